Source: an optimization exercise on an open RTL-to-GDS flow (aim: small area). Production flows keep margins and buffers that such runs may drop. Function was checked by simulation only, so behaviour that the tests miss may differ from the original. The runs stand in the order in which they began. Some may have run side by side, so a run need not build on the results above it, and the first need not be the original design. Some runs may be left out. An edit can pass the tests and still lose a function that they never use. No driver is modelled on the clock port, so clocking that relies on it looks cheaper here than on a real chip. Power and IR drop assume default switching activity.

## flow/run.sh

```bash
#!/bin/bash
# synth_recipe.tcl (not shown) runs the flow's synth.tcl, then flattens the netlist and writes it again
# the make line also repeats each setting of config.mk as NAME=value (left out here)
make -C /OpenROAD-flow-scripts/flow DESIGN_CONFIG=/design/flow/config.mk WORK_HOME=/design/flow/orfs CLKGATE_MAP_FILE= SYNTH_SCRIPT=/design/flow/synth_recipe.tcl finish
```

## flow/config.mk

```make
export PLATFORM = sky130hd
export DESIGN_NAME = com_fifo_top
export DESIGN_NICKNAME = com_fifo_top
export VERILOG_FILES = /design/flow/design.v
export SDC_FILE = /design/flow/constraint.sdc
export NUM_CORES = 4
export LEC_CHECK = 0
export CAP_MARGIN = 20
export CORE_MARGIN = 2
export CORE_UTILIZATION = 40
export SLEW_MARGIN = 20
```

## flow/constraint.sdc

```tcl
create_clock -name core_clock -period 5.5 [get_ports {clk}]
set_input_delay 1.1000 -clock core_clock [delete_from_list [all_inputs] [get_ports {clk}]]
set_output_delay 1.1000 -clock core_clock [all_outputs]
set_load 0.01 [all_outputs]
```

## flow/design.v

```verilog
package com_pkg;
    typedef struct packed {
        logic [1:0]  ctx;
        logic [31:0] data;
    } loop_word_t;
    typedef logic [63:0] cmd_word_t;
    typedef struct packed {
        logic [1:0]  ctx;
        logic [31:0] data;
    } resp_word_t;
    typedef logic [15:0] reg_addr_t;
    typedef logic [15:0] reg_data_t;
endpackage
module sync_fifo #(
    parameter int  DEPTH = 16,
    parameter int  AFULL = 12,
    parameter int  WIDTH = 32
) (
    input  logic clk,
    input  logic rst,
    input  logic i_wr_en,
    input  logic [WIDTH-1:0] i_din,
    input  logic i_rd_en,
    output logic [WIDTH-1:0] o_dout,
    output logic o_valid,
    output logic o_full,
    output logic o_almost_full
);
    localparam int AW = $clog2(DEPTH);
    localparam int CW = $clog2(DEPTH + 1);
    logic [WIDTH-1:0] mem [DEPTH];   
    logic [AW-1:0]  wr_ptr;
    logic [AW-1:0]  rd_ptr;
    logic [CW-1:0]  count;           
    logic           do_wr;
    logic           do_rd;
    assign do_wr = i_wr_en & ~o_full;      
    assign do_rd = i_rd_en & o_valid;      
    assign o_valid       = (count != '0);
    assign o_full        = (count == CW'(DEPTH));
    assign o_almost_full = (count >= CW'(AFULL));
    assign o_dout        = mem[rd_ptr];    
    always_ff @(posedge clk) begin
        if (rst) begin
            wr_ptr <= '0;
            rd_ptr <= '0;
            count  <= '0;
        end
        else begin
            if (do_wr)
                wr_ptr <= wr_ptr + 1'b1;     
            if (do_rd)
                rd_ptr <= rd_ptr + 1'b1;
            if (do_wr && !do_rd)
                count <= count + 1'b1;
            else if (do_rd && !do_wr)
                count <= count - 1'b1;
        end
    end
    always_ff @(posedge clk) begin
        if (do_wr)
            mem[wr_ptr] <= i_din;
    end
endmodule
module rx_router (
    input  com_pkg::cmd_word_t  i_rx_data,
    input  logic                i_rx_valid,
    output logic                o_loop_wr,
    output com_pkg::loop_word_t o_loop_word,
    output logic                o_cmd_wr,
    output com_pkg::cmd_word_t  o_cmd_word
);
    logic magic_ok;      
    logic is_loop;
    logic is_cmd;
    assign magic_ok = i_rx_valid & (i_rx_data[7:0] == 8'h77);
    assign is_loop  = (i_rx_data[9:8] == 2'd2);
    assign is_cmd   = (i_rx_data[9:8] == 2'd3);
    assign o_loop_wr = magic_ok & is_loop;
    assign o_cmd_wr  = magic_ok & is_cmd;
    assign o_loop_word.data = i_rx_data[63:32];
    assign o_loop_word.ctx  = i_rx_data[11:10];
    assign o_cmd_word = i_rx_data;       
endmodule
module ctl_regfile (
    input  logic               clk,
    input  logic               rst,
    input  com_pkg::reg_addr_t i_rd_addr,
    output com_pkg::reg_data_t o_rd_data,
    input  logic               i_wr_en,
    input  com_pkg::reg_addr_t i_wr_addr,
    input  com_pkg::reg_data_t i_wr_mask,
    input  com_pkg::reg_data_t i_wr_value
);
    localparam int RO_BITS = 32'd24 * 8;
    localparam int RW_BITS = 32'd16 * 8;
    localparam int RO_IW   = $clog2(32'd24 / 2);     
    localparam int RW_IW   = $clog2(32'd16 / 2);
    logic [RO_BITS-1:0] ro;              
    logic [RW_BITS-1:0] rw;              
    logic [63:0]        uptime;
    logic [RO_IW-1:0]   rd_ro_idx;
    logic [RW_IW-1:0]   rd_rw_idx;
    logic [RW_IW-1:0]   wr_idx;
    logic               rd_ro_hit;
    logic               rd_rw_hit;
    logic               wr_hit;
    com_pkg::reg_data_t          ro_half;
    com_pkg::reg_data_t          rw_half;
    always_ff @(posedge clk) begin
        if (rst)
            uptime <= '0;
        else
            uptime <= uptime + 64'd1;
    end
    always_comb begin
        ro = '0;                                     
        ro[0*8 +: 16]    = 16'hAB89;
        ro[4*8 +: 32]    = 32'd24;
        ro[8*8 +: 8]       = 8'h01;
        ro[(8+1)*8 +: 8]   = 8'h02;
        ro[16*8 +: 64]   = uptime;
    end
    assign rd_ro_idx = i_rd_addr[RO_IW:1];           
    assign rd_rw_idx = i_rd_addr[RW_IW:1];
    assign rd_ro_hit = ~i_rd_addr[15] & (i_rd_addr[14:0] < 15'(32'd24));
    assign rd_rw_hit =  i_rd_addr[15] & (i_rd_addr[14:0] < 15'(32'd16));
    assign ro_half = ro[rd_ro_idx*16 +: 16];
    assign rw_half = rw[rd_rw_idx*16 +: 16];
    assign o_rd_data = rd_ro_hit ? ro_half :
                       rd_rw_hit ? rw_half : '0;
    assign wr_idx = i_wr_addr[RW_IW:1];
    assign wr_hit = i_wr_en & i_wr_addr[15] & (i_wr_addr[14:0] < 15'(32'd16));
    always_ff @(posedge clk) begin
        if (rst) begin
            rw                        <= '0;
            rw[0*8 +: 16]    <= 16'hEFCD;
            rw[4*8 +: 32]    <= 32'd16;
            rw[8*8 +: 64]  <= 64'h0;       
        end
        else if (wr_hit) begin
            rw[wr_idx*16 +: 16] <= (rw[wr_idx*16 +: 16] & ~i_wr_mask) |
                                   (i_wr_value & i_wr_mask);
        end
    end
endmodule
module ctl_engine (
    input  logic                clk,
    input  logic                rst,
    input  logic                i_cmd_valid,
    input  com_pkg::cmd_word_t  i_cmd_word,
    output logic                o_cmd_pop,
    output com_pkg::reg_addr_t  o_rd_addr,
    input  com_pkg::reg_data_t  i_rd_data,
    output logic                o_wr_en,
    output com_pkg::reg_addr_t  o_wr_addr,
    output com_pkg::reg_data_t  o_wr_mask,
    output com_pkg::reg_data_t  o_wr_value,
    output logic                o_resp_wr,
    output com_pkg::resp_word_t o_resp_word,
    input  logic                i_resp_afull
);
    logic is_read;
    logic is_write;
    logic do_read;       
    assign is_read  = i_cmd_word[12];
    assign is_write = i_cmd_word[13];
    assign o_cmd_pop = i_cmd_valid & ~i_resp_afull;
    assign do_read   = o_cmd_pop & is_read;
    assign o_rd_addr  = i_cmd_word[31:16];
    assign o_wr_addr  = i_cmd_word[31:16];
    assign o_wr_mask  = i_cmd_word[47:32];
    assign o_wr_value = i_cmd_word[63:48];
    assign o_wr_en    = o_cmd_pop & is_write;   
    always_ff @(posedge clk) begin
        if (rst)
            o_resp_wr <= 1'b0;
        else
            o_resp_wr <= do_read;
    end
    always_ff @(posedge clk) begin
        if (do_read) begin
            o_resp_word.data <= {o_rd_addr, i_rd_data};
            o_resp_word.ctx  <= 2'b00;
        end
    end
endmodule
module tx_arbiter (
    input  logic                clk,
    input  logic                rst,
    input  logic                i_loop_valid,
    input  com_pkg::loop_word_t i_loop_word,
    output logic                o_loop_pop,
    input  logic                i_resp_valid,
    input  com_pkg::resp_word_t i_resp_word,
    output logic                o_resp_pop,
    output logic [31:0]         o_tx_data,
    output logic [1:0]          o_tx_tag,
    output logic [1:0]          o_tx_ctx,
    output logic                o_tx_valid,
    input  logic                i_tx_ready
);
    logic take;          
    assign take       = ~o_tx_valid | i_tx_ready;
    assign o_loop_pop = take & i_loop_valid;
    assign o_resp_pop = take & ~i_loop_valid & i_resp_valid;    
    always_ff @(posedge clk) begin
        if (rst)
            o_tx_valid <= 1'b0;
        else if (take)
            o_tx_valid <= i_loop_valid | i_resp_valid;
    end
    always_ff @(posedge clk) begin
        if (o_loop_pop) begin
            o_tx_data <= i_loop_word.data;
            o_tx_tag  <= 2'd2;
            o_tx_ctx  <= i_loop_word.ctx;
        end
        else if (o_resp_pop) begin
            o_tx_data <= i_resp_word.data;
            o_tx_tag  <= 2'd3;
            o_tx_ctx  <= i_resp_word.ctx;
        end
    end
endmodule
module com_fifo_top (
    input  logic               clk,
    input  logic               rst,
    input  com_pkg::cmd_word_t i_rx_data,
    input  logic               i_rx_valid,
    output logic [31:0]        o_tx_data,
    output logic [1:0]         o_tx_tag,
    output logic [1:0]         o_tx_ctx,
    output logic               o_tx_valid,
    input  logic               i_tx_ready
);
    logic       loop_wr;
    com_pkg::loop_word_t loop_din;
    com_pkg::loop_word_t loop_dout;
    logic       loop_valid;
    logic       loop_pop;
    logic       cmd_wr;
    com_pkg::cmd_word_t  cmd_din;
    com_pkg::cmd_word_t  cmd_dout;
    logic       cmd_valid;
    logic       cmd_pop;
    com_pkg::reg_addr_t  rd_addr;
    com_pkg::reg_data_t  rd_data;
    logic       wr_en;
    com_pkg::reg_addr_t  wr_addr;
    com_pkg::reg_data_t  wr_mask;
    com_pkg::reg_data_t  wr_value;
    logic       resp_wr;
    com_pkg::resp_word_t resp_din;
    com_pkg::resp_word_t resp_dout;
    logic       resp_valid;
    logic       resp_pop;
    logic       resp_afull;
    rx_router u_rx_router (
        .i_rx_data   (i_rx_data),
        .i_rx_valid  (i_rx_valid),
        .o_loop_wr   (loop_wr),
        .o_loop_word (loop_din),
        .o_cmd_wr    (cmd_wr),
        .o_cmd_word  (cmd_din)
    );
    sync_fifo #(
        .DEPTH (16),
        .AFULL (16),
        .WIDTH (34)
    ) loop_fifo (
        .clk           (clk),
        .rst           (rst),
        .i_wr_en       (loop_wr),
        .i_din         (loop_din),
        .i_rd_en       (loop_pop),
        .o_dout        (loop_dout),
        .o_valid       (loop_valid),
        .o_full        (),
        .o_almost_full ()
    );
    sync_fifo #(
        .DEPTH (16),
        .AFULL (16),
        .WIDTH (64)
    ) cmd_rx_fifo (
        .clk           (clk),
        .rst           (rst),
        .i_wr_en       (cmd_wr),
        .i_din         (cmd_din),
        .i_rd_en       (cmd_pop),
        .o_dout        (cmd_dout),
        .o_valid       (cmd_valid),
        .o_full        (),
        .o_almost_full ()
    );
    ctl_engine u_ctl_engine (
        .clk          (clk),
        .rst          (rst),
        .i_cmd_valid  (cmd_valid),
        .i_cmd_word   (cmd_dout),
        .o_cmd_pop    (cmd_pop),
        .o_rd_addr    (rd_addr),
        .i_rd_data    (rd_data),
        .o_wr_en      (wr_en),
        .o_wr_addr    (wr_addr),
        .o_wr_mask    (wr_mask),
        .o_wr_value   (wr_value),
        .o_resp_wr    (resp_wr),
        .o_resp_word  (resp_din),
        .i_resp_afull (resp_afull)
    );
    ctl_regfile u_ctl_regfile (
        .clk        (clk),
        .rst        (rst),
        .i_rd_addr  (rd_addr),
        .o_rd_data  (rd_data),
        .i_wr_en    (wr_en),
        .i_wr_addr  (wr_addr),
        .i_wr_mask  (wr_mask),
        .i_wr_value (wr_value)
    );
    sync_fifo #(
        .DEPTH (16),
        .AFULL (12),
        .WIDTH (34)
    ) resp_fifo (
        .clk           (clk),
        .rst           (rst),
        .i_wr_en       (resp_wr),
        .i_din         (resp_din),
        .i_rd_en       (resp_pop),
        .o_dout        (resp_dout),
        .o_valid       (resp_valid),
        .o_full        (),
        .o_almost_full (resp_afull)
    );
    tx_arbiter u_tx_arbiter (
        .clk          (clk),
        .rst          (rst),
        .i_loop_valid (loop_valid),
        .i_loop_word  (loop_dout),
        .o_loop_pop   (loop_pop),
        .i_resp_valid (resp_valid),
        .i_resp_word  (resp_dout),
        .o_resp_pop   (resp_pop),
        .o_tx_data    (o_tx_data),
        .o_tx_tag     (o_tx_tag),
        .o_tx_ctx     (o_tx_ctx),
        .o_tx_valid   (o_tx_valid),
        .i_tx_ready   (i_tx_ready)
    );
endmodule
```

==> results.cfg, run 1 <==
[run_status]
status = complete, no violations

[logic_synthesis]
ys.flop_type = edfxtp_1
synth_top_area_frac = 0.691
synth.area.mux_share = 0.167
syn-cell-area_um2 = 83500
synth-xor-area-share = 0.00818
synth-seq-cells = 2168
synthMostInstantiatedCell = edfxtp_1
synthTopCellsByCount = edfxtp_1 (1,922), mux4_2 (566), dfxtp_1 (246)
postSynthAreaPerCell_um2 = 20.6
yosys.area_share.adder = 0.00626
synth-warning-count = 6
synth_cell_types = 57
synth_area_leader_cell = edfxtp_1
synthCells = 4050
synth_comb_area_leader = multiplexers
synth.area.top_cells = edfxtp_1 (69%), mux4_2 (15%), dfxtp_1 (5.9%)
synth_nets = 4158
synth_compound_area_frac = 0.0257
async_flop_share = 0
synth_edf_count = 1922
seq_area_frac_synth = 0.750
synthSimpleGateAreaFrac = 0.0301

[timing]
hold_viol = 0
relSlewSlack = 0.234
max_freq_mhz = 213
rsz0062_at_grt = no
finalCriticalPeriod_ns = 4.69
fin_crit_sh = 0.853
worstMarginPinSlew_ns = 1.15
slew_violations = 0
finClkSkew_ns = 0.0336
final-setup-viol-count = 0
fin_setup_tns_ns = 0

[pwr]
seqPwrFrac = 0.463
power.clock.fraction = 0.329
power_density_nw_per_um2 = 453
swShare = 0.280
p_int_mw = 31.1
p_total_mw = 43.2
power_switching_mw = 12.1
comb_power_share = 0.208
peakVddDrop_mv = 0.345
leakagePower_nw = 29.4

[job]
drv_cap = 0

[min_path]
min_path_type = reg -> reg
holdPathStages = 2
min_from = u_ctl_regfile.rw[92]
min_to = u_ctl_regfile.rw[92]

[detailed_routing]
vias = 40715
drc = 0
detail_route.first_pass.iterations = 5
antenna_left = 0
routedWlPerCell_um = 27.7
vias_per_cell = 5.61
drtIter0Drc = 3967
routed_wl_um = 201000

[place]
place_area_um2 = 88800
place_congestion = 0.812
port_buffers = 101
hpwl_um = 111000

[layout]
drive_gt1_frac = 0.264
final.fill_count = 17350
final_area_um2 = 95500
fin_util = 0.461
syn_to_final_growth_pct = 14.4
nNetsFinal = 4384

[critical_path]
startpoint_type = flop
worstSetupPathType = reg -> reg
cp_max_fo = 31
r2r_end = u_ctl_regfile.rw[93]
arrival_ns = 5.47
worstSetupEndpointType = flop
reg2reg_slack_ns = 0.81
r2r_cells = 10
cp.required_ns = 6.27

[global_routing]
antenna_found_initial = 34
grt_max_degree = 94
grt_pass1_vias = 41025
grt_overflow_total = 0
grt_pass1_wl_um = 290000
grt_usage = 0.189

[clock_tree]
ctsHtreeMaxLevel = 4
holdBufCountCts = 0
clkTransAtPathRegs_ns = 0.06
post-cts-setup-buffer-count = 0
cts.sinks = 2168
cts-resized-gates = 0
cts_tree = built
numCtsBuffers = 212
cts.path.max_buffers = 3
clock_tree.root_cell = clkbuf_16
insertion_delay_ns = 0.84

[floorplanning]
die-width_um = 461
die_area_um2 = 212000
die_y_um = 461
coreArea_um2 = 207000
placementRows = 167
num_io_pins = 105
start_util = 0.403
registers in the layout (all words and copies together), names as in the netlist, named ones only:
| signal | count |
|---|---|
| cmd_rx_fifo.rd_ptr | 4 |
| u_tx_arbiter.o_tx_valid | 1 |
| cmd_rx_fifo.wr_ptr | 4 |
| u_tx_arbiter.o_tx_tag | 1 |
| u_ctl_regfile.rw | 128 |
| u_ctl_engine.o_resp_wr | 1 |
| loop_fifo.count | 5 |
| resp_fifo.count | 5 |
| loop_fifo.wr_ptr | 4 |
| u_tx_arbiter.o_tx_ctx | 2 |
| u_ctl_engine.o_resp_word | 32 |
| resp_fifo.rd_ptr | 4 |
| u_tx_arbiter.o_tx_data | 32 |
| loop_fifo.mem | 544 |
| u_ctl_regfile.uptime | 64 |
| loop_fifo.rd_ptr | 4 |
| resp_fifo.wr_ptr | 4 |
| cmd_rx_fifo.count | 5 |
| resp_fifo.mem | 512 |
| cmd_rx_fifo.mem | 800 |
cell type report:
| class | instances | area (um2) | area share |
|---|---|---|---|
| Inverter | 30 | 114 | 0.00119 |
| Multi-Input combinational cell | 1641 | 20200 | 0.212 |
| Timing Repair Buffer | 223 | 2200 | 0.0230 |
| Sequential cell | 2168 | 62700 | 0.656 |
| Clock buffer | 278 | 5690 | 0.0595 |
| Tap cell | 2788 | 3490 | 0.0365 |
| Clock inverter | 118 | 1110 | 0.0116 |
| Antenna cell | 9 | 22.5 | 0.000236 |
layout by cell type, fill, tap and decap left out, drive strengths merged, types with 12 or more instances in the layout:
master | netlist | layout
xnor2 | 31 | 31
buf | 88 | 151
bufinv | 0 | 15
a21oi | 53 | 53
a22o | 86 | 86
mux2i | 31 | 31
clkdlybuf4s50 | 0 | 72
edfxtp | 1922 | 1922
nor2 | 189 | 189
clkinv | 0 | 85
nand3 | 43 | 43
o31ai | 12 | 12
clkbuf | 123 | 278
nand4 | 21 | 21
mux4 | 566 | 566
o22ai | 32 | 32
xor2 | 47 | 47
inv | 30 | 40
a22oi | 16 | 16
o21ai | 38 | 38
dfxtp | 246 | 246
nand2 | 162 | 162
nor3 | 25 | 25
o2bb2ai | 15 | 15
ha | 37 | 37
or3 | 25 | 25
and3 | 24 | 24
mux2 | 81 | 81
worst max-delay path by stage:
stage                 startpoint                   end  slack (ns)  cells past startpoint
finish                      flop  u_ctl_regfile.rw[93]        0.81                     10
global route                flop  u_ctl_regfile.rw[91]        0.48                     10
CTS                         flop  u_ctl_regfile.rw[91]        0.76                     10
detailed placement          flop  u_ctl_regfile.rw[91]        0.78                     10
global placement            flop  u_ctl_regfile.rw[80]        0.87                     10
floorplan           i_rx_data[7]   loop_fifo.mem[3][0]        0.29                      5
routing by layer:
metal	vias up	part of all wire	GRT usage	wire length, um
met1	21948	0.43	0.265	85600
li1	17170	-	-	-
met4	20	0.017	0.0404	3410
met3	270	0.067	0.0321	13400
met5	-	0.00063	0	127
met2	1307	0.49	0.310	98500
critical path, stage by stage, from the launching register on:
cell and delay [ns]:
dfxtp_4 0.51, buf_12 0.31, buf_4 0.24, mux4_2 0.50
a22o_1 0.26, or3_1 0.36, or4_1 0.51, nor4_4 0.56
and2_1 0.40, and3_1 0.71, a22o_1 0.22
power by group through the flow:
stage / logic [mW] / registers (mW) / clock network, mW
after CTS: 9.17 / 20.0 / 14.5
after global placement: 9.09 / 20.3 / 0
after global routing: 9.61 / 20.1 / 15.2
after floorplan: 6.01 / 19.9 / 0
after detailed placement: 9.15 / 20.4 / 0
final: 8.99 / 20.0 / 14.2
metrics by stage:
| stage | setup WS, ns | instances | hold WS (ns) |
|---|---|---|---|
| after global routing | 0.481 | 7249 | 0.476 |
| after floorplan | 0.291 | 4050 | 0.424 |
| final | 0.806 | 7255 | 0.462 |
| after CTS | 0.757 | 7246 | 0.458 |
| after detailed placement | 0.777 | 6850 | 0.444 |
| after global placement | 0.871 | 6849 | 0.433 |
kinds of logic (layout without fill, tap and decap cells):
| family | after synthesis | in the layout |
|---|---|---|
| buf+inv | 241 | 649 |
| other cells | 1 | 10 |
| flops | 2168 | 2168 |
| compound gates | 297 | 297 |
| mux | 678 | 678 |
| simple gates | 547 | 547 |
| fa+ha+maj | 40 | 40 |
| xor+xnor | 78 | 78 |
==> inputs of run 2 (changes only) <==
==> flow/design.v (replaced) <==
package com_pkg;
    typedef struct packed {
        logic [1:0]  ctx;
        logic [31:0] data;
    } loop_word_t;
    typedef logic [63:0] cmd_word_t;
    typedef struct packed {
        logic [1:0]  ctx;
        logic [31:0] data;
    } resp_word_t;
    typedef logic [15:0] reg_addr_t;
    typedef logic [15:0] reg_data_t;
endpackage
module sync_fifo #(
    parameter int  DEPTH = 16,
    parameter int  WIDTH = 32
) (
    input  logic             clk,
    input  logic             rst,
    input  logic             i_wr_en,
    input  logic [WIDTH-1:0] i_din,
    input  logic             i_rd_en,
    output logic [WIDTH-1:0] o_dout,
    output logic [DEPTH-1:0] o_head
);
    logic [DEPTH*WIDTH-1:0] mem;         
    logic [DEPTH-1:0]       head;
    assign o_head = head;
    always_ff @(posedge clk) begin
        if (i_wr_en)
            mem <= {mem[(DEPTH-1)*WIDTH-1:0], i_din};
    end
    always_ff @(posedge clk) begin
        if (rst)
            head <= '0;
        else if (i_wr_en && !i_rd_en)
            head <= {head[DEPTH-2:0], ~|head};
        else if (i_rd_en && !i_wr_en)
            head <= head >> 1;
    end
    always_comb begin
        o_dout = '0;
        for (int k = 0; k < DEPTH; k++)
            o_dout = o_dout | (mem[k*WIDTH +: WIDTH] & {WIDTH{head[k]}});
    end
endmodule
module rx_router (
    input  logic [63:0] i_rx_data,
    input  logic        i_rx_valid,
    output logic        o_loop_wr,
    output logic        o_cmd_wr
);
    logic magic_ok;
    assign magic_ok  = i_rx_valid & (i_rx_data[7:0] == 8'h77);
    assign o_loop_wr = magic_ok & (i_rx_data[9:8] == 2'd2);
    assign o_cmd_wr  = magic_ok & (i_rx_data[9:8] == 2'd3);
endmodule
module ctl_regfile (
    input  logic        clk,
    input  logic        rst,
    input  logic        i_cmd_wr,        
    input  logic [63:0] i_cmd,
    output logic [22:0] o_entry
);
    logic [15:0]  addr;
    logic [15:0]  mask;
    logic [15:0]  value;
    logic         rd;
    logic         rw_hit;
    logic         ro_hit;
    logic [127:0] rw;
    logic [15:0]  rw_half;
    logic [15:0]  ro_half;
    logic [15:0]  payload;
    assign addr  = i_cmd[31:16];
    assign mask  = i_cmd[47:32];
    assign value = i_cmd[63:48];
    assign rd    = i_cmd[12];
    assign rw_hit =  addr[15] & (addr[14:4] == '0);
    assign ro_hit = ~addr[15] & (addr[14:5] == '0) & ~(addr[4] & addr[3]);
    assign rw_half = rw[addr[3:1]*16 +: 16];
    always_comb begin
        case (addr[4:1])
            4'd0:    ro_half = 16'hAB89;
            4'd2:    ro_half = 16'(32'd24);
            4'd4:    ro_half = {8'h02, 8'h01};
            default: ro_half = 16'h0;            
        endcase
    end
    assign payload = rw_hit ? rw_half :
                     ro_hit ? ro_half : {6'b0, addr[14:5]};
    assign o_entry = {rw_hit | ro_hit | ~rd, addr[15] | ~rd, addr[4] | ~rd, addr[3:0], payload};
    always_ff @(posedge clk) begin
        if (rst) begin
            rw                     <= '0;
            rw[0*8 +: 16] <= 16'hEFCD;
            rw[4*8 +: 32] <= 32'd16;
        end
        else if (i_cmd_wr && i_cmd[13] && rw_hit) begin
            rw[addr[3:1]*16 +: 16] <= (rw_half & ~mask) | (value & mask);
        end
    end
endmodule
module ctl_engine (
    input  logic        clk,
    input  logic        rst,
    input  logic        i_cmd_valid,
    input  logic [22:0] i_entry,
    input  logic        i_resp_afull,
    output logic        o_cmd_pop,
    output logic        o_resp_wr,       
    output logic [22:0] o_resp,
    output logic        o_resp_pend      
);
    logic [63:0] uptime;
    logic        noop;
    logic        upt;
    logic [15:0] upt_half;
    always_ff @(posedge clk) begin
        if (rst)
            uptime <= '0;
        else
            uptime <= uptime + 64'd1;
    end
    assign noop = i_entry[22] &  i_entry[21] & i_entry[20];
    assign upt  = i_entry[22] & ~i_entry[21] & i_entry[20];
    assign upt_half = uptime[i_entry[18:17]*16 +: 16];
    assign o_cmd_pop = i_cmd_valid & ~i_resp_afull;
    assign o_resp_wr = o_cmd_pop & ~noop;
    assign o_resp    = {i_entry[22:16], upt ? upt_half : i_entry[15:0]};
    always_ff @(posedge clk) begin
        if (rst)
            o_resp_pend <= 1'b0;
        else
            o_resp_pend <= o_resp_wr;
    end
endmodule
module tx_arbiter (
    input  logic        clk,
    input  logic        rst,
    input  logic        i_loop_valid,
    input  logic [33:0] i_loop_word,     
    output logic        o_loop_pop,
    input  logic        i_resp_valid,
    input  logic [22:0] i_resp,          
    output logic        o_resp_pop,
    output logic [31:0] o_tx_data,
    output logic [1:0]  o_tx_tag,
    output logic [1:0]  o_tx_ctx,
    output logic        o_tx_valid,
    input  logic        i_tx_ready
);
    logic        take;
    logic        tag0;
    logic        hit;
    logic [31:0] resp_data;
    assign take       = ~o_tx_valid | i_tx_ready;
    assign o_loop_pop = take & i_loop_valid;
    assign o_resp_pop = take & ~i_loop_valid & i_resp_valid;
    assign hit       = i_resp[22];
    assign resp_data = {i_resp[21], i_resp[9:0] & {10{~hit}}, i_resp[20:16], i_resp[15:0] & {16{hit}}};
    always_ff @(posedge clk) begin
        if (rst)
            o_tx_valid <= 1'b0;
        else if (take)
            o_tx_valid <= i_loop_valid | i_resp_valid;
    end
    always_ff @(posedge clk) begin
        if (o_loop_pop) begin
            o_tx_data <= i_loop_word[31:0];
            tag0      <= 1'b0;
            o_tx_ctx  <= i_loop_word[33:32];
        end
        else if (o_resp_pop) begin
            o_tx_data <= resp_data;
            tag0      <= 1'b1;
            o_tx_ctx  <= 2'b00;
        end
    end
    assign o_tx_tag = {1'b1, tag0};      
endmodule
module com_fifo_top (
    input  logic               clk,
    input  logic               rst,
    input  com_pkg::cmd_word_t i_rx_data,
    input  logic               i_rx_valid,
    output logic [31:0]        o_tx_data,
    output logic [1:0]         o_tx_tag,
    output logic [1:0]         o_tx_ctx,
    output logic               o_tx_valid,
    input  logic               i_tx_ready
);
    logic        loop_wr;
    logic        cmd_wr;
    logic [15:0] loop_head;
    logic [33:0] loop_dout;
    logic        loop_valid;
    logic        loop_pop;
    logic [22:0] cmd_entry;
    logic [15:0] cmd_head;
    logic [22:0] cmd_dout;
    logic        cmd_valid;
    logic        cmd_pop;
    logic        resp_wr;
    logic [22:0] resp_din;
    logic        resp_pend;
    logic [12:0] resp_head;
    logic [22:0] resp_dout;
    logic        resp_valid;
    logic        resp_afull;
    logic        resp_pop;
    rx_router u_rx_router (
        .i_rx_data  (i_rx_data),
        .i_rx_valid (i_rx_valid),
        .o_loop_wr  (loop_wr),
        .o_cmd_wr   (cmd_wr)
    );
    sync_fifo #(
        .DEPTH (16),
        .WIDTH (34)
    ) loop_fifo (
        .clk     (clk),
        .rst     (rst),
        .i_wr_en (loop_wr & ~loop_head[16-1]),
        .i_din   ({i_rx_data[11:10], i_rx_data[63:32]}),
        .i_rd_en (loop_pop),
        .o_dout  (loop_dout),
        .o_head  (loop_head)
    );
    assign loop_valid = |loop_head;
    ctl_regfile u_ctl_regfile (
        .clk      (clk),
        .rst      (rst),
        .i_cmd_wr (cmd_wr & ~cmd_head[16-1]),
        .i_cmd    (i_rx_data),
        .o_entry  (cmd_entry)
    );
    sync_fifo #(
        .DEPTH (16),
        .WIDTH (23)
    ) cmd_rx_fifo (
        .clk     (clk),
        .rst     (rst),
        .i_wr_en (cmd_wr & ~cmd_head[16-1]),
        .i_din   (cmd_entry),
        .i_rd_en (cmd_pop),
        .o_dout  (cmd_dout),
        .o_head  (cmd_head)
    );
    assign cmd_valid = |cmd_head;
    ctl_engine u_ctl_engine (
        .clk          (clk),
        .rst          (rst),
        .i_cmd_valid  (cmd_valid),
        .i_entry      (cmd_dout),
        .i_resp_afull (resp_afull),
        .o_cmd_pop    (cmd_pop),
        .o_resp_wr    (resp_wr),
        .o_resp       (resp_din),
        .o_resp_pend  (resp_pend)
    );
    sync_fifo #(
        .DEPTH (12 + 1),
        .WIDTH (23)
    ) resp_fifo (
        .clk     (clk),
        .rst     (rst),
        .i_wr_en (resp_wr),
        .i_din   (resp_din),
        .i_rd_en (resp_pop),
        .o_dout  (resp_dout),
        .o_head  (resp_head)
    );
    assign resp_valid = (|resp_head[12:1]) | (resp_head[0] & ~resp_pend);
    assign resp_afull = resp_head[12] | (resp_head[12-1] & ~resp_pend);
    tx_arbiter u_tx_arbiter (
        .clk          (clk),
        .rst          (rst),
        .i_loop_valid (loop_valid),
        .i_loop_word  (loop_dout),
        .o_loop_pop   (loop_pop),
        .i_resp_valid (resp_valid),
        .i_resp       (resp_dout),
        .o_resp_pop   (resp_pop),
        .o_tx_data    (o_tx_data),
        .o_tx_tag     (o_tx_tag),
        .o_tx_ctx     (o_tx_ctx),
        .o_tx_valid   (o_tx_valid),
        .i_tx_ready   (i_tx_ready)
    );
endmodule
==> run 2 against run 1 <==
Effect of this change:
- design area shrank 33%
- worst setup slack gained 1.1 ns
- critical path depth shrank 1
- via count shrank 17%
- highest routed layer unchanged
- worst hold slack lost 0.025 ns
- synthesized cell count shrank 12%
- die area shrank 33%
- combinational power shrank 87%
==> results.cfg, run 2 <==
[run_status]
status = complete, no violations

[layout]
final_cell_mix = edfxtp_1 (1,245), a22oi_1 (348), dfxtp_1 (222), nand2_1 (170), o21ai_0 (165)
multi_input_area_um2 = 12600
final_common_cell = edfxtp_1
nNetsFinal = 3752
top_register = loop_fifo.mem
largest_register_ffs = 544
regArea_um2 = 42200
top_regs = loop_fifo.mem x544, cmd_rx_fifo.mem x368, resp_fifo.mem x299
syn_to_final_growth_pct = 14.1
fin_util = 0.461
final.fill_count = 11933
drive_gt1_frac = 0.101
final_area_um2 = 63600

[logic_synthesis]
synth_area_leader_cell = edfxtp_1
synthTopCellsByCount = edfxtp_1 (1,245), a22oi_1 (348), dfxtp_1 (240)
synth-xor-area-share = 0.00393
yosys.area_share.adder = 0.00247
synth_cell_types = 58
syn-cell-area_um2 = 55700
synth_nets = 3661
synthMostInstantiatedCell = edfxtp_1
ys.flop_type = edfxtp_1
synth.area.mux_share = 0.0282
synth-warning-count = 6
synth_edf_count = 1245
synth-seq-cells = 1485
synthCells = 3582
synthSimpleGateAreaFrac = 0.0616
synth_comb_area_leader = compound AO/OA/AOI/OAI gates
async_flop_share = 0
synth_compound_area_frac = 0.127
synth.area.top_cells = edfxtp_1 (67%), dfxtp_1 (8.6%), a22oi_1 (4.7%)
synth_top_area_frac = 0.671
postSynthAreaPerCell_um2 = 15.6
seq_area_frac_synth = 0.757

[timing]
relSlewSlack = 0.252
fin_setup_tns_ns = 0
hold_viol = 0
max_freq_mhz = 277
finalCriticalPeriod_ns = 3.61
worstMarginPinSlew_ns = 1.11
final-setup-viol-count = 0
holdWs_ns = 0.437
rsz0062_at_grt = no
finClkSkew_ns = 0.0201
slew_violations = 0
fin_crit_sh = 0.657

[floorplanning]
num_io_pins = 105
die-width_um = 377
placementRows = 136
coreArea_um2 = 138000
die_area_um2 = 142000
start_util = 0.404
die_y_um = 377

[critical_path]
worstPathCellList = a22o_1 > a221oi_1 > nand4_1 > a21oi_4 > ha_1 > mux2i_1 > nor2_1 > a21oi_1 > nor2_1
r2r-start = cmd_rx_fifo.head[0]
crit_start = cmd_rx_fifo.head[0]
cp_max_fo = 14
crit_slowest_cell = ha_1
cp_common_cell = nor2_1
r2r_cells = 9
cp_num_buf_inv = 0
worstSetupPathType = reg -> reg
startpoint_type = flop
path_delay_family = compound AO/OA/AOI/OAI gates
worstSetupEndpointType = flop
cp.required_ns = 6.12
cp.depth = 9
critPathMaxStageDelay_ns = 0.71
arrival_ns = 4.24

[global_routing]
grt_usage = 0.205
antenna_found_initial = 4
grt_overflow_total = 0
grt_pass1_wl_um = 216000
grt_max_degree = 174
grt_pass1_vias = 32202

[detailed_routing]
detail_route.first_pass.iterations = 6
antenna_left = 0
wl_met3_um = 12100
top_layer = met5
dr_wl_met2_um = 67600
wl_met1_um = 65300
vias = 33785
routed_wl_um = 148000
routedWlPerCell_um = 26.5
vias_per_cell = 6.05
drc = 0
drtIter0Drc = 4587

[place]
port_buffers = 101
place_area_um2 = 58900
place_congestion = 0.811
hpwl_um = 86100

[min_path]
holdPathStages = 0
min_path_type = reg -> reg
min_from = loop_fifo.mem[503]

[clock_tree]
clkTransAtPathRegs_ns = 0.06
cts.sinks = 1485
ctsHtreeMaxLevel = 4
cts-resized-gates = 0
clock_tree.root_cell = clkbuf_16
cts_tree = built
cts.path.max_buffers = 3
numCtsBuffers = 145
post-cts-setup-buffer-count = 0
holdBufCountCts = 0
insertion_delay_ns = 0.76

[pwr]
peakVddDrop_mv = 0.307
leakagePower_nw = 20.1
power_density_nw_per_um2 = 379

[job]
drv_cap = 0
==> run 2: layer usage <==
metal,GRT usage,up-vias
met5,0,-
met4,0.0563,2
met3,0.0371,189
met2,0.310,1508
met1,0.302,17434
li1,-,14652
==> run 2: worst reg2reg max path: stages, from the launching register on <==
cell	delay (ns)
dfxtp_1	0.56
a22o_1	0.32
a221oi_1	0.29
nand4_1	0.56
a21oi_4	0.49
ha_1	0.72
mux2i_1	0.28
nor2_1	0.06
a21oi_1	0.14
nor2_1	0.05
==> run 2: final cells by class <==
type	count	area share
clock buffers	196	0.0630
diodes	1	0.0000393
multi-input cells	1815	0.198
inverters	39	0.00230
flip-flops and latches	1485	0.664
well taps	1794	0.0353
repair buffers	187	0.0275
clock inverters	66	0.0101
==> run 2: path summary, 6_finish.rpt <==
kind	end	slack, ns
worst max-delay path	resp_fifo.head[6]	1.89
worst min register to register	loop_fifo.mem[537]	0.44
worst max register to register	resp_fifo.head[6]	1.89
worst min-delay path	loop_fifo.mem[537]	0.44
==> run 2: report_power, final <==
group / switching, mW / internal [mW]
logic: 0.861 / 0.353
registers: 0.263 / 12.8
clock network: 4.18 / 5.68
total: 5.31 / 18.8
==> run 2: metrics by stage <==
| stage | power [mW] | setup WS, ns | instances |
|---|---|---|---|
| floorplan | 14.0 | -10.85 | 3582 |
| global placement | 14.4 | 1.34 | 5319 |
| detailed placement | 14.5 | 1.35 | 5319 |
| CTS | 24.3 | 1.88 | 5581 |
| global route | 24.8 | 1.62 | 5583 |
| finish | 24.1 | 1.89 | 5583 |
==> run 2: cells by family after synthesis <==
family / Yosys count
compound gates: 983
fa+ha+maj: 11
xor+xnor: 25
other cells: 1
simple gates: 678
mux: 117
flops: 1485
buf+inv: 282
==> inputs of run 3 (changes only) <==
--- a/flow/design.v
+++ b/flow/design.v
@@ -61,6 +61,7 @@
     input  logic        i_cmd_wr,        
     input  logic [63:0] i_cmd,
-    output logic [22:0] o_entry
+    output logic [20:0] o_entry
 );
+    localparam logic [127:0] RW_INIT = 128'h0010_0000_EFCD;
     logic [15:0]  addr;
     logic [15:0]  mask;
@@ -68,36 +69,31 @@
     logic         rd;
     logic         rw_hit;
-    logic         ro_hit;
+    logic         upt_hit;
+    logic         wr_hit;
     logic [127:0] rw;
     logic [15:0]  rw_half;
-    logic [15:0]  ro_half;
-    logic [15:0]  payload;
     assign addr  = i_cmd[31:16];
     assign mask  = i_cmd[47:32];
     assign value = i_cmd[63:48];
     assign rd    = i_cmd[12];
-    assign rw_hit =  addr[15] & (addr[14:4] == '0);
-    assign ro_hit = ~addr[15] & (addr[14:5] == '0) & ~(addr[4] & addr[3]);
+    assign rw_hit  =  addr[15] & (addr[14:4] == '0);
+    assign upt_hit = ~addr[15] & (addr[14:3] == 12'h002);
     assign rw_half = rw[addr[3:1]*16 +: 16];
     always_comb begin
-        case (addr[4:1])
-            4'd0:    ro_half = 16'hAB89;
-            4'd2:    ro_half = 16'(32'd24);
-            4'd4:    ro_half = {8'h02, 8'h01};
-            default: ro_half = 16'h0;            
-        endcase
+        if (!rd)
+            o_entry = {3'b001, addr[1:0], addr};
+        else if (rw_hit)
+            o_entry = {1'b1, addr[3:0], rw_half};
+        else if (upt_hit)
+            o_entry = {2'b01, addr[2:0], addr};
+        else
+            o_entry = {3'b000, addr[1:0], addr};
     end
-    assign payload = rw_hit ? rw_half :
-                     ro_hit ? ro_half : {6'b0, addr[14:5]};
-    assign o_entry = {rw_hit | ro_hit | ~rd, addr[15] | ~rd, addr[4] | ~rd, addr[3:0], payload};
+    assign wr_hit = i_cmd_wr & i_cmd[13] & rw_hit;
     always_ff @(posedge clk) begin
-        if (rst) begin
-            rw                     <= '0;
-            rw[0*8 +: 16] <= 16'hEFCD;
-            rw[4*8 +: 32] <= 32'd16;
-        end
-        else if (i_cmd_wr && i_cmd[13] && rw_hit) begin
+        if (rst)
+            rw <= RW_INIT;
+        else if (wr_hit)
             rw[addr[3:1]*16 +: 16] <= (rw_half & ~mask) | (value & mask);
-        end
     end
 endmodule
@@ -106,9 +102,9 @@
     input  logic        rst,
     input  logic        i_cmd_valid,
-    input  logic [22:0] i_entry,
+    input  logic [20:0] i_entry,
     input  logic        i_resp_afull,
     output logic        o_cmd_pop,
     output logic        o_resp_wr,       
-    output logic [22:0] o_resp,
+    output logic [20:0] o_resp,
     output logic        o_resp_pend      
 );
@@ -123,10 +119,10 @@
             uptime <= uptime + 64'd1;
     end
-    assign noop = i_entry[22] &  i_entry[21] & i_entry[20];
-    assign upt  = i_entry[22] & ~i_entry[21] & i_entry[20];
+    assign noop = ~i_entry[20] & ~i_entry[19] & i_entry[18];
+    assign upt  = ~i_entry[20] &  i_entry[19];
     assign upt_half = uptime[i_entry[18:17]*16 +: 16];
     assign o_cmd_pop = i_cmd_valid & ~i_resp_afull;
     assign o_resp_wr = o_cmd_pop & ~noop;
-    assign o_resp    = {i_entry[22:16], upt ? upt_half : i_entry[15:0]};
+    assign o_resp    = {i_entry[20:16], upt ? upt_half : i_entry[15:0]};
     always_ff @(posedge clk) begin
         if (rst)
@@ -143,5 +139,5 @@
     output logic        o_loop_pop,
     input  logic        i_resp_valid,
-    input  logic [22:0] i_resp,          
+    input  logic [20:0] i_resp,          
     output logic        o_resp_pop,
     output logic [31:0] o_tx_data,
@@ -153,11 +149,33 @@
     logic        take;
     logic        tag0;
-    logic        hit;
+    logic        rw;
+    logic        upt;
+    logic        other;
+    logic        ro_const;
+    logic [15:0] ro_half;
     logic [31:0] resp_data;
     assign take       = ~o_tx_valid | i_tx_ready;
     assign o_loop_pop = take & i_loop_valid;
     assign o_resp_pop = take & ~i_loop_valid & i_resp_valid;
-    assign hit       = i_resp[22];
-    assign resp_data = {i_resp[21], i_resp[9:0] & {10{~hit}}, i_resp[20:16], i_resp[15:0] & {16{hit}}};
+    assign rw       = i_resp[20];
+    assign upt      = ~i_resp[20] & i_resp[19];
+    assign other    = ~i_resp[20] & ~i_resp[19];
+    assign ro_const = other & (i_resp[15:5] == '0);
+    always_comb begin
+        case (i_resp[4:1])
+            4'd0:    ro_half = 16'hAB89;
+            4'd2:    ro_half = 16'(32'd24);
+            4'd4:    ro_half = {8'h02, 8'h01};
+            default: ro_half = 16'h0;
+        endcase
+    end
+    always_comb begin
+        if (rw)
+            resp_data = {1'b1, 11'b0, i_resp[19:16], i_resp[15:0]};
+        else if (upt)
+            resp_data = {11'b0, 2'b10, i_resp[18:16], i_resp[15:0]};
+        else
+            resp_data = {i_resp[15:0], ro_const ? ro_half : 16'h0};
+    end
     always_ff @(posedge clk) begin
         if (rst)
@@ -197,14 +215,14 @@
     logic        loop_valid;
     logic        loop_pop;
-    logic [22:0] cmd_entry;
+    logic [20:0] cmd_entry;
     logic [15:0] cmd_head;
-    logic [22:0] cmd_dout;
+    logic [20:0] cmd_dout;
     logic        cmd_valid;
     logic        cmd_pop;
     logic        resp_wr;
-    logic [22:0] resp_din;
+    logic [20:0] resp_din;
     logic        resp_pend;
     logic [12:0] resp_head;
-    logic [22:0] resp_dout;
+    logic [20:0] resp_dout;
     logic        resp_valid;
     logic        resp_afull;
@@ -238,5 +256,5 @@
     sync_fifo #(
         .DEPTH (16),
-        .WIDTH (23)
+        .WIDTH (21)
     ) cmd_rx_fifo (
         .clk     (clk),
@@ -262,5 +280,5 @@
     sync_fifo #(
         .DEPTH (12 + 1),
-        .WIDTH (23)
+        .WIDTH (21)
     ) resp_fifo (
         .clk     (clk),
--- a/flow/config.mk
+++ b/flow/config.mk
@@ -9,3 +9,4 @@
 export CORE_MARGIN = 2
 export CORE_UTILIZATION = 40
+export CTS_BUF_LIST = sky130_fd_sc_hd__clkbuf_4
 export SLEW_MARGIN = 20
==> run 3 against run 2 <==
Effect of this change:
- register-to-register slack hardly changed
- global-route usage rose by 0.15 points
- non-clock buffer count fell by 3
- largest cell class unchanged
- largest power group unchanged
- critical endpoint is now resp_fifo.mem[10]
- first-iteration DRC count decreased by 14%
- design area decreased by 3.6%
- area after synthesis fell by 4.0%
- power down 7.5%
- fmax decreased by 0.38%
- core utilization is 0.092 points lower
==> results.cfg, run 3 <==
[clock_tree]
insertion_delay_ns = 1.27
post-cts-setup-buffer-count = 0
cts-resized-gates = 0
holdBufCountCts = 0
cts.sinks = 1427
clkTransAtPathRegs_ns = 0.07
ctsHtreeMaxLevel = 5
clock_tree.root_cell = clkbuf_4
numCtsBuffers = 378
cts_tree = built
cts.path.max_buffers = 4

[timing]
rsz0062_at_grt = no
max_freq_mhz = 276
final-setup-viol-count = 0
holdWs_ns = 0.361
fin_crit_sh = 0.659
relSlewSlack = 0.246
worstMarginPinSlew_ns = 1.12
fin_setup_tns_ns = 0
finClkSkew_ns = 0.109
slew_violations = 0
finalCriticalPeriod_ns = 3.63
setup_ws_ns = 1.87
hold_viol = 0

[layout]
nNetsFinal = 3891
syn_to_final_growth_pct = 14.6
final_cell_mix = edfxtp_1 (1,187), clkbuf_4 (546), a22oi_1 (321), dfxtp_1 (224), nand2_1 (203)
top_regs = loop_fifo.mem x544, cmd_rx_fifo.mem x336, resp_fifo.mem x273
final_area_um2 = 61300
final_common_cell = edfxtp_1
top_register = loop_fifo.mem
largest_register_ffs = 544
drive_gt1_frac = 0.185

[logic_synthesis]
synthCells = 3482
async_flop_share = 0
synth_top_area_frac = 0.666
seq_area_frac_synth = 0.756
synthTopCellsByCount = edfxtp_1 (1,187), a22oi_1 (321), dfxtp_1 (240)
synth.area.top_cells = edfxtp_1 (67%), dfxtp_1 (9.0%), a22oi_1 (4.5%)
synth_cell_types = 57
synth-warning-count = 6
syn-cell-area_um2 = 53500
synth-seq-cells = 1427
synth_nets = 3561
synth_edf_count = 1187
synthMostInstantiatedCell = edfxtp_1
synth_area_leader_cell = edfxtp_1
ys.flop_type = edfxtp_1
postSynthAreaPerCell_um2 = 15.4

[floorplanning]
placementRows = 134
coreArea_um2 = 133000
die_y_um = 370
die-width_um = 370
die_area_um2 = 137000
start_util = 0.402
num_io_pins = 105

[critical_path]
crit_slowest_cell = dfxtp_1
crit_start = cmd_rx_fifo.head[15]
cp_common_cell = buf_4
critPathMaxStageDelay_ns = 1.00
r2r-start = cmd_rx_fifo.head[15]
cp.required_ns = 6.55
startpoint_type = flop
arrival_ns = 4.67
worstSetupPathType = reg -> reg
cp_max_fo = 18
worstSetupEndpointType = flop
worstPathCellList = buf_4 > a22o_1 > a221oi_1 > and4_1 > nor2_2 > buf_4 > nor3_1 > a21oi_1

[place]
hpwl_um = 81600
port_buffers = 101
place_ws_ns = 1.26
place_congestion = 0.799
place_area_um2 = 56700

[detailed_routing]
detail_route.first_pass.iterations = 6
drc = 0
vias_per_cell = 5.76
antenna_left = 0
routedWlPerCell_um = 24.5
routed_wl_um = 144000
vias = 33697
drtIter0Drc = 3935

[global_routing]
grt_overflow_total = 0
grt_pass1_wl_um = 211000
grt_pass1_vias = 32858
grt_max_degree = 211
antenna_found_initial = 6
grt_usage = 0.206

[min_path]
min_from = loop_fifo.mem[254]
min_path_type = reg -> reg

[pwr]
leakagePower_nw = 19.7
power_density_nw_per_um2 = 364
peakVddDrop_mv = 0.262

[job]
drv_cap = 0

[run_status]
status = complete, no violations
## run 3: report_power, final
part,switching (mW),internal (mW)
Sequential,0.228,12.2
Clock,4.29,4.71
Combinational,0.652,0.246
Total,5.17,17.1
## run 3: final timing paths
| path | cells after the start | slack (ns) | endpoint |
|---|---|---|---|
| min reg2reg | 0 | 0.36 | loop_fifo.mem[288] |
| min | 0 | 0.36 | loop_fifo.mem[288] |
| max | 8 | 1.87 | resp_fifo.mem[10] |
| max reg2reg | 8 | 1.87 | resp_fifo.mem[10] |
## run 3: layout make-up
class / instances / area [um2]
fillers: 11796 / 71800
flip-flops and latches: 1427 / 40500
multi-input cells: 1793 / 12200
clock buffers: 546 / 4100
well taps: 1768 / 2210
repair buffers: 184 / 1750
clock inverters: 91 / 463
inverters: 28 / 109
diodes: 11 / 27.5
## run 3: layer usage
layer,wire length [um],up-vias,track usage
li1,-,14754,-
met1,62200,16862,0.296
met2,64400,1771,0.307
met3,12800,310,0.0422
met4,4210,0,0.0818
met5,0,-,0
## run 3: worst max-delay path, delay by kind of cell (launching register included)
family / cells / cell delay (ns)
AOI/OAI and AO/OA: 3 / 0.39
buffers and inverters: 2 / 0.74
DFF: 1 / 1.00
and+or+nand+nor: 3 / 1.31
## run 3: cell families (layout without fill, tap and decap cells)
| group | Yosys count | in the layout | synth area share |
|---|---|---|---|
| compound gates | 873 | 873 | 0.117 |
| xor+xnor | 55 | 55 | 0.00900 |
| fa+ha+maj | 11 | 11 | 0.00257 |
| buf+inv | 262 | 849 | 0.0187 |
| flops | 1427 | 1427 | 0.756 |
| mux | 136 | 136 | 0.0333 |
| other cells | 1 | 12 | 0.0000701 |
| simple gates | 717 | 717 | 0.0632 |
## run 3: per-stage QoR
stage	util	cells	total power, mW
after global routing	0.460	5845	23.2
after detailed placement	0.426	5198	13.5
final	0.460	5848	22.3
after global placement	0.426	5198	13.5
after CTS	0.460	5835	22.5
after floorplan	-	3482	13.1
==> inputs of run 4 (changes only) <==
--- a/flow/config.mk
+++ b/flow/config.mk
@@ -9,4 +9,6 @@
 export CORE_MARGIN = 2
 export CORE_UTILIZATION = 40
-export CTS_BUF_LIST = sky130_fd_sc_hd__clkbuf_4
+export CTS_BUF_LIST = sky130_fd_sc_hd__clkbuf_8
+export CTS_CLUSTER_DIAMETER = 50
+export CTS_CLUSTER_SIZE = 20
 export SLEW_MARGIN = 20
==> run 4 against run 3 <==
Effect of this change:
- sequential power about the same
- combinational power about the same
- wire length down 2.6%
- still clean on timing, DRC and antenna
- non-clock buffer count unchanged
- cell count down 6.9%
- first-iteration DRC count up 6.3%
- core utilization down 1.1 points
- critical endpoint is now resp_fifo.head[9]
==> results.cfg, run 4 <==
[critical_path]
r2r-start = cmd_rx_fifo.head[15]
path_delay_family = flip-flops
cp_max_fo = 15
r2r_cells = 10
cp.depth = 10
cp.required_ns = 6.16
cp_num_buf_inv = 1
startpoint_type = flop
r2r_end = resp_fifo.head[9]
crit_slowest_cell = dfxtp_1
crit_start = cmd_rx_fifo.head[15]
arrival_ns = 4.34
reg2reg_slack_ns = 1.82
worstSetupEndpointType = flop
worstPathCellList = buf_4 > a22o_1 > a221oi_1 > and4_1 > a21oi_4 > ha_1 > mux2i_1 > nor2_1 > a21oi_1 > nor2_1
setup.worst_path.end = resp_fifo.head[9]
cp_common_cell = nor2_1
critPathMaxStageDelay_ns = 1.01
worstSetupPathType = reg -> reg

[clock_tree]
ctsHtreeMaxLevel = 4
holdBufCountCts = 0
insertion_delay_ns = 0.89
cts-resized-gates = 0
clock_tree.root_cell = clkbuf_8
cts.sinks = 1427
cts.path.max_buffers = 3
post-cts-setup-buffer-count = 0
numCtsBuffers = 130
clkTransAtPathRegs_ns = 0.11
cts_tree = built

[floorplanning]
num_io_pins = 105
coreArea_um2 = 133000
start_util = 0.402
die-width_um = 370
die_area_um2 = 137000
placementRows = 134
die_y_um = 370

[logic_synthesis]
synthTopCellsByCount = edfxtp_1 (1,187), a22oi_1 (321), dfxtp_1 (240)
synth_edf_count = 1187
synth.area.top_cells = edfxtp_1 (67%), dfxtp_1 (9.0%), a22oi_1 (4.5%)
synthCells = 3482
synthMostInstantiatedCell = edfxtp_1
synth_cell_types = 57
postSynthAreaPerCell_um2 = 15.4
ys.flop_type = edfxtp_1
synth_top_area_frac = 0.666
synth-seq-cells = 1427
synth_nets = 3561
synth-warning-count = 6
synth_area_leader_cell = edfxtp_1
syn-cell-area_um2 = 53500
seq_area_frac_synth = 0.756
async_flop_share = 0

[layout]
layout.cells.non_filler = 5447
drive_gt1_frac = 0.114
top_regs = loop_fifo.mem x544, cmd_rx_fifo.mem x336, resp_fifo.mem x273
final.fill_count = 11764
multi_input_area_um2 = 12200
largest_register_ffs = 544
regArea_um2 = 40500
syn_to_final_growth_pct = 11.8
top_register = loop_fifo.mem
final_cell_mix = edfxtp_1 (1,187), a22oi_1 (321), dfxtp_1 (224), nand2_1 (203), nor2_1 (174)
final_common_cell = edfxtp_1
nNetsFinal = 3643

[run_status]
status = complete, no violations

[timing]
rsz0062_at_grt = no
worstMarginPinSlew_ns = 1.05
holdWs_ns = 0.404
max_freq_mhz = 272
relSlewSlack = 0.297
hold_viol = 0
fin_crit_sh = 0.668
finalCriticalPeriod_ns = 3.68
slew_violations = 0
final-setup-viol-count = 0
finClkSkew_ns = 0.0804

[global_routing]
grt_overflow_total = 0
antenna_found_initial = 5
grt_max_degree = 211
grt_pass1_vias = 30567
grt_pass1_wl_um = 204000
grt_usage = 0.201

[pwr]
power_density_nw_per_um2 = 343
leakagePower_nw = 18.5
comb_power_share = 0.044
seqPwrFrac = 0.604
peakVddDrop_mv = 0.249
p_int_mw = 15.6
power.clock.fraction = 0.353
power_switching_mw = 4.94
swShare = 0.241

[min_path]
min_path_type = reg -> reg
min_from = resp_fifo.mem[107]

[place]
hpwl_um = 81600
port_buffers = 101
place_congestion = 0.799
dp_cells = 5198

[job]
drv_cap = 0

[detailed_routing]
drc = 0
detail_route.first_pass.iterations = 6
routedWlPerCell_um = 25.7
vias = 31986
antenna_left = 0
vias_per_cell = 5.87
drtIter0Drc = 4182
routed_wl_um = 140000
## run 4: how the worst min path moves through the flow
stage	end	slack (ns)	cells past startpoint
finish	resp_fifo.mem[128]	0.40	0
global route	resp_fifo.mem[270]	0.43	0
CTS	resp_fifo.mem[98]	0.40	0
detailed placement	loop_fifo.mem[96]	0.43	0
global placement	cmd_rx_fifo.mem[240]	0.43	0
floorplan	u_ctl_regfile.rw[100]	0.42	2
## run 4: metal layers
layer | GRT usage | part of all wire | up-vias
met3 | 0.0342 | 0.086 | 204
met4 | 0.0633 | 0.025 | 2
li1 | - | - | 14004
met1 | 0.297 | 0.44 | 16270
met5 | 0 | 0.00014 | -
met2 | 0.302 | 0.45 | 1506
## run 4: layout make-up
class | count | area share
flip-flops and latches | 1427 | 0.677
multi-input cells | 1793 | 0.203
well taps | 1768 | 0.0370
clock buffers | 140 | 0.0322
repair buffers | 184 | 0.0292
clock inverters | 102 | 0.0196
inverters | 28 | 0.00182
diodes | 5 | 0.000209
## run 4: worst reg2reg max path: stages (launching register included)
cell      delay [ns]
dfxtp_1         1.01
buf_4           0.33
a22o_1          0.15
a221oi_1        0.05
and4_1          0.36
a21oi_4         0.34
ha_1            0.71
mux2i_1         0.27
nor2_1          0.06
a21oi_1         0.15
nor2_1          0.06
## run 4: cell families (layout without fill, tap and decap cells)
kind of cell             count (synthesis)  in the layout  share of synthesized area
AO/OA/AOI/OAI                          873            873                      0.117
flip-flops                            1427           1427                      0.756
AND/OR/NAND/NOR                        717            717                     0.0632
XOR/XNOR                                55             55                    0.00900
other                                    1              6                  0.0000701
multiplexers                           136            136                     0.0333
buffers and inverters                  262            454                     0.0187
adder cells (fa/ha/maj)                 11             11                    0.00257
## run 4: power groups by stage
stage	Clock, mW	Sequential [mW]	Combinational, mW
after floorplan	0	12.6	0.568
after global placement	0	12.6	0.889
after detailed placement	0	12.6	0.896
after CTS	7.41	12.4	0.896
after global routing	7.79	12.4	0.963
final	7.22	12.4	0.895
## run 4: stage by stage
step	instance area [um2]	setup WS [ns]	utilization	TNS (ns)	total power, mW
floorplan	53800	-10.77	-	-6129.67	13.1
global placement	56700	1.30	0.426	0	13.5
detailed placement	56700	1.26	0.426	0	13.5
CTS	59800	1.85	0.449	0	20.7
global route	59800	1.73	0.449	0	21.2
finish	59800	1.82	0.449	0	20.5
==> inputs of run 5 (changes only) <==
--- a/flow/config.mk
+++ b/flow/config.mk
@@ -9,6 +9,6 @@
 export CORE_MARGIN = 2
 export CORE_UTILIZATION = 40
-export CTS_BUF_LIST = sky130_fd_sc_hd__clkbuf_8
-export CTS_CLUSTER_DIAMETER = 50
-export CTS_CLUSTER_SIZE = 20
+export CTS_BUF_LIST = sky130_fd_sc_hd__clkbuf_16
+export CTS_CLUSTER_DIAMETER = 60
+export CTS_CLUSTER_SIZE = 30
 export SLEW_MARGIN = 20
==> run 5 against run 4 <==
Effect of this change:
- still clean
- power is 6.5% higher
- synthesized cell count stayed put
- wire length is 0.29% lower
- sequential power hardly changed
- count of clock-buffer cells in the layout is 33 lower
- clock power is 18% higher
- worst setup slack worse by 0.0022 ns
- register-to-register slack hardly changed
- clock skew is 0.0039 ns higher
- critical endpoint is now resp_fifo.mem[10]
- highest routed layer is now met4
==> results.cfg, run 5 <==
[critical_path]
cp_max_fo = 18
worstSetupEndpointType = flop
startpoint_type = flop
worstSetupPathType = reg -> reg
arrival_ns = 4.22
cp.required_ns = 6.04

[timing]
slew_violations = 0
finalCriticalPeriod_ns = 3.68
finClkSkew_ns = 0.0842
fin_crit_sh = 0.669
relSlewSlack = 0.231
holdWs_ns = 0.402
max_freq_mhz = 272
hold_viol = 0
fin_setup_tns_ns = 0
rsz0062_at_grt = no
final-setup-viol-count = 0
worstMarginPinSlew_ns = 1.14

[detailed_routing]
drc = 0
routedWlPerCell_um = 25.8
detail_route.first_pass.iterations = 5
antenna_left = 0
vias = 31773
drtIter0Drc = 3948
routed_wl_um = 139000
vias_per_cell = 5.88

[place]
dp_cells = 5198
place_congestion = 0.799
hpwl_um = 81600
port_buffers = 101

[clock_tree]
cts-resized-gates = 0
cts.path.max_buffers = 3
post-cts-setup-buffer-count = 0
holdBufCountCts = 0
insertion_delay_ns = 0.78
clock_tree.root_cell = clkbuf_16
clkTransAtPathRegs_ns = 0.09
cts.sinks = 1427
ctsHtreeMaxLevel = 3
cts_tree = built
numCtsBuffers = 106

[pwr]
leakagePower_nw = 18.9
seqPwrFrac = 0.567
power_switching_mw = 5.28
p_total_mw = 21.8
power_density_nw_per_um2 = 360
p_int_mw = 16.5
comb_power_share = 0.041
power.clock.fraction = 0.392
swShare = 0.242
peakVddDrop_mv = 0.280

[layout]
drive_gt1_frac = 0.105
final_cell_mix = edfxtp_1 (1,187), a22oi_1 (321), dfxtp_1 (224), nand2_1 (203), nor2_1 (174)
final.fill_count = 11642
syn_to_final_growth_pct = 13.3
final_common_cell = edfxtp_1
nNetsFinal = 3620
layout.cells.non_filler = 5403
largest_register_ffs = 544
regArea_um2 = 40500
top_register = loop_fifo.mem
top_regs = loop_fifo.mem x544, cmd_rx_fifo.mem x336, resp_fifo.mem x273
multi_input_area_um2 = 12200

[global_routing]
grt_pass1_vias = 30396
antenna_found_initial = 5
grt_usage = 0.200
grt_overflow_total = 0
grt_max_degree = 211
grt_pass1_wl_um = 204000

[floorplanning]
coreArea_um2 = 133000
num_io_pins = 105
placementRows = 134
die-width_um = 370
start_util = 0.402
die_area_um2 = 137000
die_y_um = 370

[run_status]
status = complete, no violations

[logic_synthesis]
synth_cell_types = 57
syn-cell-area_um2 = 53500
synth-seq-cells = 1427
synthMostInstantiatedCell = edfxtp_1
synth_area_leader_cell = edfxtp_1
ys.flop_type = edfxtp_1
synthCells = 3482
postSynthAreaPerCell_um2 = 15.4
synth-warning-count = 6
synth_top_area_frac = 0.666
synth_nets = 3561
synth.area.top_cells = edfxtp_1 (67%), dfxtp_1 (9.0%), a22oi_1 (4.5%)
seq_area_frac_synth = 0.756
async_flop_share = 0
synthTopCellsByCount = edfxtp_1 (1,187), a22oi_1 (321), dfxtp_1 (240)
synth_edf_count = 1187

[min_path]
min_path_type = reg -> reg

[job]
drv_cap = 0
-- run 5: power by group through the flow --
stage          registers (mW)  logic (mW)  clock network [mW]
4_1_cts                  12.4       0.894                8.70
2_1_floorplan            12.6       0.568                   0
3_3_place_gp             12.6       0.889                   0
6_report                 12.4       0.897                8.54
5_1_grt                  12.4       0.962                9.09
3_5_place_dp             12.6       0.896                   0
-- run 5: worst paths after layout --
check,slack [ns],depth (start not counted),to,from
max,1.82,8,resp_fifo.mem[10],cmd_rx_fifo.head[15]
min,0.40,0,cmd_rx_fifo.mem[76],cmd_rx_fifo.mem[55]
max reg2reg,1.82,8,resp_fifo.mem[10],cmd_rx_fifo.head[15]
min reg2reg,0.40,0,cmd_rx_fifo.mem[76],cmd_rx_fifo.mem[55]
-- run 5: metrics by stage --
stage	setup slack [ns]	util	cell area (um2)
after floorplan	-10.77	-	53800
after global placement	1.30	0.426	56700
after detailed placement	1.26	0.426	56700
after CTS	1.91	0.455	60600
after global routing	1.79	0.455	60600
final	1.82	0.455	60600
-- run 5: area by class of cell --
class,instances,share of cell area
timing repair buffer,185,0.0289
clock inverter,94,0.0201
sequential,1427,0.668
antenna,1,0.0000413
clock buffer,107,0.0442
inverter,28,0.00180
tap,1768,0.0365
multi-input combinational,1793,0.201
-- run 5: cells by family (layout without fill, tap and decap cells) --
| family | Yosys count | count (layout) | share of synthesized area |
|---|---|---|---|
| DFF | 1427 | 1427 | 0.756 |
| AOI/OAI and AO/OA | 873 | 873 | 0.117 |
| and+or+nand+nor | 717 | 717 | 0.0632 |
| buffers and inverters | 262 | 414 | 0.0187 |
| muxes | 136 | 136 | 0.0333 |
| xor gates and xnor gates | 55 | 55 | 0.00900 |
| adders and majority gates | 11 | 11 | 0.00257 |
| other | 1 | 2 | 0.0000701 |
-- run 5: layer usage --
| metal | wire [um] | vias to the layer above | GRT usage |
|---|---|---|---|
| li1 | - | 13978 | - |
| met1 | 61300 | 16158 | 0.298 |
| met2 | 62700 | 1444 | 0.301 |
| met3 | 11600 | 193 | 0.0283 |
| met4 | 3760 | 0 | 0.0647 |
| met5 | 0 | - | 0 |
-- run 5: critical path: stages, from the launching register on --
cell,delay (ns)
dfxtp_1,1.02
buf_4,0.33
a22o_1,0.15
a221oi_1,0.05
and4_1,0.37
nor2_2,0.82
buf_4,0.41
nor3_1,0.12
a21oi_1,0.19
==> inputs of run 6 (changes only) <==
==> flow/flow/run.sh (new file) <==
#!/bin/bash
# Standard synthesis, then its combinational logic re-mapped by ABC for area (registers untouched),
# then the standard layout from that netlist.
set -euo pipefail
HERE=$PWD
PLAT=$FLOW_HOME/platforms/$FLOW_PLATFORM
LIB=$PLAT/lib/sky130_fd_sc_hd__tt_025C_1v80.lib
YOSYS=$(command -v yosys || echo $FLOW_HOME/../tools/install/yosys/bin/yosys)
RES=$HERE/orfs/results/$FLOW_PLATFORM/com_fifo_top/base

bash standard.sh synth > $HERE/log_1_standard_synth.log 2>&1
cp $RES/1_2_yosys.v $HERE/synth_standard.v
mkdir -p $HERE/std_synth_logs
cp -r $HERE/orfs/logs $HERE/orfs/reports $HERE/std_synth_logs/ 2>/dev/null || true

DU=$(sed -n '/DONT_USE_CELLS/,/^$/p' $PLAT/config.mk | grep -oE "sky130_fd_sc_hd__\w+" | sed 's/^/-dont_use /' | tr '\n' ' ')
sed -e "s#{LIB}#$LIB#g" -e "s#{IN}#$HERE/synth_standard.v#" -e "s#{OUT}#$HERE/synth_remap.v#" \
    -e "s#{TOP}#$FLOW_TOP#" -e "s#{DONT_USE}#$DU#" $HERE/flow/remap.ys > $HERE/remap_run.ys
$YOSYS -q -l $HERE/log_2_remap.log $HERE/remap_run.ys > /dev/null 2>&1

rm -rf $HERE/orfs
bash standard.sh SYNTH_NETLIST_FILES=$HERE/synth_remap.v "BUFFER_PORTS_ARGS=-buffer_cell sky130_fd_sc_hd__buf_1" finish > $HERE/log_3_layout.log 2>&1
==> flow/flow/remap.ys (new file) <==
# Re-map the combinational logic of the standard synthesis netlist; registers are kept as they are
read_liberty -ignore_miss_func {LIB}
blackbox sky130_fd_sc_hd__df* sky130_fd_sc_hd__edf* sky130_fd_sc_hd__sdf* sky130_fd_sc_hd__sedf* sky130_fd_sc_hd__dl* sky130_fd_sc_hd__sdl* sky130_fd_sc_hd__conb*
read_verilog {IN}
hierarchy -top {TOP}
flatten
opt -purge
abc -liberty {LIB} {DONT_USE}
opt_clean -purge
hilomap -singleton -hicell sky130_fd_sc_hd__conb_1 HI -locell sky130_fd_sc_hd__conb_1 LO
stat -liberty {LIB}
write_verilog -noattr -nohex -nodec {OUT}
==> flow/standard.sh (new file) <==
#!/bin/bash
# synth_recipe.tcl (not shown) runs the flow's synth.tcl, then flattens the netlist and writes it again
# the make line also repeats each setting of config.mk as NAME=value (left out here)
make -C /OpenROAD-flow-scripts/flow DESIGN_CONFIG=/design/flow/config.mk WORK_HOME=/design/flow/orfs CLKGATE_MAP_FILE= SYNTH_SCRIPT=/design/flow/synth_recipe.tcl "${@:-finish}"
--- a/flow/config.mk
+++ b/flow/config.mk
@@ -9,6 +9,6 @@
 export CORE_MARGIN = 2
 export CORE_UTILIZATION = 40
-export CTS_BUF_LIST = sky130_fd_sc_hd__clkbuf_16
-export CTS_CLUSTER_DIAMETER = 60
-export CTS_CLUSTER_SIZE = 30
+export CTS_BUF_LIST = sky130_fd_sc_hd__clkbuf_8
+export CTS_CLUSTER_DIAMETER = 50
+export CTS_CLUSTER_SIZE = 20
 export SLEW_MARGIN = 20
removed: flow/run.sh
==> run 6 against run 5 <==
Effect of this change:
- still clean
- combinational power rose by 100%
- sequential power barely moved
- sequential share of layout area rose by 4.0 points
- worst setup slack got worse by 0.43 ns
- critical path type unchanged
==> results.cfg, run 6 <==
[detailed_routing]
dr_wl_met2_um = 60700
antenna_left = 0
vias = 31660
routedWlPerCell_um = 26.6
routed_wl_um = 137000
vias_per_cell = 6.16
wl_met3_um = 14900
drc = 0
detail_route.first_pass.iterations = 9
wl_met1_um = 58300
drtIter0Drc = 5691
top_layer = met4

[critical_path]
cp_common_cell = nor4_1
worstPathCellList = nor4_1 > nand3_1 > nor4_1 > or3_1 > a31oi_4 > buf_12 > buf_4
cp_num_buf_inv = 2
critPathMaxStageDelay_ns = 0.89
crit_slowest_cell = dfxtp_2
path_delay_family = buffers and inverters
worstSetupEndpointType = flop
cp.required_ns = 5.94
cp_max_fo = 89
arrival_ns = 4.55
startpoint_type = flop
worstSetupPathType = reg -> reg

[timing]
final-setup-viol-count = 0
fin_setup_tns_ns = 0
hold_viol = 0
finClkSkew_ns = 0.0620
worstMarginPinSlew_ns = 1.04
holdWs_ns = 0.413
rsz0062_at_grt = no
relSlewSlack = 0.309
finalCriticalPeriod_ns = 4.11
slew_violations = 0
max_freq_mhz = 243
fin_crit_sh = 0.747
setup_ws_ns = 1.39

[job]
drv_cap = 0

[floorplanning]
coreArea_um2 = 126000
die_area_um2 = 130000
die_y_um = 361
num_io_pins = 105
placementRows = 130
die-width_um = 361
start_util = 0.404

[global_routing]
grt_pass1_wl_um = 201000
grt_overflow_total = 0
antenna_found_initial = 3
grt_usage = 0.205
grt_max_degree = 169
grt_pass1_vias = 30188

[layout]
final_cell_mix = edfxtp_1 (1,187), a222oi_1 (313), nand2_1 (293), dfxtp_1 (207)
syn_to_final_growth_pct = 12.5
top_register = loop_fifo.mem
top_regs = loop_fifo.mem x544, cmd_rx_fifo.mem x336, resp_fifo.mem x273
final_common_cell = edfxtp_1
drive_gt1_frac = 0.109
layout.cells.non_filler = 5138
nNetsFinal = 3442
largest_register_ffs = 544

[place]
place_congestion = 0.795
dp_cells = 4891
hpwl_um = 79600
port_buffers = 101
place_ws_ns = 1.28

[logic_synthesis]
postSynthAreaPerCell_um2 = 16.7
syn-cell-area_um2 = 50800
synth_nets = 3120
synthCells = 3052
synth-warning-count = 0

[pwr]
peakVddDrop_mv = 0.261
p_total_mw = 21.3
power_density_nw_per_um2 = 372
leakagePower_nw = 17.7

[clock_tree]
ctsHtreeMaxLevel = 4
cts.path.max_buffers = 3
clock_tree.root_cell = clkbuf_8
post-cts-setup-buffer-count = 0
clkTransAtPathRegs_ns = 0.09
cts_tree = built
insertion_delay_ns = 0.86
cts.sinks = 1427
numCtsBuffers = 130
cts-resized-gates = 0
holdBufCountCts = 0

[min_path]
min_path_type = in -> reg

[run_status]
status = complete, no violations
## run 6: changes by cell type in the layout (fill, tap and decap cells not counted), moves of 98 or more
cell	previous run	this run
a222oi_1	21	313
a22o_1	110	7
a22oi_1	321	126
buf_1	0	99
clkbuf_16	107	0
clkbuf_8	0	137
clkdlybuf4s50_1	98	0
o21ai_0	152	32
o21ai_1	2	116
## run 6: path summary, 6_finish.rpt
| kind | slack [ns] | depth (start not counted) | start | to |
|---|---|---|---|---|
| worst max-delay path | 1.39 | 7 | cmd_rx_fifo.head[14] | resp_fifo.mem[84] |
| worst min-delay path | 0.41 | 1 | i_rx_data[11] | loop_fifo.mem[33] |
| worst max register to register | 1.39 | 7 | cmd_rx_fifo.head[14] | resp_fifo.mem[84] |
| worst min register to register | 0.44 | 0 | cmd_rx_fifo.mem[57] | cmd_rx_fifo.mem[78] |
## run 6: layout make-up
type	instances	area, um2
multi-input combinational	1610	10500
tap	1650	2060
inverter	15	56.3
clock buffer	137	1890
fill	11151	68700
clock inverter	104	1050
timing repair buffer	190	1130
sequential	1427	40500
antenna	5	12.5
## run 6: worst reg2reg max path, cell delays in order (launching register included)
cell and delay, ns:
dfxtp_2 0.89, nor4_1 0.11, nand3_1 0.12, nor4_1 0.10
or3_1 0.52, a31oi_4 0.75, buf_12 0.45, buf_4 0.71
## run 6: per-stage QoR
stage / util / area (um2)
CTS: 0.454 / 57200
global placement: 0.431 / 54200
detailed placement: 0.431 / 54200
finish: 0.454 / 57200
floorplan: - / 51000
global route: 0.454 / 57200
## run 6: power breakdown
part | switching (mW) | internal (mW)
clock | 4.00 | 2.96
combinational | 1.37 | 0.438
sequential | 0.250 | 12.3
## run 6: layer usage
layer  vias up  GRT usage
met1     15983      0.306
met3       191     0.0418
met5         -          0
met2      1763      0.302
met4         0     0.0567
li1      13723          -
==> inputs of run 7 (changes only) <==
--- a/flow/flow/run.sh
+++ b/flow/flow/run.sh
@@ -20,3 +20,3 @@
 
 rm -rf $HERE/orfs
-bash standard.sh SYNTH_NETLIST_FILES=$HERE/synth_remap.v "BUFFER_PORTS_ARGS=-buffer_cell sky130_fd_sc_hd__buf_1" finish > $HERE/log_3_layout.log 2>&1
+bash standard.sh SYNTH_NETLIST_FILES=$HERE/synth_remap.v finish > $HERE/log_3_layout.log 2>&1
==> run 7 against run 6 <==
Effect of this change:
- worst hold slack improved by 0.017 ns
- die area unchanged
- area after synthesis unchanged
- combinational power increased by 4%
- core utilization increased by 0.29 points
- design area increased by 0.63%
==> results.cfg, run 7 <==
[place]
dp_cells = 4886
port_buffers = 101
place_congestion = 0.805
place_ws_ns = 1.09
hpwl_um = 78900

[timing]
final-setup-viol-count = 0
worstMarginPinSlew_ns = 1.09
relSlewSlack = 0.273
fin_crit_sh = 0.728
rsz0062_at_grt = no
setup_ws_ns = 1.49
fin_setup_tns_ns = 0
finalCriticalPeriod_ns = 4.01
hold_viol = 0
max_freq_mhz = 250
slew_violations = 0
finClkSkew_ns = 0.0575

[min_path]
min_path_type = reg -> reg

[layout]
largest_register_ffs = 544
final.fill_count = 11024
top_regs = loop_fifo.mem x544, cmd_rx_fifo.mem x336, resp_fifo.mem x273
nNetsFinal = 3422
top_register = loop_fifo.mem
syn_to_final_growth_pct = 13.2
drive_gt1_frac = 0.103
layout.cells.non_filler = 5109
fin_util = 0.457
final_cell_mix = edfxtp_1 (1,187), a222oi_1 (313), nand2_1 (293), dfxtp_1 (208), a21oi_1 (137)
final_common_cell = edfxtp_1
multi_input_area_um2 = 10500
regArea_um2 = 40500

[critical_path]
r2r_end = resp_fifo.head[3]
r2r-start = cmd_rx_fifo.head[14]
r2r_cells = 9
reg2reg_slack_ns = 1.49
cp_num_buf_inv = 1
crit_slowest_cell = nor2_1
cp.depth = 9
crit_start = cmd_rx_fifo.head[14]
cp_common_cell = nor2_1
setup.worst_path.end = resp_fifo.head[3]
arrival_ns = 4.66
worstSetupPathType = reg -> reg
cp_max_fo = 27
critPathMaxStageDelay_ns = 0.81
cp.required_ns = 6.15
path_delay_family = simple AND/OR/NAND/NOR gates
startpoint_type = flop
worstPathCellList = a222oi_1 > nand4_1 > nor2_1 > a31oi_4 > buf_4 > nor2_1 > nor2_4 > a22oi_1 > a21oi_1
worstSetupEndpointType = flop

[global_routing]
antenna_found_initial = 4
grt_overflow_total = 0
grt_usage = 0.204
grt_pass1_vias = 30351
grt_max_degree = 144
grt_pass1_wl_um = 202000

[job]
drv_cap = 0

[logic_synthesis]
synthCells = 3052
synth_nets = 3120
postSynthAreaPerCell_um2 = 16.7
synth-warning-count = 0
syn-cell-area_um2 = 50800

[floorplanning]
start_util = 0.404
coreArea_um2 = 126000
die_y_um = 361
placementRows = 130
die-width_um = 361
die_area_um2 = 130000
num_io_pins = 105

[detailed_routing]
detail_route.first_pass.iterations = 10
routedWlPerCell_um = 26.7
wl_met3_um = 14400
dr_wl_met2_um = 60000
antenna_left = 0
drc = 0
top_layer = met5
drtIter0Drc = 5595
vias = 31613
vias_per_cell = 6.19
routed_wl_um = 136000
wl_met1_um = 58600

[clock_tree]
clkTransAtPathRegs_ns = 0.11
holdBufCountCts = 0
cts.path.max_buffers = 3
numCtsBuffers = 116
post-cts-setup-buffer-count = 0
ctsHtreeMaxLevel = 3
cts_tree = built
cts.sinks = 1427
clock_tree.root_cell = clkbuf_8
insertion_delay_ns = 0.84
cts-resized-gates = 0

[pwr]
peakVddDrop_mv = 0.225
p_total_mw = 21.1
power_density_nw_per_um2 = 367
leakagePower_nw = 17.8

[run_status]
status = complete, no violations
-- run 7: worst register-to-register path, stage by stage (launching register included) --
cell	delay (ns)
dfxtp_2	0.61
a222oi_1	0.38
nand4_1	0.14
nor2_1	0.81
a31oi_4	0.33
buf_4	0.35
nor2_1	0.75
nor2_4	0.19
a22oi_1	0.20
a21oi_1	0.09
-- run 7: through the flow --
stage | area, um2 | hold slack, ns
2_1_floorplan | 51000 | 0.418
3_3_place_gp | 54800 | 0.426
3_5_place_dp | 54800 | 0.433
4_1_cts | 57600 | 0.439
5_1_grt | 57600 | 0.433
6_report | 57600 | 0.430
-- run 7: cell type report --
cell class	instances	area share
well taps	1650	0.0359
clock buffers	124	0.0296
clock inverters	96	0.0178
repair buffers	184	0.0296
inverters	15	0.000978
flip-flops and latches	1427	0.703
multi-input cells	1610	0.182
diodes	3	0.000130
-- run 7: power by group --
| group | internal, mW | switching (mW) |
|---|---|---|
| logic | 0.552 | 1.34 |
| clock network | 2.77 | 3.93 |
| registers | 12.3 | 0.270 |
| total | 15.6 | 5.53 |
-- run 7: routing by layer --
metal	up-vias	global-route usage
li1	13682	-
met1	15977	0.307
met2	1752	0.301
met3	198	0.0418
met4	4	0.0560
met5	-	0
-- run 7: worst min-delay path by stage --
stage | from | to | depth (start not counted)
2_1_floorplan | u_ctl_regfile.rw[36] | u_ctl_regfile.rw[36] | 2
3_3_place_gp | loop_fifo.mem[401] | loop_fifo.mem[435] | 0
3_5_place_dp | loop_fifo.mem[383] | loop_fifo.mem[417] | 0
4_1_cts | loop_fifo.mem[480] | loop_fifo.mem[514] | 0
5_1_grt | resp_fifo.mem[244] | resp_fifo.mem[265] | 0
6_report | loop_fifo.mem[480] | loop_fifo.mem[514] | 0
==> inputs of run 8 (changes only) <==
--- a/flow/design.v
+++ b/flow/design.v
@@ -113,9 +113,13 @@
     logic        upt;
     logic [15:0] upt_half;
+    logic [64:0] carry;
+    always_comb begin
+        carry[0] = 1'b1;
+        for (int i = 0; i < 64; i++)
+            carry[i+1] = carry[i] & uptime[i];
+    end
     always_ff @(posedge clk) begin
-        if (rst)
-            uptime <= '0;
-        else
-            uptime <= uptime + 64'd1;
+        for (int i = 0; i < 64; i++)
+            uptime[i] <= ~rst & (uptime[i] ^ carry[i]);
     end
     assign noop = ~i_entry[20] & ~i_entry[19] & i_entry[18];
--- a/flow/flow/run.sh
+++ b/flow/flow/run.sh
@@ -20,3 +20,3 @@
 
 rm -rf $HERE/orfs
-bash standard.sh SYNTH_NETLIST_FILES=$HERE/synth_remap.v finish > $HERE/log_3_layout.log 2>&1
+bash standard.sh SYNTH_NETLIST_FILES=$HERE/synth_remap.v "BUFFER_PORTS_ARGS=-buffer_cell sky130_fd_sc_hd__buf_1" finish > $HERE/log_3_layout.log 2>&1
==> run 8 against run 7 <==
Effect of this change:
- still clean on timing, DRC and antenna
- sequential share of layout area increased by 0.40 points
- clock skew increased by 0.017 ns
- via count decreased by 0.87%
- area after synthesis about the same
- clock power increased by 3%
- critical endpoint is now u_ctl_engine.uptime[63]
- largest power group unchanged
==> results.cfg, run 8 <==
[place]
place_congestion = 0.800
hpwl_um = 80300
port_buffers = 101
dp_cells = 4905

[timing]
relSlewSlack = 0.251
finClkSkew_ns = 0.0742
hold_viol = 0
finalCriticalPeriod_ns = 5.21
worstMarginPinSlew_ns = 1.12
rsz0062_at_grt = no
holdWs_ns = 0.403
slew_violations = 0
max_freq_mhz = 192
final-setup-viol-count = 0
fin_crit_sh = 0.947

[logic_synthesis]
synth-warning-count = 0
syn-cell-area_um2 = 50800
synth_nets = 3102
synthCells = 3034
postSynthAreaPerCell_um2 = 16.7

[detailed_routing]
vias = 31338
drc = 0
drtIter0Drc = 5458
routed_wl_um = 138000
vias_per_cell = 6.11
antenna_left = 0
detail_route.first_pass.iterations = 10
routedWlPerCell_um = 26.8

[clock_tree]
clock_tree.root_cell = clkbuf_8
holdBufCountCts = 0
insertion_delay_ns = 0.85
cts.path.max_buffers = 3
cts.sinks = 1427
clkTransAtPathRegs_ns = 0.12
ctsHtreeMaxLevel = 3
cts_tree = built
numCtsBuffers = 116

[critical_path]
crit_slowest_cell = dfxtp_1
worstSetupEndpointType = flop
cp.required_ns = 6.19
worstSetupPathType = reg -> reg
startpoint_type = flop
critPathMaxStageDelay_ns = 0.37
arrival_ns = 5.90
cp_max_fo = 7
cp_common_cell = and4_1
worstPathCellList = and4_4 > and4_4 > and4_1 > and4_1 > and4_1 > and4_4 > and4_4 > and4_1 > and4_1 > and4_1 > and4_1 > and4_1 > and4_4 > and4_1 > and4_1 > and4_1 > and4_1 > and4_1 > and4_1 > and4_4 > and4_1 > nor3_1

[floorplanning]
num_io_pins = 105
die_area_um2 = 130000
placementRows = 130
start_util = 0.403
coreArea_um2 = 126000
die-width_um = 360
die_y_um = 360

[layout]
nNetsFinal = 3443
largest_register_ffs = 544
top_regs = loop_fifo.mem x544, cmd_rx_fifo.mem x336, resp_fifo.mem x273
top_register = loop_fifo.mem
final_common_cell = edfxtp_1
final_cell_mix = edfxtp_1 (1,187), a222oi_1 (294), nand2_1 (263), dfxtp_1 (223), a22oi_1 (168)
drive_gt1_frac = 0.108
syn_to_final_growth_pct = 12.6
layout.cells.non_filler = 5127

[min_path]
min_path_type = in -> reg

[pwr]
peakVddDrop_mv = 0.209
power_density_nw_per_um2 = 354
leakagePower_nw = 17.7

[global_routing]
antenna_found_initial = 6
grt_overflow_total = 0
grt_max_degree = 194
grt_pass1_vias = 29835
grt_usage = 0.206
grt_pass1_wl_um = 201000

[job]
drv_cap = 0

[run_status]
status = complete, no violations
[run 8: cell types whose count changed in the layout (fill, tap and decap cells not counted), sizes merged, moves of 19 or more]
| cell | previous run | this run |
|---|---|---|
| nand2 | 295 | 263 |
| nor2 | 94 | 127 |
| buf | 84 | 221 |
| a22oi | 126 | 168 |
| a221oi | 49 | 26 |
| a222oi | 313 | 294 |
| clkdlybuf4s50 | 100 | 0 |
| nand3 | 84 | 53 |
| a21oi | 141 | 111 |
[run 8: final cells by class]
type / count / area [um2]
Antenna cell: 1 / 2.50
Clock buffer: 119 / 1640
Clock inverter: 100 / 1180
Fill cell: 11093 / 68700
Inverter: 7 / 26.3
Multi-Input combinational cell: 1600 / 10400
Sequential cell: 1427 / 40500
Tap cell: 1650 / 2060
Timing Repair Buffer: 223 / 1400
[run 8: worst max-delay path: cells and delay by family (launching register included)]
family | cells | cell delay, ns
flip-flops | 1 | 0.37
AND/OR/NAND/NOR | 22 | 4.67
[run 8: routing by layer]
| metal | GRT usage | share of wire |
|---|---|---|
| met1 | 0.307 | 0.42 |
| met5 | 0 | 0.000094 |
| met2 | 0.306 | 0.45 |
| met4 | 0.0583 | 0.024 |
| met3 | 0.0398 | 0.11 |
[run 8: timing repair]
item	in CTS	in global routing
setup buffers	0	2
cloned	0	0
gates resized for setup	4	4
endpoints found under the setup margin	2	6
pin swaps	0	8
[run 8: where the power goes]
group | internal (mW) | switching [mW]
clock | 2.77 | 4.13
sequential | 11.9 | 0.0991
combinational | 0.334 | 1.06
total | 15.0 | 5.29
[run 8: worst paths after layout]
path | depth (start not counted) | from | to | slack, ns
max | 22 | u_ctl_engine.uptime[3] | u_ctl_engine.uptime[63] | 0.29
min | 1 | i_rx_data[11] | loop_fifo.mem[33] | 0.40
max reg2reg | 22 | u_ctl_engine.uptime[3] | u_ctl_engine.uptime[63] | 0.29
min reg2reg | 0 | cmd_rx_fifo.mem[92] | cmd_rx_fifo.mem[113] | 0.41
[run 8: stage by stage]
step / setup WS, ns / instance area [um2] / total power, mW / setup TNS, ns / utilization
global placement: 0.0794 / 54300 / 13.6 / 0 / 0.432
detailed placement: 0.0133 / 54400 / 13.6 / 0 / 0.432
CTS: 0.0165 / 57200 / 20.4 / 0 / 0.454
floorplan: -10.0 / 50800 / 12.8 / -7287.65 / -
finish: 0.293 / 57200 / 20.3 / 0 / 0.454
global route: 0.0104 / 57200 / 20.8 / 0 / 0.454
==> inputs of run 9 (changes only) <==
--- a/flow/config.mk
+++ b/flow/config.mk
@@ -8,5 +8,5 @@
 export CAP_MARGIN = 20
 export CORE_MARGIN = 2
-export CORE_UTILIZATION = 40
+export CORE_UTILIZATION = 60
 export CTS_BUF_LIST = sky130_fd_sc_hd__clkbuf_8
 export CTS_CLUSTER_DIAMETER = 50
==> run 9 against run 8 <==
Effect of this change:
- still clean on timing, DRC and antenna
- area after synthesis did not move
- non-clock buffer count fell by 3
- count of clock-buffer cells in the layout rose by 6
- core utilization rose by 22 points
- design area fell by 0.92%
- wire length fell by 2.6%
- critical path type unchanged
- critical endpoint unchanged
- largest power group unchanged
- highest routed layer unchanged
==> results.cfg, run 9 <==
[run_status]
status = complete, no violations

[detailed_routing]
antenna_left = 0
detail_route.first_pass.iterations = 8
vias = 31962
drc = 0
vias_per_cell = 6.92
drtIter0Drc = 5434
routedWlPerCell_um = 29.0
routed_wl_um = 134000

[pwr]
leakagePower_nw = 17.8
p_total_mw = 20.1
comb_power_share = 0.062
power_switching_mw = 5.04
swShare = 0.251
p_int_mw = 15.1
power.clock.fraction = 0.343
power_density_nw_per_um2 = 355
peakVddDrop_mv = 0.288
seqPwrFrac = 0.595

[critical_path]
r2r-start = u_ctl_engine.uptime[2]
cp_common_cell = and4_1
cp_max_fo = 7
crit_slowest_cell = dfxtp_2
worstSetupPathType = reg -> reg
worstPathCellList = and4_1 > and4_1 > and4_1 > and4_4 > and4_1 > and4_1 > and4_1 > and4_4 > and4_1 > and4_1 > and4_4 > and4_1 > and4_1 > and4_1 > and4_1 > and4_1 > and4_1 > and4_1 > and4_1 > and4_4 > and4_1 > nor3_1
r2r_end = u_ctl_engine.uptime[63]
critPathMaxStageDelay_ns = 0.36
cp_num_buf_inv = 0
reg2reg_slack_ns = 0.36
cp.required_ns = 6.18
worstSetupEndpointType = flop
path_delay_family = simple AND/OR/NAND/NOR gates
r2r_cells = 22
arrival_ns = 5.83
startpoint_type = flop

[logic_synthesis]
synthCells = 3034
synth-warning-count = 0
syn-cell-area_um2 = 50800
synth_nets = 3102
postSynthAreaPerCell_um2 = 16.7

[global_routing]
antenna_found_initial = 5
grt_usage = 0.307
grt_max_degree = 230
grt_overflow_total = 0
grt_pass1_wl_um = 198000
grt_pass1_vias = 30795

[timing]
fin_crit_sh = 0.935
relSlewSlack = 0.272
max_freq_mhz = 195
hold_viol = 0
holdWs_ns = 0.443
finalCriticalPeriod_ns = 5.14
worstMarginPinSlew_ns = 1.09
finClkSkew_ns = 0.0471
setup_ws_ns = 0.359
fin_setup_tns_ns = 0
slew_violations = 0
final-setup-viol-count = 0

[layout]
final_cell_mix = edfxtp_1 (1,187), a222oi_1 (294), nand2_1 (263), dfxtp_1 (222), a22oi_1 (168)
top_regs = loop_fifo.mem x544, cmd_rx_fifo.mem x336, resp_fifo.mem x273
final_common_cell = edfxtp_1
syn_to_final_growth_pct = 11.6
drive_gt1_frac = 0.110
final.fill_count = 5727
largest_register_ffs = 544
top_register = loop_fifo.mem
nNetsFinal = 3445

[floorplanning]
die-width_um = 295
placementRows = 106
die_area_um2 = 87000
die_y_um = 295
start_util = 0.607
num_io_pins = 105
coreArea_um2 = 83700

[clock_tree]
numCtsBuffers = 121
ctsHtreeMaxLevel = 3
cts.path.max_buffers = 3
clock_tree.root_cell = clkbuf_8
insertion_delay_ns = 0.82
clkTransAtPathRegs_ns = 0.11
cts_tree = built
cts.sinks = 1427

[min_path]
min_from = loop_fifo.mem[193]
min_to = loop_fifo.mem[227]
min_path_type = reg -> reg
holdPathStages = 0

[job]
drv_cap = 0

[place]
place_ws_ns = 0.144
port_buffers = 101
hpwl_um = 78200
place_congestion = 0.831
==> run 9: cell count changes in the layout (fill, tap and decap cells not counted), sizes merged <==
cell	previous run	this run
diode	1	3
bufinv	10	11
clkinvlp	11	13
buf	221	218
clkbuf	121	127
==> run 9: power groups by stage <==
stage | combinational [mW] | sequential [mW] | clock [mW]
after global routing | 1.33 | 12.0 | 7.35
after global placement | 1.22 | 12.2 | 0
after floorplan | 0.581 | 12.3 | 0
final | 1.25 | 12.0 | 6.89
after detailed placement | 1.24 | 12.2 | 0
after CTS | 1.24 | 12.0 | 6.97
==> run 9: metrics by stage <==
stage,cell area (um2),cells,utilization
4_1_cts,56600,4612,0.676
5_1_grt,56700,4618,0.677
2_1_floorplan,50800,3034,-
3_3_place_gp,53700,4384,0.642
6_report,56700,4619,0.677
3_5_place_dp,53700,4384,0.642
==> run 9: worst max-delay path by stage <==
stage	cells past startpoint	slack, ns	end	startpoint
after floorplan	3	-10.0	loop_fifo.mem[0]	i_rx_data[4]
after global placement	22	0.18	u_ctl_engine.uptime[63]	u_ctl_engine.uptime[2]
after detailed placement	22	0.14	u_ctl_engine.uptime[63]	u_ctl_engine.uptime[2]
after CTS	22	0.13	u_ctl_engine.uptime[63]	u_ctl_engine.uptime[2]
after global routing	22	-0.0004	u_ctl_engine.uptime[63]	u_ctl_engine.uptime[2]
final	22	0.36	u_ctl_engine.uptime[63]	u_ctl_engine.uptime[2]
==> run 9: final cells by class <==
type / count / area, um2 / area share
sequential: 1427 / 40500 / 0.714
clock buffer: 125 / 1720 / 0.0304
inverter: 7 / 26.3 / 0.000464
clock inverter: 103 / 1140 / 0.0201
tap: 1134 / 1420 / 0.0250
antenna: 3 / 7.51 / 0.000132
multi-input combinational: 1600 / 10400 / 0.184
timing repair buffer: 220 / 1460 / 0.0258
==> run 9: repair_timing <==
item | 4_1_cts | 5_1_grt
setup endpoints to repair | 0 | 6
setup buffers | 0 | 1
gates resized for setup | 0 | 8
hold buffers | 0 | 0
==> run 9: routing by layer <==
layer | GRT usage | wire, um | share of wire | up-vias
li1 | - | - | - | 13649
met1 | 0.457 | 53500 | 0.40 | 15988
met2 | 0.456 | 60200 | 0.45 | 2056
met3 | 0.0668 | 16200 | 0.12 | 267
met4 | 0.0982 | 4220 | 0.031 | 2
met5 | 0 | 12 | 0.000089 | -
==> inputs of run 10 (changes only) <==
--- a/flow/config.mk
+++ b/flow/config.mk
@@ -6,9 +6,9 @@
 export NUM_CORES = 4
 export LEC_CHECK = 0
-export CAP_MARGIN = 20
+export CAP_MARGIN = 0
 export CORE_MARGIN = 2
-export CORE_UTILIZATION = 60
+export CORE_UTILIZATION = 40
 export CTS_BUF_LIST = sky130_fd_sc_hd__clkbuf_8
 export CTS_CLUSTER_DIAMETER = 50
 export CTS_CLUSTER_SIZE = 20
-export SLEW_MARGIN = 20
+export SLEW_MARGIN = 0
==> run 10 against run 9 <==
Effect of this change:
- still clean
- count of clock-buffer cells in the layout decreased by 9
- register-to-register slack got worse by 0.06 ns
- core utilization decreased by 22 points
- area after synthesis unchanged
- sequential share of layout area decreased by 0.51 points
- cell count increased by 11%
- critical path type unchanged
==> results.cfg, run 10 <==
[run_status]
status = complete, no violations

[timing]
hold_viol = 0
worstMarginPinSlew_ns = 1.19
finClkSkew_ns = 0.0787
fin_crit_sh = 0.946
max_freq_mhz = 192
holdWs_ns = 0.410
finalCriticalPeriod_ns = 5.20
rsz0062_at_grt = no
relSlewSlack = 0.204
slew_violations = 0
final-setup-viol-count = 0

[detailed_routing]
drc = 0
vias_per_cell = 6.10
routedWlPerCell_um = 26.9
drtIter0Drc = 5823
routed_wl_um = 138000
vias = 31239
detail_route.first_pass.iterations = 9
antenna_left = 0

[global_routing]
grt_max_degree = 194
grt_pass1_vias = 29797
antenna_found_initial = 6
grt_pass1_wl_um = 201000
grt_usage = 0.205
grt_overflow_total = 0

[layout]
drive_gt1_frac = 0.107
largest_register_ffs = 544
final_cell_mix = edfxtp_1 (1,187), a222oi_1 (294), nand2_1 (263), dfxtp_1 (223), a22oi_1 (168)
final_area_um2 = 57100
top_register = loop_fifo.mem
final_common_cell = edfxtp_1
nNetsFinal = 3441
top_regs = loop_fifo.mem x544, cmd_rx_fifo.mem x336, resp_fifo.mem x273
syn_to_final_growth_pct = 12.4

[floorplanning]
coreArea_um2 = 126000
die_area_um2 = 130000
die_y_um = 360
start_util = 0.403
num_io_pins = 105
placementRows = 130
die-width_um = 360

[logic_synthesis]
synth_nets = 3102
syn-cell-area_um2 = 50800
synthCells = 3034
synth-warning-count = 0
postSynthAreaPerCell_um2 = 16.7

[pwr]
peakVddDrop_mv = 0.227
leakagePower_nw = 17.7
power_density_nw_per_um2 = 351

[job]
drv_cap = 0

[clock_tree]
insertion_delay_ns = 0.84
ctsHtreeMaxLevel = 3
numCtsBuffers = 114
cts.sinks = 1427
cts_tree = built
clkTransAtPathRegs_ns = 0.12
clock_tree.root_cell = clkbuf_8
cts.path.max_buffers = 3

[min_path]
min_path_type = reg -> reg

[critical_path]
worstSetupPathType = reg -> reg
worstPathCellList = and4_4 > and4_4 > and4_1 > and4_1 > and4_1 > and4_4 > and4_4 > and4_1 > and4_1 > and4_1 > and4_1 > and4_1 > and4_4 > and4_1 > and4_1 > and4_1 > and4_1 > and4_1 > and4_1 > and4_4 > and4_1 > nor3_1
cp.required_ns = 6.21
arrival_ns = 5.91
cp_common_cell = and4_1
worstSetupEndpointType = flop
critPathMaxStageDelay_ns = 0.37
startpoint_type = flop
cp_max_fo = 7
crit_slowest_cell = dfxtp_1

[place]
port_buffers = 101
place_congestion = 0.800
place_area_um2 = 54300
hpwl_um = 80200
==> run 10: cell count changes in the layout (fill, tap and decap cells not counted), sizes merged <==
cell | before | now
clkbuf | 127 | 118
inv | 53 | 45
clkinv | 33 | 38
buf | 218 | 221
clkinvlp | 13 | 11
bufinv | 11 | 10
diode | 3 | 4
==> run 10: stage by stage <==
stage / total power [mW] / worst slack (ns) / cells / util / setup TNS [ns]
CTS: 20.2 / 0.0199 / 5118 / 0.453 / 0
finish: 20.0 / 0.296 / 5124 / 0.453 / 0
detailed placement: 13.6 / 0.00255 / 4905 / 0.432 / 0
floorplan: 12.8 / -10.0 / 3034 / - / -7287.65
global placement: 13.6 / 0.0794 / 4905 / 0.432 / 0
global route: 20.6 / 0.0143 / 5121 / 0.453 / 0
==> run 10: where the power goes <==
group	total [mW]	switching, mW	internal [mW]	leakage [nW]
Clock	6.68	4.00	2.68	1.35
Sequential	12.0	0.0999	11.9	12.5
Combinational	1.40	1.07	0.334	3.82
==> run 10: layout make-up <==
class,count,area [um2]
Multi-Input combinational cell,1600,10400
Tap cell,1650,2060
Timing Repair Buffer,223,1400
Sequential cell,1427,40500
Clock buffer,116,1600
Inverter,7,26.3
Fill cell,11025,68800
Clock inverter,97,1090
Antenna cell,4,10.0
==> run 10: final timing paths <==
kind                     startpoint                       to  slack (ns)  cells past startpoint
max          u_ctl_engine.uptime[3]  u_ctl_engine.uptime[63]        0.30                     22
min             cmd_rx_fifo.mem[78]      cmd_rx_fifo.mem[99]        0.41                      0
max reg2reg  u_ctl_engine.uptime[3]  u_ctl_engine.uptime[63]        0.30                     22
min reg2reg     cmd_rx_fifo.mem[78]      cmd_rx_fifo.mem[99]        0.41                      0
==> run 10: worst max-delay path, delay by kind of cell, from the launching register on <==
kind             cells  cell delay (ns)
DFF                  1             0.37
and+or+nand+nor     22             4.68
==> run 10: layer usage <==
metal	vias to the layer above	GRT usage	routed length [um]
met5	-	0	0
met1	15692	0.311	58800
met4	0	0.0520	3170
met2	1722	0.307	61400
met3	184	0.0345	14400
li1	13641	-	-
==> run 10: repair_timing <==
item | CTS | global route
pin swaps | 0 | 9
setup buffers | 0 | 2
endpoints found under the setup margin | 3 | 6
resized for setup | 3 | 7
hold buffers | 0 | 0
==> inputs of run 11 (changes only) <==
--- a/flow/flow/run.sh
+++ b/flow/flow/run.sh
@@ -20,3 +20,3 @@
 
 rm -rf $HERE/orfs
-bash standard.sh SYNTH_NETLIST_FILES=$HERE/synth_remap.v "BUFFER_PORTS_ARGS=-buffer_cell sky130_fd_sc_hd__buf_1" finish > $HERE/log_3_layout.log 2>&1
+bash standard.sh SYNTH_NETLIST_FILES=$HERE/synth_remap.v "BUFFER_PORTS_ARGS=-buffer_cell sky130_fd_sc_hd__buf_1" RECOVER_POWER=100 finish > $HERE/log_3_layout.log 2>&1
--- a/flow/config.mk
+++ b/flow/config.mk
@@ -6,5 +6,5 @@
 export NUM_CORES = 4
 export LEC_CHECK = 0
-export CAP_MARGIN = 0
+export CAP_MARGIN = 20
 export CORE_MARGIN = 2
 export CORE_UTILIZATION = 40
@@ -12,3 +12,3 @@
 export CTS_CLUSTER_DIAMETER = 50
 export CTS_CLUSTER_SIZE = 20
-export SLEW_MARGIN = 0
+export SLEW_MARGIN = 20
==> run 11 against run 10 <==
Effect of this change:
- now fails the layout checks on capacitance limit, slew limit
- sequential power about the same
- power up 0.99%
- clock power rose by 3.1%
- combinational power about the same
- via count increased by 0.29%
- wire length shrank 0.10%
- sequential share of layout area is 0.17 points higher
- first-iteration DRC count fell by 3.3%
- non-clock buffer count is the same
- design area shrank 0.24%
- synthesized cell count unchanged
- critical path depth fell by 14
==> results.cfg, run 11 <==
[logic_synthesis]
postSynthAreaPerCell_um2 = 16.7
synthCells = 3034
synth-warning-count = 0
syn-cell-area_um2 = 50800
synth_nets = 3102

[timing]
relSlewSlack = -1.70
worstMarginPinSlew_ns = 4.05
hold_viol = 0
finClkSkew_ns = 0.0795
final-setup-viol-count = 0
finalCriticalPeriod_ns = 5.29
rsz0062_at_grt = no
fin_crit_sh = 0.962
setup_ws_ns = 0.209
fin_setup_tns_ns = 0
max_freq_mhz = 189
slew_violations = 856

[global_routing]
antenna_found_initial = 6
grt_pass1_wl_um = 201000
grt_max_degree = 194
grt_pass1_vias = 29835
grt_overflow_total = 0
grt_usage = 0.206

[critical_path]
crit_slowest_cell = clkbuf_4
cp_common_cell = clkbuf_4
critPathMaxStageDelay_ns = 1.34
cp_max_fo = 135
worstSetupEndpointType = flop
arrival_ns = 5.76
path_delay_family = buffers and inverters
cp.required_ns = 5.97
cp_num_buf_inv = 4
startpoint_type = flop
worstPathCellList = clkbuf_1 > a22oi_1 > nand4_1 > nor2_1 > clkinv_1 > o31a_2 > clkbuf_4 > clkbuf_4
worstSetupPathType = reg -> reg

[layout]
top_register = loop_fifo.mem
drive_gt1_frac = 0.0970
final.fill_count = 11143
layout.cells.non_filler = 5127
regArea_um2 = 40500
nNetsFinal = 3443
final_cell_mix = edfxtp_1 (1,187), a222oi_1 (294), nand2_1 (263), dfxtp_1 (225), a22oi_1 (168)
largest_register_ffs = 544
syn_to_final_growth_pct = 12.1
final_common_cell = edfxtp_1
multi_input_area_um2 = 10400
top_regs = loop_fifo.mem x544, cmd_rx_fifo.mem x336, resp_fifo.mem x273

[clock_tree]
ctsHtreeMaxLevel = 3
clock_tree.root_cell = clkbuf_8
cts.sinks = 1427
insertion_delay_ns = 0.86
holdBufCountCts = 0
clkTransAtPathRegs_ns = 0.11
cts_tree = built
cts.path.max_buffers = 3
numCtsBuffers = 116

[place]
place_ws_ns = 0.0133
place_congestion = 0.800
dp_cells = 4905
port_buffers = 101
hpwl_um = 80300

[job]
drv_cap = 12

[min_path]
min_path_type = reg -> reg

[floorplanning]
num_io_pins = 105
die_area_um2 = 130000
die_y_um = 360
coreArea_um2 = 126000
die-width_um = 360
start_util = 0.403
placementRows = 130

[run_status]
status = finished with violations
failed_checks = capacitance limit, slew limit

[detailed_routing]
antenna_left = 0
routedWlPerCell_um = 26.8
vias = 31330
routed_wl_um = 138000
vias_per_cell = 6.11
drc = 0
detail_route.first_pass.iterations = 9
drtIter0Drc = 5632

[pwr]
power_density_nw_per_um2 = 355
peakVddDrop_mv = 0.208
leakagePower_nw = 17.6
-- run 11: cell count changes in the layout (fill, tap and decap cells not counted), sizes merged --
cell    before  now
clkbuf     118  184
diode        4    1
inv         45   53
clkinv      38   33
buf        221  158
-- run 11: path summary, 6_finish.rpt --
path                        start                   end  slack [ns]  cells past startpoint
min reg2reg   cmd_rx_fifo.mem[92]  cmd_rx_fifo.mem[113]        0.40                      0
min           cmd_rx_fifo.mem[92]  cmd_rx_fifo.mem[113]        0.40                      0
max reg2reg  cmd_rx_fifo.head[11]    resp_fifo.mem[137]        0.21                      8
max          cmd_rx_fifo.head[11]    resp_fifo.mem[137]        0.21                      8
-- run 11: repair_timing --
item,CTS,global route
setup endpoints to repair,2,6
pin swaps,0,8
gates resized for setup,4,4
setup buffers,0,2
-- run 11: metrics by stage --
step                instance area [um2]   util  hold WS, ns  total power, mW
global route                      56900  0.452        0.344             20.8
finish                            56900  0.452        0.404             20.2
global placement                  54300  0.432        0.427             13.6
CTS                               57200  0.454        0.324             20.4
floorplan                         50800      -        0.420             12.8
detailed placement                54400  0.432        0.431             13.6
-- run 11: power breakdown --
group          switching [mW]  internal, mW  leakage, nW
Combinational            1.06         0.321         3.69
Clock                    4.12          2.77         1.41
Sequential              0.100          11.9         12.5
Total                    5.28          15.0         17.6
-- run 11: layer usage --
metal / share of wire / global-route usage / vias up
li1: - / - / 13629
met3: 0.11 / 0.0398 / 202
met1: 0.42 / 0.307 / 15698
met5: 0.000094 / 0 / -
met4: 0.025 / 0.0583 / 2
met2: 0.45 / 0.306 / 1799
-- run 11: final cells by class --
type / instances / area share
sequential: 1427 / 0.711
clock buffer: 119 / 0.0288
tap: 1650 / 0.0363
clock inverter: 100 / 0.0207
timing repair buffer: 223 / 0.0212
multi-input combinational: 1600 / 0.182
antenna: 1 / 0.0000439
inverter: 7 / 0.000461
==> inputs of run 12 (changes only) <==
--- a/flow/design.v
+++ b/flow/design.v
@@ -113,13 +113,9 @@
     logic        upt;
     logic [15:0] upt_half;
-    logic [64:0] carry;
-    always_comb begin
-        carry[0] = 1'b1;
-        for (int i = 0; i < 64; i++)
-            carry[i+1] = carry[i] & uptime[i];
-    end
     always_ff @(posedge clk) begin
-        for (int i = 0; i < 64; i++)
-            uptime[i] <= ~rst & (uptime[i] ^ carry[i]);
+        if (rst)
+            uptime <= '0;
+        else
+            uptime <= uptime + 64'd1;
     end
     assign noop = ~i_entry[20] & ~i_entry[19] & i_entry[18];
--- a/flow/flow/run.sh
+++ b/flow/flow/run.sh
@@ -20,3 +20,3 @@
 
 rm -rf $HERE/orfs
-bash standard.sh SYNTH_NETLIST_FILES=$HERE/synth_remap.v "BUFFER_PORTS_ARGS=-buffer_cell sky130_fd_sc_hd__buf_1" RECOVER_POWER=100 finish > $HERE/log_3_layout.log 2>&1
+bash standard.sh SYNTH_NETLIST_FILES=$HERE/synth_remap.v "BUFFER_PORTS_ARGS=-buffer_cell sky130_fd_sc_hd__buf_1" finish > $HERE/log_3_layout.log 2>&1
--- a/flow/config.mk
+++ b/flow/config.mk
@@ -12,3 +12,4 @@
 export CTS_CLUSTER_DIAMETER = 50
 export CTS_CLUSTER_SIZE = 20
+export GPL_TIMING_DRIVEN = 0
 export SLEW_MARGIN = 20
==> run 12 against run 11 <==
Effect of this change:
- now clean on timing, DRC and antenna
- highest routed layer unchanged
- critical path type unchanged
- power increased by 4.2%
- combinational power up 41%
- fmax rose by 2.9%
- cell count is 0.62% lower
- via count grew 1.2%
==> results.cfg, run 12 <==
[global_routing]
use_met3 = 0.0426
grt_max_degree = 42
grt_usage = 0.203
use_met1 = 0.305
grt_pass1_vias = 30127
grt.busiest_layer = met1
grt_overflow_total = 0
grtUsageMet2 = 0.300
antenna_found_initial = 8
grt_pass1_wl_um = 200000

[floorplanning]
die-width_um = 361
die_area_um2 = 130000
start_util = 0.404
num_io_pins = 105
coreArea_um2 = 126000
die_y_um = 361
placementRows = 130

[clock_tree]
cts.sinks = 1427
cts_tree = built
holdBufCountCts = 0
clkTransAtPathRegs_ns = 0.12
ctsHtreeMaxLevel = 3
clock_tree.root_cell = clkbuf_8
numCtsBuffers = 115
insertion_delay_ns = 0.84
post-cts-setup-buffer-count = 0
cts.path.max_buffers = 3
cts-resized-gates = 0

[logic_synthesis]
postSynthAreaPerCell_um2 = 16.7
synthCells = 3052
synth_nets = 3120
syn-cell-area_um2 = 50800
synth-warning-count = 0

[detailed_routing]
vias = 31693
vias_per_cell = 6.22
drtIter0Drc = 5528
drc = 0
routed_wl_um = 136000
detail_route.first_pass.iterations = 7
antenna_left = 0
routedWlPerCell_um = 26.7

[pwr]
swShare = 0.264
comb_power_share = 0.092
seqPwrFrac = 0.596
peakVddDrop_mv = 0.212
power.clock.fraction = 0.312
power_density_nw_per_um2 = 364
power_switching_mw = 5.56
p_int_mw = 15.5
leakagePower_nw = 17.7
p_total_mw = 21.1

[place]
place_ws_ns = 0.444
hpwl_um = 79000
port_buffers = 101
place_congestion = 0.799

[timing]
hold_viol = 0
final-setup-viol-count = 0
max_freq_mhz = 194
relSlewSlack = 0.241
fin_crit_sh = 0.935
finClkSkew_ns = 0.0674
setup_ws_ns = 0.359
worstMarginPinSlew_ns = 1.13
slew_violations = 0
finalCriticalPeriod_ns = 5.14
rsz0062_at_grt = no
fin_setup_tns_ns = 0

[critical_path]
worstSetupEndpointType = flop
arrival_ns = 5.68
startpoint_type = flop
worstSetupPathType = reg -> reg
cp.required_ns = 6.04
cp_max_fo = 38

[layout]
syn_to_final_growth_pct = 13.9
top_regs = loop_fifo.mem x544, cmd_rx_fifo.mem x336, resp_fifo.mem x273
nNetsFinal = 3411
final_cell_mix = edfxtp_1 (1,187), a222oi_1 (313), nand2_1 (293), dfxtp_1 (195), a21oi_1 (136)
top_register = loop_fifo.mem
final_common_cell = edfxtp_1
fin_util = 0.460
drive_gt1_frac = 0.104
largest_register_ffs = 544

[min_path]
min_path_type = reg -> reg

[run_status]
status = complete, no violations

[job]
drv_cap = 0
## run 12: cell types whose count changed in the layout (fill, tap and decap cells not counted), sizes merged, moves of 19 or more
cell / before / now
clkbuf: 184 / 119
a222oi: 294 / 313
nand3: 53 / 84
a221oi: 26 / 49
a21oi: 111 / 141
nand2: 263 / 295
a22oi: 168 / 126
nor2: 127 / 94
## run 12: power groups by stage
stage	Clock, mW	Sequential [mW]	Combinational [mW]
floorplan	0	12.8	0.848
global placement	0	13.0	1.65
detailed placement	0	12.8	1.92
CTS	6.68	12.6	1.92
global route	7.07	12.6	2.05
finish	6.58	12.6	1.94
## run 12: area by class of cell
cell class | instances | area [um2]
multi-input cells | 1610 | 10600
fillers | 10950 | 68000
clock inverters | 97 | 1020
clock buffers | 119 | 1640
repair buffers | 174 | 1980
flip-flops and latches | 1427 | 40600
diodes | 3 | 7.51
inverters | 15 | 56.3
well taps | 1650 | 2060
## run 12: final timing paths
kind                                         from                         to  slack (ns)  cells after the start
worst max-delay path            loop_fifo.head[1]  u_tx_arbiter.o_tx_data[8]        0.36                      7
worst min-delay path            loop_fifo.mem[51]          loop_fifo.mem[85]        0.41                      0
worst max register to register  loop_fifo.head[1]  u_tx_arbiter.o_tx_data[8]        0.36                      7
worst min register to register  loop_fifo.mem[51]          loop_fifo.mem[85]        0.41                      0
## run 12: critical path: stages (launching register included)
cell and delay (ns):
dfxtp_4 0.59, or4_1 0.62, nor4_2 0.83, nand2b_2 0.55, nand3_1 0.66, nor3_1 1.14
a21oi_1 0.12, o21ai_0 0.30
## run 12: metal layers
metal / vias to the layer above / routed length [um] / part of all wire
met5: - / 13 / 0.000096
met4: 2 / 3150 / 0.023
met3: 186 / 14700 / 0.11
met2: 1801 / 60200 / 0.44
met1: 16024 / 57900 / 0.43
li1: 13680 / - / -
## run 12: per-stage QoR
stage / cell area, um2 / hold slack, ns / std cells
finish: 57900 / 0.408 / 5095
global route: 57900 / 0.385 / 5094
CTS: 57900 / 0.358 / 5091
detailed placement: 55200 / 0.430 / 4875
global placement: 53400 / 0.428 / 4803
floorplan: 51000 / 0.418 / 3052
==> inputs of run 13 (changes only) <==
==> flow/config.mk (replaced) <==
export PLATFORM = sky130hd
export DESIGN_NAME = com_fifo_top
export DESIGN_NICKNAME = com_fifo_top
export VERILOG_FILES = /design/flow/design.v
export SDC_FILE = /design/flow/constraint.sdc
export NUM_CORES = 4
export LEC_CHECK = 0
export CAP_MARGIN = 0
export CORE_MARGIN = 2
export CORE_UTILIZATION = 40
export CTS_BUF_LIST = sky130_fd_sc_hd__clkbuf_4 sky130_fd_sc_hd__clkbuf_8 sky130_fd_sc_hd__clkbuf_16
export CTS_CLUSTER_DIAMETER = 50
export CTS_CLUSTER_SIZE = 20
export SLEW_MARGIN = 0
==> run 13 against run 12 <==
Effect of this change:
- worst setup slack improved by 1.1 ns
- die area did not move
- power is 13% higher
- via count up 0.52%
- core utilization grew 0.70 points
- count of clock-buffer cells in the layout increased by 27
- critical path type unchanged
- largest power group unchanged
- highest routed layer is now met4
==> results.cfg, run 13 <==
[run_status]
status = complete, no violations

[layout]
largest_register_ffs = 544
drive_gt1_frac = 0.110
top_register = loop_fifo.mem
final_area_um2 = 58800
final_common_cell = edfxtp_1
final.fill_count = 10949
top_regs = loop_fifo.mem x544, cmd_rx_fifo.mem x336, resp_fifo.mem x273
nNetsFinal = 3441
syn_to_final_growth_pct = 15.6
final_cell_mix = edfxtp_1 (1,187), a222oi_1 (313), nand2_1 (293), dfxtp_1 (207), a21oi_1 (137)

[timing]
finClkSkew_ns = 0.0333
fin_crit_sh = 0.741
slew_violations = 0
finalCriticalPeriod_ns = 4.08
max_freq_mhz = 245
setup_ws_ns = 1.42
fin_setup_tns_ns = 0
rsz0062_at_grt = no
worstMarginPinSlew_ns = 1.16
final-setup-viol-count = 0
relSlewSlack = 0.223
hold_viol = 0

[logic_synthesis]
syn-cell-area_um2 = 50800
synthCells = 3052
postSynthAreaPerCell_um2 = 16.7
synth_nets = 3120
synth-warning-count = 0

[place]
place_ws_ns = 1.28
place_area_um2 = 54200
place_congestion = 0.795
port_buffers = 101
hpwl_um = 79600

[critical_path]
cp_max_fo = 89
worstSetupEndpointType = flop
startpoint_type = flop
worstSetupPathType = reg -> reg
arrival_ns = 4.43
cp.required_ns = 5.85

[global_routing]
grt_pass1_vias = 30364
grt_overflow_total = 0
grt_max_degree = 169
grt_usage = 0.205
antenna_found_initial = 4
grt_pass1_wl_um = 202000

[pwr]
power_switching_mw = 5.95
power_density_nw_per_um2 = 406
p_int_mw = 17.9
leakagePower_nw = 18.4
seqPwrFrac = 0.527
comb_power_share = 0.076
power.clock.fraction = 0.398
peakVddDrop_mv = 0.305
swShare = 0.250

[floorplanning]
coreArea_um2 = 126000
die-width_um = 361
die_y_um = 361
placementRows = 130
die_area_um2 = 130000
start_util = 0.404
num_io_pins = 105

[clock_tree]
numCtsBuffers = 130
cts-resized-gates = 0
clkTransAtPathRegs_ns = 0.08
post-cts-setup-buffer-count = 0
cts.path.max_buffers = 3
insertion_delay_ns = 0.75
holdBufCountCts = 0
clock_tree.root_cell = clkbuf_16
cts.sinks = 1427
cts_tree = built
ctsHtreeMaxLevel = 4

[detailed_routing]
routedWlPerCell_um = 26.7
drc = 0
antenna_left = 0
detail_route.first_pass.iterations = 9
routed_wl_um = 137000
vias = 31859
vias_per_cell = 6.21
drtIter0Drc = 5507

[job]
drv_cap = 0

[min_path]
min_path_type = reg -> reg
run 13: cell types whose count changed in the layout (fill, tap and decap cells not counted), sizes merged, moves of 5 or more:
cell and change:
clkinvlp -6, clkinv +11, buf +13, clkbuf +29, inv -5
run 13: critical path, stage by stage, from the launching register on:
cell	delay [ns]
dfxtp_2	0.90
nor4_1	0.11
nand3_1	0.12
nor4_1	0.10
or3_1	0.51
a31oi_4	0.76
buf_12	0.46
buf_4	0.66
run 13: power by group through the flow:
stage               sequential (mW)  clock [mW]  combinational (mW)
CTS                            12.5        9.63                1.81
global placement               12.8           0                1.79
finish                         12.5        9.48                1.80
detailed placement             12.8           0                1.80
floorplan                      12.8           0               0.848
global route                   12.6        10.0                1.91
run 13: cell type report:
| type | instances | area [um2] | share of cell area |
|---|---|---|---|
| diodes | 1 | 2.50 | 0.0000426 |
| well taps | 1650 | 2060 | 0.0351 |
| clock buffers | 146 | 3490 | 0.0594 |
| flip-flops and latches | 1427 | 40500 | 0.689 |
| repair buffers | 189 | 1120 | 0.0191 |
| inverters | 15 | 56.3 | 0.000958 |
| multi-input cells | 1610 | 10500 | 0.179 |
| clock inverters | 95 | 1030 | 0.0175 |
run 13: per-layer routing:
| metal | vias up | track usage | wire length [um] |
|---|---|---|---|
| met1 | 16136 | 0.310 | 58400 |
| met5 | - | 0 | 0 |
| li1 | 13748 | - | - |
| met2 | 1796 | 0.305 | 61200 |
| met4 | 0 | 0.0536 | 2570 |
| met3 | 179 | 0.0383 | 14800 |
run 13: final timing paths:
kind,from,to,slack (ns),depth (start not counted)
max,cmd_rx_fifo.head[14],resp_fifo.mem[84],1.42,7
min,loop_fifo.mem[466],loop_fifo.mem[500],0.43,0
max reg2reg,cmd_rx_fifo.head[14],resp_fifo.mem[84],1.42,7
min reg2reg,loop_fifo.mem[466],loop_fifo.mem[500],0.43,0
run 13: per-stage QoR:
step	util	hold WS, ns	total power [mW]	cells
6_report	0.467	0.435	23.8	5133
4_1_cts	0.467	0.432	24.0	5132
5_1_grt	0.467	0.441	24.5	5133
3_5_place_dp	0.431	0.432	14.6	4891
3_3_place_gp	0.431	0.427	14.6	4891
2_1_floorplan	-	0.418	13.7	3052
==> inputs of run 14 (changes only) <==
--- a/flow/flow/run.sh
+++ b/flow/flow/run.sh
@@ -1,5 +1,5 @@
 #!/bin/bash
 # Standard synthesis, then its combinational logic re-mapped by ABC for area (registers untouched),
-# then the standard layout from that netlist.
+# then the standard layout from that netlist, with the clock tree trimmed after CTS (clk_downsize.tcl).
 set -euo pipefail
 HERE=$PWD
@@ -20,3 +20,3 @@
 
 rm -rf $HERE/orfs
-bash standard.sh SYNTH_NETLIST_FILES=$HERE/synth_remap.v "BUFFER_PORTS_ARGS=-buffer_cell sky130_fd_sc_hd__buf_1" finish > $HERE/log_3_layout.log 2>&1
+bash standard.sh SYNTH_NETLIST_FILES=$HERE/synth_remap.v "BUFFER_PORTS_ARGS=-buffer_cell sky130_fd_sc_hd__buf_1" POST_CTS_TCL=$HERE/flow/clk_downsize.tcl finish > $HERE/log_3_layout.log 2>&1
==> flow/flow/clk_downsize.tcl (new file) <==
# Post-CTS: downsize the clock tree buffers as far as the flip-flop clock-pin slew allows, and
# drop the dummy loads CTS added for balancing. Sizes are only ever lowered; placement is
# legalised again afterwards.
set ::cds_sizes {sky130_fd_sc_hd__clkbuf_2 sky130_fd_sc_hd__clkbuf_4 sky130_fd_sc_hd__clkbuf_8 sky130_fd_sc_hd__clkbuf_16}
set ::cds_limit 0.105

proc cds_sink_pins {inst} {
  # Flip-flop clock pins reached from this buffer
  set out [get_pins -of_objects $inst -filter "direction == output"]
  set net [get_nets -of_objects $out]
  set res {}
  foreach p [get_pins -of_objects $net -filter "direction == input"] {
    set c [get_cells -of_objects $p]
    if {[string match "sky130_fd_sc_hd__clkbuf_*" [get_property $c ref_name]]} {
      set res [concat $res [cds_sink_pins $c]]
    } else {
      lappend res $p
    }
  }
  return $res
}

proc cds_max_slew {pins} {
  set mx 0
  foreach p $pins {
    set s [get_property $p slew_max]
    if {$s > $mx} { set mx $s }
  }
  return $mx
}

estimate_parasitics -placement



# Dummy loads
set removed 0
foreach inst [get_cells clkload*] {
  set out [get_pins -of_objects $inst -filter "direction == output"]
  set net [get_nets -quiet -of_objects $out]
  if {$net == "" || [llength [get_pins -quiet -of_objects $net -filter "direction == input"]] == 0} {
    delete_instance $inst
    incr removed
  }
}
puts "clk_downsize: removed $removed dummy loads"
estimate_parasitics -placement

set changed 0
set area_saved 0.0
foreach inst [get_cells clkbuf_*] {
  set master [get_property $inst ref_name]
  set idx [lsearch $::cds_sizes $master]
  if {$idx <= 0} { continue }
  set sinks [cds_sink_pins $inst]
  for {set j 0} {$j < $idx} {incr j} {
    set cand [lindex $::cds_sizes $j]
    replace_cell $inst $cand
    estimate_parasitics -placement
    if {[cds_max_slew $sinks] <= $::cds_limit} {
      incr changed
      break
    }
    replace_cell $inst $master
    estimate_parasitics -placement
  }
}
puts "clk_downsize: downsized $changed buffers"
estimate_parasitics -placement

detailed_placement
check_placement -verbose
--- a/flow/config.mk
+++ b/flow/config.mk
@@ -9,5 +9,5 @@
 export CORE_MARGIN = 2
 export CORE_UTILIZATION = 40
-export CTS_BUF_LIST = sky130_fd_sc_hd__clkbuf_4 sky130_fd_sc_hd__clkbuf_8 sky130_fd_sc_hd__clkbuf_16
+export CTS_BUF_LIST = sky130_fd_sc_hd__clkbuf_8
 export CTS_CLUSTER_DIAMETER = 50
 export CTS_CLUSTER_SIZE = 20
==> run 14 against run 13 <==
Effect of this change:
- flip-flop and latch count unchanged
- combinational power about the same
- highest routed layer unchanged
- largest cell class unchanged
- worst setup slack worse by 0.17 ns
- core utilization down 2.4 points
- still clean
- clock power down 47%
- register-to-register slack worse by 0.17 ns
==> results.cfg, run 14 <==
[timing]
worstMarginPinSlew_ns = 1.14
fin_setup_tns_ns = 0
relSlewSlack = 0.235
fin_crit_sh = 0.773
hold_viol = 0
max_freq_mhz = 235
slew_violations = 0
finClkSkew_ns = 0.216
finalCriticalPeriod_ns = 4.25
final-setup-viol-count = 0
rsz0062_at_grt = no

[layout]
layout.cells.non_filler = 5029
top_register = loop_fifo.mem
final_cell_mix = edfxtp_1 (1,187), a222oi_1 (313), nand2_1 (293), dfxtp_1 (207), a21oi_1 (137)
top_regs = loop_fifo.mem x544, cmd_rx_fifo.mem x336, resp_fifo.mem x273
final.fill_count = 11275
syn_to_final_growth_pct = 9.76
final_area_um2 = 55800
final_common_cell = edfxtp_1
nNetsFinal = 3441
largest_register_ffs = 544
drive_gt1_frac = 0.0828

[pwr]
power_density_nw_per_um2 = 348
leakagePower_nw = 17.0
peakVddDrop_mv = 0.257

[floorplanning]
die-width_um = 361
die_y_um = 361
coreArea_um2 = 126000
start_util = 0.404
num_io_pins = 105
die_area_um2 = 130000
placementRows = 130

[critical_path]
startpoint_type = flop
cp_max_fo = 89
cp.required_ns = 5.85
worstSetupEndpointType = flop
reg2reg_slack_ns = 1.25
arrival_ns = 4.60
worstSetupPathType = reg -> reg

[logic_synthesis]
synthCells = 3052
postSynthAreaPerCell_um2 = 16.7
synth_nets = 3120
synth-warning-count = 0
syn-cell-area_um2 = 50800

[clock_tree]
clkTransAtPathRegs_ns = 0.10
cts_tree = built
cts.sinks = 1427
insertion_delay_ns = 0.93

[global_routing]
antenna_found_initial = 4
grt_pass1_vias = 30111
grt_max_degree = 169
grt_pass1_wl_um = 200000
grt_usage = 0.204
grt_overflow_total = 0

[place]
dp_cells = 4891
place_area_um2 = 54200
hpwl_um = 79600
port_buffers = 101
place_congestion = 0.795

[detailed_routing]
routed_wl_um = 137000
antenna_left = 0
vias_per_cell = 6.27
routedWlPerCell_um = 27.2
drc = 0
drtIter0Drc = 5519
detail_route.first_pass.iterations = 9
vias = 31538

[min_path]
min_path_type = reg -> reg

[job]
drv_cap = 0

[run_status]
status = complete, no violations
-- run 14: changes by cell type in the layout (fill, tap and decap cells not counted), moves of 12 or more --
| cell | previous run | this run |
|---|---|---|
| clkbuf_16 | 136 | 0 |
| clkbuf_4 | 9 | 34 |
| clkbuf_8 | 2 | 92 |
| clkinv_2 | 12 | 0 |
| clkinv_4 | 13 | 0 |
| clkinvlp_4 | 12 | 0 |
| inv_6 | 20 | 0 |
| inv_8 | 15 | 0 |
-- run 14: through the flow --
step                      utilization  power, mW  setup WS, ns  hold WS, ns
after floorplan                     -       13.7         -7.73        0.418
final                           0.443       19.4          1.25        0.281
after global routing            0.443       20.0          1.12        0.273
after global placement          0.431       14.6          1.29        0.427
after detailed placement        0.431       14.6          1.28        0.432
-- run 14: cell type report --
| class | count | area (um2) | share of cell area |
|---|---|---|---|
| antenna | 8 | 20.0 | 0.000359 |
| clock buffer | 130 | 1540 | 0.0276 |
| inverter | 15 | 56.3 | 0.00101 |
| multi-input combinational | 1610 | 10500 | 0.188 |
| sequential | 1427 | 40500 | 0.726 |
| tap | 1650 | 2060 | 0.0370 |
| timing repair buffer | 189 | 1120 | 0.0201 |
-- run 14: worst paths after layout --
| check | from | end | depth (start not counted) |
|---|---|---|---|
| worst max-delay path | cmd_rx_fifo.head[14] | resp_fifo.mem[42] | 7 |
| worst min-delay path | resp_fifo.mem[165] | resp_fifo.mem[186] | 0 |
| worst max register to register | cmd_rx_fifo.head[14] | resp_fifo.mem[42] | 7 |
| worst min register to register | resp_fifo.mem[165] | resp_fifo.mem[186] | 0 |
-- run 14: report_power, final --
| group | switching [mW] | internal, mW | leakage [nW] | total (mW) |
|---|---|---|---|---|
| combinational | 1.37 | 0.438 | 3.64 | 1.81 |
| sequential | 0.252 | 12.3 | 12.5 | 12.5 |
| clock | 3.25 | 1.79 | 0.834 | 5.04 |
| total | 4.87 | 14.5 | 17.0 | 19.4 |
-- run 14: critical path, stage by stage (launching register included) --
cell and delay [ns]:
dfxtp_2 0.91, nor4_1 0.11, nand3_1 0.13, nor4_1 0.10
or3_1 0.51, a31oi_4 0.73, buf_12 0.46, buf_4 0.65
-- run 14: layer usage --
| layer | share of wire | global-route usage |
|---|---|---|
| met1 | 0.43 | 0.305 |
| met2 | 0.44 | 0.303 |
| met3 | 0.11 | 0.0413 |
| met5 | 0 | 0 |
| met4 | 0.020 | 0.0549 |
==> inputs of run 15 (changes only) <==
--- a/flow/flow/clk_downsize.tcl
+++ b/flow/flow/clk_downsize.tcl
@@ -2,5 +2,5 @@
 # drop the dummy loads CTS added for balancing. Sizes are only ever lowered; placement is
 # legalised again afterwards.
-set ::cds_sizes {sky130_fd_sc_hd__clkbuf_2 sky130_fd_sc_hd__clkbuf_4 sky130_fd_sc_hd__clkbuf_8 sky130_fd_sc_hd__clkbuf_16}
+set ::cds_sizes {sky130_fd_sc_hd__clkbuf_1 sky130_fd_sc_hd__clkbuf_2 sky130_fd_sc_hd__clkbuf_4 sky130_fd_sc_hd__clkbuf_8 sky130_fd_sc_hd__clkbuf_16}
 set ::cds_limit 0.105
 
--- a/flow/config.mk
+++ b/flow/config.mk
@@ -10,5 +10,5 @@
 export CORE_UTILIZATION = 40
 export CTS_BUF_LIST = sky130_fd_sc_hd__clkbuf_8
-export CTS_CLUSTER_DIAMETER = 50
-export CTS_CLUSTER_SIZE = 20
+export CTS_CLUSTER_DIAMETER = 35
+export CTS_CLUSTER_SIZE = 12
 export SLEW_MARGIN = 0
==> run 15 against run 14 <==
Effect of this change:
- clock power up 4%
- non-clock buffer count up 171
- clock skew up 0.026 ns
- core utilization up 1.4 points
- global-route usage up 0.33 points
- fmax down 12%
- sequential power about the same
- the layout now fails its checks (capacitance limit, slew limit)
- first-iteration DRC count down 1.2%
- largest power group unchanged
- critical path depth up 8
- design area up 3.2%
==> results.cfg, run 15 <==
[logic_synthesis]
synthCells = 3052
postSynthAreaPerCell_um2 = 16.7
syn-cell-area_um2 = 50800
synth_nets = 3120
synth-warning-count = 0

[floorplanning]
die_y_um = 361
placementRows = 130
die-width_um = 361
die_area_um2 = 130000
start_util = 0.404
num_io_pins = 105
coreArea_um2 = 126000

[critical_path]
critPathMaxStageDelay_ns = 0.79
r2r_cells = 7
worstSetupPathType = in -> reg
arrival_ns = 7.38
worstSetupEndpointType = flop
reg2reg_slack_ns = 1.32
cp_num_buf_inv = 8
cp_common_cell = dlygate4sd3_1
path_delay_family = buffers and inverters
startpoint_type = primary input
r2r-start = cmd_rx_fifo.head[14]
cp.required_ns = 8.07
cp_max_fo = 15
r2r_end = resp_fifo.mem[169]
crit_slowest_cell = dlygate4sd3_1
worstPathCellList = dlygate4sd3_1 > buf_1 > dlygate4sd3_1 > nor4_2 > dlygate4sd3_1 > dlygate4sd3_1 > nand2_1 > nor2_4 > and4_2 > dlygate4sd3_1 > nor2b_4 > nand2_2 > dlygate4sd3_1 > o21ai_1 > dlygate4sd3_1

[clock_tree]
cts_tree = built
clkTransAtPathRegs_ns = 0.10
insertion_delay_ns = 2.61
cts.sinks = 1427

[timing]
finalCriticalPeriod_ns = 4.82
fin_setup_tns_ns = 0
hold_viol = 0
final-setup-viol-count = 0
slew_violations = 20
worstMarginPinSlew_ns = 2.33
relSlewSlack = -0.556
finClkSkew_ns = 0.243
fin_crit_sh = 0.875
holdWs_ns = 0.185
setup_ws_ns = 0.685
max_freq_mhz = 208
rsz0062_at_grt = no

[min_path]
min_path_type = in -> reg
min_from = i_rx_data[17]
min_to = u_ctl_regfile.rw[1]
holdPathStages = 8

[layout]
syn_to_final_growth_pct = 13.3
largest_register_ffs = 544
nNetsFinal = 3675
final_common_cell = edfxtp_1
drive_gt1_frac = 0.0938
top_register = loop_fifo.mem
final_cell_mix = edfxtp_1 (1,187), a222oi_1 (313), nand2_1 (293), dfxtp_1 (207), dlygate4sd3_1 (170)
top_regs = loop_fifo.mem x544, cmd_rx_fifo.mem x336, resp_fifo.mem x273

[pwr]
power_density_nw_per_um2 = 342
peakVddDrop_mv = 0.268
leakagePower_nw = 17.9
p_total_mw = 19.7

[global_routing]
grt_usage = 0.207
antenna_found_initial = 6
grt_pass1_vias = 30627
grt_max_degree = 169
grt_overflow_total = 0
grt_pass1_wl_um = 203000

[detailed_routing]
routedWlPerCell_um = 26.8
drc = 0
routed_wl_um = 141000
vias_per_cell = 6.21
antenna_left = 0
detail_route.first_pass.iterations = 10
drtIter0Drc = 5453
vias = 32685

[place]
place_ws_ns = 1.28
place_congestion = 0.795
hpwl_um = 79600
port_buffers = 101

[run_status]
status = finished with violations
failed_checks = capacitance limit, slew limit

[job]
drv_cap = 1
## run 15: cell count changes in the layout (fill, tap and decap cells not counted), sizes merged
cell         previous run  this run
buf                   187       188
clkbuf                132       195
diode                   8         7
dlygate4sd3             0       170
## run 15: how the worst max path moves through the flow
stage	start	endpoint	depth (start not counted)
floorplan	i_rx_data[7]	loop_fifo.head[0]	8
global placement	i_rx_data[7]	u_ctl_regfile.rw[6]	8
detailed placement	i_rx_data[7]	u_ctl_regfile.rw[3]	8
global route	i_rx_data[3]	u_ctl_regfile.rw[63]	15
finish	i_rx_data[3]	u_ctl_regfile.rw[63]	15
## run 15: layout make-up
| cell class | instances | area, um2 |
|---|---|---|
| fill | 11218 | 68300 |
| sequential | 1427 | 40500 |
| multi-input combinational | 1610 | 10500 |
| timing repair buffer | 360 | 2840 |
| tap | 1650 | 2060 |
| clock buffer | 193 | 1620 |
| inverter | 15 | 56.3 |
| antenna | 7 | 17.5 |
## run 15: worst min-delay path: cells and delay by family
family | cells | cell delay [ns]
and+or+nand+nor | 4 | 0.38
buffers and inverters | 3 | 1.12
AOI/OAI and AO/OA | 1 | 0.05
## run 15: through the flow
stage	instance area, um2	utilization	cells
floorplan	51000	-	3052
global placement	54200	0.431	4891
detailed placement	54200	0.431	4891
global route	57600	0.458	5261
finish	57600	0.458	5262
## run 15: power breakdown
group          internal, mW  switching, mW  total, mW
Combinational         0.517           1.39       1.91
Sequential             12.3          0.250       12.5
Clock                  1.80           3.42       5.23
## run 15: per-layer routing
layer	share of wire	global-route usage
met1	0.42	0.308
met3	0.11	0.0425
met4	0.024	0.0635
met2	0.44	0.306
met5	0	0
==> inputs of run 16 (changes only) <==
--- a/flow/flow/clk_downsize.tcl
+++ b/flow/flow/clk_downsize.tcl
@@ -2,5 +2,5 @@
 # drop the dummy loads CTS added for balancing. Sizes are only ever lowered; placement is
 # legalised again afterwards.
-set ::cds_sizes {sky130_fd_sc_hd__clkbuf_1 sky130_fd_sc_hd__clkbuf_2 sky130_fd_sc_hd__clkbuf_4 sky130_fd_sc_hd__clkbuf_8 sky130_fd_sc_hd__clkbuf_16}
+set ::cds_sizes {sky130_fd_sc_hd__clkbuf_2 sky130_fd_sc_hd__clkbuf_4 sky130_fd_sc_hd__clkbuf_8 sky130_fd_sc_hd__clkbuf_16}
 set ::cds_limit 0.105
 
--- a/flow/config.mk
+++ b/flow/config.mk
@@ -8,7 +8,7 @@
 export CAP_MARGIN = 0
 export CORE_MARGIN = 2
-export CORE_UTILIZATION = 40
+export CORE_UTILIZATION = 55
 export CTS_BUF_LIST = sky130_fd_sc_hd__clkbuf_8
-export CTS_CLUSTER_DIAMETER = 35
-export CTS_CLUSTER_SIZE = 12
+export CTS_CLUSTER_DIAMETER = 50
+export CTS_CLUSTER_SIZE = 20
 export SLEW_MARGIN = 0
==> run 16 against run 15 <==
Effect of this change:
- the run now finishes clean
- clock power decreased by 1%
- count of clock-buffer cells in the layout is 54 lower
- combinational power decreased by 13%
- synthesized cell count unchanged
- largest cell class unchanged
- highest routed layer unchanged
==> results.cfg, run 16 <==
[run_status]
status = complete, no violations

[min_path]
min_from = loop_fifo.mem[415]
min_path_type = reg -> reg

[layout]
nNetsFinal = 3433
syn_to_final_growth_pct = 8.52
final_cell_mix = edfxtp_1 (1,187), a222oi_1 (313), nand2_1 (293), dfxtp_1 (208), a21oi_1 (137)
largest_register_ffs = 544
final_area_um2 = 55200
fin_util = 0.602
top_register = loop_fifo.mem
drive_gt1_frac = 0.0803
top_regs = loop_fifo.mem x544, cmd_rx_fifo.mem x336, resp_fifo.mem x273
final_common_cell = edfxtp_1

[timing]
finClkSkew_ns = 0.250
final-setup-viol-count = 0
hold_viol = 0
finalCriticalPeriod_ns = 4.17
fin_setup_tns_ns = 0
fin_crit_sh = 0.758
max_freq_mhz = 240
rsz0062_at_grt = no
holdWs_ns = 0.263
relSlewSlack = 0.218
slew_violations = 0
worstMarginPinSlew_ns = 1.17

[critical_path]
arrival_ns = 4.78
cp.required_ns = 6.11
worstSetupEndpointType = flop
startpoint_type = flop
r2r-start = cmd_rx_fifo.head[14]
crit_slowest_cell = nor2_1
worstPathCellList = a222oi_1 > nand4_1 > nor2_1 > a31oi_4 > buf_4 > nor2_1 > nor2_4 > a22oi_1 > a21oi_1
cp_num_buf_inv = 1
cp_max_fo = 38
worstSetupPathType = reg -> reg
critPathMaxStageDelay_ns = 0.78
path_delay_family = simple AND/OR/NAND/NOR gates
crit_start = cmd_rx_fifo.head[14]
cp_common_cell = nor2_1

[floorplanning]
coreArea_um2 = 91700
start_util = 0.555
die_y_um = 308
die_area_um2 = 94900
die-width_um = 308
num_io_pins = 105
placementRows = 111

[detailed_routing]
detail_route.first_pass.iterations = 8
drtIter0Drc = 5874
vias = 31795
antenna_left = 0
drc = 0
routed_wl_um = 136000
routedWlPerCell_um = 29.9
vias_per_cell = 6.98

[global_routing]
grt_max_degree = 189
grt_overflow_total = 0
antenna_found_initial = 5
grt_pass1_vias = 31037
grt_pass1_wl_um = 201000
grt_usage = 0.286

[logic_synthesis]
synth-warning-count = 0
synthCells = 3052
postSynthAreaPerCell_um2 = 16.7
synth_nets = 3120
syn-cell-area_um2 = 50800

[clock_tree]
cts.sinks = 1427
insertion_delay_ns = 1.01
cts_tree = built
clkTransAtPathRegs_ns = 0.10

[pwr]
leakagePower_nw = 17.0
power_density_nw_per_um2 = 352
peakVddDrop_mv = 0.234

[place]
place_congestion = 0.834
port_buffers = 101
hpwl_um = 78700
place_area_um2 = 53500

[job]
drv_cap = 0
[run 16: changes by cell type in the layout (fill, tap and decap cells not counted), sizes merged]
cell         before  now
diode             7    4
buf             188  170
clkbuf          195  141
dlygate4sd3     170    0
[run 16: layout make-up]
| class | instances | area [um2] |
|---|---|---|
| clock buffers | 139 | 1630 |
| multi-input cells | 1610 | 10500 |
| fillers | 6880 | 36500 |
| diodes | 4 | 10.0 |
| well taps | 1186 | 1480 |
| repair buffers | 172 | 992 |
| flip-flops and latches | 1427 | 40500 |
| inverters | 15 | 56.3 |
[run 16: per-stage QoR]
stage,power [mW],worst slack (ns),instances
3_3_place_gp,14.4,1.43,4410
2_1_floorplan,13.7,-7.73,3052
6_report,19.4,1.33,4553
3_5_place_dp,14.5,1.38,4410
5_1_grt,20.0,1.18,4551
[run 16: routing by layer]
metal	vias up	track usage	routed length (um)
met5	-	0	0
li1	13593	-	-
met2	2021	0.431	61500
met3	255	0.0604	15200
met4	0	0.105	4250
met1	15926	0.415	55100
[run 16: final timing paths]
check / to / slack, ns / depth (start not counted)
max: resp_fifo.head[9] / 1.33 / 9
min: loop_fifo.mem[449] / 0.26 / 0
max reg2reg: resp_fifo.head[9] / 1.33 / 9
min reg2reg: loop_fifo.mem[449] / 0.26 / 0
[run 16: power by group]
part,internal [mW],leakage (nW),switching (mW)
sequential,12.3,12.5,0.280
clock,1.87,0.886,3.31
combinational,0.425,3.55,1.25
==> inputs of run 17 (changes only) <==
--- a/flow/config.mk
+++ b/flow/config.mk
@@ -8,7 +8,7 @@
 export CAP_MARGIN = 0
 export CORE_MARGIN = 2
-export CORE_UTILIZATION = 55
+export CORE_UTILIZATION = 40
 export CTS_BUF_LIST = sky130_fd_sc_hd__clkbuf_8
-export CTS_CLUSTER_DIAMETER = 50
+export CTS_CLUSTER_DIAMETER = 40
 export CTS_CLUSTER_SIZE = 20
 export SLEW_MARGIN = 0
==> run 17 against run 16 <==
Effect of this change:
- wire length rose by 1.1%
- clock skew shrank 0.012 ns
- core utilization decreased by 15 points
- first-iteration DRC count shrank 9.6%
- critical endpoint is now resp_fifo.mem[115]
==> results.cfg, run 17 <==
[critical_path]
cp.required_ns = 6.52
arrival_ns = 5.29
worstSetupEndpointType = flop
cp_max_fo = 89
r2r-start = cmd_rx_fifo.head[14]
worstSetupPathType = reg -> reg
crit_start = cmd_rx_fifo.head[14]
reg2reg_slack_ns = 1.22
startpoint_type = flop

[timing]
fin_crit_sh = 0.778
finalCriticalPeriod_ns = 4.28
slew_violations = 0
relSlewSlack = 0.222
hold_viol = 0
rsz0062_at_grt = no
final-setup-viol-count = 0
worstMarginPinSlew_ns = 1.16
fin_setup_tns_ns = 0
max_freq_mhz = 234
finClkSkew_ns = 0.239
holdWs_ns = 0.0922

[logic_synthesis]
synth-warning-count = 0
synth_nets = 3120
synthCells = 3052
postSynthAreaPerCell_um2 = 16.7
syn-cell-area_um2 = 50800

[layout]
final_area_um2 = 56300
top_register = loop_fifo.mem
largest_register_ffs = 544
fin_util = 0.447
top_regs = loop_fifo.mem x544, cmd_rx_fifo.mem x336, resp_fifo.mem x273
nNetsFinal = 3516
final.fill_count = 11258
regArea_um2 = 40500
final_cell_mix = edfxtp_1 (1,187), a222oi_1 (313), nand2_1 (293), dfxtp_1 (207), a21oi_1 (137)
syn_to_final_growth_pct = 10.8
final_common_cell = edfxtp_1
drive_gt1_frac = 0.0888
multi_input_area_um2 = 10500
layout.cells.non_filler = 5105

[detailed_routing]
vias = 31871
detail_route.first_pass.iterations = 9
drtIter0Drc = 5309
routed_wl_um = 138000
vias_per_cell = 6.24
drc = 0
antenna_left = 0
routedWlPerCell_um = 26.9

[place]
place_area_um2 = 54200
port_buffers = 101
dp_cells = 4891
hpwl_um = 79600
place_congestion = 0.795

[floorplanning]
num_io_pins = 105
coreArea_um2 = 126000
die_area_um2 = 130000
die-width_um = 361
placementRows = 130
start_util = 0.404
die_y_um = 361

[min_path]
min_from = i_rx_data[51]
min_path_type = in -> reg

[pwr]
comb_power_share = 0.094
leakagePower_nw = 17.3
power.clock.fraction = 0.262
power_switching_mw = 4.96
seqPwrFrac = 0.644
power_density_nw_per_um2 = 346
peakVddDrop_mv = 0.260
swShare = 0.255
p_int_mw = 14.5

[clock_tree]
clkTransAtPathRegs_ns = 0.10
cts.sinks = 1427
cts_tree = built
insertion_delay_ns = 1.59

[global_routing]
grt_overflow_total = 0
antenna_found_initial = 5
grt_usage = 0.205
grt_pass1_wl_um = 201000
grt_pass1_vias = 30278
grt_max_degree = 169

[job]
drv_cap = 0

[run_status]
status = complete, no violations
==> run 17: cell types whose count changed in the layout (fill, tap and decap cells not counted), moves of 5 or more <==
cell,change
buf_4,+17
clkbuf_4,+35
diode_2,+5
clkbuf_2,+10
dlygate4sd3_1,+48
clkbuf_8,-27
==> run 17: routing by layer <==
| layer | wire length, um | track usage |
|---|---|---|
| met1 | 58200 | 0.307 |
| met2 | 60600 | 0.302 |
| met3 | 15600 | 0.0408 |
| met4 | 3200 | 0.0605 |
| met5 | 0 | 0 |
==> run 17: worst paths after layout <==
| check | endpoint | cells after the start |
|---|---|---|
| worst max-delay path | resp_fifo.mem[115] | 7 |
| worst min-delay path | loop_fifo.mem[19] | 1 |
| worst max register to register | resp_fifo.mem[115] | 7 |
| worst min register to register | cmd_rx_fifo.mem[280] | 0 |
==> run 17: power groups by stage <==
stage                     sequential (mW)  clock (mW)  combinational (mW)
after floorplan                      12.8           0               0.848
after global placement               12.8           0                1.79
after detailed placement             12.8           0                1.80
after global routing                 12.6        5.59                1.94
final                                12.5        5.10                1.84
==> run 17: worst max-delay path, cell delays in order (launching register included) <==
cell and delay (ns):
dfxtp_2 0.90, nor4_1 0.13, nand3_1 0.13, nor4_1 0.10, or3_1 0.51, a31oi_4 0.74, buf_12 0.46, buf_4 0.62
==> run 17: area by class of cell <==
class	instances	area share
Clock buffer	157	0.0278
Tap cell	1650	0.0367
Antenna cell	9	0.000400
Multi-Input combinational cell	1610	0.187
Sequential cell	1427	0.719
Inverter	15	0.00100
Timing Repair Buffer	237	0.0284
==> run 17: metrics by stage <==
step           worst slack (ns)  power (mW)
3_3_place_gp               1.29        14.6
6_report                   1.22        19.5
3_5_place_dp               1.28        14.6
5_1_grt                    1.08        20.1
2_1_floorplan             -7.73        13.7
==> inputs of run 18 (changes only) <==
--- a/flow/flow/run.sh
+++ b/flow/flow/run.sh
@@ -1,5 +1,5 @@
 #!/bin/bash
 # Standard synthesis, then its combinational logic re-mapped by ABC for area (registers untouched),
-# then the standard layout from that netlist, with the clock tree trimmed after CTS (clk_downsize.tcl).
+# then the standard layout from that netlist, with the clock tree trimmed and upsized cells stepped back after CTS (post_cts.tcl).
 set -euo pipefail
 HERE=$PWD
@@ -20,3 +20,3 @@
 
 rm -rf $HERE/orfs
-bash standard.sh SYNTH_NETLIST_FILES=$HERE/synth_remap.v "BUFFER_PORTS_ARGS=-buffer_cell sky130_fd_sc_hd__buf_1" POST_CTS_TCL=$HERE/flow/clk_downsize.tcl finish > $HERE/log_3_layout.log 2>&1
+bash standard.sh SYNTH_NETLIST_FILES=$HERE/synth_remap.v "BUFFER_PORTS_ARGS=-buffer_cell sky130_fd_sc_hd__buf_1" POST_CTS_TCL=$HERE/flow/post_cts.tcl finish > $HERE/log_3_layout.log 2>&1
==> flow/flow/area_recover.tcl (new file) <==
# Post-CTS: step cells that the placement repair sized up back down, one drive strength at a
# time, while setup slack, slews and the library limits stay clear with margin.
set ::ar_min_slack 0.5e-9
set ::ar_max_slew  1.0

proc ar_family_sizes {master} {
  # Same cell family, smaller areas first
  if {![regexp {^(sky130_fd_sc_hd__\w+?)_(\d+)$} $master -> fam drv]} { return {} }
  set res {}
  foreach lc [get_lib_cells ${fam}_*] {
    set n [get_name $lc]
    if {[regexp "^${fam}_(\\d+)\$" $n -> d]} { lappend res [list $d $n] }
  }
  return [lsort -integer -index 0 $res]
}

proc ar_net_slew_ok {inst} {
  foreach p [get_pins -of_objects $inst -filter "direction == output"] {
    set net [get_nets -quiet -of_objects $p]
    if {$net == ""} { continue }
    foreach q [get_pins -of_objects $net] {
      if {[get_property $q slew_max] > $::ar_max_slew} { return 0 }
    }
  }
  return 1
}

proc ar_ok {inst} {
  if {[sta::worst_slack_cmd max] < $::ar_min_slack} { return 0 }
  if {[sta::max_slew_violation_count] > 0} { return 0 }
  if {[sta::max_capacitance_violation_count] > 0} { return 0 }
  if {[sta::max_fanout_violation_count] > 0} { return 0 }
  return [ar_net_slew_ok $inst]
}

estimate_parasitics -placement
set ar_count 0
foreach inst [get_cells *] {
  set name [get_full_name $inst]
  if {[string match "clk*" $name]} { continue }
  set master [get_property $inst ref_name]
  if {![regexp {_(\d+)$} $master -> drv] || $drv <= 1} { continue }
  set sizes [ar_family_sizes $master]
  foreach s $sizes {
    lassign $s d cand
    if {$d >= $drv} { break }
    replace_cell $inst $cand
    estimate_parasitics -placement
    if {[ar_ok $inst]} {
      incr ar_count
      break
    }
    replace_cell $inst $master
    estimate_parasitics -placement
  }
}
puts "area_recover: downsized $ar_count cells"
detailed_placement
check_placement -verbose
==> flow/flow/post_cts.tcl (new file) <==
# Run after CTS (ORFS POST_CTS_TCL hook): trim the clock tree, then step back cells sized up earlier
set post_cts_dir [file dirname [file normalize [info script]]]
source $post_cts_dir/clk_downsize.tcl
source $post_cts_dir/area_recover.tcl
--- a/flow/config.mk
+++ b/flow/config.mk
@@ -10,5 +10,5 @@
 export CORE_UTILIZATION = 40
 export CTS_BUF_LIST = sky130_fd_sc_hd__clkbuf_8
-export CTS_CLUSTER_DIAMETER = 40
+export CTS_CLUSTER_DIAMETER = 50
 export CTS_CLUSTER_SIZE = 20
 export SLEW_MARGIN = 0
==> run 18 against run 17 <==
Effect of this change:
- highest routed layer is now met5
- largest power group unchanged
- power is 0.70% lower
- critical endpoint is now loop_fifo.head[14]
- clock skew is 0.013 ns lower
- flip-flop and latch count stayed put
- via count is 1.1% lower
- count of clock-buffer cells in the layout is 27 lower
==> results.cfg, run 18 <==
[run_status]
status = complete, no violations

[logic_synthesis]
synth-warning-count = 0
syn-cell-area_um2 = 50800
synth_nets = 3120
synthCells = 3052
postSynthAreaPerCell_um2 = 16.7

[floorplanning]
die-width_um = 361
placementRows = 130
coreArea_um2 = 126000
die_area_um2 = 130000
num_io_pins = 105
start_util = 0.404
die_y_um = 361

[critical_path]
reg2reg_slack_ns = 0.45
r2r_end = loop_fifo.head[14]
crit_start = loop_fifo.head[4]
worstSetupEndpointType = flop
r2r_cells = 12
setup.worst_path.end = loop_fifo.head[14]
worstSetupPathType = reg -> reg
startpoint_type = flop
arrival_ns = 5.66
cp_max_fo = 19
cp.required_ns = 6.11
r2r-start = loop_fifo.head[4]

[clock_tree]
cts_tree = built
clkTransAtPathRegs_ns = 0.09
insertion_delay_ns = 0.93
cts.sinks = 1427

[pwr]
peakVddDrop_mv = 0.235
p_total_mw = 19.3
leakagePower_nw = 16.8
power_density_nw_per_um2 = 349

[timing]
holdWs_ns = 0.273
slew_violations = 0
worstMarginPinSlew_ns = 1.10
hold_viol = 0
relSlewSlack = 0.267
max_freq_mhz = 198
finClkSkew_ns = 0.225
final-setup-viol-count = 0
finalCriticalPeriod_ns = 5.05
fin_crit_sh = 0.918
rsz0062_at_grt = no

[layout]
nNetsFinal = 3441
syn_to_final_growth_pct = 9.01
fin_util = 0.440
largest_register_ffs = 544
final_common_cell = edfxtp_1
final_area_um2 = 55400
final_cell_mix = edfxtp_1 (1,187), a222oi_1 (313), nand2_1 (295), dfxtp_1 (228), a21oi_1 (138)
top_register = loop_fifo.mem
top_regs = loop_fifo.mem x544, cmd_rx_fifo.mem x336, resp_fifo.mem x273
drive_gt1_frac = 0.0611

[global_routing]
grt_overflow_total = 0
grt_usage = 0.204
grt_max_degree = 169
grt_pass1_vias = 30102
antenna_found_initial = 5
grt_pass1_wl_um = 200000

[detailed_routing]
detail_route.first_pass.iterations = 11
antenna_left = 0
vias_per_cell = 6.27
routed_wl_um = 137000
vias = 31522
drc = 0
routedWlPerCell_um = 27.2
drtIter0Drc = 5597

[min_path]
min_path_type = reg -> reg

[place]
place_congestion = 0.795
hpwl_um = 79600
place_area_um2 = 54200
port_buffers = 101

[job]
drv_cap = 0
-- run 18: cell count changes in the layout (fill, tap and decap cells not counted), sizes merged --
cell         delta
clkbuf         -27
dlygate4sd3    -48
diode           -2
-- run 18: worst min-delay path by stage --
stage / startpoint / to / slack [ns] / cells past startpoint
after floorplan: u_ctl_regfile.rw[36] / u_ctl_regfile.rw[36] / 0.42 / 2
after global placement: loop_fifo.mem[155] / loop_fifo.mem[189] / 0.43 / 0
after detailed placement: cmd_rx_fifo.mem[146] / cmd_rx_fifo.mem[167] / 0.43 / 0
after global routing: resp_fifo.mem[51] / resp_fifo.mem[72] / 0.27 / 0
final: resp_fifo.mem[165] / resp_fifo.mem[186] / 0.27 / 0
-- run 18: critical path, stage by stage, from the launching register on --
cell and delay [ns]:
dfxtp_1 0.30, buf_2 0.30, nor4_1 0.40, nand3_1 0.15
nor4_1 0.46, buf_1 0.33, nand2b_1 0.56, buf_2 0.58
and2_0 0.20, buf_1 0.56, nor2_1 0.45, a222oi_1 0.35
nor2_1 0.06
-- run 18: where the power goes --
part | switching [mW] | internal, mW | total, mW
Sequential | 0.251 | 12.3 | 12.5
Clock | 3.26 | 1.79 | 5.05
Combinational | 1.36 | 0.389 | 1.74
Total | 4.87 | 14.5 | 19.3
-- run 18: cell type report --
cell class	count	area [um2]
inverters	15	56.3
fillers	11358	70500
well taps	1650	2060
multi-input cells	1610	10400
flip-flops and latches	1427	40500
clock buffers	130	1540
diodes	7	17.5
repair buffers	189	892
-- run 18: metal layers --
metal | global-route usage | part of all wire
met5 | 0 | 0.000095
met4 | 0.0543 | 0.019
met3 | 0.0411 | 0.11
met2 | 0.303 | 0.44
met1 | 0.305 | 0.43
-- run 18: through the flow --
stage          TNS (ns)  setup WS [ns]  instances
2_1_floorplan  -4025.55          -7.73       3052
3_3_place_gp          0           1.29       4891
3_5_place_dp          0           1.28       4891
5_1_grt               0         0.0692       5028
6_report              0          0.449       5028
==> inputs of run 19 (changes only) <==
--- a/flow/flow/run.sh
+++ b/flow/flow/run.sh
@@ -16,5 +16,5 @@
 DU=$(sed -n '/DONT_USE_CELLS/,/^$/p' $PLAT/config.mk | grep -oE "sky130_fd_sc_hd__\w+" | sed 's/^/-dont_use /' | tr '\n' ' ')
 sed -e "s#{LIB}#$LIB#g" -e "s#{IN}#$HERE/synth_standard.v#" -e "s#{OUT}#$HERE/synth_remap.v#" \
-    -e "s#{TOP}#$FLOW_TOP#" -e "s#{DONT_USE}#$DU#" $HERE/flow/remap.ys > $HERE/remap_run.ys
+    -e "s#{TOP}#$FLOW_TOP#" -e "s#{ABC_SCRIPT}#$HERE/flow/remap.abc#" -e "s#{DONT_USE}#$DU#" $HERE/flow/remap.ys > $HERE/remap_run.ys
 $YOSYS -q -l $HERE/log_2_remap.log $HERE/remap_run.ys > /dev/null 2>&1
 
==> flow/flow/remap.abc (new file) <==
strash
ifraig
scorr
dc2
dretime
strash
&get -n
&dch -f
&nf -R 1000
&put
--- a/flow/flow/remap.ys
+++ b/flow/flow/remap.ys
@@ -6,5 +6,9 @@
 flatten
 opt -purge
-abc -liberty {LIB} {DONT_USE}
+techmap
+opt -full
+freduce
+opt -full
+abc -liberty {LIB} {DONT_USE} -script {ABC_SCRIPT}
 opt_clean -purge
 hilomap -singleton -hicell sky130_fd_sc_hd__conb_1 HI -locell sky130_fd_sc_hd__conb_1 LO
==> run 19 against run 18 <==
Effect of this change:
- now fails the layout checks on setup timing
- flip-flop and latch count stayed put
- clock skew fell by 0.086 ns
- worst setup slack got worse by 1.0 ns
- combinational power grew 3%
- clock power is essentially flat
- synthesized cell count is 0.46% lower
- non-clock buffer count grew 68
- wire length decreased by 0.90%
- sequential share of layout area down 0.99 points
- global-route usage hardly changed
- die area decreased by 0.42%
- critical path type unchanged
- highest routed layer is now met4
==> results.cfg, run 19 <==
[detailed_routing]
detail_route.first_pass.iterations = 10
vias = 31145
vias_per_cell = 6.14
drtIter0Drc = 5187
routedWlPerCell_um = 26.7
antenna_left = 0
routed_wl_um = 136000
drc = 0

[layout]
final_cell_mix = edfxtp_1 (1,187), a222oi_1 (308), nand2_1 (295), dfxtp_1 (221), o21ai_0 (148)
largest_register_ffs = 544
syn_to_final_growth_pct = 11.0
final_common_cell = edfxtp_1
top_register = loop_fifo.mem
final.fill_count = 11070
regArea_um2 = 40500
top_regs = loop_fifo.mem x544, cmd_rx_fifo.mem x336, resp_fifo.mem x273
nNetsFinal = 3483
multi_input_area_um2 = 10400
final_area_um2 = 56200
drive_gt1_frac = 0.104

[critical_path]
critPathMaxStageDelay_ns = 0.33
r2r_end = u_ctl_engine.uptime[63]
cp_max_fo = 5
startpoint_type = flop
cp.required_ns = 6.17
arrival_ns = 6.76
worstSetupPathType = reg -> reg
reg2reg_slack_ns = -0.59
r2r-start = u_ctl_engine.uptime[2]
cp_common_cell = and3_4
crit_slowest_cell = dfxtp_2
r2r_cells = 36
worstSetupEndpointType = flop

[timing]
setup_ws_ns = -0.591
finClkSkew_ns = 0.140
rsz0062_at_grt = yes
final-setup-viol-count = 9
hold_viol = 0
slew_violations = 0
fin_setup_tns_ns = -2.60
fin_crit_sh = 1.11
worstMarginPinSlew_ns = 1.21
max_freq_mhz = 164
relSlewSlack = 0.192
finalCriticalPeriod_ns = 6.09

[run_status]
failed_checks = setup timing
status = finished with violations

[place]
port_buffers = 101
hpwl_um = 79000
place_congestion = 0.816
place_ws_ns = -1.17
place_area_um2 = 54400

[floorplanning]
coreArea_um2 = 126000
die_y_um = 360
placementRows = 130
num_io_pins = 105
start_util = 0.403
die_area_um2 = 129000
die-width_um = 360

[global_routing]
grt_usage = 0.204
grt_pass1_wl_um = 200000
antenna_found_initial = 10
grt_overflow_total = 0
grt_pass1_vias = 29893
grt_max_degree = 218

[clock_tree]
cts_tree = built
clkTransAtPathRegs_ns = 0.08
cts.sinks = 1427
insertion_delay_ns = 0.83

[pwr]
seqPwrFrac = 0.649
power.clock.fraction = 0.258
power_density_nw_per_um2 = 346
leakagePower_nw = 17.4
comb_power_share = 0.092
swShare = 0.252
power_switching_mw = 4.89
p_int_mw = 14.5
peakVddDrop_mv = 0.230

[logic_synthesis]
synth_nets = 3106
postSynthAreaPerCell_um2 = 16.7
synth-warning-count = 0
synthCells = 3038
syn-cell-area_um2 = 50600

[min_path]
min_path_type = reg -> reg
min_to = loop_fifo.mem[220]
holdPathStages = 0
min_from = loop_fifo.mem[186]

[job]
drv_cap = 0
[run 19: layout make-up]
| cell class | count | share of cell area |
|---|---|---|
| Sequential cell | 1427 | 0.720 |
| Multi-Input combinational cell | 1601 | 0.185 |
| Tap cell | 1650 | 0.0367 |
| Timing Repair Buffer | 257 | 0.0299 |
| Clock buffer | 118 | 0.0268 |
| Inverter | 10 | 0.000891 |
| Antenna cell | 7 | 0.000312 |
[run 19: power by group through the flow]
stage	Clock [mW]	Sequential, mW	Combinational (mW)
final	5.02	12.6	1.79
after global routing	5.49	12.7	1.92
after detailed placement	0	12.9	1.78
after global placement	0	12.8	1.78
after floorplan	0	12.8	0.842
[run 19: critical path: cells and delay by family, from the launching register on]
| kind | cells | cell delay [ns] |
|---|---|---|
| DFF | 1 | 0.33 |
| and+or+nand+nor | 36 | 5.64 |
[run 19: per-layer routing]
| layer | track usage | wire length (um) | up-vias |
|---|---|---|---|
| li1 | - | - | 13572 |
| met1 | 0.298 | 57000 | 15658 |
| met2 | 0.299 | 59500 | 1690 |
| met3 | 0.0493 | 14700 | 225 |
| met4 | 0.0690 | 4420 | 0 |
| met5 | 0 | 0 | - |
[run 19: how the worst max path moves through the flow]
stage | startpoint | end | slack [ns] | cells past startpoint
after floorplan | i_rx_data[7] | loop_fifo.head[0] | -14.06 | 7
after global placement | u_ctl_engine.uptime[1] | u_ctl_engine.uptime[62] | -1.11 | 36
after detailed placement | u_ctl_engine.uptime[1] | u_ctl_engine.uptime[62] | -1.17 | 36
after global routing | u_ctl_engine.uptime[0] | u_ctl_engine.uptime[63] | -0.79 | 36
final | u_ctl_engine.uptime[2] | u_ctl_engine.uptime[63] | -0.59 | 36
[run 19: per-stage QoR]
step,power (mW),hold slack (ns),utilization,instances
floorplan,13.7,0.421,-,3038
global placement,14.6,0.427,0.433,4934
detailed placement,14.6,0.432,0.433,4934
global route,20.1,0.406,0.448,5067
finish,19.4,0.395,0.448,5070
==> inputs of run 20 (changes only) <==
--- a/flow/flow/run.sh
+++ b/flow/flow/run.sh
@@ -16,5 +16,5 @@
 DU=$(sed -n '/DONT_USE_CELLS/,/^$/p' $PLAT/config.mk | grep -oE "sky130_fd_sc_hd__\w+" | sed 's/^/-dont_use /' | tr '\n' ' ')
 sed -e "s#{LIB}#$LIB#g" -e "s#{IN}#$HERE/synth_standard.v#" -e "s#{OUT}#$HERE/synth_remap.v#" \
-    -e "s#{TOP}#$FLOW_TOP#" -e "s#{ABC_SCRIPT}#$HERE/flow/remap.abc#" -e "s#{DONT_USE}#$DU#" $HERE/flow/remap.ys > $HERE/remap_run.ys
+    -e "s#{TOP}#$FLOW_TOP#" -e "s#{DONT_USE}#$DU#" $HERE/flow/remap.ys > $HERE/remap_run.ys
 $YOSYS -q -l $HERE/log_2_remap.log $HERE/remap_run.ys > /dev/null 2>&1
 
--- a/flow/flow/area_recover.tcl
+++ b/flow/flow/area_recover.tcl
@@ -1,5 +1,5 @@
 # Post-CTS: step cells that the placement repair sized up back down, one drive strength at a
 # time, while setup slack, slews and the library limits stay clear with margin.
-set ::ar_min_slack 0.5e-9
+set ::ar_min_slack 0.4e-9
 set ::ar_max_slew  1.0
 
--- a/flow/flow/clk_downsize.tcl
+++ b/flow/flow/clk_downsize.tcl
@@ -3,5 +3,5 @@
 # legalised again afterwards.
 set ::cds_sizes {sky130_fd_sc_hd__clkbuf_2 sky130_fd_sc_hd__clkbuf_4 sky130_fd_sc_hd__clkbuf_8 sky130_fd_sc_hd__clkbuf_16}
-set ::cds_limit 0.105
+set ::cds_limit 0.110
 
 proc cds_sink_pins {inst} {
--- a/flow/flow/remap.ys
+++ b/flow/flow/remap.ys
@@ -6,9 +6,5 @@
 flatten
 opt -purge
-techmap
-opt -full
-freduce
-opt -full
-abc -liberty {LIB} {DONT_USE} -script {ABC_SCRIPT}
+abc -liberty {LIB} {DONT_USE}
 opt_clean -purge
 hilomap -singleton -hicell sky130_fd_sc_hd__conb_1 HI -locell sky130_fd_sc_hd__conb_1 LO
removed: flow/flow/remap.abc
==> run 20 against run 19 <==
Effect of this change:
- now clean on timing, DRC and antenna
- first-iteration DRC count grew 11%
- via count rose by 1.6%
- sequential share of layout area rose by 1.1 points
- core utilization down 0.77 points
- non-clock buffer count down 68
- critical path type unchanged
==> results.cfg, run 20 <==
[layout]
drive_gt1_frac = 0.0614
largest_register_ffs = 544
final_common_cell = edfxtp_1
final_area_um2 = 55400
layout.cells.non_filler = 5029
final_cell_mix = edfxtp_1 (1,187), a222oi_1 (313), nand2_1 (295), dfxtp_1 (228), a21oi_1 (138)
top_regs = loop_fifo.mem x544, cmd_rx_fifo.mem x336, resp_fifo.mem x273
top_register = loop_fifo.mem
regArea_um2 = 40500
multi_input_area_um2 = 10400
final.fill_count = 11370
nNetsFinal = 3442
syn_to_final_growth_pct = 8.92

[place]
port_buffers = 101
dp_cells = 4891
hpwl_um = 79600
place_ws_ns = 1.28
place_congestion = 0.795
place_area_um2 = 54200

[timing]
rsz0062_at_grt = no
setup_ws_ns = 0.429
relSlewSlack = 0.196
slew_violations = 0
final-setup-viol-count = 0
fin_crit_sh = 0.922
max_freq_mhz = 197
hold_viol = 0
worstMarginPinSlew_ns = 1.20
holdWs_ns = 0.253
finalCriticalPeriod_ns = 5.07
finClkSkew_ns = 0.322

[detailed_routing]
detail_route.first_pass.iterations = 9
routed_wl_um = 137000
vias_per_cell = 6.29
routedWlPerCell_um = 27.3
drc = 0
drtIter0Drc = 5772
antenna_left = 0
vias = 31651

[min_path]
min_path_type = reg -> reg

[critical_path]
cp_max_fo = 35
worstSetupEndpointType = flop
worstSetupPathType = reg -> reg
arrival_ns = 5.79
startpoint_type = flop
cp.required_ns = 6.22

[floorplanning]
placementRows = 130
die_y_um = 361
die-width_um = 361
coreArea_um2 = 126000
die_area_um2 = 130000
num_io_pins = 105
start_util = 0.404

[job]
drv_cap = 0

[clock_tree]
insertion_delay_ns = 1.04
cts.sinks = 1427
clkTransAtPathRegs_ns = 0.11
cts_tree = built

[pwr]
leakagePower_nw = 16.8
power_density_nw_per_um2 = 348
p_total_mw = 19.3
peakVddDrop_mv = 0.238

[logic_synthesis]
postSynthAreaPerCell_um2 = 16.7
synth_nets = 3120
synth-warning-count = 0
synthCells = 3052
syn-cell-area_um2 = 50800

[run_status]
status = complete, no violations

[global_routing]
grt_pass1_wl_um = 200000
grt_overflow_total = 0
grt_pass1_vias = 30097
antenna_found_initial = 5
grt_max_degree = 169
grt_usage = 0.204
-- run 20: critical path, stage by stage (launching register included) --
cell	delay (ns)
dfxtp_1	0.66
a222oi_1	0.41
and4_1	0.24
nand3_2	0.72
a31oi_4	0.85
buf_2	0.50
nor2_1	0.07
buf_1	0.28
nor2_1	0.70
a22oi_1	0.14
a21oi_1	0.17
-- run 20: worst paths after layout --
check	end	cells past startpoint	startpoint	slack [ns]
max reg2reg	resp_fifo.head[9]	10	cmd_rx_fifo.head[15]	0.43
min reg2reg	cmd_rx_fifo.mem[191]	0	cmd_rx_fifo.mem[170]	0.25
min	cmd_rx_fifo.mem[191]	0	cmd_rx_fifo.mem[170]	0.25
max	resp_fifo.head[9]	10	cmd_rx_fifo.head[15]	0.43
-- run 20: routing by layer --
layer  up-vias  track usage  wire length (um)
li1      13605            -                 -
met1     16018        0.305             58300
met2      1836        0.303             61100
met3       190       0.0411             15200
met4         2       0.0540              2790
met5         -            0                13
-- run 20: final cells by class --
| cell class | instances | share of cell area |
|---|---|---|
| Timing Repair Buffer | 189 | 0.0161 |
| Clock buffer | 130 | 0.0267 |
| Sequential cell | 1427 | 0.731 |
| Multi-Input combinational cell | 1611 | 0.188 |
| Antenna cell | 7 | 0.000316 |
| Tap cell | 1650 | 0.0373 |
| Inverter | 15 | 0.00102 |
-- run 20: through the flow --
stage	util	TNS, ns
floorplan	-	-4025.55
global placement	0.431	0
detailed placement	0.431	0
global route	0.440	0
finish	0.440	0
-- run 20: power by group --
group	internal (mW)	leakage (nW)	switching, mW
registers	12.3	12.5	0.252
clock network	1.71	0.813	3.26
logic	0.391	3.47	1.38
total	14.4	16.8	4.89
==> inputs of run 21 (changes only) <==
--- a/flow/flow/remap.ys
+++ b/flow/flow/remap.ys
@@ -6,4 +6,6 @@
 flatten
 opt -purge
+freduce
+opt_clean
 abc -liberty {LIB} {DONT_USE}
 opt_clean -purge
==> run 21 against run 20 <==
Effect of this change:
- fmax down 2.6%
- largest power group unchanged
- cell count about the same
- highest routed layer is now met4
- clock skew down 0.23 ns
- design area up 0.49%
- critical path type unchanged
- critical endpoint is now u_ctl_engine.uptime[63]
- still clean
- die area down 0.28%
==> results.cfg, run 21 <==
[layout]
syn_to_final_growth_pct = 9.78
regArea_um2 = 40500
largest_register_ffs = 544
multi_input_area_um2 = 10300
top_regs = loop_fifo.mem x544, cmd_rx_fifo.mem x336, resp_fifo.mem x273
final_cell_mix = edfxtp_1 (1,187), a222oi_1 (308), nand2_1 (292), dfxtp_1 (221), o21ai_0 (151)
final.fill_count = 11068
nNetsFinal = 3440
final_common_cell = edfxtp_1
drive_gt1_frac = 0.0807
top_register = loop_fifo.mem

[floorplanning]
placementRows = 130
die_area_um2 = 130000
coreArea_um2 = 126000
num_io_pins = 105
die-width_um = 360
start_util = 0.403
die_y_um = 360

[pwr]
power_switching_mw = 4.32
leakagePower_nw = 17.2
comb_power_share = 0.072
power.clock.fraction = 0.272
seqPwrFrac = 0.656
swShare = 0.236
p_int_mw = 13.9
peakVddDrop_mv = 0.227
power_density_nw_per_um2 = 328

[place]
hpwl_um = 80800
place_ws_ns = 0.0880
place_congestion = 0.800
port_buffers = 101

[clock_tree]
cts_tree = built
insertion_delay_ns = 0.81
cts.sinks = 1427
clkTransAtPathRegs_ns = 0.11

[critical_path]
setup.worst_path.end = u_ctl_engine.uptime[63]
r2r-start = u_ctl_engine.uptime[1]
cp.required_ns = 6.16
r2r_cells = 19
critPathMaxStageDelay_ns = 0.38
crit_slowest_cell = dfxtp_2
crit_start = u_ctl_engine.uptime[1]
cp_common_cell = and4_2
path_delay_family = simple AND/OR/NAND/NOR gates
worstSetupPathType = reg -> reg
cp_max_fo = 7
reg2reg_slack_ns = 0.29
cp_num_buf_inv = 0
cp.depth = 19
startpoint_type = flop
worstSetupEndpointType = flop
worstPathCellList = and4_1 > and4_2 > and4_2 > and4_1 > and4_4 > and4_2 > and4_4 > and4_1 > and4_1 > and4_2 > and4_2 > and4_2 > and4_2 > and4_2 > and4_2 > and4_2 > and4_4 > and4_1 > nor3_1
r2r_end = u_ctl_engine.uptime[63]
arrival_ns = 5.87

[detailed_routing]
antenna_left = 0
drtIter0Drc = 5282
routed_wl_um = 137000
detail_route.first_pass.iterations = 9
vias_per_cell = 6.24
routedWlPerCell_um = 27.3
drc = 0
vias = 31363

[logic_synthesis]
synth-warning-count = 0
synthCells = 3048
syn-cell-area_um2 = 50700
synth_nets = 3116
postSynthAreaPerCell_um2 = 16.6

[timing]
slew_violations = 0
worstMarginPinSlew_ns = 1.24
relSlewSlack = 0.172
finClkSkew_ns = 0.0905
finalCriticalPeriod_ns = 5.21
setup_ws_ns = 0.291
hold_viol = 0
rsz0062_at_grt = no
holdWs_ns = 0.412
max_freq_mhz = 192
final-setup-viol-count = 0
fin_crit_sh = 0.947
fin_setup_tns_ns = 0

[global_routing]
grt_pass1_wl_um = 199000
grt_pass1_vias = 29921
antenna_found_initial = 6
grt_usage = 0.204
grt_overflow_total = 0
grt_max_degree = 181

[run_status]
status = complete, no violations

[min_path]
min_path_type = reg -> reg

[job]
drv_cap = 0
[run 21: per-stage QoR]
step	util	area (um2)	total power [mW]	cells
floorplan	-	50700	12.8	3048
global placement	0.431	54200	13.5	4906
detailed placement	0.431	54200	13.5	4906
global route	0.443	55700	18.8	5024
finish	0.443	55700	18.3	5025
[run 21: cell type report]
type                            instances  share of cell area
Tap cell                             1650              0.0371
Inverter                               11            0.000967
Multi-Input combinational cell       1610               0.185
Clock buffer                          114              0.0264
Antenna cell                            5            0.000225
Sequential cell                      1427               0.727
Timing Repair Buffer                  208              0.0229
[run 21: per-layer routing]
layer | wire length [um] | track usage
met2 | 60800 | 0.304
met3 | 15100 | 0.0441
met4 | 3070 | 0.0512
met1 | 58200 | 0.304
met5 | 0 | 0
[run 21: worst min-delay path by stage]
stage,startpoint,endpoint,slack [ns],depth (start not counted)
final,cmd_rx_fifo.mem[119],cmd_rx_fifo.mem[140],0.41,0
after detailed placement,resp_fifo.mem[75],resp_fifo.mem[96],0.43,0
after global routing,i_rx_data[10],loop_fifo.mem[32],0.41,1
after global placement,loop_fifo.mem[472],loop_fifo.mem[506],0.43,0
after floorplan,u_ctl_regfile.rw[36],u_ctl_regfile.rw[36],0.42,2
[run 21: power groups by stage]
stage | combinational, mW | sequential (mW) | clock [mW]
floorplan | 0.607 | 12.2 | 0
global placement | 1.31 | 12.2 | 0
detailed placement | 1.32 | 12.2 | 0
global route | 1.41 | 12.0 | 5.39
finish | 1.32 | 12.0 | 4.96

[port drivers added, routing unchanged]
How much do the figures lean on ideal ports? The routed layouts below were timed once more, with nothing changed but the port constraints.
Step 1 (the two cells are an assumption about what drives the block):
set clk [get_ports {clk}]
set_driving_cell -lib_cell sky130_fd_sc_hd__clkbuf_16 $clk
set_driving_cell -lib_cell sky130_fd_sc_hd__buf_2 [delete_from_list [all_inputs] $clk]
Step 2, shift: input delay + t, output delay - t, t = (earliest + latest rising clock arrival at the registers) / 2. This alone moves slack from input paths to output paths.
a / b / c = no drivers / after step 1 / after step 2; a / b = the first two.
run | shift t [ns] | slack for setup (ns) | latest minus earliest clock arrival (ns) | worst register clock-pin slew, ns | worst slew at a driven data input, ns
run 1 | 0.913 | 0.806 / 0.806 / 0.806 | 0.039 / 0.039 | 0.07 / 0.07 | 0.16
run 2 | 0.839 | 1.888 / 1.888 / 1.298 | 0.030 / 0.031 | 0.07 / 0.07 | 0.07
run 3 | 1.286 | 1.874 / 1.874 / 1.185 | 0.115 / 0.116 | 0.08 / 0.08 | 0.06
run 4 | 0.925 | 1.824 / 1.824 / 1.229 | 0.081 / 0.081 | 0.12 / 0.12 | 0.06
run 5 | 0.807 | 1.822 / 1.822 / 1.181 | 0.086 / 0.085 | 0.10 / 0.10 | 0.06
run 6 | 0.912 | 1.390 / 1.390 / 1.377 | 0.066 / 0.066 | 0.12 / 0.12 | 0.08
run 7 | 0.888 | 1.493 / 1.493 / 1.061 | 0.064 / 0.064 | 0.12 / 0.12 | 0.08
run 8 | 0.885 | 0.293 / 0.293 / 0.293 | 0.079 / 0.079 | 0.12 / 0.12 | 0.08
run 9 | 0.863 | 0.359 / 0.359 / 0.359 | 0.050 / 0.049 | 0.12 / 0.12 | 0.09
run 10 | 0.869 | 0.296 / 0.296 / 0.296 | 0.079 / 0.080 | 0.12 / 0.12 | 0.07
run 11 | 0.887 | 0.209 / 0.209 / -0.437 | 0.080 / 0.080 | 0.12 / 0.12 | 0.08
run 12 | 0.885 | 0.359 / 0.359 / 0.359 | 0.071 / 0.071 | 0.12 / 0.12 | 0.07
run 13 | 0.810 | 1.422 / 1.422 / 1.245 | 0.039 / 0.039 | 0.08 / 0.08 | 0.09
run 14 | 0.916 | 1.249 / 1.249 / 1.207 | 0.249 / 0.249 | 0.12 / 0.12 | 0.09
run 15 | 2.541 | 0.685 / 0.747 / -1.794 | 0.319 / 0.318 | 0.11 / 0.11 | 0.06
run 16 | 0.950 | 1.331 / 1.331 / 1.331 | 0.251 / 0.251 | 0.11 / 0.11 | 0.08
run 17 | 1.539 | 1.221 / 1.221 / 0.753 | 0.239 / 0.239 | 0.11 / 0.11 | 0.05
run 18 | 0.920 | 0.449 / 0.449 / 0.158 | 0.258 / 0.258 | 0.12 / 0.12 | 0.09
run 19 | 0.832 | -0.591 / -0.591 / -0.591 | 0.156 / 0.156 | 0.12 / 0.12 | 0.11
run 20 | 0.955 | 0.429 / 0.429 / 0.137 | 0.322 / 0.322 | 0.12 / 0.12 | 0.09
run 21 | 0.850 | 0.291 / 0.291 / 0.291 | 0.113 / 0.113 | 0.12 / 0.12 | 0.08
Clock arrivals are far apart in run 20, so t is only a midpoint there and step 2 fits no single register. For run 15, which loses most, drivers alone change the setup slack by +0.062 ns; drivers and shift together by -2.479 ns.
